Context: an optimization exercise on an open-source flow, tuned for small area, a short achievable clock period and few clock cycles. The choices shown serve that exercise and are no tape-out recipe.
At most, simulation tests tie the RTL to the original design; equivalence was not proved.
Order is by start time. A run may have started before the one above it ended, and the first run may already hold edits.
Some runs may be left out. An edit can pass the tests and still lose a function that they never use.
The RTL of runs 6, 7, 11, 16 and 21 was laid out without a check of its function.

$ cat flow/run.sh
#!/bin/bash
# synth_recipe.tcl (not shown) runs the flow's synth.tcl, then flattens the netlist and writes it again
# the make line also repeats each setting of config.mk as NAME=value (left out here)
make -C /OpenROAD-flow-scripts/flow DESIGN_CONFIG=/design/flow/config.mk WORK_HOME=/design/flow/orfs CLKGATE_MAP_FILE= SYNTH_SCRIPT=/design/flow/synth_recipe.tcl finish
$ cat flow/config.mk
export PLATFORM = sky130hd
export DESIGN_NAME = micro_ucr_hash_multi
export DESIGN_NICKNAME = micro_ucr_hash_multi
export VERILOG_FILES = /design/flow/design.v
export SDC_FILE = /design/flow/constraint.sdc
export NUM_CORES = 4
export LEC_CHECK = 0
export CAP_MARGIN = 30
export CORE_MARGIN = 2
export CORE_UTILIZATION = 40
export SLEW_MARGIN = 30
$ cat flow/constraint.sdc
create_clock -name core_clock -period 30.0 [get_ports {clk}]
set_input_delay 6.0000 -clock core_clock [delete_from_list [all_inputs] [get_ports {clk}]]
set_output_delay 6.0000 -clock core_clock [all_outputs]
set_load 0.01 [all_outputs]
$ cat flow/design.v
module micro_ucr_hash_multi #(
    parameter int NUM_NUCLEOS = 4,
    parameter int ANCHO_NONCE = 32
) (
    input  logic                   clk,
    input  logic                   reset_n,
    input  logic                   inicio,
    input  logic [95:0]            bloque_datos,
    input  logic [ANCHO_NONCE-1:0] nonce_inicial,
    input  logic [ANCHO_NONCE-1:0] nonce_limite,
    input  logic [7:0]             target,
    output logic [23:0]            bounty,
    output logic [ANCHO_NONCE-1:0] nonce_ganador,
    output logic                   terminado,
    output logic                   agotado,
    output logic                   ocupado,
    output logic [31:0]            intentos
);
    typedef enum logic [1:0] {IDLE, BUSCAR, ENCONTRADO, AGOTADO} estado_t;
    estado_t estado, estado_sig;
    logic [95:0]            blk_q;
    logic [ANCHO_NONCE-1:0] lim_q;
    logic [7:0]             tgt_q;
    logic [ANCHO_NONCE:0]   base_q;
    logic                   emitido_q;
    logic [NUM_NUCLEOS-1:0] emit_valid_q;
    logic [ANCHO_NONCE-1:0] emit_nonce_q [NUM_NUCLEOS];
    logic [NUM_NUCLEOS-1:0] res_hit_q;
    logic [23:0]            res_hash_q  [NUM_NUCLEOS];
    logic [ANCHO_NONCE-1:0] res_nonce_q [NUM_NUCLEOS];
    logic [NUM_NUCLEOS-1:0] paso_valid;
    logic [ANCHO_NONCE-1:0] paso_nonce [NUM_NUCLEOS];
    logic [NUM_NUCLEOS-1:0] hit_c;
    logic [23:0]            hash_c [NUM_NUCLEOS];
    logic [23:0]            gan_hash;
    logic [ANCHO_NONCE-1:0] gan_nonce;
    logic                   cargar, emitir, ganar, agotar, hay_hit, sin_canales;
    function automatic logic [23:0] micro_hash(input logic [95:0] blk, input logic [31:0] n);
        logic [7:0] w [32];
        logic [7:0] a, b, c, x, k, a_n, b_n;
        for (int j = 0; j < 12; j++) w[j] = blk[95-8*j -: 8];
        for (int j = 0; j < 4; j++) w[12+j] = n[31-8*j -: 8];
        for (int j = 16; j < 32; j++) w[j] = w[j-3] | (w[j-9] ^ w[j-14]);
        a = 8'h01;
        b = 8'h89;
        c = 8'hFE;
        for (int j = 0; j < 32; j++) begin
            if (j <= 16) begin
                k = 8'h99;
                x = a ^ b;
            end else begin
                k = 8'hA1;
                x = a ^ b ^ c;
            end
            a_n = b ^ c;
            b_n = c << 4;
            c   = x + k + w[j];
            a   = a_n;
            b   = b_n;
        end
        micro_hash = {8'h01 + a, 8'h89 + b, 8'hFE + c};
    endfunction
    always_comb begin
        logic [ANCHO_NONCE:0] suma;
        suma = '0;
        for (int i = 0; i < NUM_NUCLEOS; i++) begin
            suma          = base_q + (ANCHO_NONCE+1)'(i);
            paso_nonce[i] = suma[ANCHO_NONCE-1:0];
            paso_valid[i] = !suma[ANCHO_NONCE] && (suma[ANCHO_NONCE-1:0] <= lim_q);
        end
    end
    always_comb begin
        for (int i = 0; i < NUM_NUCLEOS; i++) begin
            hash_c[i] = micro_hash(blk_q, 32'(emit_nonce_q[i]));
            hit_c[i]  = emit_valid_q[i] && ((hash_c[i][23:16] < tgt_q) || (tgt_q == 8'hFF));
        end
    end
    always_comb begin
        gan_hash  = '0;
        gan_nonce = '0;
        for (int i = NUM_NUCLEOS-1; i >= 0; i--) begin
            if (res_hit_q[i]) begin
                gan_hash  = res_hash_q[i];
                gan_nonce = res_nonce_q[i];
            end
        end
    end
    assign hay_hit     = |res_hit_q;
    assign sin_canales = emitido_q && (emit_valid_q == '0);
    always_ff @(posedge clk) begin
        if (!reset_n) estado <= IDLE;
        else          estado <= estado_sig;
    end
    always_comb begin
        estado_sig = estado;
        cargar     = 1'b0;
        emitir     = 1'b0;
        ganar      = 1'b0;
        agotar     = 1'b0;
        unique case (estado)
            IDLE, ENCONTRADO, AGOTADO: begin
                if (inicio) begin
                    cargar     = 1'b1;
                    estado_sig = BUSCAR;
                end
            end
            BUSCAR: begin
                if (inicio) begin
                    cargar     = 1'b1;
                    estado_sig = BUSCAR;
                end else if (hay_hit) begin
                    ganar      = 1'b1;
                    estado_sig = ENCONTRADO;
                end else if (sin_canales) begin
                    agotar     = 1'b1;
                    estado_sig = AGOTADO;
                end else begin
                    emitir = 1'b1;
                end
            end
            default: estado_sig = IDLE;
        endcase
    end
    always_ff @(posedge clk) begin
        if (!reset_n) begin
            blk_q         <= '0;
            lim_q         <= '0;
            tgt_q         <= '0;
            base_q        <= '0;
            emitido_q     <= 1'b0;
            emit_valid_q  <= '0;
            res_hit_q     <= '0;
            bounty        <= '0;
            nonce_ganador <= '0;
            for (int i = 0; i < NUM_NUCLEOS; i++) begin
                emit_nonce_q[i] <= '0;
                res_hash_q[i]   <= '0;
                res_nonce_q[i]  <= '0;
            end
        end else begin
            for (int i = 0; i < NUM_NUCLEOS; i++) begin
                emit_nonce_q[i] <= paso_nonce[i];
                res_hash_q[i]   <= hash_c[i];
                res_nonce_q[i]  <= emit_nonce_q[i];
            end
            emitido_q    <= emitir;
            emit_valid_q <= emitir ? paso_valid : '0;
            res_hit_q    <= (cargar || ganar || agotar) ? '0 : hit_c;
            if (emitir) base_q <= base_q + (ANCHO_NONCE+1)'(NUM_NUCLEOS);
            if (cargar) begin
                blk_q         <= bloque_datos;
                lim_q         <= nonce_limite;
                tgt_q         <= target;
                base_q        <= {1'b0, nonce_inicial};
                bounty        <= '0;
                nonce_ganador <= '0;
            end else if (ganar) begin
                bounty        <= gan_hash;
                nonce_ganador <= gan_nonce;
            end else if (agotar) begin
                bounty        <= '0;
                nonce_ganador <= '0;
            end
        end
    end
    assign ocupado   = (estado == BUSCAR);
    assign terminado = (estado == ENCONTRADO);
    assign agotado   = (estado == AGOTADO);
    assign intentos = '0;
endmodule
==> reports/results.tsv, run 1 <==
stage	metric	value	unit
status	status	finished clean	
worst_setup_path	r2r_cells	124	
sta	finalCriticalPeriod	29.06	ns
clock_tree	clk_pin_slew	0.06	ns
clock_tree	htree_num_levels	3	
sta	fin_crit_sh	96.9	%
worst_hold_path	hp-class	register to register	
logic_synthesis	synth.area.top_cells	ha_1, dfxtp_1, xnor2_1	
sta	rsz0062_at_grt	true	
logic_synthesis	async_flop_share	0	%
routing	num_vias	56000	
finish	syn2layout_area_growth	16.2	%
routing	wire_per_inst	29.7	um
logic_synthesis	ys_ff_latch	566	
routing	vias_per_cell	5.51	
logic_synthesis	synth_area_leader_cell	ha_1	
worst_setup_path	cp_slowest_cell	fa_2	
logic_synthesis	syn-cell-area	65200	sq um
worst_setup_path	critPathKind	register to register	
clock_tree	cts_hold_buf	0	
placement	place_ws	-0.977	ns
logic_synthesis	yosys_warnings	10	
logic_synthesis	synth.avg_cell_area	8.64	sq um
sta	fmax	0.0344	GHz
grt	grt_pass1_vias	54100	
clock_tree	cts_sinks	566	
placement	dp_hpwl	247	mm
floorplanning	dieArea	166000	sq um
grt	antenna_found_initial	50	
placement	portBuffers	227	
routing	drtAntennaViolNets	0	
grt	grt_pass1_wl	413	mm
sta	layout_setup_ws	0.943	ns
floorplanning	pin_count	262	
routing	routed_wirelength	302	mm
logic_synthesis	ys_types	56	
sta	finalMaxSlewViolations	0	
routing	dr.first_iter.drc_count	5822	
sta	skew	0.0687	ns
floorplanning	core_area	162000	sq um
worst_setup_path	crit_path_end_kind	register	
grt	grt_usage	35.1	%
logic_synthesis	ys_seq_area_share	17.4	%
finish	drive_gt1_share	9.28	%
floorplanning	fp.dieW	408	um
worst_hold_path	holdPathStages	2	
sta	hold_violations	0	
worst_setup_path	crit_path_start_kind	register	
logic_synthesis	postSynthCellCount	7543	
floorplanning	fp-row-count	148	
logic_synthesis	synth_top_area_share	24.8	%
floorplanning	start_util	40.2	%
clock_tree	cts_buffers	69	
logic_synthesis	synth_edf_count	0	
clock_tree	clk_latency	0.71	ns
clock_tree	cts_tree	done	
logic_synthesis	synth_flop_cell	dfxtp_1	
sta	tightest_slew	1.26	ns
worst_setup_path	slowest_delay	0.58	ns
clock_tree	clockBufferDepth	3	
floorplanning	fp.dieH	408	um
routing	dr.pass1.iters	8	
logic_synthesis	ys_top_cells_by_count	ha_1, xnor2_1, inv_1	
logic_synthesis	synth.most_common_cell	ha_1	
sta	relSlewSlack	15.8	%
placement	gp_congestion	1.08	
worst_setup_path	crit_fanout	3	
sta	finalSetupViolCount	0	
routing	drc	0	
worst_setup_path	arrival	29.67	ns
flow_run	cap_violations	0	
grt	grt_overflow	0	
finish	layout.nets	9450	
clock_tree	root_buffer	clkbuf_16	
grt	grt_max_degree	115	
worst_setup_path	required	30.61	ns
## cells by family (layout without fill, tap and decap cells)
group / count (synthesis) / count (layout) / synth area share [%]
AOI/OAI and AO/OA: 1099 / 1099 / 10.5
xor gates and xnor gates: 1647 / 1647 / 22.5
adders and majority gates: 1381 / 1381 / 27.6
buffers and inverters: 1061 / 1436 / 6.32
DFF: 566 / 566 / 17.4
muxes: 139 / 139 / 2.14
other: 1 / 79 / 0.00576
and+or+nand+nor: 1649 / 1649 / 13.6
## what timing repair did
item | 4_1_cts | 5_1_grt
endpoints found under the setup margin | 4 | 20
setup buffers | 0 | 43
resized for setup | 17 | 219
pin swaps | 2 | 81
endpoints found under the hold margin | 0 | 0
## state kept, by name (all words and copies together), names as in the netlist
name,cells
emit_nonce_q,126
res_nonce_q,126
blk_q,96
res_hash_q,81
base_q,33
lim_q,32
nonce_ganador,32
bounty,21
tgt_q,8
emit_valid_q,4
res_hit_q,4
estado,2
emitido_q,1
## layer usage
metal | GRT usage, % | vias to the layer above | share of wire, %
li1 | - | 25600 | -
met5 | 0 | - | 0.15
met1 | 45.2 | 26800 | 42
met2 | 52.9 | 2821 | 42
met4 | 20.2 | 16 | 6.8
met3 | 9.30 | 757 | 9.5
## critical path, delay by kind of cell (launching register included)
kind,cells,cell delay [ns]
compound gates,2,0.29
xor+xnor,69,12.68
fa+ha+maj,46,14.29
buf+inv,6,1.17
flops,1,0.34
simple gates,1,0.13
## worst paths after layout
| check | startpoint | to | slack, ns |
|---|---|---|---|
| worst max-delay path | blk_q[88]$_SDFFE_PN0P_ | res_hit_q[2]$_SDFF_PP0_ | 0.94 |
| worst min-delay path | bounty[3]$_SDFFE_PP0P_ | bounty[3]$_SDFFE_PP0P_ | 0.46 |
| worst max register to register | blk_q[88]$_SDFFE_PN0P_ | res_hit_q[2]$_SDFF_PP0_ | 0.94 |
| worst min register to register | bounty[3]$_SDFFE_PP0P_ | bounty[3]$_SDFFE_PP0P_ | 0.46 |
## placed cells by master, fill, tap and decap left out, drive strengths merged, types with 34 or more instances in the layout
cell type      count
a21o             282
a21oi            393
a22oi             96
and2             336
buf              255
clkbuf            90
clkdlybuf4s50    225
conb              34
dfxtp            566
diode             45
fa                90
ha              1291
inv              837
mux2i            139
nand2            253
nand2b           129
nand3             52
nand4             38
nor2             288
nor2b            266
nor3              49
o21ai            181
o21bai            83
or2               84
or3               86
xnor2           1121
xor2             514
## per-stage QoR
stage          TNS (ns)  cells  instance area, sq um  utilization [%]  hold WS (ns)
6_report              0  10200                 75700             46.7         0.457
3_3_place_gp      -3.27   9959                 71100             43.8         0.440
3_5_place_dp      -2.15   9959                 71200             43.9         0.446
4_1_cts               0  10100                 73700             45.4         0.460
2_1_floorplan         0   7576                 65300                -         0.445
5_1_grt          -0.556  10100                 75600             46.6         0.488
## layout make-up
type                            count  area [sq um]
Multi-Input combinational cell   5949         51900
Antenna cell                       45           113
Tap cell                         2175          2720
Clock buffer                       90          1940
Sequential cell                   566         11300
Fill cell                       15900         86500
Inverter                          832          3120
Timing Repair Buffer              480          4180
Clock inverter                     34           448
Testbench counts, summed over its fixed seeds: cycles 9,526.
Power of run 1 is not shown: default switching activity piles up to over one toggle a cycle in this logic, so the estimate is an artifact.
==> run 2, diff against run 1 <==
==> flow/design.v (replaced) <==
module micro_ucr_hash_multi #(
    parameter int K   = 4,
    parameter int CUT = 20
) (
    input  logic        clk,
    input  logic        reset_n,
    input  logic        inicio,
    input  logic [95:0] bloque_datos,
    input  logic [31:0] nonce_inicial,
    input  logic [31:0] nonce_limite,
    input  logic [7:0]  target,
    output logic [23:0] bounty,
    output logic [31:0] nonce_ganador,
    output logic        terminado,
    output logic        agotado,
    output logic        ocupado,
    output logic [31:0] intentos
);
    localparam int NC = 1 << K;
    localparam int HB = 32 - K;
    localparam logic [31:0] PCW = (32'd1 << 15) | (32'd1 << 18) | (32'd1 << 21) |
                                  (32'd1 << 24) | (32'd1 << 27) | (32'd1 << 29) |
                                  (32'd1 << 30);
    typedef logic [7:0] byte_t;
    function automatic logic [255:0] sched(input logic [95:0] blk, input logic [31:0] n);
        byte_t w [32];
        for (int j = 0; j < 12; j++) w[j] = blk[95-8*j -: 8];
        for (int j = 0; j < 4; j++) w[12+j] = n[31-8*j -: 8];
        for (int j = 16; j < 32; j++) w[j] = w[j-3] | (w[j-9] ^ w[j-14]);
        for (int j = 0; j < 32; j++) sched[255-8*j -: 8] = w[j];
    endfunction
    function automatic byte_t wof(input logic [255:0] w, input int j);
        wof = w[255-8*j -: 8];
    endfunction
    function automatic byte_t kof(input int j);
        kof = (j <= 16) ? 8'h99 : 8'hA1;
    endfunction
    function automatic byte_t yv(input byte_t c3, input byte_t c2);
        yv = (c3 << 4) ^ c2 ^ (c2 << 4);
    endfunction
    function automatic byte_t addx(input byte_t l, input byte_t y, input byte_t wk);
        byte_t e;
        logic  cy, p;
        e  = y ^ wk;
        cy = 1'b0;
        for (int i = 0; i < 8; i++) begin
            p       = l[i] ^ e[i];
            addx[i] = l[i] ^ (e[i] ^ cy);
            cy      = p ? cy : wk[i];
        end
    endfunction
    function automatic byte_t chw(input byte_t wz, input byte_t wo, input int gi);
        chw = wz;
        for (int b = 0; b < K; b++) if ((gi >> b) & 1) chw[b] = wo[b];
    endfunction
    logic          busy_q, found_q, exh_q;
    logic [95:0]   blk_q;
    logic [HB-1:0] limh_q;
    logic [K-1:0]  liml_q, inil_q;
    logic [7:0]    tgt_q;
    logic [HB-1:0] base1_q;
    logic          first1_q;
    logic [NC-1:0] val1;
    logic          last1;
    always_comb begin
        for (int i = 0; i < NC; i++)
            val1[i] = ((base1_q < limh_q) || (base1_q == limh_q && K'(i) <= liml_q))
                      && (!first1_q || K'(i) >= inil_q);
        last1 = (base1_q >= limh_q);
    end
    logic [255:0] wz1, wo1;
    assign wz1 = sched(blk_q, {base1_q, {K{1'b0}}});
    assign wo1 = sched(blk_q, {base1_q, {K{1'b1}}});
    byte_t cs12, cs13, cs14, cs16;
    always_comb begin
        byte_t cs [17];
        cs[0] = 8'h88 + 8'(wof(wz1, 0) + 8'h99);
        cs[1] = 8'h97 + 8'(wof(wz1, 1) + 8'h99);
        cs[2] = addx(8'(8'hE0 ^ cs[0] ^ (cs[0] << 4)), 8'h00, 8'(wof(wz1, 2) + 8'h99));
        for (int j = 3; j <= 16; j++) begin
            if (j == 15) cs[j] = '0;
            else cs[j] = addx(yv(cs[j-3], cs[j-2]), 8'h00, 8'(wof(wz1, j) + 8'h99));
        end
        cs12 = cs[12]; cs13 = cs[13]; cs14 = cs[14]; cs16 = cs[16];
    end
    byte_t         wz2 [CUT+1:31];
    byte_t         wo2 [CUT+1:31];
    logic [HB-1:0] base2_q;
    logic [NC-1:0] val2_q;
    logic          last2_q, v2_q;
    always_ff @(posedge clk) begin
        for (int j = CUT + 1; j <= 31; j++) begin
            if (PCW[j]) begin
                wz2[j] <= wof(wz1, j);
                wo2[j] <= wof(wo1, j);
            end else if (j == 31) begin
                wz2[j] <= 8'(wof(wz1, j) + 8'h9F);
                wo2[j] <= 8'(wof(wz1, j) + 8'h9F);
            end else begin
                wz2[j] <= 8'(wof(wz1, j) + kof(j));
                wo2[j] <= 8'(wof(wz1, j) + kof(j));
            end
        end
    end
    logic [23:0] hch [NC];
    byte_t       a31 [NC];
    genvar gi;
    generate
        for (gi = 0; gi < NC; gi++) begin : ch
            byte_t q1, q2, q3;        
            always_comb begin
                byte_t c15, p1, p2, p3, c, wk;
                c15 = addx(yv(cs12, cs13), 8'h00,
                           8'(chw(wof(wz1, 15), wof(wo1, 15), gi) + 8'h99));
                p3 = c15; p2 = cs16;
                c  = addx(cs16, yv(cs14, c15), 8'(wof(wz1, 17) + 8'hA1));
                p1 = c;
                for (int j = 18; j <= CUT; j++) begin
                    if (PCW[j]) wk = 8'(chw(wof(wz1, j), wof(wo1, j), gi) + 8'hA1);
                    else        wk = 8'(wof(wz1, j) + 8'hA1);
                    c  = addx(p1, yv(p3, p2), wk);
                    p3 = p2; p2 = p1; p1 = c;
                end
                q1 = p1; q2 = p2; q3 = p3;
            end
            logic [7:0] s1, s2;
            logic [3:0] s3;
            always_ff @(posedge clk) begin
                s1 <= q1; s2 <= q2; s3 <= q3[3:0];
            end
            always_comb begin
                byte_t p1, p2, p3, c, wk;
                p1 = s1; p2 = s2; p3 = {4'h0, s3};
                for (int j = CUT + 1; j <= 30; j++) begin
                    if (PCW[j]) wk = 8'(chw(wz2[j], wo2[j], gi) + 8'hA1);
                    else        wk = wz2[j];
                    c  = addx(p1, yv(p3, p2), wk);
                    p3 = p2; p2 = p1; p1 = c;
                end
                a31[gi] = (p2 << 4) ^ p1;
                hch[gi] = {8'(a31[gi] + 8'h01), p1[3:0] ^ 4'h8, 4'h9,
                           8'((yv(p3, p2) ^ p1) + wz2[31])};
            end
        end
    endgenerate
    logic [7:0]    t1;
    logic          t_ff, t_nz;
    logic [NC-1:0] hit, one;
    assign t1   = tgt_q - 8'd1;
    assign t_ff = (tgt_q == 8'hFF);
    assign t_nz = (tgt_q != 8'h00);
    always_comb begin
        for (int i = 0; i < NC; i++)
            hit[i] = v2_q && val2_q[i] &&
                     (t_ff || (t_nz && ((a31[i] < t1) || (a31[i] == 8'hFF))));
    end
    logic [K-1:0] widx;
    logic [23:0]  whash;
    logic         any_hit;
    always_comb begin
        logic seen;
        seen  = 1'b0;
        widx  = '0;
        whash = '0;
        for (int i = 0; i < NC; i++) begin
            one[i] = hit[i] && !seen;
            seen   = seen || hit[i];
            widx   = widx | ({K{one[i]}} & K'(i));
            whash  = whash | ({24{one[i]}} & hch[i]);
        end
        any_hit = seen;
    end
    logic cargar, ganar, agotar;
    assign cargar = inicio;
    assign ganar  = busy_q && !inicio && any_hit;
    assign agotar = busy_q && !inicio && !any_hit && v2_q && last2_q;
    always_ff @(posedge clk) begin
        if (!reset_n) begin
            busy_q  <= 1'b0;
            found_q <= 1'b0;
            exh_q   <= 1'b0;
        end else if (cargar) begin
            busy_q  <= 1'b1;
            found_q <= 1'b0;
            exh_q   <= 1'b0;
        end else if (ganar) begin
            busy_q  <= 1'b0;
            found_q <= 1'b1;
        end else if (agotar) begin
            busy_q  <= 1'b0;
            exh_q   <= 1'b1;
        end
    end
    always_ff @(posedge clk) begin
        if (cargar) begin
            blk_q    <= bloque_datos;
            limh_q   <= nonce_limite[31:K];
            liml_q   <= nonce_limite[K-1:0];
            inil_q   <= nonce_inicial[K-1:0];
            tgt_q    <= target;
            base1_q  <= nonce_inicial[31:K];
            first1_q <= 1'b1;
        end else if (busy_q) begin
            if (!last1) base1_q <= base1_q + HB'(1);
            first1_q <= 1'b0;
        end
    end
    always_ff @(posedge clk) begin
        if (!reset_n || cargar) v2_q <= 1'b0;
        else if (busy_q)        v2_q <= 1'b1;
        base2_q <= base1_q;
        val2_q  <= val1;
        last2_q <= last1;
    end
    logic [23:0]   bounty_q;
    logic [K-1:0]  idx_q;
    logic [HB-1:0] nwin_q;
    always_ff @(posedge clk) begin
        if (busy_q) begin
            bounty_q <= {whash[23:12], any_hit, 2'b00, any_hit, whash[7:0]};
            idx_q    <= widx;
            nwin_q   <= base2_q;
        end
    end
    assign bounty        = bounty_q;
    assign nonce_ganador = {nwin_q & {HB{!exh_q}}, idx_q};
    assign ocupado       = busy_q;
    assign terminado     = found_q;
    assign agotado       = exh_q;
    assign intentos      = '0;
endmodule
==> run 2 against run 1 <==
Compared with the run above:
- critical path type unchanged
- setup slack better by 17 ns
- die area rose by 47%
- global-route usage is 6.2 points higher
- highest routed layer unchanged
==> reports/results.tsv, run 2 <==
stage	metric	value	unit	change
logic_synthesis	syn-cell-area	96100	sq um	+47%
logic_synthesis	synth_fa_ha_area_share	9.19	%	-18 points
logic_synthesis	ys_seq_area_share	14.4	%	-3.0 points
clock_tree	post_cts_buffers	0		unchanged
clock_tree	cts_resized	0		-17
worst_hold_path	holdCritStartpoint	base2_q[20]$_DFF_P_		
worst_setup_path	r2r_cells	31		-75%
sta	fin_crit_sh	41.8	%	-55 points
logic_synthesis	synth_comb_area_leader	XOR/XNOR gates		
sta	finalMaxSlewViolations	0		unchanged
clock_tree	htree_num_levels	3		unchanged
logic_synthesis	synth_flop_cell	dfxtp_1		
sta	skew	0.0494	ns	-0.0193 ns
worst_setup_path	crit_top_cell	xnor2_1		
grt	grt_pass1_wl	694	mm	+68%
grt	grt_max_degree	116		+0.87%
grt	grt_usage	41.3	%	+6.2 points
sta	fmax	0.0798	GHz	+130%
logic_synthesis	async_flop_share	0	%	unchanged
sta	finalCriticalPeriod	12.53	ns	-16.53 ns
finish	layout_common_cells	xnor2_1, xor2_1, nand2_1, nor2_1, a21oi_1		
floorplanning	start_util	40.3	%	+0.15 points
placement	gp_congestion	1.04		-3.4%
finish	final_core_util	45.0	%	-1.7 points
logic_synthesis	synth_edf_count	221		+221
worst_setup_path	timing.rr.start	wz2[21][0]$_DFF_P_		
clock_tree	cts_buffers	72		+4.3%
worst_setup_path	required	30.44	ns	-0.17 ns
logic_synthesis	postSynthCellCount	10800		+44%
finish	drive_gt1_share	8.25	%	-1.0 points
sta	relSlewSlack	21.5	%	+5.7 points
floorplanning	pin_count	262		unchanged
clock_tree	root_buffer	clkbuf_16		
floorplanning	fp.dieW	494	um	+21%
sta	tightest_slew	1.17	ns	-0.0922 ns
worst_hold_path	holdPathStages	0		-2
clock_tree	cts_tree	done		
finish	largest_register	blk_q		
floorplanning	core_area	238000	sq um	+47%
logic_synthesis	synth_compound_gate_area_share	9.42	%	-1.1 points
worst_setup_path	arrival	12.96	ns	-16.71 ns
logic_synthesis	synth.most_common_cell	xnor2_1		
sta	hold_violations	0		unchanged
floorplanning	fp-row-count	179		+21%
grt	grt_pass1_vias	80000		+48%
worst_setup_path	crit_path_end_kind	register		
logic_synthesis	synth.avg_cell_area	8.86	sq um	+2.6%
finish	layout.nets	11700		+24%
logic_synthesis	synthMuxAreaShare	3.44	%	+1.3 points
status	status	finished clean		
sta	finalSetupViolCount	0		unchanged
routing	dr.first_iter.drc_count	9205		+58%
worst_setup_path	crit_path_start_kind	register		
logic_synthesis	synth-xor-area-share	51.6	%	+29 points
finish	largest_register_ffs	96		
sta	fin_tns_setup	0	ns	unchanged
clock_tree	clk_latency	0.74	ns	+0.03 ns
clock_tree	cts_hold_buf	0		unchanged
routing	routed_wirelength	521	mm	+73%
finish	largestRegisters	blk_q: 96 flops, ch.s1: 94 flops, ch.s2: 94 flops		
finish	syn2layout_area_growth	11.7	%	
logic_synthesis	yosys_warnings	8		-2
placement	portBuffers	227		unchanged
routing	drtAntennaViolNets	0		unchanged
grt	grt_overflow	0		unchanged
worst_setup_path	cp-startpoint	wz2[21][0]$_DFF_P_		
logic_synthesis	synth_top_area_share	33.3	%	+8.5 points
routing	dr.pass1.iters	6		-2
logic_synthesis	synth.area.top_cells	xnor2_1, xor2_1, dfxtp_1		
worst_setup_path	critPathKind	register to register		
logic_synthesis	synth_area_leader_cell	xnor2_1		
placement	place_ws	17.70	ns	+18.68 ns
finish	layout_commonest_cell	xnor2_1		
sta	rsz0062_at_grt	false		
worst_setup_path	slowest_delay	0.81	ns	+0.23 ns
sta	layout_setup_ws	17.47	ns	+16.53 ns
clock_tree	clockBufferDepth	3		unchanged
placement	dp_hpwl	450	mm	+82%
logic_synthesis	ys_top_cells_by_count	xnor2_1, xor2_1, nand2_1		
flow_run	cap_violations	0		unchanged
clock_tree	clk_pin_slew	0.06	ns	about the same
logic_synthesis	synth_simple_gate_area_share	8.74	%	-4.9 points
worst_setup_path	crit_fanout	23		+20
floorplanning	fp.dieH	494	um	+21%
floorplanning	dieArea	244000	sq um	+47%
logic_synthesis	ys_types	131		+130%
logic_synthesis	ys_ff_latch	581		+2.7%
routing	wire_per_inst	36.2	um	+22%
worst_hold_path	hp-class	register to register		
routing	vias_per_cell	5.79		+5.1%
finish	nFillCells	23500		+47%
routing	drc	0		unchanged
worst_setup_path	cp_slowest_cell	a21oi_1		
grt	antenna_found_initial	28		-44%
clock_tree	cts_sinks	581		+2.7%
routing	num_vias	83400		+49%
run 2: cell types whose count changed in the layout (fill, tap and decap cells not counted), moves of 137 or more:
cell | previous run | this run
and2_1 | 336 | 76
buf_4 | 253 | 390
dfxtp_1 | 558 | 341
edfxtp_1 | 0 | 221
ha_1 | 1283 | 350
inv_1 | 830 | 338
maj3_1 | 0 | 411
nand2_1 | 252 | 525
nor2_1 | 286 | 503
nor2b_1 | 261 | 85
xnor2_1 | 907 | 3592
xnor3_1 | 12 | 219
xor2_1 | 486 | 1206
run 2: kinds of logic (layout without fill, tap and decap cells):
| kind of cell | Yosys count | count (layout) |
|---|---|---|
| AOI/OAI and AO/OA | 1423 | 1423 |
| xor gates and xnor gates | 5197 | 5197 |
| adders and majority gates | 788 | 788 |
| buffers and inverters | 766 | 1116 |
| DFF | 581 | 581 |
| muxes | 318 | 318 |
| other | 2 | 57 |
| and+or+nand+nor | 1768 | 1768 |
run 2: metrics by stage:
step	std cells	hold WS, ns	area (sq um)
detailed placement	14300	0.389	105000
floorplan	10900	0.369	96200
global placement	14300	0.388	104000
global route	14400	0.388	107000
CTS	14400	0.371	107000
finish	14400	0.384	107000
run 2: cell type report:
type,instances,area (sq um),share of cell area [%]
multi-input cells,9532,80300,74.8
clock inverters,34,455,0.425
clock buffers,99,2080,1.94
flip-flops and latches,581,13900,12.9
repair buffers,619,5240,4.89
inverters,364,1370,1.27
well taps,3167,3960,3.69
diodes,19,47.5,0.0443
run 2: path summary, 6_finish.rpt:
path                            to  slack, ns
min reg2reg   nwin_q[20]$_DFFE_PP_       0.38
min           nwin_q[20]$_DFFE_PP_       0.38
max          bounty_q[7]$_DFFE_PP_      17.47
max reg2reg  bounty_q[7]$_DFFE_PP_      17.47
run 2: worst max-delay path, delay by kind of cell, from the launching register on:
| kind | cells | cell delay [ns] |
|---|---|---|
| DFF | 1 | 0.31 |
| muxes | 2 | 0.68 |
| and+or+nand+nor | 2 | 0.59 |
| adders and majority gates | 3 | 1.23 |
| xor gates and xnor gates | 17 | 6.64 |
| buffers and inverters | 1 | 0.40 |
| AOI/OAI and AO/OA | 6 | 2.36 |
run 2: routing by layer:
metal | vias up | wire length, um | track usage (%)
met5 | - | 93 | 0
met1 | 40800 | 207000 | 50.9
met2 | 4415 | 228000 | 64.7
met3 | 1264 | 38400 | 6.86
met4 | 14 | 47800 | 31.1
li1 | 36900 | - | -
Testbench counts for the RTL of run 2, summed over its fixed seeds: cycles 3,436.
Power of run 2 is left out for the same reason.
==> run 3, diff against run 2 <==
--- a/flow/design.v
+++ b/flow/design.v
@@ -1,3 +1,3 @@
 module micro_ucr_hash_multi #(
-    parameter int K   = 4,
+    parameter int K   = 3,
     parameter int CUT = 20
==> run 3 against run 2 <==
Compared with the run above:
- die area decreased by 33%
- setup slack improved by 1.6 ns
- synthesized cell count decreased by 37%
- count of clock-buffer cells in the layout decreased by 23
- final cell count decreased by 36%
- via count decreased by 40%
- routed wire length decreased by 51%
- maximum frequency increased by 14%
- first-iteration DRC count decreased by 47%
- synthesized area decreased by 33%
- global-route usage decreased by 11 points
- critical path depth decreased by 6
- critical path type unchanged
- largest cell class unchanged
==> reports/results.tsv, run 3 <==
stage	metric	value	unit	change
logic_synthesis	synth.area.top_cells	xnor2_1, xor2_1, edfxtp_1		
logic_synthesis	ys_seq_area_share	18.5	%	+4.1 points
routing	dr.first_iter.drc_count	4844		-47%
placement	dp_hpwl	215	mm	-52%
floorplanning	fp.dieH	405	um	-18%
clock_tree	cts_resized	0		unchanged
sta	rsz0062_at_grt	false		
sta	layout_setup_ws	19.05	ns	+1.58 ns
logic_synthesis	syn-cell-area	64300	sq um	-33%
clock_tree	clk_pin_slew	0.06	ns	about the same
logic_synthesis	ys_types	101		-23%
floorplanning	pin_count	262		unchanged
logic_synthesis	synth_area_leader_cell	xnor2_1		
finish	layout_common_cells	xnor2_1, xor2_1, nand2_1, nor2_1, maj3_1		
routing	dr.pass1.iters	8		+2
grt	antenna_found_initial	7		-75%
sta	tightest_slew	1.07	ns	-0.0965 ns
finish	layout_commonest_cell	xnor2_1		
finish	nFillCells	15500		-34%
logic_synthesis	postSynthCellCount	6836		-37%
logic_synthesis	ys_ff_latch	485		-17%
logic_synthesis	synth_top_area_share	29.9	%	-3.5 points
clock_tree	cts_hold_buf	0		unchanged
logic_synthesis	ys_top_cells_by_count	xnor2_1, xor2_1, nand2_1		
floorplanning	dieArea	164000	sq um	-33%
sta	fin_crit_sh	36.5	%	-5.3 points
logic_synthesis	synth_flop_cell	dfxtp_1		
worst_setup_path	required	30.40	ns	-0.04 ns
placement	placedCellCount	9102		-36%
worst_setup_path	crit_fanout	15		-35%
grt	grt_pass1_wl	361	mm	-48%
worst_setup_path	crit_path_end_kind	register		
finish	largestRegisters	blk_q: 96 flops, wz2: 88 flops		
routing	routed_wirelength	256	mm	-51%
placement	post_dp_cell_area	69500	sq um	-34%
worst_hold_path	hp-class	register to register		
sta	skew	0.0849	ns	+0.0355 ns
routing	num_vias	49900		-40%
clock_tree	cts_tree	done		
floorplanning	fp-row-count	147		-18%
clock_tree	cts_buffers	56		-22%
floorplanning	fp.dieW	405	um	-18%
clock_tree	root_buffer	clkbuf_16		
clock_tree	cts_sinks	485		-17%
clock_tree	clockBufferDepth	3		unchanged
routing	drtAntennaViolNets	0		unchanged
finish	largest_register	blk_q		
finish	final_cells	9212		-36%
sta	finalSetupViolCount	0		unchanged
clock_tree	clk_latency	0.73	ns	about the same
sta	finalMaxSlewViolations	0		unchanged
grt	grt_pass1_vias	48700		-39%
finish	largest_register_ffs	96		unchanged
floorplanning	core_area	160000	sq um	-33%
finish	syn2layout_area_growth	11.1	%	
logic_synthesis	async_flop_share	0	%	unchanged
sta	fmax	0.0913	GHz	+14%
sta	hold_violations	0		unchanged
worst_setup_path	arrival	11.35	ns	-1.61 ns
sta	relSlewSlack	28.0	%	+6.5 points
finish	layout.nets	7480		-36%
logic_synthesis	synth.avg_cell_area	9.40	sq um	+6.1%
logic_synthesis	synth_edf_count	221		unchanged
routing	vias_per_cell	5.41		-6.4%
finish	drive_gt1_share	6.87	%	-1.4 points
status	status	finished clean		
placement	portBuffers	227		unchanged
floorplanning	start_util	40.2	%	-0.16 points
logic_synthesis	yosys_warnings	8		unchanged
routing	drc	0		unchanged
placement	gp_congestion	1.01		-2.9%
worst_setup_path	crit_path_start_kind	register		
routing	wire_per_inst	27.8	um	-23%
grt	grt_overflow	0		unchanged
grt	grt_usage	30.6	%	-11 points
sta	fin_tns_setup	0	ns	unchanged
grt	grt_max_degree	80		-31%
clock_tree	htree_num_levels	2		-1
flow_run	cap_violations	0		unchanged
placement	place_ws	19.10	ns	+1.41 ns
sta	finalCriticalPeriod	10.95	ns	-1.58 ns
finish	stdcell_area	71400	sq um	-33%
clock_tree	post_cts_buffers	0		unchanged
logic_synthesis	synth.most_common_cell	xnor2_1		
worst_setup_path	critPathKind	register to register		
## run 3: cell families (layout without fill, tap and decap cells)
| group | Yosys count | after routing | synth area share, % |
|---|---|---|---|
| fa+ha+maj | 570 | 570 | 9.90 |
| flops | 485 | 485 | 18.5 |
| other cells | 2 | 42 | 0.0117 |
| compound gates | 684 | 684 | 6.50 |
| mux | 195 | 195 | 3.14 |
| xor+xnor | 3279 | 3279 | 50.3 |
| buf+inv | 506 | 756 | 3.35 |
| simple gates | 1115 | 1115 | 8.20 |
## run 3: layout make-up
class	count	area, sq um	share of cell area (%)
Antenna cell	5	12.5	0.0175
Clock buffer	76	1570	2.20
Clock inverter	29	240	0.336
Inverter	243	912	1.28
Multi-Input combinational cell	5880	50500	70.7
Sequential cell	485	11900	16.7
Tap cell	2086	2610	3.66
Timing Repair Buffer	408	3650	5.12
## run 3: layer usage
layer  vias to the layer above  GRT usage, %  wire length, um
met4                         2          15.8            15300
met1                     24200          39.7           108000
met3                       510          3.52            16000
li1                      23100             -                -
met5                         -             0               16
met2                      2023          49.9           116000
## run 3: critical path, stage by stage (launching register included)
cell and delay [ns]:
dfxtp_1 0.80, clkinv_1 0.44, xnor3_1 0.57, xor3_1 0.76
maj3_1 0.60, xnor2_1 0.62, xor2_1 0.29, maj3_1 0.48
maj3_1 0.42, xnor2_1 0.45, mux2_2 0.42, xnor2_1 0.29
mux2i_1 0.47, xnor3_1 0.41, maj3_1 0.37, xor2_1 0.44
xnor2_1 0.26, ha_1 0.33, o21ai_0 0.07, a21oi_1 0.12
nor2_1 0.08, a21oi_1 0.47, a211o_1 0.56, o221a_2 0.30
o221ai_1 0.10, or4_1 0.53
## run 3: stage by stage
step           hold slack, ns  util [%]
2_1_floorplan           0.369         -
3_3_place_gp            0.386      43.4
3_5_place_dp            0.389      43.5
4_1_cts                 0.403      44.6
5_1_grt                 0.409      44.6
6_report                0.403      44.6
## run 3: path summary, 6_finish.rpt
path,from,endpoint,slack (ns),cells past startpoint
setup / recovery,wz2[22][1]$_DFF_P_,bounty_q[2]$_DFFE_PP_,19.05,25
hold / removal,base2_q[21]$_DFF_P_,nwin_q[21]$_DFFE_PP_,0.40,0
setup reg to reg,wz2[22][1]$_DFF_P_,bounty_q[2]$_DFFE_PP_,19.05,25
hold reg to reg,base2_q[21]$_DFF_P_,nwin_q[21]$_DFFE_PP_,0.40,0
Testbench counts for the RTL of run 3, summed over its fixed seeds: cycles 5,343.
Power of run 3 is left out for the same reason.
==> run 4, diff against run 3 <==
==> flow/flow/run.sh (new file) <==
#!/bin/bash
# Layout flow: the standard ORFS layout, unchanged, except that timing
# repair aims for a setup slack margin well above zero so that the resizer
# works on the paths that set the achieved period (the 30 ns clock leaves
# them with positive slack, so a zero margin repairs nothing).
set -euo pipefail
cd "$(dirname "$0")/.."
export SETUP_SLACK_MARGIN=${FLOW_SETUP_MARGIN:-21}
bash standard.sh > standard_flow.log 2>&1
==> flow/standard.sh (new file) <==
#!/bin/bash
# synth_recipe.tcl (not shown) runs the flow's synth.tcl, then flattens the netlist and writes it again
# the make line also repeats each setting of config.mk as NAME=value (left out here)
make -C /OpenROAD-flow-scripts/flow DESIGN_CONFIG=/design/flow/config.mk WORK_HOME=/design/flow/orfs CLKGATE_MAP_FILE= SYNTH_SCRIPT=/design/flow/synth_recipe.tcl "${@:-finish}"
removed: flow/run.sh
==> run 4 against run 3 <==
Compared with the run above:
- critical path depth increased by 4
- die area unchanged
- clock skew increased by 0.0034 ns
- sequential cell count unchanged
- global-route usage increased by 0.21 points
- setup slack improved by 2.0 ns
- synthesized area unchanged
- register-to-register slack improved by 2.0 ns
- maximum frequency increased by 22%
- count of clock-buffer cells in the layout unchanged
- via count increased by 2.3%
- largest cell class unchanged
==> reports/results.tsv, run 4 <==
stage	metric	value	unit	change
routing	drc	0		unchanged
worst_setup_path	required	30.40	ns	about the same
logic_synthesis	synth_area_leader_cell	xnor2_1		
logic_synthesis	syn-cell-area	64300	sq um	unchanged
sta	relSlewSlack	26.2	%	-1.8 points
floorplanning	pin_count	262		unchanged
routing	top_layer	met5		
finish	largestRegisters	blk_q: 96 flops, wz2: 88 flops		
grt	grt_pass1_wl	364	mm	+0.79%
logic_synthesis	synth.most_common_cell	xnor2_1		
grt	grt_max_degree	80		unchanged
logic_synthesis	synth_edf_count	221		unchanged
routing	vias_per_cell	5.44		+0.42%
finish	largest_register_ffs	96		unchanged
logic_synthesis	postSynthCellCount	6836		unchanged
clock_tree	clk_latency	0.74	ns	about the same
routing	dr.pass1.iters	5		-3
grt	grt_usage	30.8	%	+0.21 points
sta	fin_crit_sh	29.8	%	-6.7 points
routing	wl_met2	117	mm	+0.76%
routing	dr.first_iter.drc_count	4744		-2.1%
logic_synthesis	yosys_warnings	8		unchanged
worst_setup_path	r2r_cells	29		+16%
worst_setup_path	arrival	9.34	ns	-2.01 ns
floorplanning	start_util	40.2	%	unchanged
worst_hold_path	holdPathStages	0		unchanged
logic_synthesis	synth.avg_cell_area	9.40	sq um	unchanged
routing	routed_wirelength	259	mm	+1.3%
worst_setup_path	crit_top_cell	xnor2_2		
logic_synthesis	ys_ff_latch	485		unchanged
finish	syn2layout_area_growth	18.2	%	
grt	grt_pass1_vias	49400		+1.4%
finish	largest_register	blk_q		
clock_tree	cts_hold_buf	0		unchanged
floorplanning	dieArea	164000	sq um	unchanged
routing	wire_per_inst	27.6	um	-0.62%
floorplanning	core_area	160000	sq um	unchanged
sta	fmax	0.112	GHz	+22%
placement	gp_congestion	1.01		unchanged
finish	layout.nets	7655		+2.3%
logic_synthesis	ys_top_cells_by_count	xnor2_1, xor2_1, nand2_1		
sta	finalCriticalPeriod	8.94	ns	-2.00 ns
logic_synthesis	async_flop_share	0	%	unchanged
logic_synthesis	ys_types	101		unchanged
clock_tree	cts_tree	done		
worst_hold_path	holdPathEnd	nwin_q[21]$_DFFE_PP_		
floorplanning	fp.dieH	405	um	unchanged
placement	portBuffers	227		unchanged
worst_setup_path	crit_path_start_kind	register		
logic_synthesis	synth_top_area_share	29.9	%	unchanged
floorplanning	fp.dieW	405	um	unchanged
routing	num_vias	51000		+2.3%
sta	skew	0.0883	ns	+0.00340 ns
worst_setup_path	cp_slowest_cell	xnor3_2		
flow_run	cap_violations	0		unchanged
worst_setup_path	crit_fanout	29		+14
routing	route.met3.wl	17.0	mm	+6.7%
logic_synthesis	synth_flop_cell	dfxtp_1		
finish	nFillCells	15100		-2.5%
sta	fin_tns_setup	0	ns	unchanged
finish	layout_common_cells	xnor2_1, xor2_1, buf_4, nand2_1, nor2_1		
clock_tree	htree_num_levels	2		unchanged
routing	drtAntennaViolNets	0		unchanged
routing	wl_met1	107	mm	-0.86%
worst_setup_path	timing.rr.start	wz2[21][0]$_DFF_P_		
finish	layout_commonest_cell	xnor2_1		
clock_tree	clockBufferDepth	3		unchanged
sta	rsz0062_at_grt	true		
worst_hold_path	holdCritStartpoint	base2_q[21]$_DFF_P_		
sta	hold_violations	0		unchanged
clock_tree	cts_buffers	56		unchanged
placement	dp_hpwl	215	mm	unchanged
clock_tree	root_buffer	clkbuf_16		
clock_tree	cts_sinks	485		unchanged
sta	finalSetupViolCount	0		unchanged
logic_synthesis	ys_seq_area_share	18.5	%	unchanged
clock_tree	clk_pin_slew	0.06	ns	about the same
worst_setup_path	slowest_delay	0.61	ns	-0.19 ns
logic_synthesis	synth.area.top_cells	xnor2_1, xor2_1, edfxtp_1		
worst_hold_path	hp-class	register to register		
grt	antenna_found_initial	6		-1
worst_setup_path	crit_path_end_kind	register		
sta	tightest_slew	1.10	ns	+0.0311 ns
sta	finalMaxSlewViolations	0		unchanged
status	status	finished clean		
floorplanning	fp-row-count	147		unchanged
worst_setup_path	critPathKind	register to register		
finish	drive_gt1_share	14.5	%	+7.6 points
worst_setup_path	reg2reg_slack	21.06	ns	+2.00 ns
grt	grt_overflow	0		unchanged
worst_setup_path	reg2reg_to	bounty_q[23]$_DFFE_PP_		
==> run 4: cell counts after synthesis <==
Identical to the previous run, type by type.
==> run 4: what timing repair did <==
action / CTS / global route
hold endpoints to repair: 0 / 0
gates cloned: 2 / 0
pin swaps: 43 / 73
resized for setup: 275 / 234
setup buffers: 71 / 102
endpoints found under the setup margin: 63 / 48
==> run 4: worst max path at each step <==
stage | depth (start not counted) | from | end
final | 29 | wz2[21][0]$_DFF_P_ | bounty_q[23]$_DFFE_PP_
after global routing | 31 | wz2[21][0]$_DFF_P_ | bounty_q[23]$_DFFE_PP_
after CTS | 30 | wz2[22][0]$_DFF_P_ | bounty_q[2]$_DFFE_PP_
after detailed placement | 27 | wz2[22][0]$_DFF_P_ | bounty_q[2]$_DFFE_PP_
after global placement | 29 | wz2[22][0]$_DFF_P_ | bounty_q[2]$_DFFE_PP_
after floorplan | 31 | wz2[22][0]$_DFF_P_ | bounty_q[23]$_DFFE_PP_
==> run 4: final cells by class <==
class                           count  area [sq um]  share of cell area, %
Antenna cell                        6          15.0                 0.0198
Clock buffer                       76          1570                   2.06
Clock inverter                     29           240                  0.316
Inverter                          243           913                   1.20
Multi-Input combinational cell   5882         53500                   70.5
Sequential cell                   485         12000                   15.7
Tap cell                         2086          2610                   3.44
Timing Repair Buffer              581          5140                   6.77
==> run 4: cells by family after synthesis <==
logic type               after synthesis  synth area share [%]
flip-flops                           485                  18.5
buffers and inverters                506                  3.35
AND/OR/NAND/NOR                     1115                  8.20
other                                  2                0.0117
adder cells (fa/ha/maj)              570                  9.90
multiplexers                         195                  3.14
XOR/XNOR                            3279                  50.3
AO/OA/AOI/OAI                        684                  6.50
==> run 4: per-layer routing <==
layer  GRT usage [%]  vias up
met4            16.9        2
met2            50.1     2181
met1            39.8    24800
met3            3.47      579
met5               0        -
li1                -    23400
==> run 4: metrics by stage <==
step | cell area, sq um | util, % | instances | hold WS [ns] | worst slack [ns]
after floorplan | 64400 | - | 6871 | 0.369 | 21.43
after global placement | 69400 | 43.4 | 9101 | 0.386 | 18.61
after detailed placement | 69500 | 43.5 | 9102 | 0.389 | 19.10
after CTS | 73700 | 46.0 | 9280 | 0.403 | 20.96
after global routing | 76000 | 47.5 | 9385 | 0.409 | 20.81
final | 76000 | 47.5 | 9388 | 0.403 | 21.06
==> run 4: critical path, delay by kind of cell, from the launching register on <==
kind                       cells  cell delay, ns
xor gates and xnor gates       9            3.15
buffers and inverters          3            0.55
muxes                          3            0.89
adders and majority gates      3            1.09
DFF                            1            0.36
and+or+nand+nor                3            0.88
AOI/OAI and AO/OA              8            1.62
Power of run 4 is left out for the same reason.
==> run 5, diff against run 4 <==
--- a/flow/flow/run.sh
+++ b/flow/flow/run.sh
@@ -7,3 +7,3 @@
 cd "$(dirname "$0")/.."
-export SETUP_SLACK_MARGIN=${FLOW_SETUP_MARGIN:-21}
+export SETUP_SLACK_MARGIN=${FLOW_SETUP_MARGIN:-23}
 bash standard.sh > standard_flow.log 2>&1
==> run 5 against run 4 <==
Compared with the run above:
- clock skew is 0.0024 ns higher
- synthesized area stayed put
- largest cell class unchanged
- synthesized cell count stayed put
- global-route usage is 2.2 points higher
- maximum frequency is 11% higher
- routed wire length is 7.8% higher
- final cell count is 6.1% higher
- utilization is 7.5 points higher
- cell area is 16% higher
==> reports/results.tsv, run 5 <==
stage	metric	value	unit	change
logic_synthesis	synth.area.top_cells	xnor2_1, xor2_1, edfxtp_1		
logic_synthesis	synthMuxAreaShare	3.14	%	unchanged
clock_tree	cts_sinks	485		unchanged
sta	finalSetupViolCount	0		unchanged
routing	dr.first_iter.drc_count	4695		-1.0%
finish	syn2layout_area_growth	36.8	%	
grt	grt_usage	33.0	%	+2.2 points
worst_hold_path	hp-class	register to register		
routing	num_vias	54200		+6.3%
worst_setup_path	cp-startpoint	wz2[22][0]$_DFF_P_		
placement	gp_congestion	1.01		-0.15%
sta	tightest_slew	1.19	ns	+0.0846 ns
floorplanning	fp.dieH	405	um	unchanged
logic_synthesis	synth_edf_count	221		unchanged
finish	largestRegisters	blk_q: 96 flops, wz2: 88 flops		
logic_synthesis	ys_types	101		unchanged
clock_tree	cts_buffers	57		+1.8%
sta	hold_violations	0		unchanged
finish	layout.nets	8230		+7.5%
worst_setup_path	crit_path_start_kind	register		
routing	vias_per_cell	5.44		+0.12%
logic_synthesis	synth-xor-area-share	50.3	%	unchanged
sta	fin_crit_sh	26.9	%	-2.9 points
floorplanning	core_area	160000	sq um	unchanged
logic_synthesis	synth_compound_gate_area_share	6.50	%	unchanged
sta	layout_setup_ws	21.92	ns	+0.869 ns
worst_setup_path	slowest_delay	0.42	ns	-0.19 ns
routing	drc	0		unchanged
worst_setup_path	crit_path_end_kind	register		
floorplanning	fp-row-count	147		unchanged
floorplanning	fp.dieW	405	um	unchanged
finish	largest_register_ffs	96		unchanged
clock_tree	clockBufferDepth	3		unchanged
logic_synthesis	synth_area_leader_cell	xnor2_1		
logic_synthesis	ys_top_cells_by_count	xnor2_1, xor2_1, nand2_1		
routing	top_layer	met4		
sta	skew	0.0907	ns	+0.00237 ns
sta	rsz0062_at_grt	true		
worst_setup_path	crit_top_cell	xnor2_1		
grt	antenna_found_initial	8		+2
clock_tree	clk_latency	0.74	ns	about the same
worst_setup_path	crit_fanout	5		-83%
worst_setup_path	arrival	8.49	ns	-0.85 ns
logic_synthesis	async_flop_share	0	%	unchanged
worst_setup_path	required	30.41	ns	about the same
placement	place_ws	19.85	ns	+0.750 ns
logic_synthesis	synth.most_common_cell	xnor2_1		
floorplanning	dieArea	164000	sq um	unchanged
floorplanning	start_util	40.2	%	unchanged
logic_synthesis	synth_comb_area_leader	XOR/XNOR gates		
clock_tree	cts_tree	done		
grt	grt_pass1_wl	389	mm	+7.0%
worst_setup_path	timing.rr.start	wz2[22][0]$_DFF_P_		
worst_hold_path	holdCritStartpoint	base2_q[11]$_DFF_P_		
routing	route.met3.wl	16.9	mm	-0.90%
routing	routed_wirelength	279	mm	+7.8%
routing	wl_met1	111	mm	+3.8%
placement	placedCellCount	9092		-0.11%
routing	wl_met2	130	mm	+11%
logic_synthesis	syn-cell-area	64300	sq um	unchanged
worst_setup_path	critPathKind	register to register		
clock_tree	clk_pin_slew	0.06	ns	about the same
sta	relSlewSlack	20.2	%	-6.0 points
grt	grt_overflow	0		unchanged
grt	grt_pass1_vias	53800		+9.0%
finish	largest_register	blk_q		
clock_tree	root_buffer	clkbuf_16		
worst_setup_path	cp_slowest_cell	maj3_1		
sta	fin_tns_setup	0	ns	unchanged
logic_synthesis	postSynthCellCount	6836		unchanged
finish	final_cells	9963		+6.1%
floorplanning	pin_count	262		unchanged
logic_synthesis	synth_fa_ha_area_share	9.90	%	unchanged
status	status	finished clean		
placement	portBuffers	227		unchanged
sta	finalMaxSlewViolations	0		unchanged
worst_hold_path	holdPathStages	0		unchanged
logic_synthesis	yosys_warnings	8		unchanged
worst_setup_path	r2r_cells	32		+10%
sta	fmax	0.124	GHz	+11%
sta	finalCriticalPeriod	8.08	ns	-0.869 ns
clock_tree	htree_num_levels	2		unchanged
routing	dr.pass1.iters	7		+2
logic_synthesis	ys_ff_latch	485		unchanged
routing	wire_per_inst	28.0	um	+1.6%
grt	grt_max_degree	106		+33%
flow_run	cap_violations	0		unchanged
routing	drtAntennaViolNets	0		unchanged
finish	layout_common_cells	xnor2_1, buf_4, xor2_1, xnor2_2, nand2_1		
placement	dp_hpwl	221	mm	+2.7%
finish	drive_gt1_share	31.6	%	+17 points
finish	layout_commonest_cell	xnor2_1		
logic_synthesis	synth_flop_cell	dfxtp_1		
logic_synthesis	ys_seq_area_share	18.5	%	unchanged
logic_synthesis	synth_top_area_share	29.9	%	unchanged
logic_synthesis	synth.avg_cell_area	9.40	sq um	unchanged
logic_synthesis	synth_simple_gate_area_share	8.20	%	unchanged
==> run 5: cells by family (layout without fill, tap and decap cells) <==
kind of cell,Yosys count,after routing
xor+xnor,3279,3279
compound gates,684,686
other cells,2,41
flops,485,485
fa+ha+maj,570,570
mux,195,195
simple gates,1115,1120
buf+inv,506,1501
==> run 5: area by class of cell <==
type | count | area [sq um]
well taps | 2086 | 2610
multi-input cells | 5887 | 60100
fillers | 14000 | 72100
clock buffers | 74 | 1560
inverters | 243 | 931
flip-flops and latches | 485 | 12000
repair buffers | 1150 | 10200
clock inverters | 34 | 484
diodes | 4 | 10.0
==> run 5: layer usage <==
| metal | vias to the layer above | global-route usage (%) |
|---|---|---|
| li1 | 24600 | - |
| met1 | 26600 | 41.0 |
| met2 | 2259 | 54.9 |
| met3 | 768 | 3.94 |
| met4 | 0 | 20.0 |
| met5 | - | 0 |
==> run 5: path summary, 6_finish.rpt <==
path	slack, ns	to
hold / removal	0.40	nwin_q[11]$_DFFE_PP_
setup / recovery	21.92	bounty_q[7]$_DFFE_PP_
setup reg to reg	21.92	bounty_q[7]$_DFFE_PP_
hold reg to reg	0.40	nwin_q[11]$_DFFE_PP_
==> run 5: worst max-delay path: cells and delay by family, from the launching register on <==
family | cells | cell delay (ns)
flip-flops | 1 | 0.36
AO/OA/AOI/OAI | 2 | 0.67
adder cells (fa/ha/maj) | 7 | 2.35
buffers and inverters | 6 | 0.95
AND/OR/NAND/NOR | 1 | 0.08
XOR/XNOR | 16 | 3.31
==> run 5: what timing repair did <==
item                       4_1_cts  5_1_grt
gates resized for setup       1244      371
pin swaps                      468      227
hold buffers                     0        0
setup buffers                  562      183
gates cloned                    12        1
setup endpoints to repair      161      136
==> run 5: stage by stage <==
step / area, sq um / hold slack (ns) / utilization [%]
finish: 87900 / 0.397 / 54.9
global route: 87900 / 0.404 / 54.9
CTS: 84100 / 0.400 / 52.5
detailed placement: 71500 / 0.389 / 44.7
global placement: 71400 / 0.387 / 44.6
floorplan: 66500 / 0.369 / -
Power of run 5 is left out for the same reason.
==> run 6, diff against run 5 <==
--- a/flow/design.v
+++ b/flow/design.v
@@ -2,3 +2,3 @@
     parameter int K   = 3,
-    parameter int CUT = 20
+    parameter int CUT = 25
 ) (
@@ -85,4 +85,8 @@
     end
-    byte_t         wz2 [CUT+1:31];
-    byte_t         wo2 [CUT+1:31];
+    byte_t c15 [NC];
+    always_comb begin
+        for (int i = 0; i < NC; i++)
+            c15[i] = addx(yv(cs12, cs13), 8'h00,
+                          8'(chw(wof(wz1, 15), wof(wo1, 15), i) + 8'h99));
+    end
     logic [HB-1:0] base2_q;
@@ -90,16 +94,32 @@
     logic          last2_q, v2_q;
-    always_ff @(posedge clk) begin
-        for (int j = CUT + 1; j <= 31; j++) begin
-            if (PCW[j]) begin
-                wz2[j] <= wof(wz1, j);
-                wo2[j] <= wof(wo1, j);
-            end else if (j == 31) begin
-                wz2[j] <= 8'(wof(wz1, j) + 8'h9F);
-                wo2[j] <= 8'(wof(wz1, j) + 8'h9F);
-            end else begin
-                wz2[j] <= 8'(wof(wz1, j) + kof(j));
-                wo2[j] <= 8'(wof(wz1, j) + kof(j));
-            end
-        end
-    end
+    logic [3:0]    c14_2;
+    byte_t         c16_2, wk17_2, w18z_2;
+    logic [K-1:0]  w18o_2;
+    byte_t         c15_2 [NC];
+    always_ff @(posedge clk) begin
+        c14_2  <= cs14[3:0];
+        c16_2  <= cs16;
+        wk17_2 <= 8'(wof(wz1, 17) + 8'hA1);
+        w18z_2 <= wof(wz1, 18);
+        w18o_2 <= wof(wo1, 18);
+        for (int i = 0; i < NC; i++) c15_2[i] <= c15[i];
+    end
+    logic [255:0] wz2, wo2;
+    assign wz2 = sched(blk_q, {base2_q, {K{1'b0}}});
+    assign wo2 = sched(blk_q, {base2_q, {K{1'b1}}});
+    byte_t        wa3, wbz3;
+    logic [K-1:0] wbo3;
+    logic [HB-1:0] base3_q;
+    logic [NC-1:0] val3_q;
+    logic          last3_q, v3_q;
+    always_ff @(posedge clk) begin
+        wa3  <= PCW[CUT+1] ? wof(wz2, CUT+1) : 8'(wof(wz2, CUT+1) + 8'hA1);
+        wbz3 <= PCW[CUT+2] ? wof(wz2, CUT+2) : 8'(wof(wz2, CUT+2) + 8'hA1);
+        wbo3 <= PCW[CUT+2] ? wof(wo2, CUT+2) : 8'(wof(wz2, CUT+2) + 8'hA1);
+    end
+    logic [K-1:0] wao3;
+    always_ff @(posedge clk) wao3 <= wof(wo2, CUT+1);
+    logic [255:0] wz3, wo3;
+    assign wz3 = sched(blk_q, {base3_q, {K{1'b0}}});
+    assign wo3 = sched(blk_q, {base3_q, {K{1'b1}}});
     logic [23:0] hch [NC];
@@ -111,11 +131,10 @@
             always_comb begin
-                byte_t c15, p1, p2, p3, c, wk;
-                c15 = addx(yv(cs12, cs13), 8'h00,
-                           8'(chw(wof(wz1, 15), wof(wo1, 15), gi) + 8'h99));
-                p3 = c15; p2 = cs16;
-                c  = addx(cs16, yv(cs14, c15), 8'(wof(wz1, 17) + 8'hA1));
+                byte_t p1, p2, p3, c, wk;
+                p3 = c15_2[gi]; p2 = c16_2;
+                c  = addx(c16_2, yv({4'h0, c14_2}, c15_2[gi]), wk17_2);
                 p1 = c;
                 for (int j = 18; j <= CUT; j++) begin
-                    if (PCW[j]) wk = 8'(chw(wof(wz1, j), wof(wo1, j), gi) + 8'hA1);
-                    else        wk = 8'(wof(wz1, j) + 8'hA1);
+                    if (j == 18)     wk = 8'(chw(w18z_2, {w18z_2[7:K], w18o_2}, gi) + 8'hA1);
+                    else if (PCW[j]) wk = 8'(chw(wof(wz2, j), wof(wo2, j), gi) + 8'hA1);
+                    else             wk = 8'(wof(wz2, j) + 8'hA1);
                     c  = addx(p1, yv(p3, p2), wk);
@@ -134,4 +153,10 @@
                 for (int j = CUT + 1; j <= 30; j++) begin
-                    if (PCW[j]) wk = 8'(chw(wz2[j], wo2[j], gi) + 8'hA1);
-                    else        wk = wz2[j];
+                    if (j == CUT + 1)
+                        wk = PCW[j] ? 8'(chw(wa3, {wa3[7:K], wao3}, gi) + 8'hA1)
+                                    : wa3;
+                    else if (j == CUT + 2)
+                        wk = PCW[j] ? 8'(chw(wbz3, {wbz3[7:K], wbo3}, gi) + 8'hA1)
+                                    : wbz3;
+                    else if (PCW[j]) wk = 8'(chw(wof(wz3, j), wof(wo3, j), gi) + 8'hA1);
+                    else             wk = 8'(wof(wz3, j) + 8'hA1);
                     c  = addx(p1, yv(p3, p2), wk);
@@ -141,3 +166,3 @@
                 hch[gi] = {8'(a31[gi] + 8'h01), p1[3:0] ^ 4'h8, 4'h9,
-                           8'((yv(p3, p2) ^ p1) + wz2[31])};
+                           8'((yv(p3, p2) ^ p1) + 8'(wof(wz3, 31) + 8'h9F))};
             end
@@ -153,3 +178,3 @@
         for (int i = 0; i < NC; i++)
-            hit[i] = v2_q && val2_q[i] &&
+            hit[i] = v3_q && val3_q[i] &&
                      (t_ff || (t_nz && ((a31[i] < t1) || (a31[i] == 8'hFF))));
@@ -175,3 +200,3 @@
     assign ganar  = busy_q && !inicio && any_hit;
-    assign agotar = busy_q && !inicio && !any_hit && v2_q && last2_q;
+    assign agotar = busy_q && !inicio && !any_hit && v3_q && last3_q;
     always_ff @(posedge clk) begin
@@ -208,4 +233,9 @@
     always_ff @(posedge clk) begin
-        if (!reset_n || cargar) v2_q <= 1'b0;
-        else if (busy_q)        v2_q <= 1'b1;
+        if (!reset_n || cargar) begin
+            v2_q <= 1'b0;
+            v3_q <= 1'b0;
+        end else if (busy_q) begin
+            v2_q <= 1'b1;
+            v3_q <= v2_q;
+        end
         base2_q <= base1_q;
@@ -213,2 +243,5 @@
         last2_q <= last1;
+        base3_q <= base2_q;
+        val3_q  <= val2_q;
+        last3_q <= last2_q;
     end
@@ -221,3 +254,3 @@
             idx_q    <= widx;
-            nwin_q   <= base2_q;
+            nwin_q   <= base3_q;
         end
--- a/flow/flow/run.sh
+++ b/flow/flow/run.sh
@@ -7,3 +7,3 @@
 cd "$(dirname "$0")/.."
-export SETUP_SLACK_MARGIN=${FLOW_SETUP_MARGIN:-23}
+export SETUP_SLACK_MARGIN=${FLOW_SETUP_MARGIN:-22}
 bash standard.sh > standard_flow.log 2>&1
==> run 6 against run 5 <==
Compared with the run above:
- sequential cell count is 46 higher
- largest cell class unchanged
- final cell count is 3.7% lower
- first-iteration DRC count is 7.1% lower
- still clean
- utilization is 9.0 points lower
==> reports/results.tsv, run 6 <==
stage	metric	value	unit	change
worst_setup_path	crit_fanout	1		-4
logic_synthesis	synth_area_leader_cell	xnor2_1		
logic_synthesis	synth_flop_cell	dfxtp_1		
sta	finalMaxSlewViolations	0		unchanged
sta	finalSetupViolCount	0		unchanged
grt	grt_max_degree	89		-16%
sta	fin_tns_setup	0	ns	unchanged
finish	stdcell_area	74900	sq um	-15%
routing	wire_per_inst	27.7	um	-0.99%
logic_synthesis	synth.avg_cell_area	9.32	sq um	-0.82%
routing	dr.pass1.iters	7		unchanged
finish	nFillCells	15800		+13%
worst_setup_path	crit_path_end_kind	output pin		
grt	grt_pass1_wl	376	mm	-3.6%
logic_synthesis	ys_ff_latch	531		+9.5%
floorplanning	fp.dieW	410	um	+1.3%
sta	hold_ws	0.326	ns	-0.0707 ns
placement	portBuffers	227		unchanged
floorplanning	dieArea	168000	sq um	+2.5%
worst_setup_path	slowest_delay	0.57	ns	+0.15 ns
sta	rsz0062_at_grt	true		
floorplanning	core_area	163000	sq um	+2.0%
logic_synthesis	async_flop_share	0	%	unchanged
grt	antenna_found_initial	7		-1
floorplanning	fp.dieH	410	um	+1.3%
floorplanning	start_util	40.4	%	+0.23 points
clock_tree	htree_num_levels	2		unchanged
routing	dr.first_iter.drc_count	4360		-7.1%
status	status	finished clean		
finish	drive_gt1_share	8.04	%	-24 points
sta	relSlewSlack	21.6	%	+1.4 points
sta	skew	0.0996	ns	+0.00896 ns
clock_tree	clockBufferDepth	3		unchanged
finish	syn2layout_area_growth	13.6	%	
clock_tree	cts_buffers	61		+7.0%
logic_synthesis	postSynthCellCount	7068		+3.4%
finish	largest_register	blk_q		
finish	largest_register_ffs	96		unchanged
placement	gp_congestion	0.988		-2.4%
sta	tightest_slew	1.16	ns	-0.0231 ns
clock_tree	clk_pin_slew	0.06	ns	about the same
clock_tree	cts_sinks	531		+9.5%
sta	fin_crit_sh	26.8	%	-0.074 points
routing	drtAntennaViolNets	0		unchanged
routing	vias_per_cell	5.44		about the same
floorplanning	pin_count	262		unchanged
clock_tree	cts_hold_buf	0		unchanged
grt	grt_usage	30.8	%	-2.3 points
logic_synthesis	ys_seq_area_share	19.5	%	+0.94 points
routing	num_vias	52200		-3.7%
flow_run	cap_violations	0		unchanged
clock_tree	cts_tree	done		
worst_setup_path	crit_chain	nor2b_1 -> clkdlybuf4s50_1		
worst_setup_path	arrival	2.05	ns	-6.44 ns
grt	grt_pass1_vias	51700		-4.0%
sta	hold_violations	0		unchanged
placement	place_ws	20.71	ns	+0.858 ns
logic_synthesis	yosys_warnings	12		+4
routing	routed_wirelength	266	mm	-4.7%
worst_setup_path	required	24.00	ns	-6.41 ns
finish	layout_commonest_cell	xnor2_1		
worst_setup_path	critPathKind	register to output pin		
clock_tree	clk_latency	0.73	ns	about the same
worst_setup_path	cp_slowest_cell	clkdlybuf4s50_1		
logic_synthesis	synth.area.top_cells	xnor2_1, xor2_1, edfxtp_1		
worst_hold_path	hp-class	register to register		
logic_synthesis	synth_top_area_share	30.7	%	+0.84 points
routing	drc	0		unchanged
placement	post_dp_cell_area	71500	sq um	about the same
placement	dp_hpwl	226	mm	+2.3%
grt	grt_overflow	0		unchanged
sta	layout_setup_ws	21.95	ns	+0.0222 ns
logic_synthesis	ys_types	105		+4.0%
worst_setup_path	crit_path_start_kind	register		
finish	layout_common_cells	xnor2_1, xor2_1, maj3_1, nand2_1, dfxtp_1		
logic_synthesis	syn-cell-area	65900	sq um	+2.5%
clock_tree	root_buffer	clkbuf_16		
logic_synthesis	synth_edf_count	221		unchanged
finish	layout.nets	7767		-5.6%
floorplanning	fp-row-count	148		+0.68%
logic_synthesis	ys_top_cells_by_count	xnor2_1, xor2_1, maj3_1		
sta	fmax	0.124	GHz	+0.28%
logic_synthesis	synth.most_common_cell	xnor2_1		
sta	finalCriticalPeriod	8.05	ns	-0.0222 ns
-- run 6: cell types whose count changed after synthesis, moves of 16 or more --
cell / delta
xnor2_1: +119
maj3_1: +53
dfxtp_1: +46
a21o_1: +31
nor3_1: +30
maj3_2: -28
a21oi_1: -27
nor2_1: -25
nand4_1: +23
xnor2_2: -23
nor4_1: +21
mux2_2: -18
or2_2: +17
inv_1: -16
-- run 6: worst paths after layout --
kind | startpoint | end | cells after the start | slack, ns
worst min register to register | val2_q[1]$_DFF_P_ | val3_q[1]$_DFF_P_ | 0 | 0.33
worst min-delay path | val2_q[1]$_DFF_P_ | val3_q[1]$_DFF_P_ | 0 | 0.33
worst max-delay path | nwin_q[5]$_DFFE_PP_ | nonce_ganador[8] | 2 | 21.95
worst max register to register | blk_q[0]$_DFFE_PP_ | bounty_q[7]$_DFFE_PP_ | 22 | 22.14
-- run 6: worst max-delay path, delay by kind of cell, from the launching register on --
kind / cells / cell delay [ns]
flip-flops: 1 / 0.55
AND/OR/NAND/NOR: 1 / 0.23
buffers and inverters: 1 / 0.57
-- run 6: area by class of cell --
class                           instances  area (sq um)  area share [%]
Timing Repair Buffer                  451          4030            5.38
Inverter                              238           908            1.21
Multi-Input combinational cell       6079         52200            69.7
Clock buffer                           83          1770            2.36
Sequential cell                       531         12800            17.2
Tap cell                             2175          2720            3.63
Antenna cell                            2          5.00         0.00668
Clock inverter                         33           428           0.571
-- run 6: logic make-up (layout without fill, tap and decap cells) --
group | count (synthesis) | in the layout | share of synthesized area [%]
AO/OA/AOI/OAI | 746 | 747 | 7.10
flip-flops | 531 | 531 | 19.5
buffers and inverters | 492 | 805 | 3.14
XOR/XNOR | 3345 | 3345 | 48.8
AND/OR/NAND/NOR | 1186 | 1186 | 8.84
multiplexers | 172 | 172 | 2.68
adder cells (fa/ha/maj) | 594 | 594 | 9.97
other | 2 | 37 | 0.0114
-- run 6: metrics by stage --
step	instances	utilization, %
after global placement	9427	43.7
after global routing	9590	45.9
final	9592	45.9
after CTS	9558	45.4
after floorplan	7101	-
after detailed placement	9428	43.8
-- run 6: timing repair --
action | in CTS | in global routing
endpoints found under the setup margin | 84 | 48
resized for setup | 75 | 72
pin swaps | 6 | 14
endpoints found under the hold margin | 0 | 0
gates cloned | 1 | 0
setup buffers | 13 | 31
-- run 6: routing by layer --
metal | up-vias | global-route usage [%] | share of wire (%)
li1 | 24200 | - | -
met1 | 25300 | 38.5 | 41
met2 | 2166 | 51.2 | 46
met3 | 602 | 3.97 | 6.4
met4 | 6 | 16.7 | 6.6
met5 | - | 0 | 0.011
Power of run 6 is left out for the same reason.
==> run 7, diff against run 6 <==
--- a/flow/config.mk
+++ b/flow/config.mk
@@ -9,3 +9,3 @@
 export CORE_MARGIN = 2
-export CORE_UTILIZATION = 40
+export CORE_UTILIZATION = 55
 export SLEW_MARGIN = 30
==> run 7 against run 6 <==
Compared with the run above:
- worst hold slack worse by 0.011 ns
- count of clock-buffer cells in the layout down 3
- via count up 2.3%
- sequential cell count unchanged
- utilization increased by 16 points
- clock skew decreased by 0.030 ns
- final cell count decreased by 6.2%
==> reports/results.tsv, run 7 <==
stage	metric	value	unit	change
floorplanning	core_area	118000	sq um	-27%
worst_setup_path	arrival	1.98	ns	-0.07 ns
grt	grt_pass1_vias	51800		+0.29%
sta	skew	0.0692	ns	-0.0305 ns
logic_synthesis	ys_seq_area_share	19.5	%	unchanged
worst_setup_path	crit_path_start_kind	register		
routing	vias_per_cell	5.94		+9.0%
clock_tree	root_buffer	clkbuf_16		
routing	wire_per_inst	28.5	um	+2.8%
logic_synthesis	synth_top_area_share	30.7	%	unchanged
floorplanning	pin_count	262		unchanged
worst_setup_path	required	24.00	ns	about the same
logic_synthesis	ys_types	105		unchanged
grt	grt_max_degree	124		+39%
sta	rsz0062_at_grt	true		
logic_synthesis	synth_edf_count	221		unchanged
logic_synthesis	synth.most_common_cell	xnor2_1		
finish	drive_gt1_share	7.57	%	-0.46 points
floorplanning	fp-row-count	126		-15%
grt	antenna_found_initial	2		-5
grt	grt_pass1_wl	363	mm	-3.3%
logic_synthesis	yosys_warnings	12		unchanged
finish	largest_register	blk_q		
placement	place_ws	20.98	ns	+0.271 ns
logic_synthesis	synth.area.top_cells	xnor2_1, xor2_1, edfxtp_1		
grt	grt_overflow	0		unchanged
sta	hold_violations	0		unchanged
floorplanning	fp.dieH	350	um	-15%
finish	layout_common_cells	xnor2_1, xor2_1, maj3_1, nand2_1, dfxtp_1		
worst_hold_path	hp-class	register to register		
placement	dp_hpwl	216	mm	-4.6%
clock_tree	clk_latency	0.72	ns	about the same
placement	gp_congestion	1.06		+7.1%
worst_setup_path	crit_fanout	31		+30
clock_tree	cts_buffers	58		-4.9%
finish	largest_register_ffs	96		unchanged
logic_synthesis	ys_top_cells_by_count	xnor2_1, xor2_1, maj3_1		
clock_tree	cts_sinks	531		unchanged
routing	dr.pass1.iters	6		-1
logic_synthesis	synth_flop_cell	dfxtp_1		
worst_setup_path	path_delay_family	buffers and inverters		
routing	drtAntennaViolNets	0		unchanged
worst_setup_path	crit_chain	buf_12 -> nor2b_4 -> clkdlybuf4s50_1		
sta	fmax	0.125	GHz	+0.98%
sta	finalSetupViolCount	0		unchanged
logic_synthesis	async_flop_share	0	%	unchanged
finish	layout.nets	7750		-0.22%
sta	finalCriticalPeriod	7.98	ns	-0.0781 ns
routing	routed_wirelength	256	mm	-3.6%
floorplanning	start_util	55.7	%	+15 points
worst_setup_path	cp_num_buf_inv	2		+1
sta	finalMaxSlewViolations	0		unchanged
routing	drc	0		unchanged
finish	layout_commonest_cell	xnor2_1		
finish	syn2layout_area_growth	12.0	%	
clock_tree	htree_num_levels	2		unchanged
worst_setup_path	critPathKind	register to output pin		
logic_synthesis	syn-cell-area	65900	sq um	unchanged
floorplanning	fp.dieW	350	um	-15%
worst_setup_path	cp_slowest_cell	clkdlybuf4s50_1		
routing	dr.first_iter.drc_count	5498		+26%
status	status	finished clean		
logic_synthesis	synth_area_leader_cell	xnor2_1		
placement	portBuffers	227		unchanged
sta	tightest_slew	1.10	ns	-0.0657 ns
clock_tree	clockBufferDepth	3		unchanged
logic_synthesis	postSynthCellCount	7068		unchanged
sta	fin_crit_sh	26.6	%	-0.26 points
sta	layout_setup_ws	22.02	ns	+0.0781 ns
grt	grt_usage	40.9	%	+10 points
clock_tree	cts_tree	done		
clock_tree	clk_pin_slew	0.07	ns	about the same
sta	fin_tns_setup	0	ns	unchanged
worst_setup_path	slowest_delay	0.55	ns	-0.02 ns
sta	relSlewSlack	26.0	%	+4.4 points
logic_synthesis	ys_ff_latch	531		unchanged
worst_setup_path	crit_path_end_kind	output pin		
floorplanning	dieArea	123000	sq um	-27%
logic_synthesis	synth.avg_cell_area	9.32	sq um	unchanged
flow_run	cap_violations	0		unchanged
routing	num_vias	53400		+2.3%
clock_tree	cts_hold_buf	0		unchanged
-- run 7: cell counts after synthesis --
Identical to the previous run, type by type.
-- run 7: worst register-to-register path, delay by kind of cell, from the launching register on --
family,cells,cell delay (ns)
xor+xnor,11,3.34
fa+ha+maj,6,2.71
mux,1,0.38
simple gates,1,0.23
flops,1,0.54
buf+inv,3,0.58
-- run 7: cell type report --
cell class              instances  area [sq um]
diodes                          2          5.00
clock buffers                  80          1710
clock inverters                28           354
fillers                     10200         44600
inverters                     238           910
multi-input cells            6079         52000
flip-flops and latches        531         12800
well taps                    1600          2000
repair buffers                437          3950
-- run 7: kinds of logic after synthesis --
logic type	count (synthesis)	synth area share (%)
XOR/XNOR	3345	48.8
AND/OR/NAND/NOR	1186	8.84
AO/OA/AOI/OAI	746	7.10
adder cells (fa/ha/maj)	594	9.97
flip-flops	531	19.5
buffers and inverters	492	3.14
multiplexers	172	2.68
other	2	0.0114
-- run 7: timing repair --
item                                    4_1_cts  5_1_grt
gates cloned                                  0        1
pin swaps                                    10       15
endpoints found under the hold margin         0        0
setup buffers                                13       34
endpoints found under the setup margin       75       48
resized for setup                            81       60
-- run 7: routing by layer --
metal,share of wire [%],track usage [%]
met1,39,51.2
met2,44,65.2
met3,8.5,6.79
met4,8.1,26.7
met5,0,0
-- run 7: final timing paths --
| path | cells after the start | start | end | slack [ns] |
|---|---|---|---|---|
| worst min register to register | 0 | val2_q[1]$_DFF_P_ | val3_q[1]$_DFF_P_ | 0.32 |
| worst min-delay path | 0 | val2_q[1]$_DFF_P_ | val3_q[1]$_DFF_P_ | 0.32 |
| worst max register to register | 22 | blk_q[48]$_DFFE_PP_ | ch[1].s2[7]$_DFF_P_ | 22.14 |
| worst max-delay path | 3 | exh_q$_SDFFE_PP0P_ | nonce_ganador[21] | 22.02 |
-- run 7: through the flow --
step	hold slack (ns)	area, sq um	instances	utilization, %
CTS	0.317	73200	8958	61.8
detailed placement	0.312	70600	8837	59.6
floorplan	0.310	66000	7101	-
global placement	0.310	70500	8836	59.5
global route	0.329	73800	8993	62.3
finish	0.316	73800	8995	62.3
Power of run 7 is left out for the same reason.
==> run 8, diff against run 7 <==
--- a/flow/design.v
+++ b/flow/design.v
@@ -254,3 +254,3 @@
             idx_q    <= widx;
-            nwin_q   <= base3_q;
+            nwin_q   <= base3_q & {HB{any_hit}};
         end
@@ -258,3 +258,3 @@
     assign bounty        = bounty_q;
-    assign nonce_ganador = {nwin_q & {HB{!exh_q}}, idx_q};
+    assign nonce_ganador = {nwin_q, idx_q};
     assign ocupado       = busy_q;
--- a/flow/flow/run.sh
+++ b/flow/flow/run.sh
@@ -7,3 +7,3 @@
 cd "$(dirname "$0")/.."
-export SETUP_SLACK_MARGIN=${FLOW_SETUP_MARGIN:-22}
+export SETUP_SLACK_MARGIN=${FLOW_SETUP_MARGIN:-22.4}
 bash standard.sh > standard_flow.log 2>&1
==> run 8 against run 7 <==
Compared with the run above:
- global-route usage grew 1.1 points
- count of clock-buffer cells in the layout unchanged
- worst hold slack got worse by 0.0026 ns
- critical path depth increased by 22
- cell area is 0.86% higher
- maximum frequency grew 5.3%
- critical endpoint is now bounty_q[12]$_DFFE_PP_
- largest cell class unchanged
==> reports/results.tsv, run 8 <==
stage	metric	value	unit	change
grt	grt_pass1_vias	51400		-0.78%
finish	largest_register	blk_q		
worst_setup_path	crit_path_end_kind	register		
floorplanning	dieArea	122000	sq um	-0.61%
clock_tree	clockBufferDepth	3		unchanged
sta	finalCriticalPeriod	7.57	ns	-0.403 ns
sta	relSlewSlack	27.6	%	+1.6 points
finish	nFillCells	10200		+0.17%
routing	num_vias	53000		-0.74%
clock_tree	cts_sinks	531		unchanged
grt	grt_pass1_wl	367	mm	+1.1%
logic_synthesis	async_flop_share	0	%	unchanged
sta	tightest_slew	1.08	ns	-0.0239 ns
logic_synthesis	ys_top_cells_by_count	xnor2_1, xor2_1, nand2_1		
finish	largest_register_ffs	96		unchanged
clock_tree	cts_tree	done		
worst_setup_path	reg2reg_slack	22.43	ns	+0.29 ns
clock_tree	clk_latency	0.73	ns	about the same
worst_setup_path	arrival	8.01	ns	+6.03 ns
placement	dp_hpwl	217	mm	+0.57%
worst_setup_path	cp_slowest_cell	xor2_1		
sta	hold_violations	0		unchanged
logic_synthesis	synth_edf_count	221		unchanged
routing	drc	0		unchanged
sta	rsz0062_at_grt	true		
status	status	finished clean		
logic_synthesis	ys_seq_area_share	19.6	%	+0.12 points
worst_hold_path	hp-class	register to register		
finish	syn2layout_area_growth	13.7	%	
logic_synthesis	synth_flop_cell	dfxtp_1		
finish	multi_input_area	52300	sq um	+0.60%
worst_setup_path	cp_num_buf_inv	5		+3
grt	grt_overflow	0		unchanged
grt	grt_max_degree	75		-40%
finish	layout.nets	7703		-0.61%
finish	layout_common_cells	xnor2_1, xor2_1, nand2_1, maj3_1, dfxtp_1		
worst_setup_path	path_depth	25		+22
worst_setup_path	crit_fanout	16		-48%
sta	fin_crit_sh	25.2	%	-1.3 points
finish	seq_area	12900	sq um	about the same
logic_synthesis	syn-cell-area	65500	sq um	-0.62%
routing	dr.first_iter.drc_count	5991		+9.0%
floorplanning	core_area	118000	sq um	-0.27%
clock_tree	root_buffer	clkbuf_16		
logic_synthesis	synth.avg_cell_area	9.39	sq um	+0.73%
worst_hold_path	holdPathEnd	val3_q[4]$_DFF_P_		
worst_setup_path	reg2reg_to	bounty_q[12]$_DFFE_PP_		
worst_setup_path	r2r_cells	25		+14%
logic_synthesis	synth_top_area_share	31.4	%	+0.66 points
logic_synthesis	yosys_warnings	12		unchanged
grt	grt_usage	42.0	%	+1.1 points
placement	portBuffers	227		unchanged
placement	gp_congestion	1.08		+1.7%
finish	layout_commonest_cell	xnor2_1		
worst_setup_path	path_delay_family	XOR/XNOR gates		
worst_setup_path	slowest_delay	0.86	ns	+0.31 ns
logic_synthesis	synth_area_leader_cell	xnor2_1		
sta	fmax	0.132	GHz	+5.3%
floorplanning	fp.dieW	349	um	-0.31%
sta	finalMaxSlewViolations	0		unchanged
logic_synthesis	ys_types	107		+1.9%
routing	wire_per_inst	29.6	um	+3.7%
worst_setup_path	required	30.44	ns	+6.44 ns
grt	antenna_found_initial	2		unchanged
floorplanning	pin_count	262		unchanged
floorplanning	fp.dieH	349	um	-0.31%
logic_synthesis	ys_ff_latch	531		unchanged
worst_setup_path	crit_path_start_kind	register		
worst_hold_path	holdCritStartpoint	val2_q[4]$_DFF_P_		
worst_setup_path	timing.rr.start	blk_q[2]$_DFFE_PP_		
worst_setup_path	cp-startpoint	blk_q[2]$_DFFE_PP_		
logic_synthesis	synth.area.top_cells	xnor2_1, xor2_1, edfxtp_1		
sta	finalSetupViolCount	0		unchanged
worst_setup_path	crit_top_cell	buf_4		
finish	drive_gt1_share	9.96	%	+2.4 points
flow_run	cap_violations	0		unchanged
sta	skew	0.0822	ns	+0.0130 ns
worst_hold_path	holdPathStages	0		unchanged
worst_setup_path	critPathKind	register to register		
routing	vias_per_cell	5.97		+0.49%
floorplanning	start_util	55.5	%	-0.20 points
clock_tree	cts_buffers	58		unchanged
logic_synthesis	synth.most_common_cell	xnor2_1		
routing	routed_wirelength	263	mm	+2.4%
clock_tree	clk_pin_slew	0.07	ns	about the same
floorplanning	fp-row-count	126		unchanged
sta	fin_tns_setup	0	ns	unchanged
routing	dr.pass1.iters	6		unchanged
routing	drtAntennaViolNets	0		unchanged
clock_tree	htree_num_levels	2		unchanged
logic_synthesis	postSynthCellCount	6973		-1.3%
run 8: changes by cell type in the layout (fill, tap and decap cells not counted), moves of 21 or more:
cell	change
clkdlybuf4s50_1	-30
maj3_1	-37
nor2b_1	+22
xnor2_2	+60
xnor2_1	-28
buf_4	+48
nor2_1	-28
xor2_1	-44
dlygate4sd2_1	+23
a31oi_1	-21
run 8: how the worst max path moves through the flow:
| stage | end | slack [ns] |
|---|---|---|
| floorplan | ocupado | 22.41 |
| global placement | bounty_q[16]$_DFFE_PP_ | 21.27 |
| detailed placement | nwin_q[22]$_DFFE_PP_ | 21.21 |
| CTS | ch[7].s1[7]$_DFF_P_ | 22.39 |
| global route | bounty_q[7]$_DFFE_PP_ | 22.32 |
| finish | bounty_q[12]$_DFFE_PP_ | 22.43 |
run 8: cell type report:
cell class	count	area share, %
Timing Repair Buffer	493	5.90
Antenna cell	1	0.00336
Multi-Input combinational cell	5987	70.3
Sequential cell	531	17.3
Tap cell	1536	2.58
Inverter	227	1.14
Clock buffer	80	2.23
Clock inverter	30	0.560
run 8: kinds of logic after synthesis:
logic type	Yosys count	synth area share, %
flops	531	19.6
buf+inv	489	3.13
compound gates	678	6.38
simple gates	1151	8.68
xor+xnor	3356	49.4
fa+ha+maj	575	9.76
other cells	2	0.0115
mux	191	3.02
run 8: metrics by stage:
stage | util, % | area, sq um | instances | worst slack (ns) | hold slack (ns)
6_report | 63.0 | 74400 | 8885 | 22.43 | 0.313
5_1_grt | 63.0 | 74400 | 8884 | 22.32 | 0.323
4_1_cts | 61.9 | 73100 | 8838 | 22.39 | 0.319
3_5_place_dp | 59.3 | 70100 | 8675 | 21.21 | 0.313
3_3_place_gp | 59.3 | 70000 | 8672 | 21.27 | 0.310
2_1_floorplan | - | 65600 | 7006 | 22.41 | 0.310
run 8: layer usage:
layer	up-vias	part of all wire, %	track usage [%]
met1	25700	39	53.6
met4	0	7.1	25.4
met3	722	9.5	8.07
li1	23800	-	-
met5	-	0	0
met2	2855	44	65.7
run 8: repair_timing:
item / 4_1_cts / 5_1_grt
setup buffers: 52 / 46
hold buffers: 0 / 0
cloned: 1 / 0
pin swaps: 22 / 31
setup endpoints to repair: 98 / 108
gates resized for setup: 127 / 150
run 8: worst reg2reg max path: stages, from the launching register on:
cell      delay, ns
edfxtp_1       0.55
or4_1          0.45
or3_4          0.44
buf_4          0.17
and3_1         0.25
nand3_2        0.20
a21boi_0       0.16
xnor2_1        0.16
buf_4          0.24
xor2_1         0.87
xnor2_1        0.20
xnor2_1        0.65
xnor2_1        0.22
xnor3_2        0.53
ha_1           0.30
o21ai_0        0.07
a21oi_1        0.08
nor2_1         0.14
a21oi_1        0.06
buf_4          0.21
nand3_4        0.11
buf_4          0.17
nor4b_4        0.06
buf_4          0.16
or4_4          0.57
a22o_1         0.26
Testbench counts for the RTL of run 8, summed over its fixed seeds: cycles 5,855.
Power of run 8 is left out for the same reason.
==> run 9, diff against run 8 <==
--- a/flow/flow/run.sh
+++ b/flow/flow/run.sh
@@ -7,3 +7,3 @@
 cd "$(dirname "$0")/.."
-export SETUP_SLACK_MARGIN=${FLOW_SETUP_MARGIN:-22.4}
+export SETUP_SLACK_MARGIN=${FLOW_SETUP_MARGIN:-22.8}
 bash standard.sh > standard_flow.log 2>&1
==> run 9 against run 8 <==
Compared with the run above:
- still clean on timing, DRC and antenna
- die area is the same
- first-iteration DRC count shrank 3.1%
- register-to-register slack gained 0.35 ns
- final cell count grew 1.1%
- worst hold slack gained 0.0034 ns
- sequential share of layout area shrank 0.47 points
- critical endpoint is now nonce_ganador[25]
==> reports/results.tsv, run 9 <==
stage	metric	value	unit	change
finish	final_cells	8983		+1.1%
logic_synthesis	ys_top_cells_by_count	xnor2_1, xor2_1, nand2_1		
worst_setup_path	crit_chain	buf_2		
worst_setup_path	r2r_cells	25		unchanged
logic_synthesis	synth_fa_ha_area_share	9.76	%	unchanged
finish	largest_register	blk_q		
worst_hold_path	hp-class	register to register		
logic_synthesis	ys_seq_area_share	19.6	%	unchanged
logic_synthesis	synthMuxAreaShare	3.02	%	unchanged
sta	finalCriticalPeriod	7.43	ns	-0.140 ns
finish	largest_register_ffs	96		unchanged
placement	gp_congestion	1.03		-4.0%
logic_synthesis	async_flop_share	0	%	unchanged
sta	finalSetupViolCount	0		unchanged
logic_synthesis	synth_comb_area_leader	XOR/XNOR gates		
status	status	finished clean		
clock_tree	root_buffer	clkbuf_16		
logic_synthesis	synth_top_area_share	31.4	%	unchanged
sta	skew	0.0699	ns	-0.0123 ns
logic_synthesis	synth_flop_cell	dfxtp_1		
sta	relSlewSlack	11.9	%	-16 points
worst_setup_path	cp_slowest_cell	edfxtp_1		
worst_setup_path	required	24.00	ns	-6.44 ns
floorplanning	core_area	118000	sq um	unchanged
grt	grtUsageMet1	52.7	%	-0.87 points
logic_synthesis	synth_simple_gate_area_share	8.68	%	unchanged
floorplanning	fp-row-count	126		unchanged
finish	drive_gt1_share	14.3	%	+4.3 points
logic_synthesis	syn-cell-area	65500	sq um	unchanged
finish	syn2layout_area_growth	16.9	%	
routing	drc	0		unchanged
logic_synthesis	synth.area.top_cells	xnor2_1, xor2_1, edfxtp_1		
grt	grt_pass1_wl	370	mm	+0.57%
grt	grt_pass1_vias	52100		+1.3%
sta	hold_violations	0		unchanged
floorplanning	dieArea	122000	sq um	unchanged
finish	layout.nets	7797		+1.2%
logic_synthesis	synth_edf_count	221		unchanged
worst_setup_path	arrival	1.43	ns	-6.58 ns
routing	vias_per_cell	5.98		+0.29%
sta	fin_crit_sh	24.8	%	-0.47 points
clock_tree	cts_buffers	61		+5.2%
routing	wire_per_inst	29.5	um	-0.33%
floorplanning	pin_count	262		unchanged
logic_synthesis	ys_types	107		unchanged
flow_run	cap_violations	0		unchanged
logic_synthesis	postSynthCellCount	6973		unchanged
floorplanning	start_util	55.5	%	unchanged
routing	drtAntennaViolNets	0		unchanged
clock_tree	htree_num_levels	2		unchanged
placement	placedCellCount	8675		unchanged
logic_synthesis	synth_compound_gate_area_share	6.38	%	unchanged
sta	finalMaxSlewViolations	0		unchanged
floorplanning	fp.dieH	349	um	unchanged
worst_setup_path	crit_path_start_kind	register		
worst_setup_path	cp_num_buf_inv	1		-4
sta	tightest_slew	1.31	ns	+0.237 ns
grt	gr-max-usage-layer	met2		
worst_setup_path	path_delay_family	flip-flops		
finish	layout_common_cells	xnor2_1, xor2_1, buf_4, nand2_1, maj3_1		
clock_tree	clockBufferDepth	3		unchanged
placement	portBuffers	227		unchanged
placement	post_dp_cell_area	70100	sq um	about the same
logic_synthesis	synth-xor-area-share	49.4	%	unchanged
clock_tree	cts_sinks	531		unchanged
placement	dp_hpwl	218	mm	+0.54%
worst_setup_path	path_depth	1		-96%
worst_setup_path	crit_fanout	1		-15
sta	rsz0062_at_grt	true		
grt	grtUsageMet2	65.9	%	+0.20 points
worst_setup_path	critPathKind	register to output pin		
grt	grt_overflow	0		unchanged
grt	grtUsageMet3	9.17	%	+1.1 points
sta	fin_tns_setup	0	ns	unchanged
logic_synthesis	synth_area_leader_cell	xnor2_1		
logic_synthesis	synth.most_common_cell	xnor2_1		
routing	dr.pass1.iters	7		+1
clock_tree	cts_tree	done		
clock_tree	clk_latency	0.73	ns	about the same
logic_synthesis	yosys_warnings	12		unchanged
finish	stdcell_area	76600	sq um	+2.9%
routing	dr.first_iter.drc_count	5806		-3.1%
routing	routed_wirelength	265	mm	+0.77%
routing	num_vias	53700		+1.4%
clock_tree	clk_pin_slew	0.07	ns	about the same
grt	grt_usage	42.2	%	+0.21 points
sta	fmax	0.135	GHz	+1.9%
logic_synthesis	ys_ff_latch	531		unchanged
grt	grt_max_degree	79		+5.3%
finish	layout_commonest_cell	xnor2_1		
logic_synthesis	synth.avg_cell_area	9.39	sq um	unchanged
worst_setup_path	slowest_delay	0.50	ns	-0.36 ns
grt	antenna_found_initial	8		+6
worst_hold_path	holdPathStages	0		unchanged
floorplanning	fp.dieW	349	um	unchanged
worst_setup_path	crit_path_end_kind	output pin		
run 9: cell count changes in the layout (fill, tap and decap cells not counted), moves of 16 or more:
cell / delta
buf_2: +47
buf_4: +80
xnor2_4: +17
xor2_1: -17
xnor2_1: -90
dlygate4sd2_1: -34
xnor2_2: +73
mux2i_1: -16
run 9: worst reg2reg max path: stages (launching register included):
cell	delay [ns]
dfxtp_1	0.31
buf_4	0.22
xnor2_1	1.09
a21o_1	0.30
o21ai_4	0.13
xnor2_4	0.38
xor2_4	0.28
nor2_4	0.07
xnor3_1	0.38
xor2_1	0.21
maj3_2	0.41
maj3_1	0.45
mux2i_4	0.21
xnor2_1	0.15
xnor2_2	0.28
ha_1	0.29
nor2b_1	0.12
o21ai_0	0.16
a21oi_1	0.09
nor2_1	0.12
a41oi_2	0.10
nand2b_4	0.18
nor4b_4	0.06
buf_4	0.18
or4_4	0.59
a22o_1	0.25
run 9: timing repair:
item	in CTS	in global routing
gates cloned	1	0
endpoints found under the hold margin	0	0
setup buffers	97	92
resized for setup	488	246
endpoints found under the setup margin	160	159
hold buffers	0	0
pin swaps	62	74
run 9: path summary, 6_finish.rpt:
path,from,to,slack (ns)
worst min-delay path,val2_q[6]$_DFF_P_,val3_q[6]$_DFF_P_,0.32
worst min register to register,val2_q[6]$_DFF_P_,val3_q[6]$_DFF_P_,0.32
worst max register to register,wbz3[1]$_DFF_P_,bounty_q[16]$_DFFE_PP_,22.78
worst max-delay path,nwin_q[22]$_DFFE_PP_,nonce_ganador[25],22.57
run 9: stage by stage:
step                      utilization [%]  setup WS [ns]  hold WS (ns)
after global placement               59.3          21.40         0.312
after global routing                 64.9          22.57         0.327
final                                64.9          22.57         0.317
after detailed placement             59.4          21.27         0.312
after floorplan                         -          22.84         0.310
after CTS                            62.9          22.60         0.320
run 9: metal layers:
layer	vias up	part of all wire, %
met5	-	0.011
met4	6	7.7
met3	865	9.7
met2	2946	44
met1	26000	39
li1	24000	-
run 9: cell type report:
| class | instances | area [sq um] |
|---|---|---|
| diodes | 4 | 10.0 |
| clock buffers | 85 | 1750 |
| clock inverters | 29 | 320 |
| fillers | 9887 | 41500 |
| inverters | 227 | 863 |
| multi-input cells | 5987 | 53900 |
| flip-flops and latches | 531 | 12900 |
| well taps | 1536 | 1920 |
| repair buffers | 584 | 4970 |
run 9: cells by family (layout without fill, tap and decap cells):
group / Yosys count / in the layout
AO/OA/AOI/OAI: 678 / 678
XOR/XNOR: 3356 / 3356
adder cells (fa/ha/maj): 575 / 575
buffers and inverters: 489 / 925
flip-flops: 531 / 531
multiplexers: 191 / 191
other: 2 / 39
AND/OR/NAND/NOR: 1151 / 1152
Power of run 9 is left out for the same reason.
==> run 10, diff against run 9 <==
--- a/flow/flow/run.sh
+++ b/flow/flow/run.sh
@@ -7,3 +7,3 @@
 cd "$(dirname "$0")/.."
-export SETUP_SLACK_MARGIN=${FLOW_SETUP_MARGIN:-22.8}
+export SETUP_SLACK_MARGIN=${FLOW_SETUP_MARGIN:-22.6}
 bash standard.sh > standard_flow.log 2>&1
--- a/flow/config.mk
+++ b/flow/config.mk
@@ -9,3 +9,3 @@
 export CORE_MARGIN = 2
-export CORE_UTILIZATION = 55
+export CORE_UTILIZATION = 70
 export SLEW_MARGIN = 30
==> run 10 against run 9 <==
Compared with the run above:
- the flow now stops in 5_1_grt
- synthesized cell count stayed put
- synthesized area stayed put
==> reports/results.tsv, run 10 <==
stage	metric	value	unit	change
sta	grt_worst_setup_endpoint	nonce_ganador[16]		
logic_synthesis	synth_simple_gate_area_share	8.68	%	unchanged
status	status	did not finish		
placement	dp_hpwl	211	mm	-3.3%
status	haltStage	5_1_grt		
sta	worst_endpoint_kind	output port		
floorplanning	fp.dieH	310	um	-11%
logic_synthesis	ys_types	107		unchanged
logic_synthesis	synth.most_common_cell	xnor2_1		
logic_synthesis	ys_seq_area_share	19.6	%	unchanged
logic_synthesis	synth.avg_cell_area	9.39	sq um	unchanged
logic_synthesis	postSynthCellCount	6973		unchanged
logic_synthesis	syn-cell-area	65500	sq um	unchanged
logic_synthesis	async_flop_share	0	%	unchanged
clock_tree	clockBufferDepth	3		unchanged
floorplanning	pin_count	262		unchanged
logic_synthesis	synth_comb_area_leader	XOR/XNOR gates		
placement	gp_congestion	1.10		+6.3%
logic_synthesis	synthMuxAreaShare	3.02	%	unchanged
floorplanning	fp-row-count	112		-11%
logic_synthesis	synth-xor-area-share	49.4	%	unchanged
logic_synthesis	synth_fa_ha_area_share	9.76	%	unchanged
clock_tree	htree_num_levels	2		unchanged
clock_tree	cts_buffers	56		-8.2%
status	error	[ERROR GRT-0232] Routing congestion too high. Check the congestion heatmap in the GUI.		
clock_tree	root_buffer	clkbuf_16		
logic_synthesis	synth.area.top_cells	xnor2_1, xor2_1, edfxtp_1		
logic_synthesis	ys_top_cells_by_count	xnor2_1, xor2_1, nand2_1		
grt	grt_usage	77.5	%	
floorplanning	fp.dieW	310	um	-11%
placement	portBuffers	227		unchanged
logic_synthesis	synth_compound_gate_area_share	6.38	%	unchanged
clock_tree	cts_hold_buf	0		unchanged
grt	grt_max_degree	125		
floorplanning	start_util	70.4	%	+15 points
logic_synthesis	synth_flop_cell	dfxtp_1		
logic_synthesis	synth_edf_count	221		unchanged
logic_synthesis	synth_top_area_share	31.4	%	unchanged
clock_tree	cts_sinks	531		unchanged
logic_synthesis	ys_ff_latch	531		unchanged
logic_synthesis	yosys_warnings	12		unchanged
grt	grt_overflow	569		
logic_synthesis	synth_area_leader_cell	xnor2_1		
## run 10: timing repair
action,in CTS
gates cloned,1
setup buffers,81
endpoints found under the setup margin,161
gates resized for setup,234
pin swaps,31
## run 10: worst max path at each step
stage / from / endpoint / slack [ns] / cells after the start
after global placement: blk_q[24]$_DFFE_PP_ / bounty_q[12]$_DFFE_PP_ / 21.36 / 22
after CTS: nwin_q[2]$_DFFE_PP_ / nonce_ganador[5] / 22.58 / 1
after detailed placement: blk_q[33]$_DFFE_PP_ / nwin_q[8]$_DFFE_PP_ / 21.23 / 21
after floorplan: blk_q[24]$_DFFE_PP_ / bounty_q[0]$_DFFE_PP_ / 22.61 / 24
## run 10: logic make-up after synthesis
| group | after synthesis |
|---|---|
| AO/OA/AOI/OAI | 678 |
| multiplexers | 191 |
| other | 2 |
| buffers and inverters | 489 |
| adder cells (fa/ha/maj) | 575 |
| flip-flops | 531 |
| AND/OR/NAND/NOR | 1151 |
| XOR/XNOR | 3356 |
## run 10: routing by layer
metal / global-route usage, % / overflow
met2: 91.8 / 286
met5: 37.4 / 1
met3: 61.8 / 42
met1: 80.1 / 28
met4: 75.1 / 212
## run 10: per-stage QoR
step | hold slack [ns] | cells | cell area (sq um) | setup slack (ns)
after CTS | 0.328 | 8567 | 73000 | 22.58
after floorplan | 0.310 | 7006 | 65600 | 22.61
after detailed placement | 0.313 | 8379 | 69600 | 21.23
after global placement | 0.311 | 8378 | 69500 | 21.36
==> run 11, diff against run 10 <==
--- a/flow/design.v
+++ b/flow/design.v
@@ -2,3 +2,3 @@
     parameter int K   = 3,
-    parameter int CUT = 25
+    parameter int CUT = 26
 ) (
@@ -252,3 +252,3 @@
         if (busy_q) begin
-            bounty_q <= {whash[23:12], any_hit, 2'b00, any_hit, whash[7:0]};
+            bounty_q <= {whash[23:12], 4'h0, whash[7:0]};
             idx_q    <= widx;
@@ -257,3 +257,3 @@
     end
-    assign bounty        = bounty_q;
+    assign bounty        = {bounty_q[23:12], found_q, 2'b00, found_q, bounty_q[7:0]};
     assign nonce_ganador = {nwin_q, idx_q};
--- a/flow/flow/run.sh
+++ b/flow/flow/run.sh
@@ -7,3 +7,3 @@
 cd "$(dirname "$0")/.."
-export SETUP_SLACK_MARGIN=${FLOW_SETUP_MARGIN:-22.6}
+export SETUP_SLACK_MARGIN=${FLOW_SETUP_MARGIN:-22.8}
 bash standard.sh > standard_flow.log 2>&1
--- a/flow/config.mk
+++ b/flow/config.mk
@@ -9,3 +9,3 @@
 export CORE_MARGIN = 2
-export CORE_UTILIZATION = 70
+export CORE_UTILIZATION = 55
 export SLEW_MARGIN = 30
==> run 11 against run 10 <==
Compared with the run above:
- now clean on timing, DRC and antenna
- synthesized cell count is 0.40% higher
- synthesized area is 0.75% lower
==> reports/results.tsv, run 11 <==
stage	metric	value	unit	change
clock_tree	clk_latency	0.72	ns	
floorplanning	pin_count	262		unchanged
sta	skew	0.0673	ns	
finish	layout_common_cells	xnor2_1, xor2_1, nand2_1, maj3_1, dfxtp_1		
worst_hold_path	holdCritStartpoint	val2_q[4]$_DFF_P_		
status	status	finished clean		
worst_setup_path	crit_chain	buf_2		
finish	layout.nets	7791		
placement	dp_hpwl	208	mm	-1.2%
worst_setup_path	slowest_delay	0.53	ns	
flow_run	cap_violations	0		
logic_synthesis	postSynthCellCount	7001		+0.40%
logic_synthesis	ys_types	109		+1.9%
clock_tree	htree_num_levels	2		unchanged
routing	routed_wirelength	249	mm	
routing	drc	0		
routing	drtAntennaViolNets	0		
clock_tree	clockBufferDepth	3		unchanged
worst_hold_path	holdPathEnd	val3_q[4]$_DFF_P_		
placement	post_dp_cell_area	69700	sq um	+0.10%
logic_synthesis	synth_edf_count	220		-0.45%
logic_synthesis	async_flop_share	0	%	unchanged
worst_setup_path	critPathKind	register to output pin		
logic_synthesis	yosys_warnings	12		unchanged
routing	num_vias	52200		
worst_setup_path	crit_path_start_kind	register		
finish	layout_commonest_cell	xnor2_1		
worst_setup_path	reg2reg_to	ch[5].s1[7]$_DFF_P_		
floorplanning	fp-row-count	126		+13%
worst_setup_path	arrival	1.45	ns	
finish	syn2layout_area_growth	15.0	%	
worst_setup_path	cp_num_buf_inv	1		
logic_synthesis	synth_area_leader_cell	xnor2_1		
clock_tree	cts_sinks	530		-0.19%
finish	stdcell_area	74800	sq um	
finish	largest_register	blk_q		
sta	relSlewSlack	29.4	%	
grt	grt_max_degree	127		
worst_setup_path	cp_slowest_cell	edfxtp_1		
clock_tree	clk_pin_slew	0.07	ns	
clock_tree	cts_buffers	60		+7.1%
sta	finalCriticalPeriod	7.45	ns	
logic_synthesis	ys_seq_area_share	19.7	%	+0.10 points
grt	grt_usage	40.0	%	
grt	grt_pass1_vias	50600		
sta	hold_violations	0		
floorplanning	start_util	55.3	%	-15 points
grt	grt_overflow	0		
sta	fmax	0.134	GHz	
worst_setup_path	r2r_cells	24		
grt	antenna_found_initial	4		
sta	hold_ws	0.322	ns	
worst_setup_path	reg2reg_slack	22.76	ns	
sta	fin_tns_setup	0	ns	
logic_synthesis	ys_ff_latch	530		-0.19%
logic_synthesis	synth.most_common_cell	xnor2_1		
floorplanning	fp.dieW	348	um	+12%
worst_hold_path	holdPathStages	0		
placement	portBuffers	227		unchanged
routing	dr.pass1.iters	6		
worst_setup_path	timing.rr.start	blk_q[72]$_DFFE_PP_		
sta	layout_setup_ws	22.55	ns	
routing	dr.first_iter.drc_count	5263		
sta	rsz0062_at_grt	true		
logic_synthesis	synth.avg_cell_area	9.28	sq um	-1.1%
sta	tightest_slew	1.05	ns	
floorplanning	fp.dieH	348	um	+12%
logic_synthesis	synth_flop_cell	dfxtp_1		
clock_tree	cts_tree	done		
routing	vias_per_cell	5.82		
routing	wire_per_inst	27.8	um	
logic_synthesis	ys_top_cells_by_count	xnor2_1, xor2_1, nand2_1		
logic_synthesis	synth.area.top_cells	xnor2_1, xor2_1, edfxtp_1		
worst_setup_path	crit_path_end_kind	output pin		
sta	finalMaxSlewViolations	0		
placement	gp_congestion	1.02		-6.7%
worst_setup_path	path_delay_family	flip-flops		
finish	drive_gt1_share	13.0	%	
clock_tree	cts_hold_buf	0		unchanged
worst_hold_path	hp-class	register to register		
grt	grt_pass1_wl	352	mm	
worst_setup_path	crit_fanout	1		
worst_setup_path	required	24.00	ns	
sta	finalSetupViolCount	0		
floorplanning	core_area	118000	sq um	
clock_tree	root_buffer	clkbuf_16		
floorplanning	dieArea	121000	sq um	
finish	largest_register_ffs	96		
logic_synthesis	syn-cell-area	65000	sq um	-0.75%
logic_synthesis	synth_top_area_share	31.3	%	about the same
sta	fin_crit_sh	24.8	%	
placement	place_ws	20.94	ns	-0.288 ns
## run 11: changes by cell type after synthesis, moves of 19 or more
cell,before,now
xnor2_1,2345,2326
xor2_1,787,847
xnor3_1,166,97
xnor2_2,18,37
nor2b_1,83,56
a21oi_1,205,229
clkbuf_1,162,139
and2_1,34,59
## run 11: per-stage QoR
step | utilization, % | cells
finish | 63.6 | 8972
global route | 63.6 | 8970
CTS | 62.2 | 8907
detailed placement | 59.3 | 8723
global placement | 59.2 | 8723
floorplan | - | 7034
## run 11: final cells by class
type / instances / area (sq um)
Fill cell: 10100 / 42800
Sequential cell: 530 / 12800
Clock buffer: 79 / 1710
Timing Repair Buffer: 533 / 4510
Tap cell: 1536 / 1920
Antenna cell: 3 / 7.51
Clock inverter: 33 / 344
Multi-Input combinational cell: 6049 / 52700
Inverter: 209 / 796
## run 11: worst max-delay path by stage
stage               cells after the start  slack [ns]               endpoint                start
floorplan                               3       22.89   base1_q[0]$_DFFE_PP_               inicio
global placement                       26       20.90     exh_q$_SDFFE_PP0P_  blk_q[16]$_DFFE_PP_
detailed placement                     26       20.94  bounty_q[0]$_DFFE_PP_  blk_q[16]$_DFFE_PP_
CTS                                     1       22.53       nonce_ganador[8]  nwin_q[5]$_DFFE_PP_
global route                            1       22.53       nonce_ganador[8]  nwin_q[5]$_DFFE_PP_
finish                                  1       22.55       nonce_ganador[8]  nwin_q[5]$_DFFE_PP_
## run 11: kinds of logic (layout without fill, tap and decap cells)
family,count (synthesis),count (layout),synth area share (%)
AOI/OAI and AO/OA,727,727,6.95
xor gates and xnor gates,3350,3350,48.5
adders and majority gates,581,581,9.97
buffers and inverters,457,854,2.99
DFF,530,530,19.7
muxes,179,179,2.87
other,2,38,0.0116
and+or+nand+nor,1175,1177,8.94
## run 11: per-layer routing
layer  up-vias  routed length (um)  track usage (%)
li1      24000                   -                -
met1     25200               97800             49.5
met2      2407              114000             66.1
met3       615               18700             5.70
met4         0               18500             24.0
met5         -                   0                0
## run 11: what timing repair did
action / CTS / global route
pin swaps: 40 / 27
gates resized for setup: 414 / 173
setup buffers: 71 / 59
gates cloned: 1 / 1
setup endpoints to repair: 256 / 149
Power of run 11 is left out for the same reason.
==> run 12, diff against run 11 <==
--- a/flow/design.v
+++ b/flow/design.v
@@ -251,7 +251,5 @@
     always_ff @(posedge clk) begin
-        if (busy_q) begin
-            bounty_q <= {whash[23:12], 4'h0, whash[7:0]};
-            idx_q    <= widx;
-            nwin_q   <= base3_q & {HB{any_hit}};
-        end
+        bounty_q <= ({24{busy_q}} & {whash[23:12], 4'h0, whash[7:0]}) | ({24{!busy_q}} & bounty_q);
+        idx_q    <= ({K{busy_q}} & widx) | ({K{!busy_q}} & idx_q);
+        nwin_q   <= ({HB{busy_q}} & base3_q & {HB{any_hit}}) | ({HB{!busy_q}} & nwin_q);
     end
--- a/flow/flow/run.sh
+++ b/flow/flow/run.sh
@@ -7,3 +7,3 @@
 cd "$(dirname "$0")/.."
-export SETUP_SLACK_MARGIN=${FLOW_SETUP_MARGIN:-22.8}
+export SETUP_SLACK_MARGIN=${FLOW_SETUP_MARGIN:-23.1}
 bash standard.sh > standard_flow.log 2>&1
==> run 12 against run 11 <==
Compared with the run above:
- still clean on timing, DRC and antenna
- final cell count is 2.2% higher
- cell area is 5.5% higher
- setup slack better by 0.15 ns
- non-clock buffer count is 125 higher
- sequential cell count stayed put
- maximum frequency is 2.1% higher
- largest cell class unchanged
- highest routed layer is now met5
==> reports/results.tsv, run 12 <==
stage	metric	value	unit	change
finish	layout.nets	7991		+2.6%
grt	grt_usage	41.3	%	+1.3 points
floorplanning	fp.dieW	348	um	about the same
routing	dr.first_iter.drc_count	5417		+2.9%
placement	portBuffers	227		unchanged
placement	placedCellCount	8780		+0.65%
sta	relSlewSlack	15.4	%	-14 points
grt	grt_pass1_vias	52800		+4.2%
worst_setup_path	arrival	1.29	ns	-0.16 ns
logic_synthesis	yosys_warnings	12		unchanged
clock_tree	clk_pin_slew	0.06	ns	about the same
grt	grt_max_degree	129		+1.6%
finish	largest_register	blk_q		
logic_synthesis	async_flop_share	0	%	unchanged
sta	finalSetupViolCount	0		unchanged
sta	fin_crit_sh	24.3	%	-0.51 points
logic_synthesis	postSynthCellCount	7090		+1.3%
clock_tree	root_buffer	clkbuf_16		
worst_setup_path	crit_fanout	1		unchanged
floorplanning	start_util	55.3	%	about the same
logic_synthesis	synth_edf_count	191		-13%
placement	dp_hpwl	213	mm	+2.0%
logic_synthesis	synth_flop_cell	dfxtp_1		
floorplanning	core_area	118000	sq um	unchanged
clock_tree	clockBufferDepth	3		unchanged
grt	grt_overflow	0		unchanged
finish	layout_commonest_cell	xnor2_1		
clock_tree	cts_sinks	530		unchanged
logic_synthesis	synth.avg_cell_area	9.17	sq um	-1.2%
worst_setup_path	crit_path_start_kind	register		
sta	finalCriticalPeriod	7.29	ns	-0.153 ns
sta	fin_tns_setup	0	ns	unchanged
worst_setup_path	slowest_delay	0.44	ns	-0.09 ns
logic_synthesis	synth_area_leader_cell	xnor2_1		
clock_tree	cts_tree	done		
worst_setup_path	crit_path_end_kind	output pin		
clock_tree	clk_latency	0.75	ns	+0.03 ns
sta	skew	0.107	ns	+0.0395 ns
worst_hold_path	holdPathStages	0		unchanged
finish	largest_register_ffs	96		unchanged
worst_hold_path	hp-class	register to register		
logic_synthesis	ys_ff_latch	530		unchanged
placement	gp_congestion	1.08		+5.4%
sta	rsz0062_at_grt	true		
routing	dr.pass1.iters	8		+2
routing	vias_per_cell	5.93		+1.8%
grt	grt_pass1_wl	364	mm	+3.3%
routing	wire_per_inst	28.4	um	+2.2%
worst_setup_path	required	24.00	ns	about the same
finish	layout_common_cells	xnor2_1, xor2_1, buf_4, nand2_1, dfxtp_1		
worst_setup_path	path_depth	1		unchanged
logic_synthesis	synth.most_common_cell	xnor2_1		
finish	final_cells	9173		+2.2%
floorplanning	fp-row-count	126		unchanged
logic_synthesis	ys_top_cells_by_count	xnor2_1, xor2_1, nand2_1		
floorplanning	pin_count	262		unchanged
flow_run	cap_violations	0		unchanged
sta	fmax	0.137	GHz	+2.1%
sta	hold_violations	0		unchanged
routing	num_vias	54400		+4.1%
worst_setup_path	cp_slowest_cell	edfxtp_1		
finish	syn2layout_area_growth	21.3	%	
sta	tightest_slew	1.26	ns	+0.204 ns
worst_setup_path	path_delay_family	flip-flops		
floorplanning	dieArea	121000	sq um	about the same
routing	routed_wirelength	261	mm	+4.5%
logic_synthesis	ys_types	105		-3.7%
clock_tree	cts_buffers	57		-5.0%
logic_synthesis	synth_top_area_share	31.6	%	+0.30 points
finish	drive_gt1_share	19.1	%	+6.1 points
logic_synthesis	synth.area.top_cells	xnor2_1, xor2_1, dfxtp_1		
worst_setup_path	r2r_cells	25		+4.2%
sta	finalMaxSlewViolations	0		unchanged
grt	antenna_found_initial	6		+2
worst_setup_path	crit_chain	buf_2		
routing	drc	0		unchanged
worst_setup_path	cp_num_buf_inv	1		unchanged
floorplanning	fp.dieH	348	um	about the same
status	status	finished clean		
logic_synthesis	syn-cell-area	65000	sq um	about the same
logic_synthesis	ys_seq_area_share	19.3	%	-0.46 points
routing	drtAntennaViolNets	0		unchanged
worst_setup_path	critPathKind	register to output pin		
clock_tree	htree_num_levels	2		unchanged
[run 12: path summary, 6_finish.rpt]
kind	slack (ns)	startpoint	end
setup / recovery	22.71	register	bounty[5]
setup reg to reg	23.07	blk_q[72]$_DFFE_PP_	ch[5].s1[7]$_DFF_P_
hold reg to reg	0.32	val2_q[4]$_DFF_P_	val3_q[4]$_DFF_P_
hold / removal	0.32	val2_q[4]$_DFF_P_	val3_q[4]$_DFF_P_
[run 12: what timing repair did]
item,CTS,global route
endpoints found under the setup margin,289,162
hold buffers,0,0
cloned,2,2
setup buffers,119,156
gates resized for setup,683,438
pin swaps,70,171
[run 12: worst register-to-register path: stages, from the launching register on]
cell and delay [ns]:
edfxtp_1 0.37, buf_4 0.19, xnor2_4 0.19, buf_4 0.16
nand3_4 0.12, ha_4 0.30, buf_12 0.14, maj3_1 0.39
xnor3_1 0.30, xnor3_2 0.37, xnor3_1 0.52, xor2_4 0.24
maj3_1 0.44, xnor2_2 0.25, xnor2_2 0.16, mux2_2 0.40
xor2_2 0.20, xnor2_1 0.15, maj3_1 0.42, xnor2_2 0.25
mux2i_2 0.29, xnor2_1 0.19, xnor2_2 0.17, mux2i_1 0.26
xnor2_1 0.16, xnor2_1 0.13
[run 12: cell type report]
| class | count | area (sq um) |
|---|---|---|
| multi-input cells | 6103 | 55700 |
| fillers | 9696 | 38700 |
| flip-flops and latches | 530 | 12600 |
| repair buffers | 658 | 5720 |
| well taps | 1536 | 1920 |
| clock buffers | 79 | 1650 |
| inverters | 233 | 898 |
| clock inverters | 28 | 369 |
| diodes | 6 | 15.0 |
[run 12: routing by layer]
metal | GRT usage [%] | vias to the layer above | wire, um
met5 | 0 | - | 12
met4 | 25.2 | 2 | 19700
met3 | 6.77 | 852 | 22300
met2 | 67.6 | 2868 | 119000
met1 | 51.0 | 26200 | 99600
li1 | - | 24400 | -
[run 12: metrics by stage]
step | hold slack, ns | worst slack [ns] | cell area (sq um) | utilization, %
finish | 0.324 | 22.71 | 78900 | 67.1
global placement | 0.311 | 21.44 | 69400 | 59.0
detailed placement | 0.312 | 21.39 | 69500 | 59.1
floorplan | 0.310 | 23.07 | 65200 | -
CTS | 0.326 | 22.70 | 74800 | 63.6
global route | 0.331 | 22.71 | 78900 | 67.1
[run 12: cells by family (layout without fill, tap and decap cells)]
kind of cell,after synthesis,after routing,share of synthesized area (%)
flops,530,530,19.3
compound gates,755,755,7.12
fa+ha+maj,595,595,10.2
xor+xnor,3369,3369,48.6
simple gates,1181,1182,8.93
buf+inv,491,998,3.22
other cells,2,41,0.0115
mux,167,167,2.66
Testbench counts for the RTL of run 12, summed over its fixed seeds: cycles 5,855.
Power of run 12 is left out for the same reason.
==> run 13, diff against run 12 <==
--- a/flow/flow/run.sh
+++ b/flow/flow/run.sh
@@ -7,3 +7,3 @@
 cd "$(dirname "$0")/.."
-export SETUP_SLACK_MARGIN=${FLOW_SETUP_MARGIN:-23.1}
+export SETUP_SLACK_MARGIN=${FLOW_SETUP_MARGIN:-22.8}
 bash standard.sh > standard_flow.log 2>&1
==> run 13 against run 12 <==
Compared with the run above:
- critical path depth unchanged
- register-to-register slack got worse by 0.25 ns
- clock skew decreased by 0.070 ns
- first-iteration DRC count is 1.2% lower
- synthesized area is the same
- count of clock-buffer cells in the layout shrank 3
- sequential share of layout area grew 0.87 points
- largest cell class unchanged
- still clean on timing, DRC and antenna
- global-route usage is 0.26 points lower
- non-clock buffer count decreased by 139
- via count down 2.0%
- critical endpoint is now bounty[3]
==> reports/results.tsv, run 13 <==
stage	metric	value	unit	change
floorplanning	pin_count	262		unchanged
sta	finalSetupViolCount	0		unchanged
clock_tree	cts_hold_buf	0		unchanged
finish	layout_common_cells	xnor2_1, xor2_1, nand2_1, maj3_1, dfxtp_1		
floorplanning	fp.dieH	348	um	unchanged
grt	antenna_found_initial	4		-2
placement	dp_hpwl	216	mm	+1.7%
logic_synthesis	postSynthCellCount	7090		unchanged
grt	grt_pass1_vias	52000		-1.5%
routing	routed_wirelength	257	mm	-1.3%
worst_setup_path	path_delay_family	flip-flops		
logic_synthesis	yosys_warnings	12		unchanged
floorplanning	fp-row-count	126		unchanged
placement	gp_congestion	1.04		-3.5%
logic_synthesis	synth_edf_count	191		unchanged
worst_setup_path	reg2reg_slack	22.82	ns	-0.25 ns
logic_synthesis	ys_types	105		unchanged
worst_setup_path	slowest_delay	0.47	ns	+0.03 ns
logic_synthesis	syn-cell-area	65000	sq um	unchanged
worst_hold_path	holdCritStartpoint	val2_q[1]$_DFF_P_		
status	status	finished clean		
logic_synthesis	synth_flop_cell	dfxtp_1		
worst_hold_path	holdPathEnd	val3_q[1]$_DFF_P_		
logic_synthesis	synth_area_leader_cell	xnor2_1		
sta	tightest_slew	1.12	ns	-0.136 ns
finish	drive_gt1_share	13.1	%	-6.0 points
sta	relSlewSlack	24.6	%	+9.2 points
logic_synthesis	ys_ff_latch	530		unchanged
clock_tree	cts_sinks	530		unchanged
sta	fin_tns_setup	0	ns	unchanged
flow_run	cap_violations	0		unchanged
clock_tree	cts_tree	done		
logic_synthesis	ys_seq_area_share	19.3	%	unchanged
routing	num_vias	53300		-2.0%
routing	dr.pass1.iters	6		-2
clock_tree	clk_pin_slew	0.08	ns	+0.02 ns
floorplanning	dieArea	121000	sq um	unchanged
worst_setup_path	crit_path_end_kind	output pin		
routing	dr.first_iter.drc_count	5350		-1.2%
grt	grt_usage	41.1	%	-0.26 points
sta	fin_crit_sh	24.4	%	+0.13 points
floorplanning	start_util	55.3	%	unchanged
clock_tree	clk_latency	0.70	ns	-0.05 ns
placement	portBuffers	227		unchanged
logic_synthesis	ys_top_cells_by_count	xnor2_1, xor2_1, nand2_1		
sta	rsz0062_at_grt	true		
sta	finalMaxSlewViolations	0		unchanged
grt	grt_overflow	0		unchanged
logic_synthesis	synth.avg_cell_area	9.17	sq um	unchanged
finish	layout.nets	7851		-1.8%
clock_tree	htree_num_levels	2		unchanged
logic_synthesis	synth.area.top_cells	xnor2_1, xor2_1, dfxtp_1		
logic_synthesis	async_flop_share	0	%	unchanged
logic_synthesis	synth.most_common_cell	xnor2_1		
floorplanning	core_area	118000	sq um	unchanged
worst_setup_path	path_depth	1		unchanged
sta	skew	0.0372	ns	-0.0696 ns
worst_setup_path	cp_slowest_cell	edfxtp_1		
sta	hold_violations	0		unchanged
routing	drc	0		unchanged
finish	largest_register_ffs	96		unchanged
grt	grt_pass1_wl	362	mm	-0.55%
routing	vias_per_cell	5.90		-0.43%
finish	syn2layout_area_growth	14.8	%	
floorplanning	fp.dieW	348	um	unchanged
finish	largest_register	blk_q		
routing	wire_per_inst	28.5	um	+0.31%
worst_setup_path	arrival	1.33	ns	+0.04 ns
routing	drtAntennaViolNets	0		unchanged
worst_hold_path	hp-class	register to register		
worst_setup_path	crit_fanout	1		unchanged
grt	grt_max_degree	134		+3.9%
clock_tree	cts_buffers	57		unchanged
worst_setup_path	crit_path_start_kind	register		
sta	fmax	0.136	GHz	-0.54%
worst_setup_path	timing.rr.start	blk_q[73]$_DFFE_PP_		
worst_hold_path	holdPathStages	0		unchanged
finish	layout_commonest_cell	xnor2_1		
clock_tree	root_buffer	clkbuf_16		
worst_setup_path	critPathKind	register to output pin		
clock_tree	clockBufferDepth	3		unchanged
finish	nFillCells	10000		+3.6%
sta	finalCriticalPeriod	7.33	ns	+0.0393 ns
logic_synthesis	synth_top_area_share	31.6	%	unchanged
worst_setup_path	reg2reg_to	ch[1].s1[7]$_DFF_P_		
worst_setup_path	r2r_cells	24		-4.0%
worst_setup_path	cp_num_buf_inv	1		unchanged
worst_setup_path	required	24.00	ns	about the same
worst_setup_path	crit_chain	buf_6		
[run 13: how the worst max path moves through the flow]
stage,startpoint,to,slack (ns)
3_5_place_dp,blk_q[40]$_DFFE_PP_,register,21.30
5_1_grt,blk_q[32]$_DFFE_PP_,ch[1].s1[7]$_DFF_P_,22.60
6_report,register,bounty[3],22.67
2_1_floorplan,inicio,base1_q[0]$_DFFE_PP_,22.89
4_1_cts,register,bounty[3],22.65
3_3_place_gp,blk_q[40]$_DFFE_PP_,register,21.39
[run 13: cell type report]
type	instances	area, sq um	share of cell area [%]
clock buffer	76	1590	2.13
tap	1536	1920	2.57
multi-input combinational	6102	53000	71.1
inverter	233	882	1.18
clock inverter	30	274	0.367
sequential	530	12600	16.8
antenna	1	2.50	0.00335
timing repair buffer	519	4360	5.85
[run 13: cells by family after synthesis]
kind of cell / after synthesis / synth area share, %
other: 2 / 0.0115
adders and majority gates: 595 / 10.2
DFF: 530 / 19.3
buffers and inverters: 491 / 3.22
muxes: 167 / 2.66
AOI/OAI and AO/OA: 755 / 7.12
and+or+nand+nor: 1181 / 8.93
xor gates and xnor gates: 3369 / 48.6
[run 13: timing repair]
item | in CTS | in global routing
pin swaps | 20 | 55
gates cloned | 0 | 1
resized for setup | 409 | 238
setup buffers | 45 | 75
endpoints found under the setup margin | 241 | 136
[run 13: metal layers]
layer / global-route usage (%) / routed length, um / share of wire, %
met1: 50.1 / 98200 / 38
met2: 68.1 / 118000 / 46
met3: 5.33 / 20000 / 7.8
met4: 26.8 / 20900 / 8.1
met5: 0 / 32 / 0.012
[run 13: stage by stage]
| stage | cell area (sq um) | util, % | cells | hold WS [ns] | setup slack, ns |
|---|---|---|---|---|---|
| 6_report | 74600 | 63.5 | 9027 | 0.323 | 22.67 |
| 5_1_grt | 74600 | 63.5 | 9026 | 0.331 | 22.60 |
| 4_1_cts | 72500 | 61.7 | 8948 | 0.323 | 22.65 |
| 3_5_place_dp | 69600 | 59.2 | 8797 | 0.312 | 21.30 |
| 3_3_place_gp | 69500 | 59.1 | 8797 | 0.312 | 21.39 |
| 2_1_floorplan | 65200 | - | 7123 | 0.310 | 22.89 |
Power of run 13 is left out for the same reason.
==> run 14, diff against run 13 <==
--- a/flow/config.mk
+++ b/flow/config.mk
@@ -7,5 +7,5 @@
 export LEC_CHECK = 0
-export CAP_MARGIN = 30
+export CAP_MARGIN = 15
 export CORE_MARGIN = 2
 export CORE_UTILIZATION = 55
-export SLEW_MARGIN = 30
+export SLEW_MARGIN = 15
==> run 14 against run 13 <==
Compared with the run above:
- cell area about the same
- count of clock-buffer cells in the layout up 3
- clock skew up 0.0047 ns
- non-clock buffer count down 2
- die area unchanged
- via count down 0.32%
- synthesized area unchanged
- maximum frequency down 0.53%
- critical path depth unchanged
- sequential share of layout area about the same
==> reports/results.tsv, run 14 <==
stage	metric	value	unit	change
routing	num_vias	53100		-0.32%
sta	finalCriticalPeriod	7.37	ns	+0.0389 ns
floorplanning	fp.dieW	348	um	unchanged
clock_tree	root_buffer	clkbuf_16		
floorplanning	core_area	118000	sq um	unchanged
grt	grt_max_degree	134		unchanged
sta	rsz0062_at_grt	true		
finish	layout_common_cells	xnor2_1, xor2_1, nand2_1, maj3_1, dfxtp_1		
placement	gp_congestion	1.04		unchanged
finish	largest_register	blk_q		
grt	grt_pass1_vias	52000		+0.11%
logic_synthesis	async_flop_share	0	%	unchanged
finish	drive_gt1_share	12.9	%	-0.22 points
logic_synthesis	ys_top_cells_by_count	xnor2_1, xor2_1, nand2_1		
worst_setup_path	reg2reg_slack	22.85	ns	+0.03 ns
finish	syn2layout_area_growth	14.7	%	about the same
logic_synthesis	synth_area_leader_cell	xnor2_1		
clock_tree	cts_hold_buf	0		unchanged
floorplanning	start_util	55.3	%	unchanged
grt	grt_overflow	0		unchanged
floorplanning	fp-row-count	126		unchanged
routing	dr.pass1.iters	6		unchanged
worst_hold_path	hp-class	register to register		
routing	vias_per_cell	5.88		-0.35%
logic_synthesis	ys_types	105		unchanged
grt	grt_usage	41.0	%	-0.043 points
worst_setup_path	path_delay_family	flip-flops		
worst_setup_path	slowest_delay	0.48	ns	about the same
sta	finalMaxSlewViolations	0		unchanged
clock_tree	cts_tree	done		
sta	fin_tns_setup	0	ns	unchanged
floorplanning	fp.dieH	348	um	unchanged
placement	dp_hpwl	216	mm	about the same
worst_setup_path	cp_slowest_cell	edfxtp_1		
routing	drtAntennaViolNets	0		unchanged
routing	routed_wirelength	257	mm	-0.23%
finish	layout_commonest_cell	xnor2_1		
logic_synthesis	postSynthCellCount	7090		unchanged
status	status	finished clean		
logic_synthesis	ys_ff_latch	530		unchanged
worst_setup_path	critPathKind	register to output pin		
sta	finalSetupViolCount	0		unchanged
grt	grt_pass1_wl	361	mm	-0.23%
clock_tree	clk_latency	0.71	ns	about the same
logic_synthesis	synth_flop_cell	dfxtp_1		
finish	layout.nets	7850		-0.013%
worst_setup_path	crit_path_end_kind	output pin		
sta	tightest_slew	1.38	ns	+0.263 ns
sta	hold_violations	0		unchanged
logic_synthesis	synth_edf_count	191		unchanged
logic_synthesis	synth.avg_cell_area	9.17	sq um	unchanged
routing	drc	0		unchanged
clock_tree	cts_sinks	530		unchanged
sta	fmax	0.136	GHz	-0.53%
logic_synthesis	synth.most_common_cell	xnor2_1		
clock_tree	htree_num_levels	2		unchanged
floorplanning	pin_count	262		unchanged
worst_setup_path	crit_chain	buf_2		
logic_synthesis	synth.area.top_cells	xnor2_1, xor2_1, dfxtp_1		
worst_setup_path	crit_path_start_kind	register		
logic_synthesis	ys_seq_area_share	19.3	%	unchanged
sta	skew	0.0418	ns	+0.00469 ns
clock_tree	cts_buffers	58		+1.8%
worst_setup_path	crit_fanout	1		unchanged
clock_tree	clockBufferDepth	3		unchanged
sta	relSlewSlack	7.18	%	-17 points
logic_synthesis	synth_top_area_share	31.6	%	unchanged
worst_setup_path	required	24.00	ns	about the same
grt	antenna_found_initial	7		+3
routing	wire_per_inst	28.4	um	-0.26%
sta	fin_crit_sh	24.6	%	+0.13 points
logic_synthesis	syn-cell-area	65000	sq um	unchanged
finish	largest_register_ffs	96		unchanged
routing	dr.first_iter.drc_count	5124		-4.2%
clock_tree	clk_pin_slew	0.07	ns	about the same
worst_setup_path	cp_num_buf_inv	1		unchanged
placement	portBuffers	227		unchanged
flow_run	cap_violations	0		unchanged
logic_synthesis	yosys_warnings	12		unchanged
floorplanning	dieArea	121000	sq um	unchanged
worst_setup_path	arrival	1.37	ns	+0.04 ns
run 14: final cells by class:
cell class                      instances  area [sq um]
Inverter                              233           882
Antenna cell                            2          5.00
Clock inverter                         31           332
Timing Repair Buffer                  517          4330
Fill cell                           10100         43000
Tap cell                             1536          1920
Multi-Input combinational cell       6102         52900
Clock buffer                           79          1600
Sequential cell                       530         12600
run 14: repair_timing:
| action | 4_1_cts | 5_1_grt |
|---|---|---|
| gates resized for setup | 420 | 222 |
| endpoints found under the setup margin | 240 | 130 |
| hold endpoints to repair | 0 | 0 |
| pin swaps | 27 | 32 |
| setup buffers | 52 | 68 |
| cloned | 0 | 1 |
run 14: through the flow:
step | instances | setup slack, ns | instance area (sq um) | util, % | hold WS, ns
floorplan | 7123 | 22.89 | 65200 | - | 0.310
global placement | 8797 | 21.39 | 69500 | 59.1 | 0.312
global route | 9028 | 22.62 | 74600 | 63.4 | 0.329
CTS | 8959 | 22.62 | 72600 | 61.8 | 0.325
finish | 9030 | 22.63 | 74600 | 63.4 | 0.324
detailed placement | 8797 | 21.30 | 69500 | 59.1 | 0.312
run 14: cells by family (layout without fill, tap and decap cells):
family                   after synthesis  in the layout  share of synthesized area, %
multiplexers                         167            167                          2.66
buffers and inverters                491            860                          3.22
adder cells (fa/ha/maj)              595            595                          10.2
other                                  2             37                        0.0115
AND/OR/NAND/NOR                     1181           1181                          8.93
XOR/XNOR                            3369           3369                          48.6
AO/OA/AOI/OAI                        755            755                          7.12
flip-flops                           530            530                          19.3
run 14: per-layer routing:
| metal | up-vias | GRT usage (%) | part of all wire (%) |
|---|---|---|---|
| li1 | 24200 | - | - |
| met1 | 25400 | 49.3 | 38 |
| met2 | 2637 | 68.3 | 46 |
| met3 | 816 | 6.21 | 7.7 |
| met4 | 6 | 26.7 | 8.0 |
| met5 | - | 0 | 0.018 |
run 14: worst paths after layout:
path                                           from  depth (start not counted)                   to
worst min register to register    val2_q[2]$_DFF_P_                          0    val3_q[2]$_DFF_P_
worst max register to register  blk_q[32]$_DFFE_PP_                         21  ch[2].s1[7]$_DFF_P_
worst max-delay path                       register                          1            bounty[3]
worst min-delay path              val2_q[2]$_DFF_P_                          0    val3_q[2]$_DFF_P_
Power of run 14 is left out for the same reason.
==> run 15, diff against run 14 <==
--- a/flow/flow/run.sh
+++ b/flow/flow/run.sh
@@ -7,3 +7,3 @@
 cd "$(dirname "$0")/.."
-export SETUP_SLACK_MARGIN=${FLOW_SETUP_MARGIN:-22.8}
+export SETUP_SLACK_MARGIN=${FLOW_SETUP_MARGIN:-23}
 bash standard.sh > standard_flow.log 2>&1
--- a/flow/config.mk
+++ b/flow/config.mk
@@ -7,5 +7,6 @@
 export LEC_CHECK = 0
-export CAP_MARGIN = 15
+export CAP_MARGIN = 30
 export CORE_MARGIN = 2
 export CORE_UTILIZATION = 55
-export SLEW_MARGIN = 15
+export SLEW_MARGIN = 30
+export TNS_END_PERCENT = 10
==> run 15 against run 14 <==
Compared with the run above:
- still clean on timing, DRC and antenna
- die area is the same
- final cell count up 0.24%
- setup slack better by 0.071 ns
- via count grew 1.1%
- global-route usage grew 0.39 points
- routed wire length grew 1.2%
- sequential cell count unchanged
- maximum frequency rose by 0.97%
==> reports/results.tsv, run 15 <==
stage	metric	value	unit	change
sta	fmax	0.137	GHz	+0.97%
logic_synthesis	synth_flop_cell	dfxtp_1		
routing	dr.first_iter.drc_count	5218		+1.8%
flow_run	cap_violations	0		unchanged
sta	fin_crit_sh	24.3	%	-0.24 points
clock_tree	htree_num_levels	2		unchanged
grt	grt_overflow	0		unchanged
logic_synthesis	synth.avg_cell_area	9.17	sq um	unchanged
worst_setup_path	timing.rr.start	c16_2[0]$_DFF_P_		
worst_setup_path	required	24.00	ns	about the same
logic_synthesis	ys_ff_latch	530		unchanged
worst_setup_path	cp_num_buf_inv	1		unchanged
logic_synthesis	synth_edf_count	191		unchanged
routing	drc	0		unchanged
logic_synthesis	synth_area_leader_cell	xnor2_1		
routing	vias_per_cell	5.93		+0.88%
worst_setup_path	path_delay_family	flip-flops		
finish	layout.nets	7873		+0.29%
clock_tree	clk_pin_slew	0.07	ns	about the same
logic_synthesis	synth.area.top_cells	xnor2_1, xor2_1, dfxtp_1		
worst_setup_path	critPathKind	register to output pin		
finish	largest_register	blk_q		
sta	finalCriticalPeriod	7.30	ns	-0.0711 ns
worst_setup_path	path_depth	1		unchanged
routing	wire_per_inst	28.7	um	+0.92%
logic_synthesis	ys_seq_area_share	19.3	%	unchanged
logic_synthesis	synth_top_area_share	31.6	%	unchanged
clock_tree	cts_tree	done		
worst_setup_path	slowest_delay	0.45	ns	-0.03 ns
sta	rsz0062_at_grt	true		
floorplanning	fp.dieW	348	um	unchanged
sta	skew	0.0436	ns	+0.00178 ns
logic_synthesis	syn-cell-area	65000	sq um	unchanged
worst_setup_path	r2r_cells	21		unchanged
floorplanning	pin_count	262		unchanged
placement	place_ws	21.41	ns	+0.116 ns
logic_synthesis	async_flop_share	0	%	unchanged
sta	relSlewSlack	32.3	%	+25 points
logic_synthesis	yosys_warnings	12		unchanged
finish	drive_gt1_share	14.7	%	+1.8 points
finish	syn2layout_area_growth	17.0	%	
worst_setup_path	crit_chain	buf_2		
finish	layout_commonest_cell	xnor2_1		
worst_hold_path	hp-class	register to register		
routing	dr.pass1.iters	8		+2
floorplanning	start_util	55.3	%	unchanged
routing	num_vias	53700		+1.1%
finish	multi_input_area	54100	sq um	+2.1%
clock_tree	cts_sinks	530		unchanged
sta	hold_violations	0		unchanged
worst_setup_path	crit_fanout	1		unchanged
clock_tree	clk_latency	0.71	ns	about the same
worst_setup_path	reg2reg_to	ch[6].s1[7]$_DFF_P_		
floorplanning	fp-row-count	126		unchanged
worst_setup_path	arrival	1.30	ns	-0.07 ns
finish	nFillCells	9889		-2.1%
worst_setup_path	reg2reg_slack	22.87	ns	+0.02 ns
clock_tree	root_buffer	clkbuf_16		
routing	routed_wirelength	260	mm	+1.2%
logic_synthesis	synth.most_common_cell	xnor2_1		
placement	gp_congestion	1.04		about the same
floorplanning	fp.dieH	348	um	unchanged
finish	seq_area	12600	sq um	about the same
clock_tree	cts_buffers	57		-1.7%
worst_setup_path	crit_path_start_kind	register		
worst_setup_path	cp_slowest_cell	edfxtp_1		
logic_synthesis	postSynthCellCount	7090		unchanged
sta	finalMaxSlewViolations	0		unchanged
status	status	finished clean		
logic_synthesis	ys_types	105		unchanged
clock_tree	clockBufferDepth	3		unchanged
sta	finalSetupViolCount	0		unchanged
sta	tightest_slew	1.01	ns	-0.373 ns
sta	layout_setup_ws	22.70	ns	+0.0711 ns
logic_synthesis	ys_top_cells_by_count	xnor2_1, xor2_1, nand2_1		
floorplanning	dieArea	121000	sq um	unchanged
grt	grt_pass1_vias	52400		+0.61%
finish	layout_common_cells	xnor2_1, xor2_1, nand2_1, dfxtp_1, maj3_1		
placement	portBuffers	227		unchanged
grt	grt_usage	41.4	%	+0.39 points
routing	drtAntennaViolNets	0		unchanged
grt	grt_pass1_wl	363	mm	+0.68%
floorplanning	core_area	118000	sq um	unchanged
sta	fin_tns_setup	0	ns	unchanged
placement	dp_hpwl	218	mm	+0.95%
worst_setup_path	crit_path_end_kind	output pin		
finish	largest_register_ffs	96		unchanged
grt	antenna_found_initial	1		-6
worst_setup_path	crit_end	bounty[5]		
grt	grt_max_degree	78		-42%
## run 15: cell counts after synthesis
No cell type changed its count.
## run 15: worst min path at each step
| stage | from | to | depth (start not counted) | slack (ns) |
|---|---|---|---|---|
| after floorplan | last2_q$_DFF_P_ | last3_q$_DFF_P_ | 0 | 0.31 |
| after global placement | val2_q[6]$_DFF_P_ | val3_q[6]$_DFF_P_ | 0 | 0.31 |
| after detailed placement | val2_q[3]$_DFF_P_ | val3_q[3]$_DFF_P_ | 0 | 0.31 |
| after CTS | val2_q[6]$_DFF_P_ | val3_q[6]$_DFF_P_ | 0 | 0.32 |
| after global routing | val2_q[5]$_DFF_P_ | val3_q[5]$_DFF_P_ | 0 | 0.33 |
| final | val2_q[6]$_DFF_P_ | val3_q[6]$_DFF_P_ | 0 | 0.32 |
## run 15: through the flow
step           cell area [sq um]  cells  utilization [%]  hold WS, ns
3_5_place_dp               69500   8790             59.1        0.312
5_1_grt                    76100   9049             64.7        0.330
2_1_floorplan              65200   7123                -        0.310
4_1_cts                    73300   8965             62.3        0.325
6_report                   76100   9052             64.7        0.324
3_3_place_gp               69500   8790             59.1        0.313
## run 15: cell families after synthesis
kind of cell    after synthesis  share of synthesized area (%)
compound gates              755                           7.12
xor+xnor                   3369                           48.6
fa+ha+maj                   595                           10.2
buf+inv                     491                           3.22
flops                       530                           19.3
mux                         167                           2.66
other cells                   2                         0.0115
simple gates               1181                           8.93
## run 15: per-layer routing
metal | global-route usage [%] | vias up | wire length, um
met2 | 68.7 | 2747 | 120000
li1 | - | 24200 | -
met4 | 28.5 | 0 | 21700
met5 | 0 | - | 0
met1 | 49.4 | 25900 | 97800
met3 | 6.22 | 851 | 20200
## run 15: area by class of cell
type | instances | share of cell area [%]
multi-input combinational | 6102 | 71.1
antenna | 3 | 0.00987
inverter | 233 | 1.16
clock inverter | 26 | 0.339
clock buffer | 81 | 2.24
timing repair buffer | 541 | 6.16
sequential | 530 | 16.5
tap | 1536 | 2.53
## run 15: repair_timing
action,CTS,global route
hold buffers,0,0
gates resized for setup,385,340
pin swaps,37,74
setup endpoints to repair,186,227
cloned,0,1
setup buffers,68,82
Power of run 15 is left out for the same reason.
==> run 16, diff against run 15 <==
--- a/flow/design.v
+++ b/flow/design.v
@@ -1,3 +1,3 @@
 module micro_ucr_hash_multi #(
-    parameter int K   = 3,
+    parameter int K   = 4,
     parameter int CUT = 26
--- a/flow/flow/run.sh
+++ b/flow/flow/run.sh
@@ -7,3 +7,3 @@
 cd "$(dirname "$0")/.."
-export SETUP_SLACK_MARGIN=${FLOW_SETUP_MARGIN:-23}
+export SETUP_SLACK_MARGIN=${FLOW_SETUP_MARGIN:-22.8}
 bash standard.sh > standard_flow.log 2>&1
--- a/flow/config.mk
+++ b/flow/config.mk
@@ -11,2 +11 @@
 export SLEW_MARGIN = 30
-export TNS_END_PERCENT = 10
==> run 16 against run 15 <==
Compared with the run above:
- synthesized area grew 53%
- still clean on timing, DRC and antenna
- non-clock buffer count grew 467
- maximum frequency shrank 2.8%
- critical endpoint is now c15_2[2][7]$_DFF_P_
==> reports/results.tsv, run 16 <==
stage	metric	value	unit	change
logic_synthesis	ys_seq_area_share	15.5	%	-3.8 points
floorplanning	fp.dieH	429	um	+23%
sta	fin_tns_setup	0	ns	unchanged
logic_synthesis	synth.most_common_cell	xnor2_1		
worst_setup_path	crit_chain	buf_4 -> inv_1 -> ha_2 -> ha_4 -> ha_1 -> ha_1 -> ha_1 -> xor2_1 -> xnor2_1 -> o21ai_0 -> maj3_1 -> maj3_1 -> xnor2_2 -> xnor2_2 -> buf_4 -> ha_4 -> clkinvlp_4 -> nor2_4 -> buf_4 -> a21oi_1 -> maj3_1 -> maj3_1 -> xor2_1		
worst_hold_path	hp-class	register to register		
sta	skew	0.104	ns	+0.0606 ns
worst_setup_path	required	30.62	ns	+6.62 ns
worst_setup_path	arrival	8.14	ns	+6.84 ns
worst_setup_path	crit_path_start_kind	register		
finish	layout.nets	12400		+57%
sta	relSlewSlack	10.2	%	-22 points
grt	grt_overflow	0		unchanged
clock_tree	htree_num_levels	3		+1
finish	largest_register	blk_q		
clock_tree	cts_sinks	672		+27%
logic_synthesis	ys_ff_latch	672		+27%
sta	hold_violations	0		unchanged
logic_synthesis	synth.area.top_cells	xnor2_1, xor2_1, dfxtp_1		
grt	grt_pass1_vias	87600		+67%
finish	layout_common_cells	xnor2_1, xor2_1, buf_4, nand2_1, nor2_1		
routing	dr.pass1.iters	9		+1
floorplanning	fp.dieW	429	um	+23%
status	status	finished clean		
grt	antenna_found_initial	16		+15
finish	final_cells	14300		+58%
sta	rsz0062_at_grt	true		
grt	grt_pass1_wl	664	mm	+83%
logic_synthesis	ys_top_cells_by_count	xnor2_1, xor2_1, nand2_1		
sta	finalCriticalPeriod	7.51	ns	+0.211 ns
logic_synthesis	synth_flop_cell	dfxtp_1		
floorplanning	fp-row-count	156		+24%
routing	drc	0		unchanged
floorplanning	dieArea	184000	sq um	+52%
sta	tightest_slew	1.34	ns	+0.328 ns
floorplanning	start_util	55.2	%	-0.13 points
placement	dp_hpwl	392	mm	+80%
routing	routed_wirelength	498	mm	+92%
flow_run	cap_violations	0		unchanged
worst_setup_path	crit_fanout	7		+6
grt	grt_max_degree	97		+24%
sta	finalSetupViolCount	0		unchanged
placement	placedCellCount	13700		+56%
finish	largest_register_ffs	96		unchanged
clock_tree	cts_buffers	74		+30%
placement	gp_congestion	1.09		+5.1%
routing	wire_per_inst	34.9	um	+22%
worst_setup_path	crit_top_cell	maj3_1		
sta	fmax	0.133	GHz	-2.8%
worst_setup_path	slowest_delay	0.64	ns	+0.19 ns
sta	fin_crit_sh	25.0	%	+0.70 points
logic_synthesis	synth_area_leader_cell	xnor2_1		
finish	drive_gt1_share	18.8	%	+4.1 points
clock_tree	clk_latency	0.82	ns	+0.11 ns
sta	hold_ws	0.324	ns	-0.000107 ns
worst_setup_path	cp_slowest_cell	xnor2_1		
worst_setup_path	critPathKind	register to register		
sta	finalMaxSlewViolations	0		unchanged
logic_synthesis	yosys_warnings	12		unchanged
grt	grt_usage	50.5	%	+9.1 points
clock_tree	root_buffer	clkbuf_16		
worst_setup_path	crit_path_end_kind	register		
routing	vias_per_cell	6.51		+9.6%
logic_synthesis	synth_edf_count	192		+0.52%
finish	stdcell_area	119000	sq um	+57%
logic_synthesis	synth.avg_cell_area	8.92	sq um	-2.7%
clock_tree	clockBufferDepth	3		unchanged
floorplanning	pin_count	262		unchanged
routing	drtAntennaViolNets	0		unchanged
logic_synthesis	async_flop_share	0	%	unchanged
logic_synthesis	ys_types	121		+15%
finish	syn2layout_area_growth	20.2	%	
placement	post_dp_cell_area	106000	sq um	+53%
routing	num_vias	92900		+73%
placement	portBuffers	227		unchanged
floorplanning	core_area	180000	sq um	+53%
logic_synthesis	postSynthCellCount	11100		+57%
clock_tree	cts_tree	done		
logic_synthesis	syn-cell-area	99400	sq um	+53%
routing	dr.first_iter.drc_count	13600		+160%
clock_tree	clk_pin_slew	0.07	ns	about the same
finish	layout_commonest_cell	xnor2_1		
logic_synthesis	synth_top_area_share	33.8	%	+2.2 points
[run 16: worst paths after layout]
check / startpoint / end / slack, ns / depth (start not counted)
setup reg to reg: blk_q[64]$_DFFE_PP_ / c15_2[2][7]$_DFF_P_ / 22.49 / 23
hold reg to reg: val2_q[3]$_DFF_P_ / val3_q[3]$_DFF_P_ / 0.32 / 0
hold / removal: val2_q[3]$_DFF_P_ / val3_q[3]$_DFF_P_ / 0.32 / 0
setup / recovery: blk_q[64]$_DFFE_PP_ / c15_2[2][7]$_DFF_P_ / 22.49 / 23
[run 16: critical path, delay by kind of cell, from the launching register on]
family / cells / cell delay, ns
AO/OA/AOI/OAI: 2 / 0.46
buffers and inverters: 5 / 0.88
flip-flops: 1 / 0.49
XOR/XNOR: 5 / 1.41
adder cells (fa/ha/maj): 10 / 3.73
AND/OR/NAND/NOR: 1 / 0.36
[run 16: final cells by class]
cell class	count	area, sq um
Multi-Input combinational cell	9767	88400
Timing Repair Buffer	1008	8730
Clock inverter	31	444
Tap cell	2370	2970
Clock buffer	105	2130
Fill cell	13800	60700
Antenna cell	21	52.6
Timing Repair inverter	1	8.76
Inverter	313	1250
Sequential cell	672	15400
[run 16: timing repair]
item,CTS,global route
gates cloned,4,6
pin swaps,108,176
resized for setup,912,582
setup buffers,218,220
hold buffers,0,0
endpoints found under the setup margin,294,187
[run 16: cell families after synthesis]
family          share of synthesized area, %
other cells                          0.00756
xor+xnor                                50.9
simple gates                            8.78
fa+ha+maj                               9.41
mux                                     3.36
buf+inv                                 3.04
compound gates                          9.07
flops                                   15.5
[run 16: layer usage]
| layer | global-route usage (%) | vias to the layer above | routed length, um |
|---|---|---|---|
| met3 | 13.5 | 2702 | 59100 |
| met2 | 75.3 | 7553 | 205000 |
| met5 | 0.625 | - | 54 |
| met1 | 58.6 | 44100 | 172000 |
| li1 | - | 38600 | - |
| met4 | 47.5 | 8 | 61800 |
[run 16: per-stage QoR]
step | setup slack (ns) | util (%)
after floorplan | 22.83 | -
after global placement | 20.26 | 58.8
after detailed placement | 20.67 | 58.9
after CTS | 22.53 | 63.3
after global routing | 22.43 | 66.3
final | 22.49 | 66.3
Power of run 16 is left out for the same reason.
==> run 17, diff against run 16 <==
--- a/flow/design.v
+++ b/flow/design.v
@@ -1,3 +1,3 @@
 module micro_ucr_hash_multi #(
-    parameter int K   = 4,
+    parameter int K   = 3,
     parameter int CUT = 26
--- a/flow/config.mk
+++ b/flow/config.mk
@@ -11 +11,2 @@
 export SLEW_MARGIN = 30
+export TNS_END_PERCENT = 10
==> run 17 against run 16 <==
Compared with the run above:
- sequential share of layout area up 3.9 points
- maximum frequency up 2.3%
- first-iteration DRC count down 61%
- register-to-register slack better by 0.31 ns
- count of clock-buffer cells in the layout down 29
- largest cell class unchanged
==> reports/results.tsv, run 17 <==
stage	metric	value	unit	change
worst_hold_path	holdCritStartpoint	val2_q[1]$_DFF_P_		
worst_setup_path	crit_path_start_kind	register		
finish	drive_gt1_share	12.3	%	-6.5 points
worst_setup_path	crit_fanout	2		-5
worst_setup_path	reg2reg_slack	22.80	ns	+0.31 ns
finish	largest_register_ffs	96		unchanged
logic_synthesis	synth_top_area_share	31.6	%	-2.2 points
routing	vias_per_cell	5.88		-9.5%
finish	syn2layout_area_growth	14.9	%	
worst_setup_path	critPathKind	register to output pin		
worst_hold_path	holdPathStages	0		unchanged
worst_setup_path	crit_path_end_kind	output pin		
floorplanning	pin_count	262		unchanged
grt	antenna_found_initial	5		-11
grt	grtUsageMet3	5.17	%	-8.3 points
flow_run	cap_violations	0		unchanged
routing	num_vias	53100		-43%
sta	relSlewSlack	24.6	%	+14 points
routing	dr.pass1.iters	6		-3
worst_setup_path	r2r_cells	23		unchanged
worst_setup_path	cp_num_buf_inv	1		-4
worst_setup_path	arrival	1.34	ns	-6.80 ns
clock_tree	htree_num_levels	2		-1
worst_setup_path	path_delay_family	flip-flops		
sta	fin_crit_sh	24.5	%	-0.57 points
floorplanning	dieArea	121000	sq um	-34%
routing	drc	0		unchanged
clock_tree	clk_latency	0.70	ns	-0.12 ns
logic_synthesis	synth.most_common_cell	xnor2_1		
logic_synthesis	ys_types	105		-13%
floorplanning	fp-row-count	126		-19%
placement	portBuffers	227		unchanged
sta	finalCriticalPeriod	7.34	ns	-0.170 ns
logic_synthesis	ys_seq_area_share	19.3	%	+3.8 points
grt	grt_pass1_vias	52000		-41%
finish	largest_register	blk_q		
sta	finalSetupViolCount	0		unchanged
routing	wire_per_inst	28.5	um	-18%
clock_tree	cts_buffers	57		-23%
floorplanning	fp.dieH	348	um	-19%
logic_synthesis	synth_edf_count	191		-0.52%
logic_synthesis	ys_ff_latch	530		-21%
floorplanning	start_util	55.3	%	+0.13 points
routing	drtAntennaViolNets	0		unchanged
logic_synthesis	synth_flop_cell	dfxtp_1		
clock_tree	clockBufferDepth	3		unchanged
routing	routed_wirelength	257	mm	-48%
grt	grt_usage	41.0	%	-9.4 points
clock_tree	clk_pin_slew	0.07	ns	about the same
grt	grt_pass1_wl	361	mm	-46%
placement	gp_congestion	1.04		-4.8%
placement	dp_hpwl	216	mm	-45%
clock_tree	cts_sinks	530		-21%
logic_synthesis	yosys_warnings	12		unchanged
worst_setup_path	reg2reg_to	ch[5].s2[7]$_DFF_P_		
worst_hold_path	holdPathEnd	val3_q[1]$_DFF_P_		
logic_synthesis	ys_top_cells_by_count	xnor2_1, xor2_1, nand2_1		
grt	grt_overflow	0		unchanged
finish	layout.nets	7847		-37%
logic_synthesis	synth.avg_cell_area	9.17	sq um	+2.8%
worst_hold_path	hp-class	register to register		
floorplanning	fp.dieW	348	um	-19%
worst_setup_path	slowest_delay	0.38	ns	-0.26 ns
logic_synthesis	async_flop_share	0	%	unchanged
logic_synthesis	synth.area.top_cells	xnor2_1, xor2_1, dfxtp_1		
logic_synthesis	postSynthCellCount	7090		-36%
logic_synthesis	syn-cell-area	65000	sq um	-35%
logic_synthesis	synth_area_leader_cell	xnor2_1		
grt	gr-max-usage-layer	met2		
sta	fmax	0.136	GHz	+2.3%
sta	hold_violations	0		unchanged
worst_setup_path	required	24.00	ns	-6.62 ns
sta	tightest_slew	1.12	ns	-0.218 ns
worst_setup_path	crit_chain	dlygate4sd2_1		
grt	grt_max_degree	134		+38%
grt	grtUsageMet1	50.2	%	-8.4 points
sta	rsz0062_at_grt	true		
floorplanning	core_area	118000	sq um	-35%
sta	finalMaxSlewViolations	0		unchanged
finish	layout_common_cells	xnor2_1, xor2_1, nand2_1, dfxtp_1, maj3_1		
routing	dr.first_iter.drc_count	5373		-61%
worst_setup_path	timing.rr.start	blk_q[73]$_DFFE_PP_		
clock_tree	cts_tree	done		
grt	grtUsageMet2	68.1	%	-7.2 points
sta	fin_tns_setup	0	ns	unchanged
sta	skew	0.0371	ns	-0.0672 ns
worst_setup_path	cp_slowest_cell	dfxtp_1		
status	status	finished clean		
finish	layout_commonest_cell	xnor2_1		
clock_tree	root_buffer	clkbuf_16		
==> run 17: cell count changes after synthesis, moves of 116 or more <==
cell and delta:
xor2_1 -344, nand2_1 -166, a21oi_1 -210, xnor2_1 -1491, clkbuf_1 -120, ha_1 -116, nor2_1 -237, dfxtp_1 -141
==> run 17: how the worst max path moves through the flow <==
stage | start | endpoint | slack, ns | cells after the start
3_5_place_dp | blk_q[40]$_DFFE_PP_ | register | 21.30 | 27
2_1_floorplan | inicio | base1_q[0]$_DFFE_PP_ | 22.89 | 3
3_3_place_gp | blk_q[40]$_DFFE_PP_ | register | 21.39 | 27
5_1_grt | register | bounty[3] | 22.64 | 1
6_report | nwin_q[19]$_DFF_P_ | nonce_ganador[22] | 22.66 | 1
4_1_cts | register | bounty[1] | 22.60 | 1
==> run 17: cell type report <==
class / count / area, sq um
antenna: 1 / 2.50
clock buffer: 76 / 1590
clock inverter: 30 / 274
fill: 10000 / 42900
inverter: 233 / 885
multi-input combinational: 6102 / 53100
sequential: 530 / 12500
tap: 1536 / 1920
timing repair buffer: 515 / 4440
==> run 17: cells by family after synthesis <==
family,count (synthesis),synth area share (%)
XOR/XNOR,3369,48.6
AND/OR/NAND/NOR,1181,8.93
AO/OA/AOI/OAI,755,7.12
adder cells (fa/ha/maj),595,10.2
flip-flops,530,19.3
buffers and inverters,491,3.22
multiplexers,167,2.66
other,2,0.0115
==> run 17: what timing repair did <==
| action | in CTS | in global routing |
|---|---|---|
| gates cloned | 0 | 1 |
| setup endpoints to repair | 241 | 222 |
| setup buffers | 42 | 74 |
| gates resized for setup | 221 | 280 |
| hold buffers | 0 | 0 |
| pin swaps | 19 | 58 |
==> run 17: stage by stage <==
step	area [sq um]	std cells	setup slack [ns]	util (%)	hold WS (ns)
after floorplan	65200	7123	22.89	-	0.310
after global placement	69500	8797	21.39	59.1	0.312
after detailed placement	69600	8797	21.30	59.2	0.312
after CTS	72600	8945	22.60	61.7	0.323
after global routing	74700	9022	22.64	63.5	0.331
final	74700	9023	22.66	63.5	0.320
==> run 17: routing by layer <==
metal	vias to the layer above	part of all wire, %
li1	24200	-
met1	25400	38
met2	2666	46
met3	810	7.8
met4	4	7.9
met5	-	0.012
Testbench counts for the RTL of run 17, summed over its fixed seeds: cycles 5,855.
Power of run 17 is left out for the same reason.
==> run 18, diff against run 17 <==
--- a/flow/config.mk
+++ b/flow/config.mk
@@ -9,4 +9,4 @@
 export CORE_MARGIN = 2
-export CORE_UTILIZATION = 55
+export CORE_UTILIZATION = 62
+export PLACE_DENSITY = 0.7
 export SLEW_MARGIN = 30
-export TNS_END_PERCENT = 10
==> run 18 against run 17 <==
Compared with the run above:
- still clean
- register-to-register slack about the same
- synthesized area unchanged
- final cell count is 2.1% lower
- die area is 11% lower
- cell area fell by 0.42%
- critical path depth stayed put
- critical path type unchanged
==> reports/results.tsv, run 18 <==
stage	metric	value	unit	change
worst_setup_path	slowest_delay	0.44	ns	+0.06 ns
sta	finalSetupViolCount	0		unchanged
clock_tree	cts_buffers	56		-1.8%
finish	drive_gt1_share	13.1	%	+0.75 points
clock_tree	clk_latency	0.71	ns	about the same
worst_setup_path	crit_path_end_kind	output pin		
logic_synthesis	synth_simple_gate_area_share	8.93	%	unchanged
worst_setup_path	path_delay_family	flip-flops		
placement	dp_hpwl	209	mm	-3.2%
clock_tree	clockBufferDepth	3		unchanged
finish	multi_input_area	53200	sq um	+0.22%
clock_tree	htree_num_levels	2		unchanged
worst_setup_path	arrival	1.33	ns	about the same
logic_synthesis	synth_fa_ha_area_share	10.2	%	unchanged
sta	tightest_slew	1.09	ns	-0.0325 ns
sta	skew	0.0512	ns	+0.0142 ns
worst_setup_path	required	24.00	ns	about the same
logic_synthesis	ys_seq_area_share	19.3	%	unchanged
placement	gp_congestion	1.10		+6.0%
logic_synthesis	synth-xor-area-share	48.6	%	unchanged
finish	nFillCells	7903		-21%
logic_synthesis	async_flop_share	0	%	unchanged
routing	vias_per_cell	6.15		+4.6%
finish	syn2layout_area_growth	14.4	%	
worst_setup_path	crit_fanout	1		-1
logic_synthesis	syn-cell-area	65000	sq um	unchanged
worst_setup_path	crit_chain	buf_2		
grt	grt_pass1_vias	53900		+3.6%
finish	largest_register	blk_q		
worst_setup_path	cp_slowest_cell	edfxtp_1		
logic_synthesis	synthMuxAreaShare	2.66	%	unchanged
floorplanning	core_area	104000	sq um	-12%
placement	portBuffers	227		unchanged
logic_synthesis	ys_ff_latch	530		unchanged
sta	hold_violations	0		unchanged
clock_tree	cts_tree	done		
logic_synthesis	synth.area.top_cells	xnor2_1, xor2_1, dfxtp_1		
logic_synthesis	synth_comb_area_leader	XOR/XNOR gates		
clock_tree	root_buffer	clkbuf_16		
finish	layout_common_cells	xnor2_1, xor2_1, nand2_1, maj3_1, dfxtp_1		
logic_synthesis	synth_flop_cell	dfxtp_1		
logic_synthesis	synth.most_common_cell	xnor2_1		
logic_synthesis	synth_top_area_share	31.6	%	unchanged
grt	grt_usage	45.6	%	+4.6 points
clock_tree	clk_pin_slew	0.08	ns	about the same
finish	layout_commonest_cell	xnor2_1		
logic_synthesis	synth_area_leader_cell	xnor2_1		
finish	largest_register_ffs	96		unchanged
worst_hold_path	hp-class	register to register		
floorplanning	fp-row-count	118		-6.3%
routing	drc	0		unchanged
routing	drtAntennaViolNets	0		unchanged
flow_run	cap_violations	0		unchanged
logic_synthesis	synth_compound_gate_area_share	7.12	%	unchanged
grt	antenna_found_initial	1		-4
finish	layout.nets	7810		-0.47%
sta	rsz0062_at_grt	true		
logic_synthesis	yosys_warnings	12		unchanged
routing	dr.pass1.iters	6		unchanged
floorplanning	start_util	62.7	%	+7.4 points
grt	grt_max_degree	93		-31%
floorplanning	dieArea	107000	sq um	-11%
logic_synthesis	ys_types	105		unchanged
logic_synthesis	synth.avg_cell_area	9.17	sq um	unchanged
routing	routed_wirelength	254	mm	-1.3%
logic_synthesis	ys_top_cells_by_count	xnor2_1, xor2_1, nand2_1		
worst_setup_path	cp_num_buf_inv	1		unchanged
sta	fin_tns_setup	0	ns	unchanged
sta	relSlewSlack	27.0	%	+2.4 points
sta	fin_crit_sh	24.4	%	-0.035 points
grt	grt_overflow	0		unchanged
logic_synthesis	postSynthCellCount	7090		unchanged
logic_synthesis	synth_edf_count	191		unchanged
floorplanning	fp.dieH	328	um	-5.7%
floorplanning	fp.dieW	328	um	-5.7%
finish	seq_area	12600	sq um	+0.25%
grt	grt_pass1_wl	359	mm	-0.59%
worst_setup_path	critPathKind	register to output pin		
clock_tree	cts_sinks	530		unchanged
routing	dr.first_iter.drc_count	5624		+4.7%
sta	finalMaxSlewViolations	0		unchanged
sta	fmax	0.136	GHz	+0.14%
routing	wire_per_inst	28.7	um	+0.84%
worst_setup_path	crit_path_start_kind	register		
status	status	finished clean		
routing	num_vias	54300		+2.3%
floorplanning	pin_count	262		unchanged
sta	finalCriticalPeriod	7.33	ns	-0.0104 ns
-- run 18: cell counts after synthesis --
Identical to the previous run, type by type.
-- run 18: cell families (layout without fill, tap and decap cells) --
kind of cell | Yosys count | in the layout
buf+inv | 491 | 816
compound gates | 755 | 755
mux | 167 | 167
other cells | 2 | 38
xor+xnor | 3369 | 3369
flops | 530 | 530
simple gates | 1181 | 1181
fa+ha+maj | 595 | 595
-- run 18: final cells by class --
cell class	instances	area share (%)
clock buffers	71	2.09
well taps	1380	2.32
inverters	233	1.18
multi-input cells	6102	71.5
repair buffers	479	5.50
clock inverters	33	0.528
flip-flops and latches	530	16.9
diodes	3	0.0101
-- run 18: routing by layer --
layer,up-vias,global-route usage (%),share of wire (%)
met5,-,0,0.033
met3,986,8.76,9.3
met4,2,34.5,9.4
met2,3277,74.2,45
li1,24100,-,-
met1,26000,53.3,36
-- run 18: final timing paths --
check / from / end / slack, ns / cells past startpoint
setup / recovery: register / bounty[5] / 22.67 / 1
hold / removal: val2_q[3]$_DFF_P_ / val3_q[3]$_DFF_P_ / 0.33 / 0
setup reg to reg: blk_q[73]$_DFFE_PP_ / ch[5].s1[7]$_DFF_P_ / 22.81 / 24
hold reg to reg: val2_q[3]$_DFF_P_ / val3_q[3]$_DFF_P_ / 0.33 / 0
-- run 18: timing repair --
item / CTS / global route
setup endpoints to repair: 165 / 142
setup buffers: 36 / 57
gates cloned: 0 / 1
pin swaps: 24 / 54
gates resized for setup: 390 / 284
hold buffers: 0 / 0
-- run 18: metrics by stage --
stage | std cells | util [%] | setup WS (ns) | area [sq um] | hold slack, ns
floorplan | 7123 | - | 22.89 | 65200 | 0.310
global placement | 8629 | 66.7 | 21.58 | 69200 | 0.311
detailed placement | 8629 | 66.8 | 21.41 | 69300 | 0.312
CTS | 8769 | 69.5 | 22.67 | 72100 | 0.328
global route | 8829 | 71.7 | 22.68 | 74400 | 0.332
finish | 8831 | 71.7 | 22.67 | 74400 | 0.328
-- run 18: worst reg2reg max path: cells and delay by family, from the launching register on --
kind / cells / cell delay [ns]
XOR/XNOR: 12 / 3.09
AND/OR/NAND/NOR: 3 / 0.81
AO/OA/AOI/OAI: 1 / 0.17
buffers and inverters: 2 / 0.34
flip-flops: 1 / 0.54
multiplexers: 3 / 0.98
adder cells (fa/ha/maj): 3 / 1.17
Power of run 18 is left out for the same reason.
==> run 19, diff against run 18 <==
--- a/flow/design.v
+++ b/flow/design.v
@@ -86,6 +86,9 @@
     byte_t c15 [NC];
-    always_comb begin
-        for (int i = 0; i < NC; i++)
+    byte_t c17 [NC];
+    always_comb begin
+        for (int i = 0; i < NC; i++) begin
             c15[i] = addx(yv(cs12, cs13), 8'h00,
                           8'(chw(wof(wz1, 15), wof(wo1, 15), i) + 8'h99));
+            c17[i] = addx(cs16, yv(cs14, c15[i]), 8'(wof(wz1, 17) + 8'hA1));
+        end
     end
@@ -94,13 +97,17 @@
     logic          last2_q, v2_q;
-    logic [3:0]    c14_2;
-    byte_t         c16_2, wk17_2, w18z_2;
-    logic [K-1:0]  w18o_2;
-    byte_t         c15_2 [NC];
-    always_ff @(posedge clk) begin
-        c14_2  <= cs14[3:0];
+    byte_t         c16_2;
+    byte_t         r2z [18:CUT];      
+    logic [K-1:0]  r2o [18:CUT];      
+    logic [3:0]    c15_2 [NC];
+    byte_t         c17_2 [NC];
+    always_ff @(posedge clk) begin
         c16_2  <= cs16;
-        wk17_2 <= 8'(wof(wz1, 17) + 8'hA1);
-        w18z_2 <= wof(wz1, 18);
-        w18o_2 <= wof(wo1, 18);
-        for (int i = 0; i < NC; i++) c15_2[i] <= c15[i];
+        for (int j = 18; j <= CUT; j++) begin
+            r2z[j] <= PCW[j] ? wof(wz1, j) : 8'(wof(wz1, j) + 8'hA1);
+            r2o[j] <= wof(wo1, j);
+        end
+        for (int i = 0; i < NC; i++) begin
+            c15_2[i] <= c15[i][3:0];
+            c17_2[i] <= c17[i];
+        end
     end
@@ -109,4 +116,4 @@
     assign wo2 = sched(blk_q, {base2_q, {K{1'b1}}});
-    byte_t        wa3, wbz3;
-    logic [K-1:0] wbo3;
+    byte_t         r3z [CUT+1:31];
+    logic [K-1:0]  r3o [CUT+1:31];
     logic [HB-1:0] base3_q;
@@ -115,11 +122,8 @@
     always_ff @(posedge clk) begin
-        wa3  <= PCW[CUT+1] ? wof(wz2, CUT+1) : 8'(wof(wz2, CUT+1) + 8'hA1);
-        wbz3 <= PCW[CUT+2] ? wof(wz2, CUT+2) : 8'(wof(wz2, CUT+2) + 8'hA1);
-        wbo3 <= PCW[CUT+2] ? wof(wo2, CUT+2) : 8'(wof(wz2, CUT+2) + 8'hA1);
-    end
-    logic [K-1:0] wao3;
-    always_ff @(posedge clk) wao3 <= wof(wo2, CUT+1);
-    logic [255:0] wz3, wo3;
-    assign wz3 = sched(blk_q, {base3_q, {K{1'b0}}});
-    assign wo3 = sched(blk_q, {base3_q, {K{1'b1}}});
+        for (int j = CUT + 1; j <= 31; j++) begin
+            r3z[j] <= (j == 31) ? 8'(wof(wz2, j) + 8'h9F)
+                    : PCW[j] ? wof(wz2, j) : 8'(wof(wz2, j) + 8'hA1);
+            r3o[j] <= wof(wo2, j);
+        end
+    end
     logic [23:0] hch [NC];
@@ -132,9 +136,6 @@
                 byte_t p1, p2, p3, c, wk;
-                p3 = c15_2[gi]; p2 = c16_2;
-                c  = addx(c16_2, yv({4'h0, c14_2}, c15_2[gi]), wk17_2);
-                p1 = c;
+                p3 = {4'h0, c15_2[gi]}; p2 = c16_2; p1 = c17_2[gi];
                 for (int j = 18; j <= CUT; j++) begin
-                    if (j == 18)     wk = 8'(chw(w18z_2, {w18z_2[7:K], w18o_2}, gi) + 8'hA1);
-                    else if (PCW[j]) wk = 8'(chw(wof(wz2, j), wof(wo2, j), gi) + 8'hA1);
-                    else             wk = 8'(wof(wz2, j) + 8'hA1);
+                    if (PCW[j]) wk = 8'(chw(r2z[j], {r2z[j][7:K], r2o[j]}, gi) + 8'hA1);
+                    else        wk = r2z[j];
                     c  = addx(p1, yv(p3, p2), wk);
@@ -153,10 +154,4 @@
                 for (int j = CUT + 1; j <= 30; j++) begin
-                    if (j == CUT + 1)
-                        wk = PCW[j] ? 8'(chw(wa3, {wa3[7:K], wao3}, gi) + 8'hA1)
-                                    : wa3;
-                    else if (j == CUT + 2)
-                        wk = PCW[j] ? 8'(chw(wbz3, {wbz3[7:K], wbo3}, gi) + 8'hA1)
-                                    : wbz3;
-                    else if (PCW[j]) wk = 8'(chw(wof(wz3, j), wof(wo3, j), gi) + 8'hA1);
-                    else             wk = 8'(wof(wz3, j) + 8'hA1);
+                    if (PCW[j]) wk = 8'(chw(r3z[j], {r3z[j][7:K], r3o[j]}, gi) + 8'hA1);
+                    else        wk = r3z[j];
                     c  = addx(p1, yv(p3, p2), wk);
@@ -166,3 +161,3 @@
                 hch[gi] = {8'(a31[gi] + 8'h01), p1[3:0] ^ 4'h8, 4'h9,
-                           8'((yv(p3, p2) ^ p1) + 8'(wof(wz3, 31) + 8'h9F))};
+                           8'((yv(p3, p2) ^ p1) + r3z[31])};
             end
--- a/flow/flow/run.sh
+++ b/flow/flow/run.sh
@@ -7,3 +7,3 @@
 cd "$(dirname "$0")/.."
-export SETUP_SLACK_MARGIN=${FLOW_SETUP_MARGIN:-22.8}
+export SETUP_SLACK_MARGIN=${FLOW_SETUP_MARGIN:-22.6}
 bash standard.sh > standard_flow.log 2>&1
==> run 19 against run 18 <==
Compared with the run above:
- highest routed layer unchanged
- global-route usage decreased by 5.4 points
- setup slack worse by 0.049 ns
- register-to-register slack got worse by 0.07 ns
- sequential cell count up 101
- final cell count down 3.1%
- synthesized area down 0.40%
- critical endpoint unchanged
- still clean on timing, DRC and antenna
- non-clock buffer count is 90 lower
==> reports/results.tsv, run 19 <==
stage	metric	value	unit	change
sta	finalSetupViolCount	0		unchanged
floorplanning	fp-row-count	118		unchanged
placement	gp_congestion	1.01		-8.5%
finish	largestRegisters	blk_q: 96 flops, r2z: 72 flops		
logic_synthesis	synth_flop_cell	dfxtp_1		
grt	grt_overflow	0		unchanged
worst_hold_path	holdCritStartpoint	val2_q[3]$_DFF_P_		
worst_setup_path	timing.rr.start	blk_q[72]$_DFFE_PP_		
logic_synthesis	synth.avg_cell_area	9.37	sq um	+2.2%
floorplanning	fp.dieW	327	um	-0.20%
finish	layout.nets	7524		-3.7%
routing	wire_per_inst	25.7	um	-10%
placement	dp_hpwl	185	mm	-12%
logic_synthesis	ys_ff_latch	631		+19%
logic_synthesis	synth_top_area_share	31.7	%	+0.045 points
logic_synthesis	synth.most_common_cell	xnor2_1		
clock_tree	clk_pin_slew	0.07	ns	about the same
logic_synthesis	synth_area_leader_cell	xnor2_1		
status	status	finished clean		
worst_setup_path	reg2reg_to	c17_2[2][7]$_DFF_P_		
floorplanning	start_util	62.6	%	-0.071 points
worst_setup_path	cp_slowest_cell	edfxtp_1		
finish	layout_commonest_cell	xnor2_1		
grt	grt_max_degree	91		-2.2%
clock_tree	cts_sinks	631		+19%
finish	largest_register	blk_q		
sta	skew	0.0677	ns	+0.0164 ns
sta	finalMaxSlewViolations	0		unchanged
worst_setup_path	r2r_cells	23		-4.2%
placement	portBuffers	227		unchanged
clock_tree	cts_tree	done		
sta	finalCriticalPeriod	7.38	ns	+0.0486 ns
logic_synthesis	ys_seq_area_share	22.5	%	+3.2 points
worst_setup_path	slowest_delay	0.43	ns	about the same
routing	routed_wirelength	220	mm	-13%
floorplanning	pin_count	262		unchanged
worst_setup_path	cp_num_buf_inv	1		unchanged
finish	syn2layout_area_growth	10.8	%	
worst_setup_path	critPathKind	register to output pin		
worst_setup_path	reg2reg_slack	22.74	ns	-0.07 ns
finish	layout_common_cells	xnor2_1, xor2_1, dfxtp_1, maj3_1, nand2_1		
worst_hold_path	holdPathEnd	val3_q[3]$_DFF_P_		
clock_tree	clockBufferDepth	3		unchanged
logic_synthesis	yosys_warnings	16		+4
flow_run	cap_violations	0		unchanged
worst_setup_path	arrival	1.38	ns	+0.05 ns
worst_setup_path	path_delay_family	flip-flops		
routing	num_vias	49600		-8.7%
grt	grt_usage	40.2	%	-5.4 points
routing	drtAntennaViolNets	0		unchanged
finish	drive_gt1_share	6.75	%	-6.3 points
grt	antenna_found_initial	5		+4
logic_synthesis	ys_top_cells_by_count	xnor2_1, xor2_1, dfxtp_1		
routing	drc	0		unchanged
grt	grt_pass1_vias	48600		-9.7%
clock_tree	cts_buffers	68		+21%
logic_synthesis	ys_types	81		-23%
worst_setup_path	crit_fanout	1		unchanged
grt	grt_pass1_wl	319	mm	-11%
logic_synthesis	async_flop_share	0	%	unchanged
worst_hold_path	hp-class	register to register		
sta	fin_crit_sh	24.6	%	+0.16 points
clock_tree	root_buffer	clkbuf_16		
routing	vias_per_cell	5.80		-5.7%
clock_tree	htree_num_levels	3		+1
floorplanning	fp.dieH	327	um	-0.20%
worst_setup_path	crit_path_start_kind	register		
worst_hold_path	holdPathStages	0		unchanged
sta	tightest_slew	1.15	ns	+0.0622 ns
logic_synthesis	syn-cell-area	64800	sq um	-0.40%
sta	relSlewSlack	22.8	%	-4.2 points
logic_synthesis	synth_edf_count	191		unchanged
sta	rsz0062_at_grt	true		
sta	fin_tns_setup	0	ns	unchanged
routing	dr.pass1.iters	6		unchanged
logic_synthesis	synth.area.top_cells	xnor2_1, dfxtp_1, xor2_1		
worst_setup_path	crit_path_end_kind	output pin		
finish	largest_register_ffs	96		unchanged
floorplanning	core_area	103000	sq um	-0.28%
floorplanning	dieArea	107000	sq um	-0.39%
clock_tree	clk_latency	0.69	ns	-0.02 ns
worst_setup_path	crit_chain	clkdlybuf4s15_1		
worst_setup_path	required	24.00	ns	about the same
sta	hold_violations	0		unchanged
routing	dr.first_iter.drc_count	5200		-7.5%
sta	fmax	0.136	GHz	-0.66%
logic_synthesis	postSynthCellCount	6912		-2.5%
-- run 19: cell count changes after synthesis, moves of 26 or more --
cell | previous run | this run
nor3_1 | 84 | 43
xnor2_2 | 48 | 22
buf_2 | 42 | 9
clkbuf_1 | 150 | 212
dfxtp_1 | 339 | 440
nand2_1 | 367 | 334
-- run 19: cells by family after synthesis --
family | Yosys count | synth area share (%)
XOR/XNOR | 3330 | 48.0
AO/OA/AOI/OAI | 654 | 6.04
AND/OR/NAND/NOR | 1007 | 7.33
adder cells (fa/ha/maj) | 595 | 10.2
other | 2 | 0.0116
flip-flops | 631 | 22.5
buffers and inverters | 519 | 3.23
multiplexers | 174 | 2.77
-- run 19: final cells by class --
type                    instances  area (sq um)
fillers                      8460         31700
diodes                          3          7.51
inverters                     230           867
well taps                    1380          1730
multi-input cells            5798         48900
clock inverters                29           275
flip-flops and latches        631         14600
clock buffers                  95          1980
repair buffers                389          3470
-- run 19: per-layer routing --
metal / up-vias / wire (um) / track usage (%)
met1: 23600 / 86800 / 50.0
li1: 23100 / - / -
met2: 2325 / 101000 / 66.3
met5: - / 86 / 0
met3: 670 / 17000 / 6.11
met4: 4 / 15400 / 23.4
-- run 19: worst max-delay path by stage --
stage          cells after the start                start  slack [ns]              endpoint
3_3_place_gp                      23   r3z[27][0]$_DFF_P_       21.47              register
4_1_cts                           23   r3z[28][0]$_DFF_P_       22.60              register
6_report                           1             register       22.62             bounty[5]
2_1_floorplan                      3               inicio       22.66  base1_q[0]$_DFFE_PP_
3_5_place_dp                      23   r3z[27][0]$_DFF_P_       21.56              register
5_1_grt                           23  blk_q[72]$_DFFE_PP_       22.56   c17_2[2][7]$_DFF_P_
-- run 19: what timing repair did --
| action | 4_1_cts | 5_1_grt |
|---|---|---|
| pin swaps | 9 | 13 |
| cloned | 0 | 1 |
| resized for setup | 95 | 73 |
| setup endpoints to repair | 128 | 84 |
| setup buffers | 14 | 23 |
| hold buffers | 0 | 0 |
-- run 19: stage by stage --
stage,worst slack [ns],util (%),hold WS [ns],std cells,instance area (sq um)
final,22.62,69.3,0.327,8555,71800
after global routing,22.56,69.3,0.330,8552,71700
after CTS,22.60,68.8,0.327,8528,71200
after detailed placement,21.56,66.4,0.312,8390,68700
after global placement,21.47,66.3,0.313,8389,68600
after floorplan,22.66,-,0.310,6947,64900
Testbench counts for the RTL of run 19, summed over its fixed seeds: cycles 5,855.
Power of run 19 is left out for the same reason.
==> run 20, diff against run 19 <==
--- a/flow/flow/run.sh
+++ b/flow/flow/run.sh
@@ -7,3 +7,3 @@
 cd "$(dirname "$0")/.."
-export SETUP_SLACK_MARGIN=${FLOW_SETUP_MARGIN:-22.6}
+export SETUP_SLACK_MARGIN=${FLOW_SETUP_MARGIN:-22.8}
 bash standard.sh > standard_flow.log 2>&1
--- a/flow/config.mk
+++ b/flow/config.mk
@@ -9,4 +9,3 @@
 export CORE_MARGIN = 2
-export CORE_UTILIZATION = 62
-export PLACE_DENSITY = 0.7
+export CORE_UTILIZATION = 55
 export SLEW_MARGIN = 30
==> run 20 against run 19 <==
Compared with the run above:
- final cell count increased by 2.0%
- setup slack improved by 0.11 ns
- global-route usage decreased by 3.4 points
- cell area increased by 1.4%
- synthesized cell count unchanged
- clock skew decreased by 0.034 ns
- non-clock buffer count increased by 22
- sequential share of layout area decreased by 0.26 points
- worst hold slack about the same
- largest cell class unchanged
==> reports/results.tsv, run 20 <==
stage	metric	value	unit	change
grt	grt_pass1_vias	48100		-1.0%
grt	gr-max-usage-layer	met2		
clock_tree	cts_buffers	71		+4.4%
finish	stdcell_area	72700	sq um	+1.4%
logic_synthesis	synth_edf_count	191		unchanged
clock_tree	clockBufferDepth	3		unchanged
floorplanning	fp.dieW	347	um	+6.1%
grt	grtUsageMet1	46.7	%	-3.3 points
status	status	finished clean		
routing	drtAntennaViolNets	0		unchanged
worst_setup_path	reg2reg_slack	22.92	ns	+0.18 ns
logic_synthesis	synth.area.top_cells	xnor2_1, dfxtp_1, xor2_1		
finish	layout_commonest_cell	xnor2_1		
logic_synthesis	synth.avg_cell_area	9.37	sq um	unchanged
finish	drive_gt1_share	9.06	%	+2.3 points
finish	syn2layout_area_growth	12.3	%	
placement	portBuffers	227		unchanged
grt	grt_usage	36.8	%	-3.4 points
finish	layout.nets	7549		+0.33%
clock_tree	clk_pin_slew	0.07	ns	about the same
flow_run	cap_violations	0		unchanged
worst_setup_path	crit_chain	buf_6		
logic_synthesis	yosys_warnings	16		unchanged
worst_setup_path	cp_num_buf_inv	1		unchanged
worst_setup_path	path_delay_family	flip-flops		
routing	wire_per_inst	26.1	um	+1.5%
floorplanning	dieArea	121000	sq um	+13%
logic_synthesis	syn-cell-area	64800	sq um	unchanged
sta	fin_tns_setup	0	ns	unchanged
floorplanning	pin_count	262		unchanged
grt	grt_max_degree	79		-13%
grt	grt_overflow	0		unchanged
routing	drc	0		unchanged
floorplanning	start_util	55.6	%	-7.0 points
clock_tree	clk_latency	0.66	ns	-0.03 ns
floorplanning	fp-row-count	125		+5.9%
grt	grtUsageMet3	5.06	%	-1.1 points
logic_synthesis	ys_types	81		unchanged
clock_tree	root_buffer	clkbuf_16		
logic_synthesis	ys_seq_area_share	22.5	%	unchanged
grt	grt_pass1_wl	327	mm	+2.6%
worst_setup_path	arrival	1.26	ns	-0.12 ns
logic_synthesis	synth.most_common_cell	xnor2_1		
clock_tree	htree_num_levels	3		unchanged
worst_setup_path	crit_path_end_kind	output pin		
sta	fmax	0.138	GHz	+1.6%
finish	nFillCells	10100		+19%
logic_synthesis	synth_area_leader_cell	xnor2_1		
floorplanning	fp.dieH	347	um	+6.1%
clock_tree	cts_tree	done		
logic_synthesis	ys_top_cells_by_count	xnor2_1, xor2_1, dfxtp_1		
worst_setup_path	cp_slowest_cell	edfxtp_1		
sta	tightest_slew	1.10	ns	-0.0500 ns
placement	dp_hpwl	191	mm	+3.3%
worst_setup_path	crit_path_start_kind	register		
worst_setup_path	critPathKind	register to output pin		
worst_hold_path	hp-class	register to register		
routing	dr.first_iter.drc_count	4109		-21%
sta	hold_ws	0.326	ns	-0.000222 ns
sta	finalMaxSlewViolations	0		unchanged
logic_synthesis	async_flop_share	0	%	unchanged
sta	relSlewSlack	26.0	%	+3.2 points
routing	routed_wirelength	228	mm	+3.5%
finish	largest_register	blk_q		
grt	antenna_found_initial	3		-2
sta	finalSetupViolCount	0		unchanged
logic_synthesis	postSynthCellCount	6912		unchanged
sta	finalCriticalPeriod	7.26	ns	-0.114 ns
routing	num_vias	49000		-1.3%
sta	skew	0.0335	ns	-0.0342 ns
floorplanning	core_area	117000	sq um	+13%
finish	layout_common_cells	xnor2_1, xor2_1, dfxtp_1, maj3_1, nand2_1		
finish	largest_register_ffs	96		unchanged
routing	dr.pass1.iters	6		unchanged
sta	fin_crit_sh	24.2	%	-0.38 points
logic_synthesis	ys_ff_latch	631		unchanged
worst_setup_path	required	24.00	ns	about the same
finish	multi_input_area	49300	sq um	+0.96%
worst_setup_path	crit_fanout	1		unchanged
placement	gp_congestion	1.01		-0.46%
sta	hold_violations	0		unchanged
clock_tree	cts_sinks	631		unchanged
worst_setup_path	slowest_delay	0.45	ns	+0.02 ns
grt	grtUsageMet2	60.5	%	-5.8 points
finish	largestRegisters	blk_q: 96 flops, r2z: 72 flops		
placement	post_dp_cell_area	69000	sq um	+0.38%
logic_synthesis	synth_top_area_share	31.7	%	unchanged
sta	rsz0062_at_grt	true		
finish	seq_area	14600	sq um	about the same
routing	vias_per_cell	5.61		-3.2%
logic_synthesis	synth_flop_cell	dfxtp_1		
[run 20: layout make-up]
cell class                 count  share of cell area (%)
clock inverter                38                   0.590
sequential                   631                    20.0
timing repair buffer         411                    4.91
tap                         1524                    2.62
multi-input combinational   5798                    67.8
clock buffer                  92                    2.81
antenna                        1                 0.00344
inverter                     230                    1.20
[run 20: stage by stage]
step,std cells,worst slack (ns),util [%]
global route,8724,22.71,62.4
detailed placement,8539,21.11,59.2
floorplan,6947,22.89,-
finish,8725,22.74,62.4
CTS,8697,22.71,61.7
global placement,8539,21.17,59.1
[run 20: worst paths after layout]
check	from	end	depth (start not counted)
max reg2reg	r3z[28][1]$_DFF_P_	register	24
max	register	nonce_ganador[1]	1
min	last2_q$_DFF_P_	last3_q$_DFF_P_	0
min reg2reg	last2_q$_DFF_P_	last3_q$_DFF_P_	0
[run 20: kinds of logic after synthesis]
kind of cell / synth area share [%]
xor+xnor: 48.0
simple gates: 7.33
buf+inv: 3.23
other cells: 0.0116
fa+ha+maj: 10.2
flops: 22.5
mux: 2.77
compound gates: 6.04
[run 20: per-layer routing]
metal  vias up  routed length [um]
li1      23100                   -
met1     23500               93900
met2      1895              105000
met3       504               14900
met4         4               14400
met5         -                  26
[run 20: what timing repair did]
action	CTS	global route
setup endpoints to repair	216	139
resized for setup	323	111
setup buffers	25	26
gates cloned	3	1
pin swaps	18	27
hold buffers	0	0
Power of run 20 is left out for the same reason.
==> run 21, diff against run 20 <==
--- a/flow/design.v
+++ b/flow/design.v
@@ -86,9 +86,6 @@
     byte_t c15 [NC];
-    byte_t c17 [NC];
-    always_comb begin
-        for (int i = 0; i < NC; i++) begin
+    always_comb begin
+        for (int i = 0; i < NC; i++)
             c15[i] = addx(yv(cs12, cs13), 8'h00,
                           8'(chw(wof(wz1, 15), wof(wo1, 15), i) + 8'h99));
-            c17[i] = addx(cs16, yv(cs14, c15[i]), 8'(wof(wz1, 17) + 8'hA1));
-        end
     end
@@ -97,10 +94,11 @@
     logic          last2_q, v2_q;
+    logic [3:0]    c14_2;
     byte_t         c16_2;
-    byte_t         r2z [18:CUT];      
-    logic [K-1:0]  r2o [18:CUT];      
-    logic [3:0]    c15_2 [NC];
-    byte_t         c17_2 [NC];
-    always_ff @(posedge clk) begin
-        c16_2  <= cs16;
-        for (int j = 18; j <= CUT; j++) begin
+    byte_t         c15_2 [NC];
+    byte_t         r2z [17:CUT];      
+    logic [K-1:0]  r2o [17:CUT];      
+    always_ff @(posedge clk) begin
+        c14_2 <= cs14[3:0];
+        c16_2 <= cs16;
+        for (int j = 17; j <= CUT; j++) begin
             r2z[j] <= PCW[j] ? wof(wz1, j) : 8'(wof(wz1, j) + 8'hA1);
@@ -108,6 +106,3 @@
         end
-        for (int i = 0; i < NC; i++) begin
-            c15_2[i] <= c15[i][3:0];
-            c17_2[i] <= c17[i];
-        end
+        for (int i = 0; i < NC; i++) c15_2[i] <= c15[i];
     end
@@ -136,3 +131,5 @@
                 byte_t p1, p2, p3, c, wk;
-                p3 = {4'h0, c15_2[gi]}; p2 = c16_2; p1 = c17_2[gi];
+                p3 = c15_2[gi]; p2 = c16_2;
+                c  = addx(c16_2, yv({4'h0, c14_2}, c15_2[gi]), r2z[17]);
+                p1 = c;
                 for (int j = 18; j <= CUT; j++) begin
==> run 21 against run 20 <==
Compared with the run above:
- synthesized area up 5.0%
- utilization down 1.3 points
- count of clock-buffer cells in the layout down 3
==> reports/results.tsv, run 21 <==
stage	metric	value	unit	change
status	status	finished clean		
clock_tree	cts_tree	done		
finish	largest_register_ffs	96		unchanged
finish	stdcell_area	75300	sq um	+3.5%
sta	tightest_slew	1.11	ns	+0.0127 ns
logic_synthesis	ys_types	110		+36%
logic_synthesis	syn-cell-area	68000	sq um	+5.0%
routing	dr.first_iter.drc_count	4852		+18%
sta	fin_crit_sh	24.3	%	+0.079 points
logic_synthesis	synth-xor-area-share	47.6	%	-0.35 points
sta	finalMaxSlewViolations	0		unchanged
logic_synthesis	synthMuxAreaShare	2.64	%	-0.13 points
floorplanning	core_area	123000	sq um	+5.7%
logic_synthesis	async_flop_share	0	%	unchanged
worst_hold_path	hp-class	register to register		
sta	hold_ws	0.318	ns	-0.00853 ns
worst_setup_path	crit_path_end_kind	output pin		
finish	layout.nets	7798		+3.3%
placement	dp_hpwl	207	mm	+8.5%
routing	dr.pass1.iters	7		+1
routing	drtAntennaViolNets	0		unchanged
finish	largest_register	blk_q		
routing	wire_per_inst	27.0	um	+3.4%
floorplanning	start_util	55.2	%	-0.37 points
logic_synthesis	synth_top_area_share	29.3	%	-2.4 points
worst_setup_path	arrival	1.29	ns	+0.03 ns
logic_synthesis	synth_flop_cell	dfxtp_1		
sta	fin_tns_setup	0	ns	unchanged
finish	layout_commonest_cell	xnor2_1		
worst_setup_path	cp_slowest_cell	edfxtp_1		
sta	skew	0.0503	ns	+0.0168 ns
logic_synthesis	synth_edf_count	191		unchanged
sta	hold_violations	0		unchanged
grt	grt_pass1_vias	50700		+5.3%
grt	grt_overflow	0		unchanged
sta	relSlewSlack	25.6	%	-0.43 points
worst_setup_path	path_delay_family	flip-flops		
worst_setup_path	crit_chain	buf_2		
floorplanning	dieArea	126000	sq um	+4.9%
sta	fmax	0.137	GHz	-0.33%
placement	portBuffers	227		unchanged
worst_setup_path	crit_path_start_kind	register		
grt	grt_usage	37.9	%	+1.1 points
clock_tree	cts_hold_buf	0		unchanged
logic_synthesis	ys_seq_area_share	21.1	%	-1.4 points
logic_synthesis	synth_simple_gate_area_share	8.17	%	+0.84 points
grt	antenna_found_initial	9		+6
logic_synthesis	synth_compound_gate_area_share	6.87	%	+0.83 points
clock_tree	root_buffer	clkbuf_16		
flow_run	cap_violations	0		unchanged
logic_synthesis	yosys_warnings	14		-2
clock_tree	cts_sinks	621		-1.6%
worst_setup_path	critPathKind	register to output pin		
clock_tree	htree_num_levels	3		unchanged
clock_tree	clockBufferDepth	3		unchanged
sta	finalSetupViolCount	0		unchanged
logic_synthesis	synth_comb_area_leader	XOR/XNOR gates		
logic_synthesis	synth_fa_ha_area_share	10.2	%	-0.025 points
floorplanning	fp.dieW	356	um	+2.4%
routing	vias_per_cell	5.74		+2.3%
clock_tree	cts_buffers	71		unchanged
logic_synthesis	synth_area_leader_cell	xnor2_1		
sta	finalCriticalPeriod	7.29	ns	+0.0237 ns
clock_tree	clk_pin_slew	0.06	ns	about the same
placement	gp_congestion	1.06		+5.4%
worst_setup_path	required	24.00	ns	about the same
clock_tree	clk_latency	0.69	ns	+0.03 ns
worst_setup_path	slowest_delay	0.43	ns	-0.02 ns
placement	post_dp_cell_area	72200	sq um	+4.8%
finish	drive_gt1_share	9.28	%	+0.23 points
worst_setup_path	cp_num_buf_inv	1		unchanged
routing	drc	0		unchanged
logic_synthesis	postSynthCellCount	7200		+4.2%
routing	routed_wirelength	246	mm	+7.7%
sta	rsz0062_at_grt	true		
logic_synthesis	synth.avg_cell_area	9.44	sq um	+0.79%
grt	grt_pass1_wl	349	mm	+6.8%
logic_synthesis	synth.most_common_cell	xnor2_1		
worst_setup_path	crit_fanout	1		unchanged
finish	largestRegisters	blk_q: 96 flops, r2z: 80 flops		
routing	num_vias	52200		+6.5%
logic_synthesis	synth.area.top_cells	xnor2_1, dfxtp_1, xor2_1		
floorplanning	fp.dieH	356	um	+2.4%
finish	syn2layout_area_growth	10.7	%	
floorplanning	pin_count	262		unchanged
logic_synthesis	ys_ff_latch	621		-1.6%
floorplanning	fp-row-count	129		+3.2%
logic_synthesis	ys_top_cells_by_count	xnor2_1, xor2_1, dfxtp_1		
grt	grt_max_degree	81		+2.5%
finish	layout_common_cells	xnor2_1, xor2_1, dfxtp_1, nand2_1, maj3_1		
## run 21: final cells by class
| cell class | count | area [sq um] |
|---|---|---|
| Clock inverter | 39 | 514 |
| Inverter | 242 | 912 |
| Fill cell | 10700 | 47900 |
| Clock buffer | 89 | 1930 |
| Antenna cell | 5 | 12.5 |
| Tap cell | 1637 | 2050 |
| Timing Repair Buffer | 391 | 3410 |
| Sequential cell | 621 | 14400 |
| Multi-Input combinational cell | 6061 | 52100 |
## run 21: path summary, 6_finish.rpt
kind                        from  slack, ns  cells after the start                 to
max                     register      22.71                      1         bounty[17]
min            val2_q[7]$_DFF_P_       0.32                      0  val3_q[7]$_DFF_P_
max reg2reg  blk_q[73]$_DFFE_PP_      22.95                     17   c16_2[7]$_DFF_P_
min reg2reg    val2_q[7]$_DFF_P_       0.32                      0  val3_q[7]$_DFF_P_
## run 21: logic make-up after synthesis
logic type      after synthesis
xor+xnor                   3357
mux                         168
fa+ha+maj                   621
other cells                   2
simple gates               1148
flops                       621
compound gates              729
buf+inv                     554
## run 21: metal layers
metal,track usage [%],part of all wire (%)
met5,0,0.016
met4,22.2,7.2
met3,6.40,7.5
met2,62.9,46
met1,46.3,39
## run 21: repair_timing
| item | in CTS | in global routing |
|---|---|---|
| endpoints found under the hold margin | 0 | 0 |
| setup endpoints to repair | 206 | 141 |
| resized for setup | 300 | 84 |
| gates cloned | 1 | 1 |
| pin swaps | 3 | 6 |
| setup buffers | 8 | 11 |
## run 21: through the flow
stage               instances  utilization [%]  setup WS [ns]
floorplan                7235                -          22.89
global placement         8931             58.6          21.17
detailed placement       8931             58.7          21.12
CTS                      9068             60.7          22.67
global route             9081             61.1          22.69
finish                   9085             61.1          22.71
Power of run 21 is left out for the same reason.
==> run 22, diff against run 21 <==
--- a/flow/design.v
+++ b/flow/design.v
@@ -86,6 +86,9 @@
     byte_t c15 [NC];
-    always_comb begin
-        for (int i = 0; i < NC; i++)
+    byte_t c17 [NC];
+    always_comb begin
+        for (int i = 0; i < NC; i++) begin
             c15[i] = addx(yv(cs12, cs13), 8'h00,
                           8'(chw(wof(wz1, 15), wof(wo1, 15), i) + 8'h99));
+            c17[i] = addx(cs16, yv(cs14, c15[i]), 8'(wof(wz1, 17) + 8'hA1));
+        end
     end
@@ -94,11 +97,10 @@
     logic          last2_q, v2_q;
-    logic [3:0]    c14_2;
     byte_t         c16_2;
-    byte_t         c15_2 [NC];
-    byte_t         r2z [17:CUT];      
-    logic [K-1:0]  r2o [17:CUT];      
-    always_ff @(posedge clk) begin
-        c14_2 <= cs14[3:0];
-        c16_2 <= cs16;
-        for (int j = 17; j <= CUT; j++) begin
+    byte_t         r2z [18:CUT];      
+    logic [K-1:0]  r2o [18:CUT];      
+    logic [3:0]    c15_2 [NC];
+    byte_t         c17_2 [NC];
+    always_ff @(posedge clk) begin
+        c16_2  <= cs16;
+        for (int j = 18; j <= CUT; j++) begin
             r2z[j] <= PCW[j] ? wof(wz1, j) : 8'(wof(wz1, j) + 8'hA1);
@@ -106,3 +108,6 @@
         end
-        for (int i = 0; i < NC; i++) c15_2[i] <= c15[i];
+        for (int i = 0; i < NC; i++) begin
+            c15_2[i] <= c15[i][3:0];
+            c17_2[i] <= c17[i];
+        end
     end
@@ -131,5 +136,3 @@
                 byte_t p1, p2, p3, c, wk;
-                p3 = c15_2[gi]; p2 = c16_2;
-                c  = addx(c16_2, yv({4'h0, c14_2}, c15_2[gi]), r2z[17]);
-                p1 = c;
+                p3 = {4'h0, c15_2[gi]}; p2 = c16_2; p1 = c17_2[gi];
                 for (int j = 18; j <= CUT; j++) begin
--- a/flow/flow/run.sh
+++ b/flow/flow/run.sh
@@ -7,3 +7,3 @@
 cd "$(dirname "$0")/.."
-export SETUP_SLACK_MARGIN=${FLOW_SETUP_MARGIN:-22.8}
+export SETUP_SLACK_MARGIN=${FLOW_SETUP_MARGIN:-22.4}
 bash standard.sh > standard_flow.log 2>&1
==> run 22 against run 21 <==
Compared with the run above:
- critical path depth unchanged
- synthesized cell count decreased by 4.0%
- utilization increased by 0.60 points
==> reports/results.tsv, run 22 <==
stage	metric	value	unit	change
status	status	finished clean		
worst_setup_path	path_delay_family	buffers and inverters		
sta	finalMaxSlewViolations	0		unchanged
routing	dr.first_iter.drc_count	4277		-12%
clock_tree	htree_num_levels	3		unchanged
worst_hold_path	hp-class	register to register		
grt	grt_pass1_wl	324	mm	-7.2%
logic_synthesis	ys_top_cells_by_count	xnor2_1, xor2_1, dfxtp_1		
worst_setup_path	critPathKind	register to output pin		
clock_tree	clockBufferDepth	3		unchanged
placement	portBuffers	227		unchanged
finish	largest_register	blk_q		
worst_setup_path	crit_fanout	1		unchanged
logic_synthesis	ys_ff_latch	631		+1.6%
logic_synthesis	synth_edf_count	191		unchanged
sta	skew	0.0397	ns	-0.0106 ns
finish	multi_input_area	48700	sq um	-6.4%
clock_tree	cts_buffers	71		unchanged
worst_setup_path	crit_path_start_kind	register		
worst_hold_path	holdPathStages	0		unchanged
floorplanning	dieArea	121000	sq um	-4.7%
worst_hold_path	holdCritStartpoint	val2_q[7]$_DFF_P_		
clock_tree	cts_tree	done		
grt	grt_max_degree	127		+57%
logic_synthesis	yosys_warnings	16		+2
worst_setup_path	cp_num_buf_inv	1		unchanged
grt	grt_pass1_vias	47700		-5.9%
worst_setup_path	timing.rr.start	blk_q[88]$_DFFE_PP_		
finish	largestRegisters	blk_q: 96 flops, r2z: 72 flops		
logic_synthesis	synth.area.top_cells	xnor2_1, dfxtp_1, xor2_1		
placement	gp_congestion	1.01		-5.1%
floorplanning	fp-row-count	125		-3.1%
routing	wire_per_inst	25.9	um	-4.0%
logic_synthesis	synth_flop_cell	dfxtp_1		
clock_tree	clk_pin_slew	0.06	ns	about the same
floorplanning	core_area	117000	sq um	-5.4%
worst_setup_path	slowest_delay	0.56	ns	+0.13 ns
logic_synthesis	ys_types	81		-26%
sta	rsz0062_at_grt	false		
logic_synthesis	postSynthCellCount	6912		-4.0%
grt	grt_usage	36.5	%	-1.4 points
floorplanning	start_util	55.6	%	+0.37 points
floorplanning	fp.dieH	347	um	-2.4%
finish	layout_commonest_cell	xnor2_1		
routing	routed_wirelength	226	mm	-8.1%
worst_setup_path	arrival	1.56	ns	+0.27 ns
logic_synthesis	async_flop_share	0	%	unchanged
finish	layout_common_cells	xnor2_1, xor2_1, dfxtp_1, maj3_1, nand2_1		
finish	layout.nets	7527		-3.5%
clock_tree	root_buffer	clkbuf_16		
worst_hold_path	holdPathEnd	val3_q[7]$_DFF_P_		
sta	relSlewSlack	24.3	%	-1.3 points
worst_setup_path	crit_path_end_kind	output pin		
clock_tree	clk_latency	0.68	ns	about the same
finish	syn2layout_area_growth	11.1	%	
worst_setup_path	r2r_cells	22		+5
logic_synthesis	synth_top_area_share	31.7	%	+2.4 points
clock_tree	cts_sinks	631		+1.6%
logic_synthesis	synth.most_common_cell	xnor2_1		
worst_setup_path	cp_slowest_cell	clkdlybuf4s50_1		
logic_synthesis	synth.avg_cell_area	9.37	sq um	-0.78%
sta	fin_tns_setup	0	ns	unchanged
worst_setup_path	crit_chain	clkdlybuf4s50_1		
worst_setup_path	required	24.00	ns	about the same
worst_setup_path	reg2reg_slack	22.54	ns	-0.41 ns
finish	largest_register_ffs	96		unchanged
sta	fmax	0.132	GHz	-3.5%
finish	nFillCells	10100		-6.0%
floorplanning	fp.dieW	347	um	-2.4%
sta	finalSetupViolCount	0		unchanged
routing	vias_per_cell	5.64		-1.7%
sta	hold_violations	0		unchanged
routing	num_vias	49100		-5.9%
finish	seq_area	14600	sq um	+1.1%
floorplanning	pin_count	262		unchanged
worst_setup_path	reg2reg_to	c17_2[3][7]$_DFF_P_		
sta	tightest_slew	1.13	ns	+0.0195 ns
flow_run	cap_violations	0		unchanged
sta	finalCriticalPeriod	7.56	ns	+0.267 ns
finish	drive_gt1_share	6.62	%	-2.7 points
grt	antenna_found_initial	3		-6
grt	grt_overflow	0		unchanged
logic_synthesis	ys_seq_area_share	22.5	%	+1.4 points
routing	drtAntennaViolNets	0		unchanged
routing	dr.pass1.iters	6		-1
logic_synthesis	syn-cell-area	64800	sq um	-4.7%
logic_synthesis	synth_area_leader_cell	xnor2_1		
routing	drc	0		unchanged
placement	dp_hpwl	190	mm	-8.1%
sta	fin_crit_sh	25.2	%	+0.89 points
run 22: layer usage:
metal / GRT usage, % / vias to the layer above / share of wire (%)
li1: - / 23000 / -
met1: 46.8 / 23600 / 42
met2: 60.5 / 1963 / 46
met3: 4.21 / 493 / 6.3
met4: 19.1 / 0 / 6.0
met5: 0 / - / 0
run 22: how the worst max path moves through the flow:
stage	slack, ns	to	cells after the start
final	22.44	nonce_ganador[2]	1
after global routing	22.37	c17_2[0][7]$_DFF_P_	28
after CTS	22.40	bounty[21]	1
after global placement	21.45	base1_q[1]$_DFFE_PP_	4
after detailed placement	21.38	base1_q[1]$_DFFE_PP_	4
after floorplan	22.66	base1_q[0]$_DFFE_PP_	3
run 22: cell type report:
type                            count  share of cell area (%)
Multi-Input combinational cell   5797                    67.8
Clock buffer                       81                    2.64
Antenna cell                        1                 0.00348
Inverter                          230                    1.21
Clock inverter                     44                   0.687
Timing Repair Buffer              390                    4.84
Tap cell                         1524                    2.65
Sequential cell                   631                    20.2
run 22: kinds of logic after synthesis:
family | after synthesis | synth area share, %
multiplexers | 174 | 2.77
AND/OR/NAND/NOR | 1007 | 7.33
AO/OA/AOI/OAI | 654 | 6.04
adder cells (fa/ha/maj) | 595 | 10.2
buffers and inverters | 519 | 3.23
XOR/XNOR | 3330 | 48.0
flip-flops | 631 | 22.5
other | 2 | 0.0116
run 22: per-stage QoR:
step                hold WS, ns  instance area [sq um]  utilization [%]  instances  setup slack (ns)
floorplan                 0.310                  64900                -       6947             22.66
CTS                       0.320                  71400             61.3       8667             22.40
global placement          0.313                  68900             59.1       8540             21.45
detailed placement        0.312                  68900             59.2       8540             21.38
finish                    0.322                  71900             61.7       8698             22.44
global route              0.329                  71900             61.7       8697             22.37
run 22: repair_timing:
| action | CTS | global route |
|---|---|---|
| hold buffers | 0 | 0 |
| resized for setup | 60 | 56 |
| pin swaps | 3 | 13 |
| setup endpoints to repair | 141 | 106 |
| setup buffers | 2 | 30 |
Testbench counts for the RTL of run 22, summed over its fixed seeds: cycles 5,855.
Power of run 22 is left out for the same reason.
==> run 23, diff against run 22 <==
--- a/flow/flow/run.sh
+++ b/flow/flow/run.sh
@@ -7,3 +7,3 @@
 cd "$(dirname "$0")/.."
-export SETUP_SLACK_MARGIN=${FLOW_SETUP_MARGIN:-22.4}
+export SETUP_SLACK_MARGIN=${FLOW_SETUP_MARGIN:-23.0}
 bash standard.sh > standard_flow.log 2>&1
==> run 23 against run 22 <==
Compared with the run above:
- worst hold slack worse by 0.0026 ns
- setup slack gained 0.27 ns
- non-clock buffer count up 57
- clock skew rose by 0.0079 ns
- cell area is 2.3% higher
- synthesized area unchanged
- critical path type unchanged
==> reports/results.tsv, run 23 <==
stage	metric	value	unit	change
floorplanning	fp-row-count	125		unchanged
finish	drive_gt1_share	10.7	%	+4.1 points
logic_synthesis	synth.most_common_cell	xnor2_1		
routing	dr.first_iter.drc_count	4362		+2.0%
logic_synthesis	ys_ff_latch	631		unchanged
logic_synthesis	synth_edf_count	191		unchanged
finish	largest_register	blk_q		
floorplanning	start_util	55.6	%	unchanged
logic_synthesis	synth_top_area_share	31.7	%	unchanged
worst_setup_path	crit_chain	buf_2		
sta	tightest_slew	1.08	ns	-0.0480 ns
clock_tree	cts_tree	done		
finish	final_core_util	63.2	%	+1.4 points
worst_setup_path	crit_path_end_kind	output pin		
worst_setup_path	cp_num_buf_inv	1		unchanged
clock_tree	clk_pin_slew	0.07	ns	about the same
floorplanning	core_area	117000	sq um	unchanged
worst_setup_path	crit_fanout	1		unchanged
clock_tree	clk_latency	0.69	ns	about the same
worst_setup_path	cp_slowest_cell	edfxtp_1		
logic_synthesis	ys_top_cells_by_count	xnor2_1, xor2_1, dfxtp_1		
routing	dr.pass1.iters	6		unchanged
finish	syn2layout_area_growth	13.6	%	
worst_hold_path	hp-class	register to register		
worst_setup_path	path_delay_family	flip-flops		
clock_tree	cts_sinks	631		unchanged
logic_synthesis	postSynthCellCount	6912		unchanged
sta	hold_violations	0		unchanged
clock_tree	root_buffer	clkbuf_16		
finish	layout_common_cells	xnor2_1, xor2_1, dfxtp_1, nand2_1, maj3_1		
finish	layout.nets	7584		+0.76%
routing	num_vias	49500		+0.89%
routing	routed_wirelength	234	mm	+3.5%
grt	grt_max_degree	129		+1.6%
finish	largestRegisters	blk_q: 96 flops, r2z: 72 flops		
sta	fin_tns_setup	0	ns	unchanged
sta	finalSetupViolCount	0		unchanged
routing	drc	0		unchanged
placement	portBuffers	227		unchanged
worst_setup_path	arrival	1.29	ns	-0.27 ns
sta	finalMaxSlewViolations	0		unchanged
logic_synthesis	synth.area.top_cells	xnor2_1, dfxtp_1, xor2_1		
clock_tree	clockBufferDepth	3		unchanged
floorplanning	pin_count	262		unchanged
finish	nFillCells	9921		-1.7%
worst_setup_path	slowest_delay	0.44	ns	-0.12 ns
floorplanning	dieArea	121000	sq um	unchanged
sta	fin_crit_sh	24.3	%	-0.90 points
placement	gp_congestion	1.01		+0.54%
sta	rsz0062_at_grt	true		
logic_synthesis	ys_seq_area_share	22.5	%	unchanged
floorplanning	fp.dieH	347	um	unchanged
grt	grt_pass1_vias	48500		+1.8%
logic_synthesis	async_flop_share	0	%	unchanged
routing	drtAntennaViolNets	0		unchanged
sta	finalCriticalPeriod	7.29	ns	-0.269 ns
finish	largest_register_ffs	96		unchanged
worst_setup_path	required	24.00	ns	about the same
logic_synthesis	syn-cell-area	64800	sq um	unchanged
placement	dp_hpwl	195	mm	+2.7%
logic_synthesis	yosys_warnings	16		unchanged
logic_synthesis	ys_types	81		unchanged
logic_synthesis	synth_area_leader_cell	xnor2_1		
finish	layout_commonest_cell	xnor2_1		
clock_tree	cts_buffers	71		unchanged
logic_synthesis	synth_flop_cell	dfxtp_1		
clock_tree	cts_hold_buf	0		unchanged
grt	grt_usage	37.6	%	+1.1 points
worst_setup_path	crit_path_start_kind	register		
sta	relSlewSlack	27.2	%	+2.9 points
flow_run	cap_violations	0		unchanged
sta	skew	0.0476	ns	+0.00787 ns
status	status	finished clean		
worst_setup_path	critPathKind	register to output pin		
sta	fmax	0.137	GHz	+3.7%
routing	wire_per_inst	26.6	um	+2.7%
logic_synthesis	synth.avg_cell_area	9.37	sq um	unchanged
grt	grt_overflow	0		unchanged
floorplanning	fp.dieW	347	um	unchanged
routing	vias_per_cell	5.65		about the same
clock_tree	htree_num_levels	3		unchanged
grt	grt_pass1_wl	332	mm	+2.5%
grt	antenna_found_initial	4		+1
[run 23: cell counts after synthesis]
No cell type changed its count.
[run 23: final timing paths]
check	start	to	slack, ns	cells past startpoint
worst max-delay path	register	bounty[2]	22.71	1
worst min-delay path	val2_q[1]$_DFF_P_	val3_q[1]$_DFF_P_	0.32	0
worst max register to register	blk_q[88]$_DFFE_PP_	c17_2[1][7]$_DFF_P_	23.07	22
worst min register to register	val2_q[1]$_DFF_P_	val3_q[1]$_DFF_P_	0.32	0
[run 23: cell type report]
cell class / instances / area, sq um / area share, %
clock buffers: 95 / 2010 / 2.73
multi-input cells: 5797 / 49800 / 67.7
inverters: 230 / 875 / 1.19
diodes: 8 / 20.0 / 0.0272
repair buffers: 447 / 3920 / 5.33
clock inverters: 35 / 419 / 0.569
well taps: 1524 / 1910 / 2.59
flip-flops and latches: 631 / 14600 / 19.9
[run 23: cell families (layout without fill, tap and decap cells)]
group | after synthesis | after routing | share of synthesized area, %
and+or+nand+nor | 1007 | 1007 | 7.33
DFF | 631 | 631 | 22.5
other | 2 | 45 | 0.0116
muxes | 174 | 174 | 2.77
AOI/OAI and AO/OA | 654 | 654 | 6.04
adders and majority gates | 595 | 595 | 10.2
buffers and inverters | 519 | 807 | 3.23
xor gates and xnor gates | 3330 | 3330 | 48.0
[run 23: through the flow]
stage          hold slack, ns  worst slack [ns]  instance area [sq um]  cells
2_1_floorplan           0.310             23.03                  64900   6947
3_3_place_gp            0.311             21.79                  69000   8546
3_5_place_dp            0.312             21.72                  69000   8546
4_1_cts                 0.321             22.66                  72100   8704
5_1_grt                 0.329             22.70                  73600   8760
6_report                0.320             22.71                  73600   8767
[run 23: per-layer routing]
metal	vias up	track usage [%]	part of all wire (%)
met5	-	0	0
met4	0	21.5	6.9
met3	618	5.27	6.6
met2	2038	62.7	46
met1	23700	46.5	40
li1	23200	-	-
[run 23: repair_timing]
item,4_1_cts,5_1_grt
gates resized for setup,409,179
setup buffers,28,54
pin swaps,27,50
setup endpoints to repair,236,158
cloned,0,1
Power of run 23 is left out for the same reason.
==> run 24, diff against run 23 <==
--- a/flow/flow/run.sh
+++ b/flow/flow/run.sh
@@ -7,3 +7,3 @@
 cd "$(dirname "$0")/.."
-export SETUP_SLACK_MARGIN=${FLOW_SETUP_MARGIN:-23.0}
+export SETUP_SLACK_MARGIN=${FLOW_SETUP_MARGIN:-22.8}
 bash standard.sh > standard_flow.log 2>&1
--- a/flow/config.mk
+++ b/flow/config.mk
@@ -9,3 +9,4 @@
 export CORE_MARGIN = 2
-export CORE_UTILIZATION = 55
+export CORE_UTILIZATION = 62
+export PLACE_DENSITY = 0.7
 export SLEW_MARGIN = 30
==> run 24 against run 23 <==
Compared with the run above:
- sequential cell count unchanged
- cell area down 1.9%
- die area down 11%
- still clean on timing, DRC and antenna
- critical path depth unchanged
- synthesized cell count unchanged
- via count up 1.1%
==> reports/results.tsv, run 24 <==
stage	metric	value	unit	change
finish	layout_common_cells	xnor2_1, xor2_1, dfxtp_1, maj3_1, nand2_1		
finish	drive_gt1_share	8.80	%	-1.9 points
floorplanning	fp.dieH	327	um	-5.7%
logic_synthesis	syn-cell-area	64800	sq um	unchanged
routing	num_vias	50100		+1.1%
floorplanning	pin_count	262		unchanged
logic_synthesis	synth.avg_cell_area	9.37	sq um	unchanged
worst_setup_path	crit_path_end_kind	output pin		
grt	grt_overflow	0		unchanged
floorplanning	dieArea	107000	sq um	-11%
floorplanning	fp.dieW	327	um	-5.7%
clock_tree	cts_tree	done		
logic_synthesis	yosys_warnings	16		unchanged
finish	nFillCells	8317		-16%
logic_synthesis	ys_types	81		unchanged
clock_tree	clockBufferDepth	3		unchanged
worst_setup_path	crit_chain	buf_2		
grt	antenna_found_initial	3		-1
placement	dp_hpwl	185	mm	-5.5%
worst_setup_path	cp_slowest_cell	edfxtp_1		
sta	hold_violations	0		unchanged
clock_tree	clk_latency	0.68	ns	about the same
worst_setup_path	crit_fanout	1		unchanged
logic_synthesis	synth_top_area_share	31.7	%	unchanged
worst_setup_path	path_delay_family	flip-flops		
routing	drc	0		unchanged
worst_setup_path	cp_num_buf_inv	1		unchanged
routing	wire_per_inst	26.0	um	-2.2%
routing	dr.pass1.iters	6		unchanged
finish	largest_register_ffs	96		unchanged
worst_setup_path	required	24.00	ns	about the same
status	status	finished clean		
grt	grt_pass1_wl	322	mm	-3.2%
placement	place_ws	21.52	ns	-0.204 ns
logic_synthesis	synth.area.top_cells	xnor2_1, dfxtp_1, xor2_1		
logic_synthesis	async_flop_share	0	%	unchanged
logic_synthesis	ys_ff_latch	631		unchanged
sta	finalSetupViolCount	0		unchanged
routing	vias_per_cell	5.84		+3.4%
sta	finalMaxSlewViolations	0		unchanged
sta	fin_crit_sh	24.4	%	+0.14 points
sta	rsz0062_at_grt	true		
clock_tree	cts_sinks	631		unchanged
sta	layout_setup_ws	22.67	ns	-0.0425 ns
sta	skew	0.0492	ns	+0.00162 ns
routing	routed_wirelength	223	mm	-4.4%
worst_hold_path	hp-class	register to register		
placement	gp_congestion	1.02		+1.3%
logic_synthesis	synth_edf_count	191		unchanged
sta	tightest_slew	1.08	ns	-0.00374 ns
sta	relSlewSlack	27.4	%	+0.17 points
routing	drtAntennaViolNets	0		unchanged
floorplanning	start_util	62.6	%	+7.0 points
sta	fmax	0.136	GHz	-0.58%
floorplanning	fp-row-count	118		-5.6%
grt	grt_usage	40.6	%	+3.0 points
clock_tree	cts_buffers	70		-1.4%
logic_synthesis	synth_area_leader_cell	xnor2_1		
finish	seq_area	14600	sq um	-0.39%
placement	portBuffers	227		unchanged
logic_synthesis	ys_top_cells_by_count	xnor2_1, xor2_1, dfxtp_1		
logic_synthesis	synth.most_common_cell	xnor2_1		
worst_setup_path	slowest_delay	0.47	ns	+0.03 ns
clock_tree	cts_hold_buf	0		unchanged
worst_setup_path	critPathKind	register to output pin		
logic_synthesis	synth_flop_cell	dfxtp_1		
finish	syn2layout_area_growth	11.5	%	
grt	grt_max_degree	82		-36%
finish	layout.nets	7544		-0.53%
sta	finalCriticalPeriod	7.33	ns	+0.0425 ns
logic_synthesis	postSynthCellCount	6912		unchanged
worst_setup_path	arrival	1.33	ns	+0.04 ns
sta	fin_tns_setup	0	ns	unchanged
finish	layout_commonest_cell	xnor2_1		
finish	multi_input_area	49300	sq um	-1.1%
flow_run	cap_violations	0		unchanged
clock_tree	root_buffer	clkbuf_16		
clock_tree	clk_pin_slew	0.07	ns	about the same
grt	grt_pass1_vias	49200		+1.3%
finish	largest_register	blk_q		
clock_tree	htree_num_levels	3		unchanged
floorplanning	core_area	103000	sq um	-11%
logic_synthesis	ys_seq_area_share	22.5	%	unchanged
finish	largestRegisters	blk_q: 96 flops, r2z: 72 flops		
worst_setup_path	crit_path_start_kind	register		
routing	dr.first_iter.drc_count	4751		+8.9%
-- run 24: cell type report --
| type | count | share of cell area [%] |
|---|---|---|
| multi-input combinational | 5798 | 68.2 |
| sequential | 631 | 20.2 |
| timing repair buffer | 407 | 4.75 |
| clock buffer | 94 | 2.68 |
| tap | 1380 | 2.39 |
| inverter | 230 | 1.21 |
| clock inverter | 32 | 0.506 |
| antenna | 3 | 0.0104 |
-- run 24: logic make-up (layout without fill, tap and decap cells) --
family	Yosys count	after routing	synth area share, %
xor gates and xnor gates	3330	3331	48.0
and+or+nand+nor	1007	1007	7.33
AOI/OAI and AO/OA	654	654	6.04
DFF	631	631	22.5
adders and majority gates	595	595	10.2
buffers and inverters	519	763	3.23
muxes	174	174	2.77
other	2	40	0.0116
-- run 24: what timing repair did --
| action | in CTS | in global routing |
|---|---|---|
| setup endpoints to repair | 226 | 139 |
| pin swaps | 14 | 28 |
| gates cloned | 0 | 2 |
| setup buffers | 15 | 37 |
| resized for setup | 305 | 122 |
| hold endpoints to repair | 0 | 0 |
-- run 24: per-layer routing --
metal / track usage (%) / vias up / wire [um]
li1: - / 23100 / -
met3: 7.20 / 679 / 17900
met1: 50.1 / 23900 / 87400
met4: 24.6 / 2 / 15500
met5: 0 / - / 13
met2: 66.1 / 2386 / 102000
-- run 24: worst register-to-register path: stages (launching register included) --
cell	delay [ns]
edfxtp_1	0.43
inv_1	0.09
ha_2	0.30
ha_2	0.39
ha_1	0.29
ha_1	0.25
xnor2_2	0.25
xor2_2	0.12
xnor2_2	0.28
xnor2_2	0.19
maj3_1	0.42
xor2_1	0.18
xnor2_2	0.16
buf_4	0.17
a21oi_1	0.25
xnor2_1	0.20
xor2_1	0.15
maj3_1	0.43
xor2_2	0.18
xnor3_2	0.48
xnor2_4	0.28
buf_4	0.18
xor2_2	0.19
mux2i_1	0.37
mux2i_1	0.13
mux2i_1	0.32
mux2i_2	0.13
xnor2_1	0.16
-- run 24: stage by stage --
| stage | util, % | cells | hold WS, ns | area [sq um] |
|---|---|---|---|---|
| after floorplan | - | 6947 | 0.310 | 64900 |
| after global placement | 66.3 | 8390 | 0.311 | 68600 |
| after detailed placement | 66.4 | 8392 | 0.312 | 68700 |
| after CTS | 68.8 | 8533 | 0.325 | 71200 |
| after global routing | 69.7 | 8572 | 0.330 | 72200 |
| final | 69.8 | 8575 | 0.325 | 72200 |
-- run 24: final timing paths --
path	from	endpoint	slack, ns	depth (start not counted)
max reg2reg	blk_q[88]$_DFFE_PP_	c17_2[4][7]$_DFF_P_	22.90	27
min reg2reg	last2_q$_DFF_P_	last3_q$_DFF_P_	0.32	0
max	register	bounty[7]	22.67	1
min	last2_q$_DFF_P_	last3_q$_DFF_P_	0.32	0
Power of run 24 is left out for the same reason.

## re-timing with driven ports
The results above use ideal ports. As a check the final layouts listed here were re-extracted and re-timed, cells and wires unchanged.
Step 1 (the two cells are an assumption about what drives the block):
set clk [get_ports {clk}]
set_driving_cell -lib_cell sky130_fd_sc_hd__clkbuf_16 $clk
set_driving_cell -lib_cell sky130_fd_sc_hd__buf_2 [delete_from_list [all_inputs] $clk]
Step 2, shift: input delay + t, output delay - t, t = (earliest + latest rising clock arrival at the registers) / 2. This alone moves slack from input paths to output paths.
a / b / c = no drivers / after step 1 / after step 2; a / b = the first two.
run	t, ns	setup WS [ns]	worst register clock-pin slew, ns	worst data-port slew with drivers (ns)	cell pins on the clock port's net
run 1	0.755	0.943 / 0.943 / 0.943	0.07 / 0.07	0.13	1
run 2	0.809	17.474 / 17.474 / 17.474	0.09 / 0.09	0.18	1
run 3	0.777	19.052 / 19.052 / 19.052	0.08 / 0.08	0.10	1
run 4	0.782	21.055 / 21.055 / 21.055	0.08 / 0.08	0.10	1
run 5	0.778	21.924 / 21.924 / 21.924	0.08 / 0.08	0.10	1
run 6	0.772	21.946 / 21.859 / 22.143	0.07 / 0.07	0.11	1
run 7	0.770	22.024 / 21.940 / 21.683	0.08 / 0.08	0.08	1
run 8	0.762	22.427 / 22.364 / 22.123	0.08 / 0.08	0.06	1
run 9	0.782	22.567 / 22.484 / 22.236	0.08 / 0.08	0.07	1
run 11	0.768	22.553 / 22.471 / 22.224	0.07 / 0.07	0.10	1
run 12	0.777	22.707 / 22.625 / 22.406	0.08 / 0.08	0.06	1
run 13	0.762	22.667 / 22.584 / 22.249	0.08 / 0.08	0.06	1
run 14	0.765	22.628 / 22.551 / 22.327	0.08 / 0.08	0.06	1
run 15	0.768	22.699 / 22.616 / 22.273	0.07 / 0.07	0.06	1
run 16	0.873	22.488 / 22.416 / 21.972	0.10 / 0.10	0.10	1
run 17	0.760	22.659 / 22.577 / 22.053	0.08 / 0.08	0.06	1
run 18	0.766	22.669 / 22.586 / 22.235	0.08 / 0.08	0.07	1
run 19	0.737	22.621 / 22.540 / 22.189	0.09 / 0.09	0.07	1
run 20	0.724	22.735 / 22.652 / 22.222	0.07 / 0.07	0.12	1
run 21	0.750	22.711 / 22.623 / 22.204	0.08 / 0.08	0.08	1
run 22	0.740	22.445 / 22.362 / 21.848	0.07 / 0.07	0.09	1
run 23	0.750	22.713 / 22.631 / 22.430	0.08 / 0.08	0.12	1
run 24	0.734	22.671 / 22.592 / 22.290	0.07 / 0.07	0.07	1
After both steps every run listed still meets setup and hold. The setup slack of run 17, which loses most, moves by -0.082 ns with the drivers and by -0.606 ns with both steps.
